Source: an optimization exercise on an open RTL-to-GDS flow (aim: small area). Production flows keep margins and buffers that such runs may drop. Where RTL was checked, it was by simulation tests only, not by an equivalence proof against the original. Order is by start time. A run may have started before the one above it ended, and the first run may already hold edits. Some runs may be left out. An edit can pass the tests and still lose a function that they never use. The RTL of runs 5 and 6 was laid out without a check of its function. Power figures rest on the tool's default switching activity, not on a simulated workload.

<file path="run.sh">
#!/bin/bash
# synth_recipe.tcl (not shown) runs the flow's synth.tcl, then flattens the netlist and writes it again
# the make line also repeats each setting of config.mk as NAME=value (left out here)
make -C /OpenROAD-flow-scripts/flow DESIGN_CONFIG=/design/flow/config.mk WORK_HOME=/design/flow/orfs CLKGATE_MAP_FILE= SYNTH_SCRIPT=/design/flow/synth_recipe.tcl finish
</file>
<file path="config.mk">
export PLATFORM = sky130hd
export DESIGN_NAME = nmr_pulseprog_top
export DESIGN_NICKNAME = nmr_pulseprog_top
export VERILOG_FILES = /design/flow/design.v
export SDC_FILE = /design/flow/constraint.sdc
export NUM_CORES = 4
export LEC_CHECK = 0
export CAP_MARGIN = 20
export CORE_MARGIN = 2
export CORE_UTILIZATION = 40
export PLACE_DENSITY = 0.6
export SLEW_MARGIN = 20
</file>
<file path="constraint.sdc">
create_clock -name core_clock -period 10.0 [get_ports {pulseprog_clk}]
set_input_delay 2.0000 -clock core_clock [delete_from_list [all_inputs] [get_ports {pulseprog_clk}]]
set_output_delay 2.0000 -clock core_clock [all_outputs]
set_load 0.01 [all_outputs]
</file>
<file path="design.v">
package nmr_seq_pkg;
	typedef logic [31:0] cycle_cnt_t;	 
	typedef logic [15:0] echo_cnt_t;	 
	typedef struct packed {
		cycle_cnt_t	pulse90;			 
		cycle_cnt_t	delay_nosig;		 
		cycle_cnt_t	pulse180;			 
		cycle_cnt_t	delay_sig;			 
		cycle_cnt_t	rx_delay;			 
		cycle_cnt_t	samples_per_echo;	 
		echo_cnt_t	echoes;				 
		logic		phase_cycle;		 
		logic [14:0]	spare;			 
	} seq_param_t;
	typedef enum logic [2:0] {
		IDLE,		 
		P90,		 
		DLY_NOSIG,	 
		P180,		 
		DLY_SIG		 
	} seq_state_t;
endpackage
package nmr_acq_pkg;
	typedef logic [13:0]		adc_word_t;	 
	typedef logic signed [14:0]	iq_word_t;	 
	typedef logic signed [23:0]	acc_t;		 
	typedef logic [7:0]			dec_fact_t;	 
	typedef struct packed {
		iq_word_t	dc_sub;		 
		dec_fact_t	dec_fact;	 
	} acq_param_t;
	typedef struct packed {
		acc_t	i_sum;
		acc_t	q_sum;
	} iq_sample_t;
	typedef struct packed {
		iq_word_t	i;
		iq_word_t	q;
	} iq_pair_t;
endpackage
module param_loader
(
	input	logic						pulseprog_clk,
	input	logic						arst_n,
	input	logic						param_req,
	output	logic						param_ack,
	input	nmr_seq_pkg::seq_param_t	seq_param,
	input	nmr_acq_pkg::acq_param_t	acq_param,
	input	logic						busy_in,	 
	output	logic						run_start,	 
	output	nmr_seq_pkg::seq_param_t	seq_cfg,
	output	nmr_acq_pkg::acq_param_t	acq_cfg
);
	logic	can_load;	 
	logic	load;		 
	assign can_load = !busy_in && !run_start;
	assign load     = param_req && !param_ack && can_load;
	always_ff @(posedge pulseprog_clk or negedge arst_n)
	begin
		if (!arst_n)
		begin
			param_ack <= 1'b0;
			run_start <= 1'b0;
		end
		else
		begin
			run_start <= 1'b0;				 
			if (load)
				param_ack <= 1'b1;			 
			else if (param_ack && !param_req)
			begin
				param_ack <= 1'b0;			 
				run_start <= 1'b1;			 
			end
		end
	end
	always_ff @(posedge pulseprog_clk)
	begin
		if (load)
		begin
			seq_cfg <= seq_param;
			acq_cfg <= acq_param;
		end
	end
endmodule
module cpmg_sequencer
#(
	parameter int ADC_LATENCY = 5	 
)
(
	input	logic						pulseprog_clk,
	input	logic						arst_n,
	input	logic						run_start,
	input	nmr_seq_pkg::seq_param_t	seq_cfg,
	output	logic						tx_gate,		 
	output	logic						rx_en,			 
	output	logic						busy,			 
	output	logic						sample_strobe,	 
	output	logic						win_first		 
);
	nmr_seq_pkg::seq_state_t	state;
	nmr_seq_pkg::cycle_cnt_t	cnt;		 
	nmr_seq_pkg::cycle_cnt_t	cur_len;	 
	nmr_seq_pkg::echo_cnt_t		echo_cnt;	 
	logic						state_done;
	logic						last_echo;
	always_comb
	begin
		unique case (state)
			nmr_seq_pkg::P90:		cur_len = seq_cfg.pulse90;
			nmr_seq_pkg::DLY_NOSIG:	cur_len = seq_cfg.delay_nosig;
			nmr_seq_pkg::P180:		cur_len = seq_cfg.pulse180;
			nmr_seq_pkg::DLY_SIG:	cur_len = seq_cfg.delay_sig;
			default:				cur_len = '0;	 
		endcase
	end
	assign state_done = (cnt == cur_len - nmr_seq_pkg::cycle_cnt_t'(1));
	assign last_echo  = (echo_cnt == seq_cfg.echoes - nmr_seq_pkg::echo_cnt_t'(1));
	always_ff @(posedge pulseprog_clk or negedge arst_n)
	begin
		if (!arst_n)
		begin
			state    <= nmr_seq_pkg::IDLE;
			cnt      <= '0;
			echo_cnt <= '0;
		end
		else if (state == nmr_seq_pkg::IDLE)
		begin
			cnt      <= '0;
			echo_cnt <= '0;
			if (run_start)
				state <= nmr_seq_pkg::P90;	 
		end
		else if (!state_done)
			cnt <= cnt + nmr_seq_pkg::cycle_cnt_t'(1);
		else
		begin
			cnt <= '0;
			unique case (state)
				nmr_seq_pkg::P90:		state <= nmr_seq_pkg::DLY_NOSIG;
				nmr_seq_pkg::DLY_NOSIG:	state <= nmr_seq_pkg::P180;
				nmr_seq_pkg::P180:		state <= nmr_seq_pkg::DLY_SIG;
				default:
				begin
					echo_cnt <= echo_cnt + nmr_seq_pkg::echo_cnt_t'(1);
					state    <= last_echo ? nmr_seq_pkg::IDLE : nmr_seq_pkg::P180;
				end
			endcase
		end
	end
	assign tx_gate = (state == nmr_seq_pkg::P90) || (state == nmr_seq_pkg::P180);
	assign rx_en   = (state == nmr_seq_pkg::DLY_SIG);
	assign busy    = (state != nmr_seq_pkg::IDLE);
	logic [32:0]	win_end;	 
	logic			window;
	logic			win_start;
	assign win_end   = {1'b0, seq_cfg.rx_delay} + {1'b0, seq_cfg.samples_per_echo};
	assign window    = rx_en && (cnt >= seq_cfg.rx_delay) && ({1'b0, cnt} < win_end);
	assign win_start = window && (cnt == seq_cfg.rx_delay);	 
	logic [ADC_LATENCY-1:0]	win_sr;
	logic [ADC_LATENCY-1:0]	first_sr;
	always_ff @(posedge pulseprog_clk or negedge arst_n)
	begin
		if (!arst_n)
		begin
			win_sr   <= '0;
			first_sr <= '0;
		end
		else
		begin
			for (int i = ADC_LATENCY - 1; i > 0; i--)
			begin
				win_sr[i]   <= win_sr[i-1];
				first_sr[i] <= first_sr[i-1];
			end
			win_sr[0]   <= window;
			first_sr[0] <= win_start;
		end
	end
	assign sample_strobe = win_sr[ADC_LATENCY-1];	 
	assign win_first     = first_sr[ADC_LATENCY-1];
endmodule
module iq_demod
(
	input	logic						pulseprog_clk,
	input	logic						arst_n,
	input	logic						sample_strobe,
	input	logic						win_first,		 
	input	nmr_acq_pkg::adc_word_t		adc_data,
	input	nmr_acq_pkg::iq_word_t		dc_sub,
	input	logic						phase_cycle,	 
	output	nmr_acq_pkg::iq_pair_t		pair,
	output	logic						pair_valid,
	output	logic						pair_first		 
);
	nmr_acq_pkg::iq_word_t	s;			 
	nmr_acq_pkg::iq_word_t	mag;		 
	logic [1:0]				phase_k;	 
	logic [1:0]				k_cur;		 
	logic					neg;
	assign s     = $signed({1'b0, adc_data}) - dc_sub;
	assign k_cur = win_first ? 2'd0 : phase_k;
	assign neg   = k_cur[1] ^ phase_cycle;	 
	assign mag   = neg ? -s : s;
	always_ff @(posedge pulseprog_clk or negedge arst_n)
	begin
		if (!arst_n)
		begin
			phase_k    <= '0;
			pair_valid <= 1'b0;
			pair_first <= 1'b0;
		end
		else
		begin
			pair_valid <= sample_strobe;
			pair_first <= sample_strobe && win_first;
			if (sample_strobe)
				phase_k <= k_cur + 2'd1;
		end
	end
	always_ff @(posedge pulseprog_clk)
	begin
		if (sample_strobe)
		begin
			pair.i <= k_cur[0] ? nmr_acq_pkg::iq_word_t'(0) : mag;
			pair.q <= k_cur[0] ? mag : nmr_acq_pkg::iq_word_t'(0);
		end
	end
endmodule
module iq_decimator
(
	input	logic						pulseprog_clk,
	input	logic						arst_n,
	input	nmr_acq_pkg::iq_pair_t		pair,
	input	logic						pair_valid,
	input	logic						pair_first,	 
	input	nmr_acq_pkg::dec_fact_t		dec_fact,
	input	logic						run_start,	 
	output	logic						out_req,
	input	logic						out_ack,
	output	nmr_acq_pkg::iq_sample_t	out_data,
	output	logic						overrun		 
);
	nmr_acq_pkg::acc_t		acc_i;
	nmr_acq_pkg::acc_t		acc_q;
	nmr_acq_pkg::acc_t		nxt_i;
	nmr_acq_pkg::acc_t		nxt_q;
	nmr_acq_pkg::dec_fact_t	grp_cnt;	 
	nmr_acq_pkg::dec_fact_t	nxt_cnt;
	logic					grp_done;
	logic					pending;	 
	assign nxt_i    = (pair_first ? nmr_acq_pkg::acc_t'(0) : acc_i) + nmr_acq_pkg::acc_t'(pair.i);
	assign nxt_q    = (pair_first ? nmr_acq_pkg::acc_t'(0) : acc_q) + nmr_acq_pkg::acc_t'(pair.q);
	assign nxt_cnt  = (pair_first ? nmr_acq_pkg::dec_fact_t'(0) : grp_cnt) + 8'd1;
	assign grp_done = pair_valid && (nxt_cnt == dec_fact);
	assign pending  = out_req || out_ack;	 
	always_ff @(posedge pulseprog_clk or negedge arst_n)
	begin
		if (!arst_n)
			grp_cnt <= '0;
		else if (run_start || grp_done)
			grp_cnt <= '0;
		else if (pair_valid)
			grp_cnt <= nxt_cnt;
	end
	always_ff @(posedge pulseprog_clk)
	begin
		if (pair_valid)
		begin
			acc_i <= grp_done ? nmr_acq_pkg::acc_t'(0) : nxt_i;	 
			acc_q <= grp_done ? nmr_acq_pkg::acc_t'(0) : nxt_q;
		end
	end
	always_ff @(posedge pulseprog_clk or negedge arst_n)
	begin
		if (!arst_n)
		begin
			out_req <= 1'b0;
			overrun <= 1'b0;
		end
		else
		begin
			if (run_start)
				overrun <= 1'b0;
			if (grp_done && pending)
				overrun <= 1'b1;			 
			if (grp_done && !pending)
				out_req <= 1'b1;
			else if (out_req && out_ack)
				out_req <= 1'b0;			 
		end
	end
	always_ff @(posedge pulseprog_clk)
	begin
		if (grp_done && !pending)
		begin
			out_data.i_sum <= nxt_i;
			out_data.q_sum <= nxt_q;
		end
	end
endmodule
module nmr_pulseprog_top
#(
	parameter int ADC_LATENCY = 5	 
)
(
	input	logic						pulseprog_clk,
	input	logic						arst_n,
	input	logic						param_req,
	output	logic						param_ack,
	input	nmr_seq_pkg::seq_param_t	seq_param,
	input	nmr_acq_pkg::acq_param_t	acq_param,
	input	nmr_acq_pkg::adc_word_t		adc_data,
	output	logic						tx_gate,
	output	logic						rx_en,
	output	logic						busy,
	output	logic						out_req,
	input	logic						out_ack,
	output	nmr_acq_pkg::iq_sample_t	out_data,
	output	logic						overrun
);
	logic						run_start;
	nmr_seq_pkg::seq_param_t	seq_cfg;
	nmr_acq_pkg::acq_param_t	acq_cfg;
	logic						sample_strobe;
	logic						win_first;
	nmr_acq_pkg::iq_pair_t		pair;
	logic						pair_valid;
	logic						pair_first;
	param_loader u_param_loader
	(
		.pulseprog_clk	(pulseprog_clk),
		.arst_n			(arst_n),
		.param_req		(param_req),
		.param_ack		(param_ack),
		.seq_param		(seq_param),
		.acq_param		(acq_param),
		.busy_in		(busy),			 
		.run_start		(run_start),
		.seq_cfg		(seq_cfg),
		.acq_cfg		(acq_cfg)
	);
	cpmg_sequencer
	#(
		.ADC_LATENCY	(ADC_LATENCY)
	)
	u_cpmg_sequencer
	(
		.pulseprog_clk	(pulseprog_clk),
		.arst_n			(arst_n),
		.run_start		(run_start),
		.seq_cfg		(seq_cfg),
		.tx_gate		(tx_gate),
		.rx_en			(rx_en),
		.busy			(busy),
		.sample_strobe	(sample_strobe),
		.win_first		(win_first)
	);
	iq_demod u_iq_demod
	(
		.pulseprog_clk	(pulseprog_clk),
		.arst_n			(arst_n),
		.sample_strobe	(sample_strobe),
		.win_first		(win_first),
		.adc_data		(adc_data),
		.dc_sub			(acq_cfg.dc_sub),
		.phase_cycle	(seq_cfg.phase_cycle),
		.pair			(pair),
		.pair_valid		(pair_valid),
		.pair_first		(pair_first)
	);
	iq_decimator u_iq_decimator
	(
		.pulseprog_clk	(pulseprog_clk),
		.arst_n			(arst_n),
		.pair			(pair),
		.pair_valid		(pair_valid),
		.pair_first		(pair_first),
		.dec_fact		(acq_cfg.dec_fact),
		.run_start		(run_start),
		.out_req		(out_req),
		.out_ack		(out_ack),
		.out_data		(out_data),
		.overrun		(overrun)
	);
endmodule
</file>
==> results by group, run 1 <==
Run status
  • Result of the run: no timing/DRC/antenna violations

Finish
  • Core Util, Final: 49.7%
  • P&R area growth vs syn: 23.0%
  • Register area: 12700 um^2
  • Area of the multi-input gates: 10600 um^2
  • Final non-filler cell total: 3208
  • Nets: 2826
  • Layout cell share with drive strength beyond 1: 5.67%
  • Fillers: 5324

STA
  • Period minus WS final: 5920 ps
  • Max Transition Viols Final: 0
  • Worst Tran Pin Value: 1050 ps
  • Clk_skew: 24.1 ps
  • Post-Route Setup TNS: 0 ps
  • Crit share post-route: 59.2%
  • Hold Worst Slack: 343 ps
  • Fin. Hold Viols: 0
  • Setup Viol. Count Final: 0
  • RSZ-0062 raised after global routing: false
  • Achievable Freq: 0.169 GHz
  • Slew headroom: 30.1%

Place
  • Post-DP HPWL: 43200 um
  • IO Port Bufs: 303
  • Placed Cells: 3117
  • GP Congestion: 0.851

Floorplan
  • Die area: 61600 um^2
  • Initial Utilization: 40.4%
  • Die Wd: 248 um
  • Rows: 89
  • Die Y: 248 um
  • Floorplan core area: 59000 um^2
  • Top Ports: 319

Global route
  • GRT overflow: 0
  • Antenna violations before repair: 6
  • Vias in the first global route: 17200
  • First-pass GRT wire length: 90700 um
  • Largest net degree at the start of global routing: 164
  • GRT Util Overall: 18.7%

Logic synthesis
  • EDFF count, synth: 358
  • Synthesized flop and latch total: 435
  • Sequential area share after synthesis: 53.2%
  • Synthesized area: 23800 um^2
  • Post-synthesis average cell area: 11.5 um^2
  • Post-synth ARST share: 17.7%
  • Syn_nets: 2509
  • Synthesized instance count: 2079
  • Synth area leaders: edfxtp_1, ha_1, dfrtp_1
  • Distinct cells, synth: 92
  • Synth area leader: edfxtp_1
  • Yosys warns: 4
  • Most common flop cell mapped by yosys: edfxtp_1
  • Post-synth top area share: 45.1%

CTS
  • CTS tree: built
  • Worst-skew pair later-pin latency: 610 ps
  • Num CTS Buffers: 50
  • Clk sinks: 435
  • Post-cts sizing count: 0
  • Root buffer cell: clkbuf_16
  • Setup Fix Bufs, Post-CTS: 0
  • H-tree levels: 2
  • Clock transition at path regs: 60 ps
  • Cts-stage hold buffer count: 0
  • Buffer levels on the longest clock path: 3

Worst hold path
  • Worst hold-check path type: reg -> reg

Critical path
  • Critical Path RT: 10430 ps
  • CP Launch Type: flip-flop
  • Setup crit end kind: flip-flop
  • Crit-path max FO: 40
  • WP data arrival: 6350 ps
  • Worst Setup Path Type: reg -> reg

Drt
  • Final wirelength: 57800 um
  • Vias/cell: 5.26
  • ANT nets after route: 0
  • DR DRC count: 0
  • WL/cell: 18.0 um
  • DR iter-0 viols: 842
  • Pre-antenna DRT Iters: 5
  • Routed via count: 16900

Flow run
  • Total of max-cap violations: 0

Power
  • Cell area power density: 170 nW/um^2
  • Leak Pwr: 11.2 nW
  • Peak VDD IR: 0.121 mV
## area by class of cell
cell class	instances	share of cell area [%]
diodes	2	0.0171
clock buffers	62	4.42
clock inverters	27	0.862
inverters	104	1.33
multi-input cells	1487	36.1
flip-flops and latches	435	43.2
well taps	773	3.30
repair buffers	318	10.8
## registers in the layout, summed over array words and instances, names as in the netlist, 5 cells and up
signal,count
u_iq_demod.pair,30
u_cpmg_sequencer.cnt,32
u_cpmg_sequencer.first_sr,5
u_iq_decimator.acc_q,24
u_iq_decimator.out_data,48
u_iq_decimator.acc_i,24
u_cpmg_sequencer.win_sr,5
u_param_loader.acq_cfg,23
u_iq_decimator.grp_cnt,8
u_cpmg_sequencer.echo_cnt,16
u_param_loader.seq_cfg,209
## path summary, 6_finish.rpt
path                                                        start                                      to  slack [ps]  cells after the start
setup / recovery            u_cpmg_sequencer.state[2]$_DFFE_PN0P_       u_cpmg_sequencer.cnt[7]$_DFF_PN0_        4080                     13
setup reg to reg            u_cpmg_sequencer.state[2]$_DFFE_PN0P_       u_cpmg_sequencer.cnt[7]$_DFF_PN0_        4080                     13
max in group asynchronous                                  arst_n       u_cpmg_sequencer.cnt[2]$_DFF_PN0_        7640                      2
hold / removal             u_cpmg_sequencer.first_sr[2]$_DFF_PN0_  u_cpmg_sequencer.first_sr[3]$_DFF_PN0_         340                      0
hold reg to reg            u_cpmg_sequencer.first_sr[2]$_DFF_PN0_  u_cpmg_sequencer.first_sr[3]$_DFF_PN0_         340                      0
min in group asynchronous                                  arst_n      u_iq_decimator.out_req$_DFFE_PN0P_        1380                      1
## placed cells by master, fill, tap and decap left out, drive strengths merged, types with 35 or more instances in the layout
master           n
a21oi           97
clkbuf          62
clkdlybuf4s50  302
dfrtp           77
edfxtp         358
ha             161
inv            106
nand2           94
nand2b          35
nand3           48
nand4           47
nor2           186
nor2b          127
nor3            48
o21ai           81
xnor2          114
xor2            79
## Yosys cell counts (15+ instances only)
cell type / number
inv_1: 104
xnor2_1: 114
a31oi_1: 19
a21oi_1: 97
and3_1: 21
o21ai_0: 76
nor3_1: 46
clkbuf_1: 35
nand3_1: 47
nor2b_1: 127
or3_1: 16
edfxtp_1: 358
nand4_1: 46
xor2_1: 79
nand2b_1: 35
nor4_1: 15
dfrtp_1: 77
nand2_1: 94
o21a_1: 17
nor2_1: 186
a22oi_1: 23
ha_1: 161
mux2_2: 15
a21o_1: 26
## cell families after synthesis
family | share of synthesized area, %
flip-flops | 53.2
buffers and inverters | 2.63
AO/OA/AOI/OAI | 10.6
multiplexers | 1.57
AND/OR/NAND/NOR | 16.2
XOR/XNOR | 7.09
adder cells (fa/ha/maj) | 8.78
## metal layers
layer	wire length (um)	global-route usage, %	share of wire, %
met3	2580	3.28	4.5
met2	30400	34.6	53
met4	1240	5.51	2.1
met1	23500	22.2	41
met5	51	0	0.088
## where the power goes
| part | switching, mW | total (mW) | internal, mW |
|---|---|---|---|
| clock network | 0.748 | 1.75 | 1.00 |
| registers | 0.0689 | 2.19 | 2.12 |
| logic | 0.596 | 1.04 | 0.444 |
## per-stage QoR
step | instance area (um^2) | power [mW] | worst slack [ps]
2_1_floorplan | 23900 | 2.94 | 43.5
3_3_place_gp | 27800 | 3.24 | 4160
3_5_place_dp | 27800 | 3.27 | 4070
4_1_cts | 29300 | 5.04 | 4100
5_1_grt | 29300 | 5.23 | 3400
6_report | 29300 | 4.98 | 4080
## worst max-delay path, stage by stage (launching register included)
cell      delay (ps)
dfrtp_1          350
buf_4            260
inv_1            590
nor4b_1          140
a311oi_1         480
nor3b_2          530
nand4_1          560
or4_1            650
nand3_1           90
a31oi_1          130
nor4_1           540
nand2_1          390
nand2_1          880
nor2_1           120
==> inputs of run 2 (changes only) <==
==> design.v (replaced) <==
package nmr_seq_pkg;
	typedef logic [31:0] cycle_cnt_t;	 
	typedef logic [15:0] echo_cnt_t;	 
	typedef struct packed {
		cycle_cnt_t	pulse90;			 
		cycle_cnt_t	delay_nosig;		 
		cycle_cnt_t	pulse180;			 
		cycle_cnt_t	delay_sig;			 
		cycle_cnt_t	rx_delay;			 
		cycle_cnt_t	samples_per_echo;	 
		echo_cnt_t	echoes;				 
		logic		phase_cycle;		 
		logic [14:0]	spare;			 
	} seq_param_t;
	typedef enum logic [2:0] {
		IDLE		= 3'b000,	 
		P90			= 3'b001,	 
		DLY_NOSIG	= 3'b010,	 
		P180		= 3'b101,	 
		DLY_SIG		= 3'b110	 
	} seq_state_t;
endpackage
package nmr_acq_pkg;
	typedef logic [13:0]		adc_word_t;	 
	typedef logic signed [14:0]	iq_word_t;	 
	typedef logic signed [23:0]	acc_t;		 
	typedef logic [7:0]			dec_fact_t;	 
	typedef struct packed {
		iq_word_t	dc_sub;		 
		dec_fact_t	dec_fact;	 
	} acq_param_t;
	typedef struct packed {
		acc_t	i_sum;
		acc_t	q_sum;
	} iq_sample_t;
endpackage
module param_loader
(
	input	logic						pulseprog_clk,
	input	logic						arst_n,
	input	logic						param_req,
	output	logic						param_ack,
	input	nmr_seq_pkg::seq_param_t	seq_param,
	input	nmr_acq_pkg::acq_param_t	acq_param,
	input	logic						busy_in,	 
	output	logic						load,		 
	output	logic						run_start,	 
	output	logic [31:0]				delay_nosig,
	output	logic [31:0]				pulse180,
	output	logic [31:0]				delay_sig,
	output	logic [31:0]				rx_delay,
	output	logic [31:0]				samples,
	output	logic						phase_cycle,
	output	nmr_acq_pkg::iq_word_t		dc_sub,
	output	nmr_acq_pkg::dec_fact_t		dec_fact
);
	assign load = param_req && !param_ack && !busy_in && !run_start;
	always_ff @(posedge pulseprog_clk or negedge arst_n)
	begin
		if (!arst_n)
		begin
			param_ack <= 1'b0;
			run_start <= 1'b0;
		end
		else
		begin
			run_start <= 1'b0;
			if (load)
				param_ack <= 1'b1;
			else if (param_ack && !param_req)
			begin
				param_ack <= 1'b0;
				run_start <= 1'b1;
			end
		end
	end
	always_ff @(posedge pulseprog_clk)
	begin
		if (load)
		begin
			delay_nosig <= seq_param.delay_nosig;
			pulse180    <= seq_param.pulse180;
			delay_sig   <= seq_param.delay_sig;
			rx_delay    <= seq_param.rx_delay;
			samples     <= seq_param.samples_per_echo;
			phase_cycle <= seq_param.phase_cycle;
			dc_sub      <= acq_param.dc_sub;
			dec_fact    <= acq_param.dec_fact;
		end
	end
endmodule
module cpmg_sequencer
(
	input	logic						pulseprog_clk,
	input	logic						arst_n,
	input	logic						load,			 
	input	logic [31:0]				pulse90_in,		 
	input	logic [15:0]				echoes_in,
	input	logic						run_start,
	input	logic [31:0]				delay_nosig,
	input	logic [31:0]				pulse180,
	input	logic [31:0]				delay_sig,
	input	logic [31:0]				rx_delay,
	input	logic [31:0]				samples,
	output	logic						tx_gate,
	output	logic						rx_en,
	output	logic						busy,
	output	logic						sample_strobe,	 
	output	logic						win_first,		 
	output	logic						pair_valid,		 
	output	logic						pair_first		 
);
	nmr_seq_pkg::seq_state_t	state;
	logic [31:0]	v;
	logic [15:0]	e;			 
	logic			in_p90, in_p180, in_sig;
	logic			done;
	logic			last_echo;
	logic [31:0]	reload;
	assign in_p90  = (state == nmr_seq_pkg::P90);
	assign in_p180 = (state == nmr_seq_pkg::P180);
	assign in_sig  = (state == nmr_seq_pkg::DLY_SIG);
	assign done      = in_sig ? (v == delay_sig) : (&v);
	assign last_echo = (e == 16'hfffe);
	assign reload = in_p90  ? ~delay_nosig :
	                in_p180 ? 32'd0 : ~pulse180;
	always_ff @(posedge pulseprog_clk)
	begin
		if (load)
		begin
			v <= ~pulse90_in;
			e <= ~echoes_in;
		end
		else
		begin
			v <= ((busy && done) ? reload : v) + {31'd0, busy || run_start};
			e <= e + {15'd0, in_sig && done};
		end
	end
	always_ff @(posedge pulseprog_clk or negedge arst_n)
	begin
		if (!arst_n)
			state <= nmr_seq_pkg::IDLE;
		else if (state == nmr_seq_pkg::IDLE)
		begin
			if (run_start)
				state <= nmr_seq_pkg::P90;
		end
		else if (done)
		begin
			unique case (state)
				nmr_seq_pkg::P90:		state <= nmr_seq_pkg::DLY_NOSIG;
				nmr_seq_pkg::DLY_NOSIG:	state <= nmr_seq_pkg::P180;
				nmr_seq_pkg::P180:		state <= nmr_seq_pkg::DLY_SIG;
				default:				state <= last_echo ? nmr_seq_pkg::IDLE : nmr_seq_pkg::P180;
			endcase
		end
	end
	assign tx_gate = in_p90 || in_p180;
	assign rx_en   = in_sig;
	assign busy    = (state != nmr_seq_pkg::IDLE);
	logic [32:0]	d;			 
	logic			window;
	assign d      = {1'b0, v} + {1'b0, ~rx_delay};
	assign window = in_sig && d[32] && (d[31:0] < samples);
	logic [6:0]	win_sr;
	always_ff @(posedge pulseprog_clk or negedge arst_n)
	begin
		if (!arst_n)
			win_sr <= '0;
		else
			win_sr <= {win_sr[5:0], window};
	end
	assign sample_strobe = win_sr[4];
	assign win_first     = win_sr[4] && !win_sr[5];
	assign pair_valid    = win_sr[5];
	assign pair_first    = win_sr[5] && !win_sr[6];
endmodule
module iq_demod
(
	input	logic						pulseprog_clk,
	input	logic						arst_n,
	input	logic						sample_strobe,
	input	logic						win_first,		 
	input	nmr_acq_pkg::adc_word_t		adc_data,
	input	nmr_acq_pkg::iq_word_t		dc_sub,
	input	logic						phase_cycle,	 
	output	nmr_acq_pkg::iq_word_t		mag,			 
	output	logic						odd				 
);
	nmr_acq_pkg::iq_word_t	s;
	logic [1:0]				phase_k;
	logic [1:0]				k_cur;
	logic					neg;
	assign s     = $signed({1'b0, adc_data}) - dc_sub;
	assign k_cur = win_first ? 2'd0 : phase_k;
	assign neg   = k_cur[1] ^ phase_cycle;
	always_ff @(posedge pulseprog_clk or negedge arst_n)
	begin
		if (!arst_n)
			phase_k <= '0;
		else if (sample_strobe)
			phase_k <= k_cur + 2'd1;
	end
	always_ff @(posedge pulseprog_clk)
	begin
		mag <= neg ? -s : s;
		odd <= k_cur[0];
	end
endmodule
module iq_decimator
(
	input	logic						pulseprog_clk,
	input	logic						arst_n,
	input	nmr_acq_pkg::iq_word_t		mag,
	input	logic						odd,
	input	logic						pair_valid,
	input	logic						pair_first,	 
	input	nmr_acq_pkg::dec_fact_t		dec_fact,
	input	logic						run_start,	 
	output	logic						out_req,
	input	logic						out_ack,
	output	nmr_acq_pkg::iq_sample_t	out_data,
	output	logic						overrun
);
	nmr_acq_pkg::acc_t		acc_i, acc_q;
	nmr_acq_pkg::acc_t		add_i, add_q;
	nmr_acq_pkg::acc_t		nxt_i, nxt_q;
	nmr_acq_pkg::dec_fact_t	grp_cnt;
	nmr_acq_pkg::dec_fact_t	nxt_cnt;
	logic					grp_done;
	logic					pending;
	assign add_i    = (pair_valid && !odd) ? nmr_acq_pkg::acc_t'(mag) : '0;
	assign add_q    = (pair_valid &&  odd) ? nmr_acq_pkg::acc_t'(mag) : '0;
	assign nxt_i    = (pair_first ? nmr_acq_pkg::acc_t'(0) : acc_i) + add_i;
	assign nxt_q    = (pair_first ? nmr_acq_pkg::acc_t'(0) : acc_q) + add_q;
	assign nxt_cnt  = (pair_first ? 8'd0 : grp_cnt) + {7'd0, pair_valid};
	assign grp_done = pair_valid && (nxt_cnt == dec_fact);
	assign pending  = out_req || out_ack;
	always_ff @(posedge pulseprog_clk or negedge arst_n)
	begin
		if (!arst_n)
			grp_cnt <= '0;
		else if (run_start || grp_done)
			grp_cnt <= '0;
		else
			grp_cnt <= nxt_cnt;
	end
	always_ff @(posedge pulseprog_clk)
	begin
		acc_i <= grp_done ? nmr_acq_pkg::acc_t'(0) : nxt_i;
		acc_q <= grp_done ? nmr_acq_pkg::acc_t'(0) : nxt_q;
	end
	always_ff @(posedge pulseprog_clk or negedge arst_n)
	begin
		if (!arst_n)
		begin
			out_req <= 1'b0;
			overrun <= 1'b0;
		end
		else
		begin
			if (run_start)
				overrun <= 1'b0;
			if (grp_done && pending)
				overrun <= 1'b1;
			if (grp_done && !pending)
				out_req <= 1'b1;
			else if (out_req && out_ack)
				out_req <= 1'b0;
		end
	end
	always_ff @(posedge pulseprog_clk)
	begin
		if (grp_done && !pending)
		begin
			out_data.i_sum <= nxt_i;
			out_data.q_sum <= nxt_q;
		end
	end
endmodule
module nmr_pulseprog_top
(
	input	logic						pulseprog_clk,
	input	logic						arst_n,
	input	logic						param_req,
	output	logic						param_ack,
	input	nmr_seq_pkg::seq_param_t	seq_param,
	input	nmr_acq_pkg::acq_param_t	acq_param,
	input	nmr_acq_pkg::adc_word_t		adc_data,
	output	logic						tx_gate,
	output	logic						rx_en,
	output	logic						busy,
	output	logic						out_req,
	input	logic						out_ack,
	output	nmr_acq_pkg::iq_sample_t	out_data,
	output	logic						overrun
);
	logic						load;
	logic						run_start;
	logic [31:0]				delay_nosig, pulse180, delay_sig, rx_delay, samples;
	logic						phase_cycle;
	nmr_acq_pkg::iq_word_t		dc_sub;
	nmr_acq_pkg::dec_fact_t		dec_fact;
	logic						sample_strobe, win_first, pair_valid, pair_first;
	nmr_acq_pkg::iq_word_t		mag;
	logic						odd;
	param_loader u_param_loader
	(
		.pulseprog_clk	(pulseprog_clk),
		.arst_n			(arst_n),
		.param_req		(param_req),
		.param_ack		(param_ack),
		.seq_param		(seq_param),
		.acq_param		(acq_param),
		.busy_in		(busy),
		.load			(load),
		.run_start		(run_start),
		.delay_nosig	(delay_nosig),
		.pulse180		(pulse180),
		.delay_sig		(delay_sig),
		.rx_delay		(rx_delay),
		.samples		(samples),
		.phase_cycle	(phase_cycle),
		.dc_sub			(dc_sub),
		.dec_fact		(dec_fact)
	);
	cpmg_sequencer u_cpmg_sequencer
	(
		.pulseprog_clk	(pulseprog_clk),
		.arst_n			(arst_n),
		.load			(load),
		.pulse90_in		(seq_param.pulse90),
		.echoes_in		(seq_param.echoes),
		.run_start		(run_start),
		.delay_nosig	(delay_nosig),
		.pulse180		(pulse180),
		.delay_sig		(delay_sig),
		.rx_delay		(rx_delay),
		.samples		(samples),
		.tx_gate		(tx_gate),
		.rx_en			(rx_en),
		.busy			(busy),
		.sample_strobe	(sample_strobe),
		.win_first		(win_first),
		.pair_valid		(pair_valid),
		.pair_first		(pair_first)
	);
	iq_demod u_iq_demod
	(
		.pulseprog_clk	(pulseprog_clk),
		.arst_n			(arst_n),
		.sample_strobe	(sample_strobe),
		.win_first		(win_first),
		.adc_data		(adc_data),
		.dc_sub			(dc_sub),
		.phase_cycle	(phase_cycle),
		.mag			(mag),
		.odd			(odd)
	);
	iq_decimator u_iq_decimator
	(
		.pulseprog_clk	(pulseprog_clk),
		.arst_n			(arst_n),
		.mag			(mag),
		.odd			(odd),
		.pair_valid		(pair_valid),
		.pair_first		(pair_first),
		.dec_fact		(dec_fact),
		.run_start		(run_start),
		.out_req		(out_req),
		.out_ack		(out_ack),
		.out_data		(out_data),
		.overrun		(overrun)
	);
endmodule
==> run 2 against run 1 <==
  * Die area decreased by 16%
  * Final cell count decreased by 8.8%
  * Clock skew increased by 8.1 ps
  * Critical path depth increased by 4
  * Final area decreased by 14%
  * Wire length decreased by 8.0%
  * Synthesized cell count decreased by 8.1%
  * Highest routed layer is now met4
  * Combinational power increased by 48%
  * Still clean on timing, DRC and antenna
  * Sequential share of layout area decreased by 4.5 points
  * Clock-buffer cell count decreased by 8
==> results by group, run 2 <==
CTS
  • Cts-stage hold buffer count: 0 (unchanged)
  • Clk sinks: 368 (-15%)
  • Post-cts sizing count: 0 (unchanged)
  • Root buffer cell: clkbuf_16
  • H-tree levels: 2 (unchanged)
  • Setup Fix Bufs, Post-CTS: 0 (unchanged)
  • CTS tree: built
  • Worst-skew pair later-pin latency: 580 ps (-30 ps)
  • Buffer levels on the longest clock path: 3 (unchanged)
  • Clock transition at path regs: 60 ps (about the same)
  • Num CTS Buffers: 42 (-16%)

Logic synthesis
  • Post-synth ARST share: 6.52% (-11 points)
  • Synth area leaders: edfxtp_1, dfxtp_1, ha_1
  • Most frequent cells after synthesis: edfxtp_1, ha_1, inv_1, xnor2_1, nand2_1
  • Post-synth top area share: 34.7% (-10 points)
  • Sequential area share after synthesis: 48.9% (-4.3 points)
  • Synthesized instance count: 1911 (-8.1%)
  • Syn_nets: 2310 (-7.9%)
  • Post-synthesis average cell area: 10.5 um^2 (-8.5%)
  • Synthesized area: 20100 um^2 (-16%)
  • Distinct cells, synth: 81 (-12%)
  • Most common cell in the netlist: edfxtp_1
  • Synthesized flop and latch total: 368 (-15%)
  • Yosys warns: 4 (unchanged)
  • Most common flop cell mapped by yosys: edfxtp_1
  • Synth area leader: edfxtp_1
  • EDFF count, synth: 232 (-35%)

Critical path
  • Crit-path max cell delay: 650 ps (-230 ps)
  • Critical Path RT: 10470 ps (+40 ps)
  • Worst Setup Path Type: reg -> reg
  • WP data arrival: 6200 ps (-150 ps)
  • Worst-path cell chain: nand2b_4 > or2_4 > clkinv_2 > nor4_1 > nand4_1 > o31a_1 > nor2_4 > o21ai_0 > nand2_1 > ha_1 > ha_1 > nand2_1 > nor4_1 > mux2i_1 > nor4_4 > a31oi_1 > o31a_1
  • Crit-path max FO: 19 (-53%)
  • Setup crit end kind: flip-flop
  • CP Launch Type: flip-flop
  • Crit-path slowest cell: dfrtp_1

Floorplan
  • Top Ports: 319 (unchanged)
  • Die Wd: 228 um (-8.2%)
  • Initial Utilization: 40.2% (-0.18 points)
  • Die area: 52000 um^2 (-16%)
  • Floorplan core area: 49900 um^2 (-16%)
  • Rows: 82 (-7.9%)
  • Die Y: 228 um (-8.2%)

STA
  • Slew headroom: 29.0% (-1.2 points)
  • Post-Route Setup TNS: 0 ps (unchanged)
  • Worst Tran Pin Value: 1050 ps (+5.25 ps)
  • Max Transition Viols Final: 0 (unchanged)
  • Fin worst setup slack: 4260 ps (+186 ps)
  • Achievable Freq: 0.174 GHz (+3.3%)
  • RSZ-0062 raised after global routing: false
  • Crit share post-route: 57.4% (-1.9 points)
  • Setup Viol. Count Final: 0 (unchanged)
  • Fin. Hold Viols: 0 (unchanged)
  • Clk_skew: 32.3 ps (+8.11 ps)
  • Period minus WS final: 5740 ps (-186 ps)

Place
  • Setup WS pre-CTS: 4360 ps (+292 ps)
  • IO Port Bufs: 303 (unchanged)
  • Placed Cells: 2844 (-8.8%)
  • Post-DP HPWL: 41000 um (-5.1%)
  • Placed Area: 23800 um^2 (-14%)
  • GP Congestion: 0.887 (+4.3%)

Power
  • Sw power: 1.68 mW (+19%)
  • Peak VDD IR: 0.128 mV (+5.8%)
  • Clock share of power: 31.4% (-3.7 points)
  • Cell area power density: 204 nW/um^2 (+20%)
  • Combinational fraction of design power: 29.8% (+8.9 points)
  • Leak Pwr: 10.2 nW (-8.4%)
  • Sequential power share: 38.8% (-5.2 points)
  • Design internal power: 3.49 mW (-2.2%)
  • Switching Share: 32.5% (+4.1 points)

Finish
  • Biggest register: u_iq_decimator.out_data
  • Most frequent cells in the layout: clkdlybuf4s50_1, edfxtp_1, xnor2_1, ha_1, inv_1
  • Layout cell share with drive strength beyond 1: 5.20% (-0.47 points)
  • Commonest non-fill, non-tap cell in the layout: clkdlybuf4s50_1
  • Fillers: 4521 (-15%)
  • Core Util, Final: 50.7% (+1.0 points)
  • Register area: 9810 um^2 (-23%)
  • Final non-filler cell total: 2926 (-8.8%)
  • Nets: 2615 (-7.5%)
  • Area of the multi-input gates: 9560 um^2 (-9.7%)
  • P&R area growth vs syn: 26.1%
  • Largest register FFs: 48 (-77%)
  • Fin area: 25300 um^2 (-14%)

Global route
  • GRT Util Overall: 20.2% (+1.5 points)
  • Antenna violations before repair: 5 (-1)
  • Vias in the first global route: 15100 (-12%)
  • First-pass GRT wire length: 82400 um (-9.1%)
  • Largest net degree at the start of global routing: 131 (-20%)
  • GRT overflow: 0 (unchanged)

Drt
  • DR DRC count: 0 (unchanged)
  • Final wirelength: 53200 um (-8.0%)
  • ANT nets after route: 0 (unchanged)
  • DR iter-0 viols: 890 (+5.7%)
  • Pre-antenna DRT Iters: 5 (unchanged)
  • Vias/cell: 5.23 (-0.65%)
  • Routed via count: 15300 (-9.4%)
  • WL/cell: 18.2 um (+0.88%)

Run status
  • Result of the run: no timing/DRC/antenna violations

Flow run
  • Total of max-cap violations: 0 (unchanged)

Worst hold path
  • Worst hold-check path type: reg -> reg
run 2: power by group through the flow:
stage	clock, mW	combinational, mW	sequential [mW]
floorplan	0	1.13	1.94
global placement	0	1.49	2.03
detailed placement	0	1.53	2.04
CTS	1.67	1.54	2.00
global route	1.73	1.73	2.02
finish	1.62	1.54	2.00
run 2: final timing paths:
kind / slack [ps] / depth (start not counted) / to / from
setup / recovery: 4260 / 17 / u_cpmg_sequencer.v[28]$_DFF_P_ / u_cpmg_sequencer.state[0]$_DFFE_PN0P_
hold / removal: 350 / 0 / u_cpmg_sequencer.win_sr[1]$_DFF_PN0_ / u_cpmg_sequencer.win_sr[0]$_DFF_PN0_
setup reg to reg: 4260 / 17 / u_cpmg_sequencer.v[28]$_DFF_P_ / u_cpmg_sequencer.state[0]$_DFFE_PN0P_
hold reg to reg: 350 / 0 / u_cpmg_sequencer.win_sr[1]$_DFF_PN0_ / u_cpmg_sequencer.win_sr[0]$_DFF_PN0_
max in group asynchronous: 7920 / 2 / u_cpmg_sequencer.win_sr[3]$_DFF_PN0_ / arst_n
min in group asynchronous: 1820 / 2 / u_iq_decimator.out_req$_DFFE_PN0P_ / arst_n
run 2: metrics by stage:
step	total power, mW	hold WS [ps]
CTS	5.22	351
finish	5.16	348
detailed placement	3.56	335
floorplan	3.06	331
global route	5.48	352
global placement	3.53	333
run 2: layout make-up:
cell class	count	share of cell area, %
clock buffers	54	4.66
diodes	5	0.0495
flip-flops and latches	368	38.8
well taps	672	3.32
repair buffers	313	12.3
multi-input cells	1359	37.8
inverters	132	1.99
clock inverters	23	1.13
run 2: cells by family (layout without fill, tap and decap cells):
| family | Yosys count | after routing | synth area share [%] |
|---|---|---|---|
| AOI/OAI and AO/OA | 395 | 395 | 12.7 |
| xor gates and xnor gates | 183 | 183 | 7.99 |
| adders and majority gates | 134 | 134 | 8.51 |
| buffers and inverters | 184 | 522 | 3.52 |
| DFF | 368 | 368 | 48.9 |
| muxes | 43 | 43 | 2.21 |
| other | 0 | 5 | 0 |
| and+or+nand+nor | 604 | 604 | 16.2 |
run 2: worst max-delay path: cells and delay by family (launching register included):
family | cells | cell delay [ps]
simple gates | 9 | 2640
compound gates | 4 | 1020
fa+ha+maj | 2 | 810
flops | 1 | 650
mux | 1 | 380
buf+inv | 1 | 120
run 2: routing by layer:
metal,vias up,routed length [um],GRT usage [%]
met1,7250,22500,25.3
met5,-,0,0
met3,86,2890,3.39
met2,427,26300,35.1
li1,7541,-,-
met4,0,1500,7.31
==> inputs of run 3 (changes only) <==
--- a/config.mk
+++ b/config.mk
@@ -8,5 +8,7 @@
 export CAP_MARGIN = 20
 export CORE_MARGIN = 2
 export CORE_UTILIZATION = 40
+export CTS_BUF_LIST = sky130_fd_sc_hd__clkbuf_4 sky130_fd_sc_hd__clkbuf_8
+export CTS_CLUSTER_SIZE = 30
 export PLACE_DENSITY = 0.6
 export SLEW_MARGIN = 20
==> run 3 against run 2 <==
  * Sequential share of layout area grew 0.083 points
  * Synthesized cell count is the same
  * Critical path depth is the same
  * Maximum frequency grew 1.1%
  * Via count grew 1.2%
  * Clock-buffer cell count grew 43
  * Non-clock buffer count is the same
  * Sequential power is essentially flat
  * Sequential cell count is the same
  * Setup slack gained 60 ps
  * First-iteration DRC count shrank 2.5%
  * Highest routed layer is now met5
==> results by group, run 3 <==
Drt
  • DR DRC count: 0 (unchanged)
  • Vias/cell: 5.22 (-0.26%)
  • Pre-antenna DRT Iters: 5 (unchanged)
  • WL/cell: 18.1 um (-0.26%)
  • Routed via count: 15500 (+1.2%)
  • Final wirelength: 53900 um (+1.2%)
  • DR iter-0 viols: 868 (-2.5%)
  • ANT nets after route: 0 (unchanged)

Finish
  • Nets: 2640 (+0.96%)
  • Layout cell share with drive strength beyond 1: 6.94% (+1.7 points)
  • P&R area growth vs syn: 25.9%
  • Commonest non-fill, non-tap cell in the layout: clkdlybuf4s50_1
  • Biggest register: u_iq_decimator.out_data
  • Most frequent cells in the layout: clkdlybuf4s50_1, edfxtp_1, xnor2_1, ha_1, inv_1
  • Largest register FFs: 48 (unchanged)
  • Core Util, Final: 50.6% (-0.11 points)
  • Fin area: 25200 um^2 (-0.21%)

Logic synthesis
  • Post-synth ARST share: 6.52% (unchanged)
  • Synthesized instance count: 1911 (unchanged)
  • Most common cell in the netlist: edfxtp_1
  • Synthesized area: 20100 um^2 (unchanged)
  • Post-synthesis average cell area: 10.5 um^2 (unchanged)
  • Syn_nets: 2310 (unchanged)
  • Most common flop cell mapped by yosys: edfxtp_1
  • Synthesized flop and latch total: 368 (unchanged)
  • Most frequent cells after synthesis: edfxtp_1, ha_1, inv_1, xnor2_1, nand2_1
  • Synth area leader: edfxtp_1
  • Synth area leaders: edfxtp_1, dfxtp_1, ha_1
  • Sequential area share after synthesis: 48.9% (unchanged)
  • EDFF count, synth: 232 (unchanged)
  • Yosys warns: 4 (unchanged)
  • Post-synth top area share: 34.7% (unchanged)
  • Distinct cells, synth: 81 (unchanged)

CTS
  • Cts-stage hold buffer count: 0 (unchanged)
  • Root buffer cell: clkbuf_8
  • CTS tree: built
  • Clk sinks: 368 (unchanged)
  • H-tree levels: 3 (+1)
  • Num CTS Buffers: 67 (+60%)
  • Clock transition at path regs: 60 ps (about the same)
  • Setup Fix Bufs, Post-CTS: 0 (unchanged)
  • Post-cts sizing count: 0 (unchanged)
  • Buffer levels on the longest clock path: 3 (unchanged)
  • Worst-skew pair later-pin latency: 650 ps (+70 ps)

STA
  • Slew headroom: 27.0% (-2.0 points)
  • RSZ-0062 raised after global routing: false
  • Crit share post-route: 56.8% (-0.60 points)
  • Post-Route Setup TNS: 0 ps (unchanged)
  • Fin. Hold Viols: 0 (unchanged)
  • Setup Viol. Count Final: 0 (unchanged)
  • Period minus WS final: 5680 ps (-60.0 ps)
  • Achievable Freq: 0.176 GHz (+1.1%)
  • Max Transition Viols Final: 0 (unchanged)
  • Worst Tran Pin Value: 1080 ps (+29.8 ps)
  • Clk_skew: 33.1 ps (+0.802 ps)

Worst hold path
  • Hold Crit Depth: 0 (unchanged)
  • Worst hold-check path type: reg -> reg

Critical path
  • Setup crit end kind: flip-flop
  • Critical Path RT: 10510 ps (+40 ps)
  • Crit path depth: 17 (unchanged)
  • CP delay by family, top: simple AND/OR/NAND/NOR gates
  • Worst Setup Path Type: reg -> reg
  • Crit-path slowest cell: dfrtp_1
  • Reg2reg path depth: 17 (unchanged)
  • CP bufs+invs: 1 (unchanged)
  • Crit-path max cell delay: 640 ps (about the same)
  • Crit-path max FO: 19 (unchanged)
  • WP data arrival: 6190 ps (about the same)
  • CP Launch Type: flip-flop
  • Worst-path cell chain: nand2b_4 > or2_4 > clkinv_2 > nor4_1 > nand4_1 > o31a_1 > nor2_4 > o21ai_0 > nand2_1 > ha_1 > ha_1 > nand2_1 > nor4_1 > mux2i_1 > nor4_4 > a31oi_1 > o31a_1

Place
  • Post-DP HPWL: 41000 um (unchanged)
  • GP Congestion: 0.887 (unchanged)
  • Placed Area: 23800 um^2 (unchanged)
  • IO Port Bufs: 303 (unchanged)

Global route
  • GRT Util Overall: 20.5% (+0.30 points)
  • Largest net degree at the start of global routing: 131 (unchanged)
  • First-pass GRT wire length: 83200 um (+0.88%)
  • Antenna violations before repair: 6 (+1)
  • GRT overflow: 0 (unchanged)
  • Vias in the first global route: 15400 (+1.8%)

Run status
  • Result of the run: no timing/DRC/antenna violations

Power
  • Sequential power share: 39.7% (+0.9 points)
  • Clock share of power: 29.7% (-1.7 points)
  • Total power: 5.04 mW (-2.3%)
  • Switching Share: 33.4% (+0.88 points)
  • Peak VDD IR: 0.105 mV (-18%)
  • Cell area power density: 200 nW/um^2 (-2.1%)
  • Sw power: 1.68 mW (+0.33%)
  • Leak Pwr: 10.3 nW (+0.32%)
  • Design internal power: 3.36 mW (-3.6%)
  • Combinational fraction of design power: 30.5% (+0.7 points)

Floorplan
  • Die Y: 228 um (unchanged)
  • Floorplan core area: 49900 um^2 (unchanged)
  • Rows: 82 (unchanged)
  • Top Ports: 319 (unchanged)
  • Initial Utilization: 40.2% (unchanged)
  • Die area: 52000 um^2 (unchanged)
  • Die Wd: 228 um (unchanged)

Flow run
  • Total of max-cap violations: 0 (unchanged)
run 3: cell counts after synthesis:
No cell type changed its count.
run 3: worst paths after layout:
check / endpoint / start / slack [ps]
max: u_cpmg_sequencer.v[28]$_DFF_P_ / u_cpmg_sequencer.state[0]$_DFFE_PN0P_ / 4320
min: u_cpmg_sequencer.win_sr[3]$_DFF_PN0_ / u_cpmg_sequencer.win_sr[2]$_DFF_PN0_ / 350
max reg2reg: u_cpmg_sequencer.v[28]$_DFF_P_ / u_cpmg_sequencer.state[0]$_DFFE_PN0P_ / 4320
min reg2reg: u_cpmg_sequencer.win_sr[3]$_DFF_PN0_ / u_cpmg_sequencer.win_sr[2]$_DFF_PN0_ / 350
max in group asynchronous: u_iq_decimator.grp_cnt[2]$_DFF_PN0_ / arst_n / 7980
min in group asynchronous: u_cpmg_sequencer.win_sr[0]$_DFF_PN0_ / arst_n / 1750
run 3: cell type report:
cell class / count / area, um^2
flip-flops and latches: 368 / 9810
well taps: 672 / 841
diodes: 5 / 12.5
clock inverters: 23 / 184
clock buffers: 97 / 1230
multi-input cells: 1359 / 9560
repair buffers: 313 / 3110
fillers: 4562 / 24600
inverters: 132 / 504
run 3: cells by family after synthesis:
group           after synthesis  share of synthesized area, %
fa+ha+maj                   134                          8.51
flops                       368                          48.9
simple gates                604                          16.2
compound gates              395                          12.7
buf+inv                     184                          3.52
xor+xnor                    183                          7.99
mux                          43                          2.21
run 3: power groups by stage:
stage               registers, mW  logic, mW  clock network, mW
floorplan                    1.94       1.13                  0
global placement             2.03       1.49                  0
detailed placement           2.04       1.53                  0
CTS                          2.01       1.54               1.55
global route                 2.02       1.73               1.62
finish                       2.00       1.54               1.50
run 3: metal layers:
metal  vias up  GRT usage [%]  share of wire (%)
met3       109           4.39                5.5
met2       480           35.1                 49
li1       7602              -                  -
met1      7296           25.1                 42
met4         2           8.58                3.0
met5         -              0              0.024
run 3: through the flow:
stage,setup WS (ps),instances,hold WS (ps)
2_1_floorplan,1910,1911,331
3_3_place_gp,4340,2844,333
3_5_place_dp,4360,2844,335
4_1_cts,4340,2964,350
5_1_grt,3840,2969,362
6_report,4320,2969,348
==> inputs of run 4 (changes only) <==
--- a/config.mk
+++ b/config.mk
@@ -8,7 +8,7 @@
 export CAP_MARGIN = 20
 export CORE_MARGIN = 2
 export CORE_UTILIZATION = 40
-export CTS_BUF_LIST = sky130_fd_sc_hd__clkbuf_4 sky130_fd_sc_hd__clkbuf_8
-export CTS_CLUSTER_SIZE = 30
+export CTS_BUF_LIST = sky130_fd_sc_hd__clkbuf_2 sky130_fd_sc_hd__clkbuf_4
+export CTS_CLUSTER_SIZE = 20
 export PLACE_DENSITY = 0.6
 export SLEW_MARGIN = 20
==> run 4 against run 3 <==
  * Still clean on timing, DRC and antenna
  * Core utilization fell by 0.11 points
  * Combinational power about the same
  * Final cell count grew 2.3%
  * Total power is 2.2% lower
  * Sequential cell count did not move
  * Clock-buffer cell count up 57
  * Largest cell class unchanged
==> results by group, run 4 <==
CTS
  • Root buffer cell: clkbuf_4
  • Clock transition at path regs: 80 ps (+20 ps)
  • CTS tree: built
  • Worst-skew pair later-pin latency: 850 ps (+200 ps)
  • Buffer levels on the longest clock path: 3 (unchanged)
  • Cts-stage hold buffer count: 0 (unchanged)
  • Setup Fix Bufs, Post-CTS: 0 (unchanged)
  • H-tree levels: 3 (unchanged)
  • Post-cts sizing count: 0 (unchanged)
  • Clk sinks: 368 (unchanged)
  • Num CTS Buffers: 101 (+51%)

Critical path
  • WP data arrival: 6460 ps (+270 ps)
  • Crit-path max FO: 19 (unchanged)
  • CP Launch Type: flip-flop
  • Worst Setup Path Type: reg -> reg
  • Critical Path RT: 10730 ps (+220 ps)
  • Setup crit end kind: flip-flop

Drt
  • Vias/cell: 5.18 (-0.73%)
  • Pre-antenna DRT Iters: 5 (unchanged)
  • Routed via count: 15700 (+1.6%)
  • ANT nets after route: 0 (unchanged)
  • DR iter-0 viols: 863 (-0.58%)
  • DR DRC count: 0 (unchanged)
  • WL/cell: 17.8 um (-2.1%)
  • Final wirelength: 53900 um (+0.14%)

STA
  • Fin. Hold Viols: 0 (unchanged)
  • Achievable Freq: 0.175 GHz (-0.90%)
  • Setup Viol. Count Final: 0 (unchanged)
  • Max Transition Viols Final: 0 (unchanged)
  • Period minus WS final: 5730 ps (+51.5 ps)
  • Hold Worst Slack: 351 ps (+3.15 ps)
  • Worst Tran Pin Value: 1040 ps (-38.4 ps)
  • Post-Route Setup TNS: 0 ps (unchanged)
  • Slew headroom: 29.5% (+2.6 points)
  • Crit share post-route: 57.3% (+0.52 points)
  • RSZ-0062 raised after global routing: false
  • Clk_skew: 53.2 ps (+20.1 ps)

Finish
  • Nets: 2674 (+1.3%)
  • Area of the multi-input gates: 9560 um^2 (unchanged)
  • Layout cell share with drive strength beyond 1: 9.21% (+2.3 points)
  • Register area: 9810 um^2 (unchanged)
  • Commonest non-fill, non-tap cell in the layout: clkdlybuf4s50_1
  • Fillers: 4638 (+1.7%)
  • Most frequent cells in the layout: clkdlybuf4s50_1, edfxtp_1, clkbuf_4
  • Fin area: 25200 um^2 (-0.22%)
  • P&R area growth vs syn: 25.6%
  • Largest register FFs: 48 (unchanged)
  • Biggest register: u_iq_decimator.out_data

Floorplan
  • Die Wd: 228 um (unchanged)
  • Top Ports: 319 (unchanged)
  • Die area: 52000 um^2 (unchanged)
  • Rows: 82 (unchanged)
  • Die Y: 228 um (unchanged)
  • Floorplan core area: 49900 um^2 (unchanged)
  • Initial Utilization: 40.2% (unchanged)

Power
  • Combinational fraction of design power: 31.2% (+0.7 points)
  • Sequential power share: 40.6% (+0.9 points)
  • Design internal power: 3.25 mW (-3.4%)
  • Leak Pwr: 10.3 nW (+0.55%)
  • Cell area power density: 196 nW/um^2 (-2.0%)
  • Switching Share: 34.2% (+0.82 points)
  • Clock share of power: 28.3% (-1.4 points)
  • Sw power: 1.69 mW (+0.24%)
  • Peak VDD IR: 0.106 mV (+1.6%)

Logic synthesis
  • Post-synth ARST share: 6.52% (unchanged)
  • Most common cell in the netlist: edfxtp_1
  • Most frequent cells after synthesis: edfxtp_1, ha_1, inv_1, xnor2_1, nand2_1
  • Synthesized flop and latch total: 368 (unchanged)
  • Distinct cells, synth: 81 (unchanged)
  • EDFF count, synth: 232 (unchanged)
  • Synth area leaders: edfxtp_1, dfxtp_1, ha_1
  • Post-synthesis average cell area: 10.5 um^2 (unchanged)
  • Synthesized area: 20100 um^2 (unchanged)
  • Syn_nets: 2310 (unchanged)
  • Synthesized instance count: 1911 (unchanged)
  • Yosys warns: 4 (unchanged)
  • Post-synth top area share: 34.7% (unchanged)
  • Synth area leader: edfxtp_1
  • Sequential area share after synthesis: 48.9% (unchanged)
  • Most common flop cell mapped by yosys: edfxtp_1

Global route
  • GRT overflow: 0 (unchanged)
  • GRT Util Overall: 20.5% (about the same)
  • Largest net degree at the start of global routing: 131 (unchanged)
  • Antenna violations before repair: 8 (+2)
  • First-pass GRT wire length: 83400 um (+0.32%)
  • Vias in the first global route: 15700 (+2.0%)

Place
  • Placed Area: 23800 um^2 (unchanged)
  • Post-DP HPWL: 41000 um (unchanged)
  • GP Congestion: 0.887 (unchanged)
  • IO Port Bufs: 303 (unchanged)

Run status
  • Result of the run: no timing/DRC/antenna violations

Worst hold path
  • Worst hold-check path type: reg -> reg

Flow run
  • Total of max-cap violations: 0 (unchanged)
-- run 4: cell types whose count changed in the layout (fill, tap and decap cells not counted), sizes merged --
cell / delta
diode: +4
clkinvlp: +1
bufinv: -1
clkbuf: +57
clkinv: +8
-- run 4: layout make-up --
cell class                      instances  share of cell area, %
Multi-Input combinational cell       1359                   37.9
Clock inverter                         31                  0.760
Timing Repair Buffer                  313                   12.3
Tap cell                              672                   3.34
Antenna cell                            9                 0.0894
Clock buffer                          154                   4.59
Inverter                              132                   2.00
Sequential cell                       368                   38.9
-- run 4: kinds of logic (layout without fill, tap and decap cells) --
| group | after synthesis | in the layout | share of synthesized area (%) |
|---|---|---|---|
| xor gates and xnor gates | 183 | 183 | 7.99 |
| DFF | 368 | 368 | 48.9 |
| muxes | 43 | 43 | 2.21 |
| other | 0 | 9 | 0 |
| adders and majority gates | 134 | 134 | 8.51 |
| buffers and inverters | 184 | 630 | 3.52 |
| AOI/OAI and AO/OA | 395 | 395 | 12.7 |
| and+or+nand+nor | 604 | 604 | 16.2 |
-- run 4: metal layers --
layer / track usage, % / vias up / part of all wire, %
li1: - / 7744 / -
met1: 24.9 / 7378 / 42
met2: 34.9 / 502 / 49
met3: 4.89 / 108 / 5.9
met4: 8.76 / 2 / 2.9
met5: 0 / - / 0.024
-- run 4: path summary, 6_finish.rpt --
kind,slack (ps),to,cells past startpoint,start
max,4270,u_cpmg_sequencer.v[28]$_DFF_P_,17,u_cpmg_sequencer.state[0]$_DFFE_PN0P_
min,350,u_cpmg_sequencer.win_sr[4]$_DFF_PN0_,0,u_cpmg_sequencer.win_sr[3]$_DFF_PN0_
max reg2reg,4270,u_cpmg_sequencer.v[28]$_DFF_P_,17,u_cpmg_sequencer.state[0]$_DFFE_PN0P_
min reg2reg,350,u_cpmg_sequencer.win_sr[4]$_DFF_PN0_,0,u_cpmg_sequencer.win_sr[3]$_DFF_PN0_
max in group asynchronous,8160,u_cpmg_sequencer.win_sr[6]$_DFF_PN0_,2,arst_n
min in group asynchronous,1540,u_param_loader.param_ack$_DFFE_PN0P_,2,arst_n
-- run 4: power by group through the flow --
stage | clock network (mW) | registers (mW) | logic (mW)
after floorplan | 0 | 1.94 | 1.13
after global placement | 0 | 2.03 | 1.49
after detailed placement | 0 | 2.04 | 1.53
after CTS | 1.46 | 2.00 | 1.54
after global routing | 1.54 | 2.02 | 1.73
final | 1.39 | 2.00 | 1.54
-- run 4: metrics by stage --
step	worst slack [ps]	std cells	power, mW	utilization [%]
final	4270	3038	4.93	50.5
after global routing	3810	3038	5.29	50.5
after detailed placement	4360	2844	3.56	47.8
after floorplan	1910	1911	3.06	-
after global placement	4340	2844	3.53	47.8
after CTS	4340	3029	5.00	50.5
-- run 4: critical path: stages, from the launching register on --
cell and delay [ps]:
dfrtp_1 670, nand2b_4 240, or2_4 180, clkinv_2 120, nor4_1 370, nand4_1 330, o31a_1 410, nor2_4 630
o21ai_0 190, nand2_1 110, ha_1 390, ha_1 430, nand2_1 90, nor4_1 240, mux2i_1 360, nor4_4 400
a31oi_1 140, o31a_1 290
==> inputs of run 5 (changes only) <==
--- a/design.v
+++ b/design.v
@@ -45,7 +45,6 @@
 	input	logic						busy_in,	 
 	output	logic						load,		 
 	output	logic						run_start,	 
-	output	logic [31:0]				delay_nosig,
 	output	logic [31:0]				pulse180,
 	output	logic [31:0]				delay_sig,
 	output	logic [31:0]				rx_delay,
@@ -78,7 +77,6 @@
 	begin
 		if (load)
 		begin
-			delay_nosig <= seq_param.delay_nosig;
 			pulse180    <= seq_param.pulse180;
 			delay_sig   <= seq_param.delay_sig;
 			rx_delay    <= seq_param.rx_delay;
@@ -95,9 +93,9 @@
 	input	logic						arst_n,
 	input	logic						load,			 
 	input	logic [31:0]				pulse90_in,		 
+	input	logic [31:0]				delay_nosig_in,
 	input	logic [15:0]				echoes_in,
 	input	logic						run_start,
-	input	logic [31:0]				delay_nosig,
 	input	logic [31:0]				pulse180,
 	input	logic [31:0]				delay_sig,
 	input	logic [31:0]				rx_delay,
@@ -111,19 +109,21 @@
 	output	logic						pair_first		 
 );
 	nmr_seq_pkg::seq_state_t	state;
-	logic [31:0]	v;
+	logic [31:0]	v;			 
+	logic [31:0]	w;			 
 	logic [15:0]	e;			 
-	logic			in_p90, in_p180, in_sig;
+	logic			in_p90, in_nosig, in_p180, in_sig;
 	logic			done;
 	logic			last_echo;
 	logic [31:0]	reload;
 	assign in_p90  = (state == nmr_seq_pkg::P90);
+	assign in_nosig = (state == nmr_seq_pkg::DLY_NOSIG);
 	assign in_p180 = (state == nmr_seq_pkg::P180);
 	assign in_sig  = (state == nmr_seq_pkg::DLY_SIG);
-	assign done      = in_sig ? (v == delay_sig) : (&v);
+	assign done      = &v;
 	assign last_echo = (e == 16'hfffe);
-	assign reload = in_p90  ? ~delay_nosig :
-	                in_p180 ? 32'd0 : ~pulse180;
+	assign reload = in_p90  ? w :
+	                in_p180 ? ~delay_sig : ~pulse180;
 	always_ff @(posedge pulseprog_clk)
 	begin
 		if (load)
@@ -159,10 +159,39 @@
 	assign tx_gate = in_p90 || in_p180;
 	assign rx_en   = in_sig;
 	assign busy    = (state != nmr_seq_pkg::IDLE);
-	logic [32:0]	d;			 
-	logic			window;
-	assign d      = {1'b0, v} + {1'b0, ~rx_delay};
-	assign window = in_sig && d[32] && (d[31:0] < samples);
+	logic	w_open;		 
+	logic	w_done;		 
+	logic	w_start;
+	logic	window;
+	logic	spe_nz;
+	assign spe_nz  = |samples;
+	assign w_start = in_sig && !w_open && !w_done && (w == 32'd0) && spe_nz;
+	assign window  = w_start || (in_sig && w_open && !(&w));
+	always_ff @(posedge pulseprog_clk)
+	begin
+		w <= (load ? ~delay_nosig_in : (in_nosig || in_p180) ? ~rx_delay : w_start ? ~samples : w)
+		   + {31'd0, in_nosig || in_p180 || in_sig};
+	end
+	always_ff @(posedge pulseprog_clk or negedge arst_n)
+	begin
+		if (!arst_n)
+		begin
+			w_open <= 1'b0;
+			w_done <= 1'b0;
+		end
+		else if (!in_sig)
+		begin
+			w_open <= 1'b0;
+			w_done <= 1'b0;
+		end
+		else if (w_start)
+			w_open <= 1'b1;
+		else if (w_open && (&w))
+		begin
+			w_open <= 1'b0;
+			w_done <= 1'b1;
+		end
+	end
 	logic [6:0]	win_sr;
 	always_ff @(posedge pulseprog_clk or negedge arst_n)
 	begin
@@ -188,13 +217,15 @@
 	output	nmr_acq_pkg::iq_word_t		mag,			 
 	output	logic						odd				 
 );
-	nmr_acq_pkg::iq_word_t	s;
-	logic [1:0]				phase_k;
-	logic [1:0]				k_cur;
+	nmr_acq_pkg::iq_word_t	s;			 
+	logic [1:0]				phase_k;	 
+	logic [1:0]				k_cur;		 
 	logic					neg;
 	assign s     = $signed({1'b0, adc_data}) - dc_sub;
 	assign k_cur = win_first ? 2'd0 : phase_k;
-	assign neg   = k_cur[1] ^ phase_cycle;
+	assign neg   = k_cur[1] ^ phase_cycle;	 
+	assign mag   = neg ? -s : s;			 
+	assign odd   = k_cur[0];
 	always_ff @(posedge pulseprog_clk or negedge arst_n)
 	begin
 		if (!arst_n)
@@ -202,11 +233,6 @@
 		else if (sample_strobe)
 			phase_k <= k_cur + 2'd1;
 	end
-	always_ff @(posedge pulseprog_clk)
-	begin
-		mag <= neg ? -s : s;
-		odd <= k_cur[0];
-	end
 endmodule
 module iq_decimator
 (
@@ -214,7 +240,9 @@
 	input	logic						arst_n,
 	input	nmr_acq_pkg::iq_word_t		mag,
 	input	logic						odd,
-	input	logic						pair_valid,
+	input	logic						sample_strobe,
+	input	logic						win_first,	 
+	input	logic						pair_valid,	 
 	input	logic						pair_first,	 
 	input	nmr_acq_pkg::dec_fact_t		dec_fact,
 	input	logic						run_start,	 
@@ -224,19 +252,20 @@
 	output	logic						overrun
 );
 	nmr_acq_pkg::acc_t		acc_i, acc_q;
-	nmr_acq_pkg::acc_t		add_i, add_q;
-	nmr_acq_pkg::acc_t		nxt_i, nxt_q;
+	nmr_acq_pkg::acc_t		base_i, base_q;
+	nmr_acq_pkg::acc_t		sum;
 	nmr_acq_pkg::dec_fact_t	grp_cnt;
 	nmr_acq_pkg::dec_fact_t	nxt_cnt;
-	logic					grp_done;
+	logic					grp_done;	 
+	logic					clr;
 	logic					pending;
-	assign add_i    = (pair_valid && !odd) ? nmr_acq_pkg::acc_t'(mag) : '0;
-	assign add_q    = (pair_valid &&  odd) ? nmr_acq_pkg::acc_t'(mag) : '0;
-	assign nxt_i    = (pair_first ? nmr_acq_pkg::acc_t'(0) : acc_i) + add_i;
-	assign nxt_q    = (pair_first ? nmr_acq_pkg::acc_t'(0) : acc_q) + add_q;
 	assign nxt_cnt  = (pair_first ? 8'd0 : grp_cnt) + {7'd0, pair_valid};
 	assign grp_done = pair_valid && (nxt_cnt == dec_fact);
 	assign pending  = out_req || out_ack;
+	assign clr    = win_first || grp_done;
+	assign base_i = clr ? nmr_acq_pkg::acc_t'(0) : acc_i;
+	assign base_q = clr ? nmr_acq_pkg::acc_t'(0) : acc_q;
+	assign sum    = (odd ? base_q : base_i) + nmr_acq_pkg::acc_t'(mag);
 	always_ff @(posedge pulseprog_clk or negedge arst_n)
 	begin
 		if (!arst_n)
@@ -248,8 +277,8 @@
 	end
 	always_ff @(posedge pulseprog_clk)
 	begin
-		acc_i <= grp_done ? nmr_acq_pkg::acc_t'(0) : nxt_i;
-		acc_q <= grp_done ? nmr_acq_pkg::acc_t'(0) : nxt_q;
+		acc_i <= (sample_strobe && !odd) ? sum : base_i;
+		acc_q <= (sample_strobe &&  odd) ? sum : base_q;
 	end
 	always_ff @(posedge pulseprog_clk or negedge arst_n)
 	begin
@@ -263,7 +292,7 @@
 			if (run_start)
 				overrun <= 1'b0;
 			if (grp_done && pending)
-				overrun <= 1'b1;
+				overrun <= 1'b1;			 
 			if (grp_done && !pending)
 				out_req <= 1'b1;
 			else if (out_req && out_ack)
@@ -274,8 +303,8 @@
 	begin
 		if (grp_done && !pending)
 		begin
-			out_data.i_sum <= nxt_i;
-			out_data.q_sum <= nxt_q;
+			out_data.i_sum <= acc_i;
+			out_data.q_sum <= acc_q;
 		end
 	end
 endmodule
@@ -298,7 +327,7 @@
 );
 	logic						load;
 	logic						run_start;
-	logic [31:0]				delay_nosig, pulse180, delay_sig, rx_delay, samples;
+	logic [31:0]				pulse180, delay_sig, rx_delay, samples;
 	logic						phase_cycle;
 	nmr_acq_pkg::iq_word_t		dc_sub;
 	nmr_acq_pkg::dec_fact_t		dec_fact;
@@ -316,7 +345,6 @@
 		.busy_in		(busy),
 		.load			(load),
 		.run_start		(run_start),
-		.delay_nosig	(delay_nosig),
 		.pulse180		(pulse180),
 		.delay_sig		(delay_sig),
 		.rx_delay		(rx_delay),
@@ -331,9 +359,9 @@
 		.arst_n			(arst_n),
 		.load			(load),
 		.pulse90_in		(seq_param.pulse90),
+		.delay_nosig_in	(seq_param.delay_nosig),
 		.echoes_in		(seq_param.echoes),
 		.run_start		(run_start),
-		.delay_nosig	(delay_nosig),
 		.pulse180		(pulse180),
 		.delay_sig		(delay_sig),
 		.rx_delay		(rx_delay),
@@ -364,6 +392,8 @@
 		.arst_n			(arst_n),
 		.mag			(mag),
 		.odd			(odd),
+		.sample_strobe	(sample_strobe),
+		.win_first		(win_first),
 		.pair_valid		(pair_valid),
 		.pair_first		(pair_first),
 		.dec_fact		(dec_fact),
--- a/config.mk
+++ b/config.mk
@@ -8,7 +8,8 @@
 export CAP_MARGIN = 20
 export CORE_MARGIN = 2
 export CORE_UTILIZATION = 40
-export CTS_BUF_LIST = sky130_fd_sc_hd__clkbuf_2 sky130_fd_sc_hd__clkbuf_4
-export CTS_CLUSTER_SIZE = 20
+export CTS_BUF_LIST = sky130_fd_sc_hd__clkbuf_16
+export CTS_CLUSTER_DIAMETER = 100
+export CTS_CLUSTER_SIZE = 25
 export PLACE_DENSITY = 0.6
 export SLEW_MARGIN = 20
==> run 5 against run 4 <==
  * Still clean
  * Hold slack better by 4.7 ps
  * Core utilization is 0.69 points lower
  * Maximum frequency is 23% lower
  * Wire length is 11% lower
  * Setup slack worse by 1700 ps
  * Critical endpoint is now u_iq_decimator.acc_i[23]$_DFF_P_
  * Largest cell class unchanged
==> results by group, run 5 <==
Run status
  • Result of the run: no timing/DRC/antenna violations

CTS
  • Cts-stage hold buffer count: 0 (unchanged)
  • Clock transition at path regs: 100 ps (+20 ps)
  • Clk sinks: 354 (-3.8%)
  • Buffer levels on the longest clock path: 3 (unchanged)
  • Num CTS Buffers: 18 (-82%)
  • H-tree levels: 1 (-2)
  • Root buffer cell: clkbuf_16
  • Post-cts sizing count: 0 (unchanged)
  • Setup Fix Bufs, Post-CTS: 0 (unchanged)
  • Worst-skew pair later-pin latency: 530 ps (-320 ps)
  • CTS tree: built

Logic synthesis
  • Post-synth top area share: 34.8% (+0.045 points)
  • EDFF count, synth: 200 (-14%)
  • Distinct cells, synth: 89 (+9.9%)
  • Synthesized area: 17300 um^2 (-14%)
  • Synthesized instance count: 1618 (-15%)
  • Synth area leader: edfxtp_1
  • Synth area leaders: edfxtp_1, dfxtp_1, dfrtp_1
  • Post-synthesis average cell area: 10.7 um^2 (+1.7%)
  • Yosys warns: 4 (unchanged)
  • Most common flop cell mapped by yosys: edfxtp_1
  • Most frequent cells after synthesis: edfxtp_1, nand2_1, dfxtp_1
  • Most common cell in the netlist: edfxtp_1
  • Sequential area share after synthesis: 53.4% (+4.5 points)
  • Syn_nets: 1931 (-16%)
  • Post-synth ARST share: 7.34% (+0.82 points)
  • Synthesized flop and latch total: 354 (-3.8%)

Finish
  • Commonest non-fill, non-tap cell in the layout: clkdlybuf4s50_1
  • Core Util, Final: 49.8% (-0.69 points)
  • Layout cell share with drive strength beyond 1: 4.28% (-4.9 points)
  • Biggest register: u_iq_decimator.out_data
  • Most frequent cells in the layout: clkdlybuf4s50_1, edfxtp_1, nand2_1
  • Nets: 2194 (-18%)
  • Fillers: 3923 (-15%)
  • P&R area growth vs syn: 23.7%
  • Final non-filler cell total: 2479 (-18%)
  • Largest register FFs: 48 (unchanged)

Global route
  • GRT Util Overall: 21.0% (+0.46 points)
  • Antenna violations before repair: 8 (unchanged)
  • First-pass GRT wire length: 72800 um (-13%)
  • Vias in the first global route: 13000 (-17%)
  • Largest net degree at the start of global routing: 114 (-13%)
  • GRT overflow: 0 (unchanged)

Critical path
  • Worst Setup Path Type: in -> reg
  • Reg2Reg Capture Point: u_iq_decimator.acc_i[23]$_DFF_P_
  • Crit-path max FO: 6 (-13)
  • Worst R2R Start: u_cpmg_sequencer.win_sr[5]$_DFF_PN0_
  • Flop-to-flop setup slack: 3440 ps (-830 ps)
  • CP Launch Type: primary input
  • Crit-path slowest cell: a221oi_1
  • Setup crit end kind: flip-flop
  • Reg2reg path depth: 19 (+2)
  • Cell mode on critical path: a21o_1
  • CP endpoint: u_iq_decimator.acc_i[23]$_DFF_P_
  • Crit-path max cell delay: 650 ps (-20 ps)
  • Crit. Startpoint: adc_data[0]
  • WP data arrival: 7880 ps (+1420 ps)
  • Worst-path cell chain: clkdlybuf4s50_1 > inv_1 > ha_1 > inv_1 > fa_1 > a21o_1 > a311o_1 > a221o_1 > a21boi_0 > and2_1 > a21oi_1 > xnor2_1 > ha_1 > a21o_1 > a21o_1 > a221oi_1 > o31ai_1 > a41oi_1 > a21o_1 > xor3_1 > or4_1 > nand3_1
  • Critical Path RT: 10480 ps (-250 ps)

Power
  • Cell area power density: 162 nW/um^2 (-17%)
  • Leak Pwr: 7.81 nW (-24%)
  • Total power: 3.47 mW (-30%)
  • Peak VDD IR: 0.116 mV (+9.5%)

Drt
  • ANT nets after route: 0 (unchanged)
  • Final wirelength: 48100 um (-11%)
  • Vias/cell: 5.41 (+4.5%)
  • DR DRC count: 0 (unchanged)
  • Pre-antenna DRT Iters: 5 (unchanged)
  • DR iter-0 viols: 748 (-13%)
  • WL/cell: 19.4 um (+9.3%)
  • Routed via count: 13400 (-15%)

Floorplan
  • Die Wd: 212 um (-7.1%)
  • Die Y: 212 um (-7.1%)
  • Rows: 76 (-7.3%)
  • Floorplan core area: 42900 um^2 (-14%)
  • Top Ports: 319 (unchanged)
  • Initial Utilization: 40.3% (+0.041 points)
  • Die area: 44900 um^2 (-14%)

Worst hold path
  • Worst hold-check path type: reg -> reg

Place
  • IO Port Bufs: 303 (unchanged)
  • Post-DP HPWL: 36400 um (-11%)
  • Placed Cells: 2446 (-14%)
  • GP Congestion: 0.864 (-2.6%)

STA
  • Clk_skew: 15.1 ps (-38.1 ps)
  • RSZ-0062 raised after global routing: false
  • Slew headroom: 37.2% (+7.6 points)
  • Period minus WS final: 7400 ps (+1670 ps)
  • Post-Route Setup TNS: 0 ps (unchanged)
  • Achievable Freq: 0.135 GHz (-23%)
  • Hold Worst Slack: 356 ps (+4.68 ps)
  • Crit share post-route: 74.0% (+17 points)
  • Worst Tran Pin Value: 937 ps (-105 ps)
  • Max Transition Viols Final: 0 (unchanged)
  • Fin. Hold Viols: 0 (unchanged)
  • Setup Viol. Count Final: 0 (unchanged)

Flow run
  • Total of max-cap violations: 0 (unchanged)
-- run 5: changes by cell type after synthesis, sizes merged, moves of 30 or more --
cell,delta
a21o,-30
a21oi,-53
and2,-61
edfxtp,-32
ha,-84
inv,-79
nand2,+53
nor2b,-43
o22ai,+40
xnor2,-59
-- run 5: worst min-delay path by stage --
stage          cells after the start                                   end  slack, ps                                  from
4_1_cts                            0  u_cpmg_sequencer.win_sr[4]$_DFF_PN0_        360  u_cpmg_sequencer.win_sr[3]$_DFF_PN0_
3_3_place_gp                       0  u_cpmg_sequencer.win_sr[4]$_DFF_PN0_        330  u_cpmg_sequencer.win_sr[3]$_DFF_PN0_
2_1_floorplan                      0  u_cpmg_sequencer.win_sr[1]$_DFF_PN0_        330  u_cpmg_sequencer.win_sr[0]$_DFF_PN0_
6_report                           0  u_cpmg_sequencer.win_sr[4]$_DFF_PN0_        360  u_cpmg_sequencer.win_sr[3]$_DFF_PN0_
3_5_place_dp                       0  u_cpmg_sequencer.win_sr[4]$_DFF_PN0_        330  u_cpmg_sequencer.win_sr[3]$_DFF_PN0_
5_1_grt                            0  u_cpmg_sequencer.win_sr[2]$_DFF_PN0_        370  u_cpmg_sequencer.win_sr[1]$_DFF_PN0_
-- run 5: kinds of logic (layout without fill, tap and decap cells) --
| logic type | Yosys count | in the layout | share of synthesized area [%] |
|---|---|---|---|
| xor gates and xnor gates | 108 | 108 | 5.73 |
| muxes | 41 | 41 | 2.38 |
| other | 0 | 1 | 0 |
| and+or+nand+nor | 534 | 534 | 15.7 |
| DFF | 354 | 354 | 53.4 |
| AOI/OAI and AO/OA | 408 | 408 | 16.0 |
| buffers and inverters | 125 | 400 | 3.27 |
| adders and majority gates | 48 | 48 | 3.56 |
-- run 5: cell type report --
cell class / count / area [um^2] / share of cell area, %
repair buffers: 316 / 3130 / 14.7
well taps: 585 / 732 / 3.43
clock buffers: 21 / 526 / 2.46
diodes: 1 / 2.50 / 0.0117
inverters: 52 / 205 / 0.960
flip-flops and latches: 354 / 9220 / 43.1
clock inverters: 11 / 48.8 / 0.228
multi-input cells: 1139 / 7500 / 35.1
-- run 5: per-layer routing --
metal,up-vias,share of wire [%],track usage (%)
met5,-,0.17,0
met4,12,1.6,4.25
met3,53,5.4,3.69
met2,325,51,38.5
met1,6458,42,25.8
li1,6573,-,-
-- run 5: critical path: cells and delay by family --
family                     cells  cell delay (ps)
AOI/OAI and AO/OA             11             3190
adders and majority gates      3              940
and+or+nand+nor                3              720
xor gates and xnor gates       2              450
buffers and inverters          3              560
-- run 5: where the power goes --
group | switching (mW) | total [mW] | internal (mW)
Sequential | 0.122 | 1.78 | 1.66
Combinational | 0.450 | 0.835 | 0.385
Clock | 0.474 | 0.856 | 0.382
Total | 1.05 | 3.47 | 2.43
-- run 5: per-stage QoR --
stage	area, um^2	setup slack, ps
2_1_floorplan	17300	2030
3_3_place_gp	20800	2150
3_5_place_dp	20800	2070
4_1_cts	21400	2640
5_1_grt	21400	2150
6_report	21400	2600
==> inputs of run 6 (changes only) <==
==> flow/run.sh (new file) <==
#!/bin/bash
# Own layout flow: the standard ORFS flow (standard.sh) with two changes.
#  1. ABC maps the combinational logic with an area-oriented script
#     (flow/abc_area.script, picked by ABC_AREA 1); registers are untouched.
#  2. Port buffers use sky130_fd_sc_hd__buf_1 rather than the flow's default
#     choice (clkdlybuf4s50_1); every port still gets its buffer.
# Each step's full output stays in orfs/logs/ (ORFS writes one log per step);
# make's own output goes to flow_make.log here.
set -euo pipefail
W=$(pwd)
rm -rf "$W/scripts"
cp -r "$FLOW_HOME/scripts" "$W/scripts"
cp "$W/flow/abc_area.script" "$W/scripts/abc_area.script"
export BUFFER_PORTS_ARGS="-buffer_cell sky130_fd_sc_hd__buf_1"
sed "s|make -C |make SCRIPTS_DIR=$W/scripts -C |" standard.sh > "$W/standard_own.sh"
bash "$W/standard_own.sh" finish > "$W/flow_make.log" 2>&1
==> flow/abc_area.script (new file) <==
strash
&get -n
&fraig -x
&put
dc2
dc2
strash
&get -n
&synch2
&nf -a
&put
==> standard.sh (new file) <==
#!/bin/bash
# synth_recipe.tcl (not shown) runs the flow's synth.tcl, then flattens the netlist and writes it again
# the make line also repeats each setting of config.mk as NAME=value (left out here)
make -C /OpenROAD-flow-scripts/flow DESIGN_CONFIG=/design/flow/config.mk WORK_HOME=/design/flow/orfs CLKGATE_MAP_FILE= SYNTH_SCRIPT=/design/flow/synth_recipe.tcl "${@:-finish}"
==> config.mk (replaced) <==
export PLATFORM = sky130hd
export DESIGN_NAME = nmr_pulseprog_top
export DESIGN_NICKNAME = nmr_pulseprog_top
export VERILOG_FILES = /design/flow/design.v
export SDC_FILE = /design/flow/constraint.sdc
export NUM_CORES = 4
export LEC_CHECK = 0
export ABC_AREA = 1
export CAP_MARGIN = 20
export CORE_MARGIN = 2
export CORE_UTILIZATION = 40
export PLACE_DENSITY = 0.6
export SLEW_MARGIN = 20
removed: run.sh
==> run 6 against run 5 <==
  * Global-route usage shrank 0.71 points
  * Synthesized cell count fell by 9.0%
  * Final area fell by 12%
  * Synthesized area decreased by 9.3%
  * Hold slack got worse by 19 ps
  * Clock-buffer cell count rose by 32
  * Maximum frequency shrank 5.9%
  * Sequential cell count stayed put
  * Sequential power rose by 12%
  * Critical path type is now reg -> reg
  * Highest routed layer unchanged
==> results by group, run 6 <==
Run status
  • Result of the run: no timing/DRC/antenna violations

Global route
  • GRT Util Overall: 20.3% (-0.71 points)
  • GRT overflow: 0 (unchanged)
  • Vias in the first global route: 11900 (-8.7%)
  • Antenna violations before repair: 8 (unchanged)
  • Largest net degree at the start of global routing: 83 (-27%)
  • First-pass GRT wire length: 64200 um (-12%)

Critical path
  • Cell mode on critical path: a21oi_1
  • Crit-path max cell delay: 540 ps (-110 ps)
  • Critical Path RT: 10410 ps (-70 ps)
  • Worst R2R Start: u_cpmg_sequencer.win_sr[5]$_DFF_PN0_
  • Worst Setup Path Type: reg -> reg
  • Setup crit end kind: flip-flop
  • Reg2reg path depth: 39 (+20)
  • CP Launch Type: flip-flop
  • WP data arrival: 8280 ps (+400 ps)
  • Crit-path slowest cell: and2_2
  • Crit-path max FO: 44 (+38)
  • Crit. Startpoint: u_cpmg_sequencer.win_sr[5]$_DFF_PN0_
  • Flop-to-flop setup slack: 2140 ps (-1300 ps)

Finish
  • Biggest register: u_iq_decimator.out_data
  • Layout cell share with drive strength beyond 1: 4.56% (+0.28 points)
  • Core Util, Final: 48.8% (-1.1 points)
  • Most frequent cells in the layout: buf_1, edfxtp_1, o21ai_0
  • Commonest non-fill, non-tap cell in the layout: buf_1
  • Nets: 2146 (-2.2%)
  • P&R area growth vs syn: 20.4%
  • Largest register FFs: 48 (unchanged)

Floorplan
  • Initial Utilization: 40.5% (+0.24 points)
  • Die Wd: 202 um (-4.7%)
  • Rows: 72 (-5.3%)
  • Top Ports: 319 (unchanged)
  • Die Y: 202 um (-4.7%)
  • Die area: 40700 um^2 (-9.2%)
  • Floorplan core area: 38600 um^2 (-9.9%)

Drt
  • Routed via count: 12200 (-9.2%)
  • Vias/cell: 5.10 (-5.8%)
  • DR iter-0 viols: 622 (-17%)
  • Pre-antenna DRT Iters: 7 (+2)
  • Final wirelength: 41500 um (-14%)
  • ANT nets after route: 0 (unchanged)
  • DR DRC count: 0 (unchanged)
  • WL/cell: 17.4 um (-11%)

Place
  • Post-DP HPWL: 30700 um (-16%)
  • IO Port Bufs: 303 (unchanged)
  • GP Congestion: 0.848 (-1.9%)
  • Setup WS pre-CTS: 2000 ps (-65.9 ps)

Power
  • Sequential power share: 44.6% (-6.7 points)
  • Switching Share: 32.7% (+2.6 points)
  • Leak Pwr: 6.87 nW (-12%)
  • Sw power: 1.47 mW (+40%)
  • Peak VDD IR: 0.156 mV (+34%)
  • Clock share of power: 31.0% (+6.4 points)
  • Design internal power: 3.02 mW (+25%)
  • Cell area power density: 238 nW/um^2 (+47%)
  • Combinational fraction of design power: 24.5% (+0.5 points)

CTS
  • Buffer levels on the longest clock path: 3 (unchanged)
  • Root buffer cell: clkbuf_16
  • Cts-stage hold buffer count: 0 (unchanged)
  • H-tree levels: 2 (+1)
  • Post-cts sizing count: 0 (unchanged)
  • Worst-skew pair later-pin latency: 570 ps (+40 ps)
  • Clk sinks: 354 (unchanged)
  • CTS tree: built
  • Clock transition at path regs: 60 ps (-40 ps)
  • Num CTS Buffers: 40 (+22)
  • Setup Fix Bufs, Post-CTS: 0 (unchanged)

Worst hold path
  • Hold Crit Depth: 0 (unchanged)
  • Hold Crit Start: u_cpmg_sequencer.win_sr[3]$_DFF_PN0_
  • Worst hold-check path type: reg -> reg

Logic synthesis
  • Syn_nets: 1786 (-7.5%)
  • Synthesized flop and latch total: 354 (unchanged)
  • Synthesized instance count: 1473 (-9.0%)
  • Distinct cells, synth: 39 (-56%)
  • Post-synthesis average cell area: 10.6 um^2 (-0.42%)
  • Most frequent cells after synthesis: edfxtp_1, o21ai_0, nand2_1
  • Sequential area share after synthesis: 58.9% (+5.5 points)
  • Post-synth ARST share: 7.34% (unchanged)
  • Synth area leader: edfxtp_1
  • Yosys warns: 4 (unchanged)
  • Most common cell in the netlist: edfxtp_1
  • Most common flop cell mapped by yosys: edfxtp_1
  • Synthesized area: 15700 um^2 (-9.3%)
  • Post-synth top area share: 38.4% (+3.6 points)
  • Synth area leaders: edfxtp_1, dfxtp_1, o21ai_0
  • EDFF count, synth: 200 (unchanged)

STA
  • Post-Route Setup TNS: 0 ps (unchanged)
  • Fin. Hold Viols: 0 (unchanged)
  • RSZ-0062 raised after global routing: false
  • Slew headroom: 41.3% (+4.1 points)
  • Fin worst setup slack: 2140 ps (-461 ps)
  • Max Transition Viols Final: 0 (unchanged)
  • Hold Worst Slack: 337 ps (-19.4 ps)
  • Crit share post-route: 78.6% (+4.6 points)
  • Period minus WS final: 7860 ps (+461 ps)
  • Worst Tran Pin Value: 874 ps (-63.3 ps)
  • Setup Viol. Count Final: 0 (unchanged)
  • Achievable Freq: 0.127 GHz (-5.9%)
  • Clk_skew: 19.5 ps (+4.42 ps)

Flow run
  • Total of max-cap violations: 0 (unchanged)
run 6: logic make-up after synthesis:
family          share of synthesized area [%]
compound gates                           14.2
xor+xnor                                 6.94
fa+ha+maj                                3.93
buf+inv                                  1.77
flops                                    58.9
mux                                    0.0719
simple gates                             14.2
run 6: path summary, 6_finish.rpt:
check	to
min in group asynchronous	u_cpmg_sequencer.win_sr[1]$_DFF_PN0_
worst max-delay path	u_iq_decimator.acc_i[23]$_DFF_P_
worst min-delay path	u_cpmg_sequencer.win_sr[4]$_DFF_PN0_
worst max register to register	u_iq_decimator.acc_i[23]$_DFF_P_
max in group asynchronous	u_cpmg_sequencer.state[2]$_DFFE_PN0P_
worst min register to register	u_cpmg_sequencer.win_sr[4]$_DFF_PN0_
run 6: area by class of cell:
cell class / instances / area [um^2]
Antenna cell: 6 / 15.0
Clock inverter: 21 / 140
Multi-Input combinational cell: 1045 / 6190
Fill cell: 3620 / 19800
Tap cell: 518 / 648
Inverter: 74 / 283
Timing Repair Buffer: 318 / 1250
Sequential cell: 354 / 9220
Clock buffer: 53 / 1100
run 6: layer usage:
metal / up-vias / routed length [um] / GRT usage [%]
li1: 6146 / - / -
met1: 5621 / 17800 / 25.6
met2: 324 / 19900 / 34.4
met3: 84 / 2640 / 4.80
met4: 8 / 1060 / 6.38
met5: - / 57 / 0
run 6: worst max-delay path: cells and delay by family (launching register included):
kind	cells	cell delay, ps
XOR/XNOR	3	450
AND/OR/NAND/NOR	8	2080
AO/OA/AOI/OAI	25	4160
flip-flops	1	450
adder cells (fa/ha/maj)	3	580
run 6: power groups by stage:
stage          Sequential [mW]  Clock [mW]  Combinational [mW]
6_report                  2.00        1.39                1.10
5_1_grt                   2.03        1.49                1.26
4_1_cts                   2.00        1.43                1.11
3_5_place_dp              2.03           0                1.11
3_3_place_gp              2.02           0                1.08
2_1_floorplan             1.95           0               0.831
run 6: stage by stage:
stage                     cell area [um^2]  std cells  power, mW
after floorplan                      15700       1473       2.78
after global placement               17600       2309       3.10
after detailed placement             17600       2309       3.13
after CTS                            18800       2383       4.54
after global routing                 18800       2384       4.78
final                                18800       2389       4.49
==> inputs of run 7 (changes only) <==
--- a/design.v
+++ b/design.v
@@ -113,29 +113,30 @@
 	logic [31:0]	w;			 
 	logic [15:0]	e;			 
 	logic			in_p90, in_nosig, in_p180, in_sig;
+	logic			v_end, w_end;
 	logic			done;
 	logic			last_echo;
-	logic [31:0]	reload;
-	assign in_p90  = (state == nmr_seq_pkg::P90);
+	assign in_p90   = (state == nmr_seq_pkg::P90);
 	assign in_nosig = (state == nmr_seq_pkg::DLY_NOSIG);
-	assign in_p180 = (state == nmr_seq_pkg::P180);
-	assign in_sig  = (state == nmr_seq_pkg::DLY_SIG);
-	assign done      = &v;
+	assign in_p180  = (state == nmr_seq_pkg::P180);
+	assign in_sig   = (state == nmr_seq_pkg::DLY_SIG);
+	assign v_end     = &v;
+	assign w_end     = &w;
+	assign done      = in_nosig ? w_end : v_end;
 	assign last_echo = (e == 16'hfffe);
-	assign reload = in_p90  ? w :
-	                in_p180 ? ~delay_sig : ~pulse180;
+	logic	w_open;		 
+	logic	w_done;		 
+	logic	w_start;
+	logic	window;
+	assign w_start = in_sig && !w_open && !w_done && w_end && (|samples);
+	assign window  = w_start || (in_sig && w_open && !w_end);
 	always_ff @(posedge pulseprog_clk)
 	begin
-		if (load)
-		begin
-			v <= ~pulse90_in;
-			e <= ~echoes_in;
-		end
-		else
-		begin
-			v <= ((busy && done) ? reload : v) + {31'd0, busy || run_start};
-			e <= e + {15'd0, in_sig && done};
-		end
+		v <= (load ? ~pulse90_in : (busy && done) ? (in_p180 ? ~delay_sig : ~pulse180) : v)
+		   + {31'd0, busy || run_start};
+		w <= (load ? ~delay_nosig_in : in_p180 ? ~rx_delay : w_start ? ~samples : w)
+		   + {31'd0, in_nosig || in_sig || (in_p90 && v_end)};
+		e <= (load ? ~echoes_in : e) + {15'd0, in_sig && done};
 	end
 	always_ff @(posedge pulseprog_clk or negedge arst_n)
 	begin
@@ -159,34 +160,16 @@
 	assign tx_gate = in_p90 || in_p180;
 	assign rx_en   = in_sig;
 	assign busy    = (state != nmr_seq_pkg::IDLE);
-	logic	w_open;		 
-	logic	w_done;		 
-	logic	w_start;
-	logic	window;
-	logic	spe_nz;
-	assign spe_nz  = |samples;
-	assign w_start = in_sig && !w_open && !w_done && (w == 32'd0) && spe_nz;
-	assign window  = w_start || (in_sig && w_open && !(&w));
 	always_ff @(posedge pulseprog_clk)
 	begin
-		w <= (load ? ~delay_nosig_in : (in_nosig || in_p180) ? ~rx_delay : w_start ? ~samples : w)
-		   + {31'd0, in_nosig || in_p180 || in_sig};
-	end
-	always_ff @(posedge pulseprog_clk or negedge arst_n)
-	begin
-		if (!arst_n)
-		begin
-			w_open <= 1'b0;
-			w_done <= 1'b0;
-		end
-		else if (!in_sig)
+		if (!in_sig)
 		begin
 			w_open <= 1'b0;
 			w_done <= 1'b0;
 		end
 		else if (w_start)
 			w_open <= 1'b1;
-		else if (w_open && (&w))
+		else if (w_open && w_end)
 		begin
 			w_open <= 1'b0;
 			w_done <= 1'b1;
@@ -217,20 +200,16 @@
 	output	nmr_acq_pkg::iq_word_t		mag,			 
 	output	logic						odd				 
 );
-	nmr_acq_pkg::iq_word_t	s;			 
 	logic [1:0]				phase_k;	 
 	logic [1:0]				k_cur;		 
 	logic					neg;
-	assign s     = $signed({1'b0, adc_data}) - dc_sub;
 	assign k_cur = win_first ? 2'd0 : phase_k;
 	assign neg   = k_cur[1] ^ phase_cycle;	 
-	assign mag   = neg ? -s : s;			 
+	assign mag   = ({1'b0, adc_data} ^ {15{neg}}) + (dc_sub ^ {15{!neg}}) + 15'd1;
 	assign odd   = k_cur[0];
-	always_ff @(posedge pulseprog_clk or negedge arst_n)
+	always_ff @(posedge pulseprog_clk)
 	begin
-		if (!arst_n)
-			phase_k <= '0;
-		else if (sample_strobe)
+		if (sample_strobe)
 			phase_k <= k_cur + 2'd1;
 	end
 endmodule
@@ -266,11 +245,9 @@
 	assign base_i = clr ? nmr_acq_pkg::acc_t'(0) : acc_i;
 	assign base_q = clr ? nmr_acq_pkg::acc_t'(0) : acc_q;
 	assign sum    = (odd ? base_q : base_i) + nmr_acq_pkg::acc_t'(mag);
-	always_ff @(posedge pulseprog_clk or negedge arst_n)
+	always_ff @(posedge pulseprog_clk)
 	begin
-		if (!arst_n)
-			grp_cnt <= '0;
-		else if (run_start || grp_done)
+		if (run_start || grp_done)
 			grp_cnt <= '0;
 		else
 			grp_cnt <= nxt_cnt;
--- a/config.mk
+++ b/config.mk
@@ -9,5 +9,8 @@
 export CAP_MARGIN = 20
 export CORE_MARGIN = 2
 export CORE_UTILIZATION = 40
+export CTS_BUF_LIST = sky130_fd_sc_hd__clkbuf_16
+export CTS_CLUSTER_DIAMETER = 100
+export CTS_CLUSTER_SIZE = 25
 export PLACE_DENSITY = 0.6
 export SLEW_MARGIN = 20
==> run 7 against run 6 <==
  * Final area fell by 4.4%
  * Total power decreased by 23%
  * Hold slack better by 12 ps
  * Synthesized cell count is 3.3% lower
  * Critical path depth is 1 lower
  * Combinational power decreased by 32%
  * Clock skew about the same
  * Final cell count is 4.0% lower
  * Sequential share of layout area up 2.0 points
  * Clock-buffer cell count decreased by 34
==> results by group, run 7 <==
Run status
  • Result of the run: no timing/DRC/antenna violations

Global route
  • First-pass GRT wire length: 57000 um (-11%)
  • Vias in the first global route: 11100 (-6.5%)
  • Largest net degree at the start of global routing: 107 (+29%)
  • Antenna violations before repair: 5 (-3)
  • GRT overflow: 0 (unchanged)
  • GRT Util Overall: 17.3% (-2.9 points)

STA
  • Clk_skew: 19.6 ps (+0.129 ps)
  • Fin. Hold Viols: 0 (unchanged)
  • Slew headroom: 32.5% (-8.8 points)
  • Max Transition Viols Final: 0 (unchanged)
  • Period minus WS final: 7780 ps (-85.3 ps)
  • Crit share post-route: 77.8% (-0.85 points)
  • Achievable Freq: 0.129 GHz (+1.1%)
  • Setup Viol. Count Final: 0 (unchanged)
  • Post-Route Setup TNS: 0 ps (unchanged)
  • Worst Tran Pin Value: 1010 ps (+137 ps)
  • RSZ-0062 raised after global routing: false

Logic synthesis
  • Synth area leader: edfxtp_1
  • Distinct cells, synth: 44 (+13%)
  • Most common cell in the netlist: edfxtp_1
  • Synth area leaders: edfxtp_1, dfxtp_1, o21ai_0
  • Post-synthesis average cell area: 10.9 um^2 (+2.6%)
  • Synthesized area: 15500 um^2 (-0.72%)
  • Synthesized instance count: 1425 (-3.3%)
  • Most frequent cells after synthesis: edfxtp_1, o21ai_0, nand2_1
  • Syn_nets: 1723 (-3.5%)
  • Synthesized flop and latch total: 354 (unchanged)
  • Yosys warns: 4 (unchanged)
  • Post-synth ARST share: 3.95% (-3.4 points)
  • Most common flop cell mapped by yosys: edfxtp_1
  • Sequential area share after synthesis: 59.1% (+0.17 points)
  • EDFF count, synth: 202 (+1.0%)
  • Post-synth top area share: 39.0% (+0.66 points)

Floorplan
  • Die Wd: 201 um (-0.35%)
  • Die Y: 201 um (-0.35%)
  • Top Ports: 319 (unchanged)
  • Die area: 40400 um^2 (-0.70%)
  • Floorplan core area: 38500 um^2 (-0.47%)
  • Initial Utilization: 40.4% (-0.10 points)
  • Rows: 72 (unchanged)

CTS
  • Post-cts sizing count: 0 (unchanged)
  • Root buffer cell: clkbuf_16
  • CTS tree: built
  • Worst-skew pair later-pin latency: 530 ps (-40 ps)
  • Setup Fix Bufs, Post-CTS: 0 (unchanged)
  • H-tree levels: 1 (-1)
  • Clk sinks: 354 (unchanged)
  • Buffer levels on the longest clock path: 3 (unchanged)
  • Num CTS Buffers: 18 (-55%)
  • Clock transition at path regs: 110 ps (+50 ps)
  • Cts-stage hold buffer count: 0 (unchanged)

Place
  • Placed Area: 17500 um^2 (-0.77%)
  • GP Congestion: 0.808 (-4.7%)
  • Placed Cells: 2258 (-2.2%)
  • Post-DP HPWL: 26600 um (-13%)
  • IO Port Bufs: 303 (unchanged)

Worst hold path
  • Worst hold-check path type: reg -> reg
  • Hold Crit Start: u_cpmg_sequencer.win_sr[3]$_DFF_PN0_

Critical path
  • WP data arrival: 8170 ps (-110 ps)
  • Worst Setup Path Type: reg -> reg
  • Critical Path RT: 10390 ps (-20 ps)
  • CP Launch Type: flip-flop
  • CP delay by family, top: compound AO/OA/AOI/OAI gates
  • Crit-path slowest cell: and2_2
  • Cell mode on critical path: a21oi_1
  • Setup crit end kind: flip-flop
  • Crit. Startpoint: u_cpmg_sequencer.win_sr[5]$_DFF_PN0_
  • Crit-path max FO: 44 (unchanged)
  • Crit-path max cell delay: 560 ps (+20 ps)
  • CP bufs+invs: 0 (unchanged)
  • Worst R2R Start: u_cpmg_sequencer.win_sr[5]$_DFF_PN0_

Drt
  • DR DRC count: 0 (unchanged)
  • ANT nets after route: 0 (unchanged)
  • DR iter-0 viols: 544 (-13%)
  • Vias/cell: 5.03 (-1.3%)
  • Final wirelength: 35600 um (-14%)
  • WL/cell: 15.5 um (-11%)
  • Routed via count: 11500 (-5.3%)
  • Pre-antenna DRT Iters: 5 (-2)

Finish
  • Area of the multi-input gates: 6210 um^2 (+0.38%)
  • Register area: 9180 um^2 (-0.43%)
  • Fillers: 3644 (+0.66%)
  • Layout cell share with drive strength beyond 1: 2.43% (-2.1 points)
  • Nets: 2058 (-4.1%)
  • Commonest non-fill, non-tap cell in the layout: buf_1
  • Biggest register: u_iq_decimator.out_data
  • Most frequent cells in the layout: buf_1, edfxtp_1, o21ai_0
  • Fin area: 18000 um^2 (-4.4%)
  • P&R area growth vs syn: 15.9%
  • Largest register FFs: 48 (unchanged)
  • Final non-filler cell total: 2293 (-4.0%)

Power
  • Cell area power density: 191 nW/um^2 (-20%)
  • Peak VDD IR: 0.163 mV (+4.6%)
  • Leak Pwr: 6.71 nW (-2.2%)

Flow run
  • Total of max-cap violations: 0 (unchanged)
## run 7: cell type report
| type | count | share of cell area (%) |
|---|---|---|
| Inverter | 50 | 1.08 |
| Multi-Input combinational cell | 1021 | 34.5 |
| Clock inverter | 13 | 0.354 |
| Sequential cell | 354 | 51.0 |
| Clock buffer | 19 | 2.64 |
| Timing Repair Buffer | 315 | 6.82 |
| Tap cell | 518 | 3.60 |
| Antenna cell | 3 | 0.0417 |
## run 7: stage by stage
step	worst slack (ps)	power, mW	hold slack (ps)	util (%)
6_report	2220	3.44	349	46.8
5_1_grt	1260	3.66	366	46.8
4_1_cts	2080	3.48	351	46.8
3_5_place_dp	2170	2.66	335	45.4
3_3_place_gp	2190	2.64	341	45.4
2_1_floorplan	206	2.44	331	-
## run 7: cells by family after synthesis
group                    Yosys count  synth area share (%)
adder cells (fa/ha/maj)           33                  2.70
flip-flops                       354                  59.1
XOR/XNOR                         124                  6.99
multiplexers                      44                  2.87
AND/OR/NAND/NOR                  459                  14.5
AO/OA/AOI/OAI                    361                  12.7
buffers and inverters             50                  1.21
## run 7: path summary, 6_finish.rpt
path / slack [ps] / cells past startpoint / end
max in group asynchronous: 7900 / 1 / u_cpmg_sequencer.win_sr[0]$_DFF_PN0_
max reg2reg: 2220 / 38 / u_iq_decimator.acc_i[23]$_DFF_P_
max: 2220 / 38 / u_iq_decimator.acc_i[23]$_DFF_P_
min: 350 / 0 / u_cpmg_sequencer.win_sr[4]$_DFF_PN0_
min reg2reg: 350 / 0 / u_cpmg_sequencer.win_sr[4]$_DFF_PN0_
min in group asynchronous: 1550 / 1 / u_cpmg_sequencer.win_sr[5]$_DFF_PN0_
## run 7: report_power, final
group | internal [mW] | leakage (nW) | switching (mW)
combinational | 0.327 | 3.27 | 0.421
sequential | 1.73 | 3.14 | 0.146
clock | 0.351 | 0.300 | 0.462
total | 2.41 | 6.71 | 1.03
## run 7: layer usage
metal  track usage [%]  share of wire [%]  wire length (um)  vias to the layer above
met5                 0               0.12                44                        -
met4              3.31                1.4               505                        6
met3              3.08                5.4              1940                       37
met2              30.4                 49             17500                      254
met1              22.5                 44             15500                     5317
li1                  -                  -                 -                     5925
==> inputs of run 8 (changes only) <==
==> flow/abc_area.script (replaced) <==
strash
&get -n
&fraig -x
&put
dc2
dc2
strash
&get -n
&dch -f
&nf -p -a -R 100 -F 8 -A 8
&put
--- a/config.mk
+++ b/config.mk
@@ -8,9 +8,9 @@
 export ABC_AREA = 1
 export CAP_MARGIN = 20
 export CORE_MARGIN = 2
-export CORE_UTILIZATION = 40
+export CORE_UTILIZATION = 55
 export CTS_BUF_LIST = sky130_fd_sc_hd__clkbuf_16
 export CTS_CLUSTER_DIAMETER = 100
 export CTS_CLUSTER_SIZE = 25
-export PLACE_DENSITY = 0.6
+export PLACE_DENSITY = 0.7
 export SLEW_MARGIN = 20
==> run 8 against run 7 <==
  * Hold slack gained 7.6 ps
  * Setup slack gained 72 ps
  * Critical path depth grew 1
  * Clock-buffer cell count is the same
  * Synthesized area shrank 2.2%
  * Largest power group unchanged
  * First-iteration DRC count grew 68%
  * Sequential cell count is the same
==> results by group, run 8 <==
Run status
  • Result of the run: no timing/DRC/antenna violations

Critical path
  • Critical Path RT: 10390 ps (about the same)
  • Crit-path slowest cell: and2_2
  • Crit-path max cell delay: 660 ps (+100 ps)
  • WP data arrival: 8100 ps (-70 ps)
  • CP Launch Type: flip-flop
  • Flop-to-flop setup slack: 2290 ps (+70 ps)
  • Setup crit end kind: flip-flop
  • Worst Setup Path Type: reg -> reg
  • Cell mode on critical path: a21oi_1
  • Crit-path max FO: 39 (-11%)

STA
  • Setup Viol. Count Final: 0 (unchanged)
  • Achievable Freq: 0.130 GHz (+0.93%)
  • RSZ-0062 raised after global routing: false
  • Slew headroom: 30.5% (-2.0 points)
  • Clk_skew: 23.3 ps (+3.63 ps)
  • Period minus WS final: 7710 ps (-71.8 ps)
  • Hold Worst Slack: 357 ps (+7.64 ps)
  • Post-Route Setup TNS: 0 ps (unchanged)
  • Max Transition Viols Final: 0 (unchanged)
  • Worst Tran Pin Value: 1030 ps (+23.4 ps)
  • Fin. Hold Viols: 0 (unchanged)
  • Crit share post-route: 77.1% (-0.72 points)

Floorplan
  • Top Ports: 319 (unchanged)
  • Die Y: 170 um (-15%)
  • Floorplan core area: 27000 um^2 (-30%)
  • Initial Utilization: 56.2% (+16 points)
  • Rows: 60 (-17%)
  • Die area: 29000 um^2 (-28%)
  • Die Wd: 170 um (-15%)

Finish
  • Fillers: 2192 (-40%)
  • Area of the multi-input gates: 5950 um^2 (-4.1%)
  • Nets: 2015 (-2.1%)
  • Register area: 9180 um^2 (unchanged)
  • Biggest register: u_iq_decimator.out_data
  • Largest register FFs: 48 (unchanged)
  • P&R area growth vs syn: 14.7%
  • Commonest non-fill, non-tap cell in the layout: buf_1
  • Layout cell share with drive strength beyond 1: 2.31% (-0.11 points)
  • Most frequent cells in the layout: buf_1, edfxtp_1, a21oi_1

Power
  • Cell area power density: 220 nW/um^2 (+15%)
  • Leak Pwr: 6.30 nW (-6.2%)
  • Combinational fraction of design power: 28.8% (+7.0 points)
  • Peak VDD IR: 0.164 mV (+0.27%)
  • Design internal power: 2.55 mW (+5.6%)
  • Sw power: 1.28 mW (+25%)
  • Sequential power share: 50.2% (-4.4 points)
  • Switching Share: 33.5% (+3.6 points)
  • Clock share of power: 21.1% (-2.5 points)

CTS
  • Post-cts sizing count: 0 (unchanged)
  • Setup Fix Bufs, Post-CTS: 0 (unchanged)
  • H-tree levels: 1 (unchanged)
  • CTS tree: built
  • Cts-stage hold buffer count: 0 (unchanged)
  • Buffer levels on the longest clock path: 3 (unchanged)
  • Root buffer cell: clkbuf_16
  • Clock transition at path regs: 90 ps (-20 ps)
  • Clk sinks: 354 (unchanged)
  • Num CTS Buffers: 18 (unchanged)
  • Worst-skew pair later-pin latency: 530 ps (about the same)

Global route
  • Largest net degree at the start of global routing: 160 (+50%)
  • First-pass GRT wire length: 52100 um (-8.6%)
  • GRT Util Overall: 22.5% (+5.1 points)
  • Vias in the first global route: 10800 (-2.9%)
  • Antenna violations before repair: 6 (+1)
  • GRT overflow: 0 (unchanged)

Logic synthesis
  • Most common flop cell mapped by yosys: edfxtp_1
  • Sequential area share after synthesis: 60.4% (+1.3 points)
  • Synth area leaders: edfxtp_1, dfxtp_1, a21oi_1
  • Synth area leader: edfxtp_1
  • Yosys warns: 4 (unchanged)
  • Synthesized instance count: 1382 (-3.0%)
  • Most common cell in the netlist: edfxtp_1
  • Post-synth top area share: 39.9% (+0.89 points)
  • Syn_nets: 1680 (-2.5%)
  • Distinct cells, synth: 42 (-4.5%)
  • EDFF count, synth: 202 (unchanged)
  • Synthesized area: 15200 um^2 (-2.2%)
  • Post-synth ARST share: 3.95% (unchanged)
  • Post-synthesis average cell area: 11.0 um^2 (+0.82%)
  • Synthesized flop and latch total: 354 (unchanged)
  • Most frequent cells after synthesis: edfxtp_1, a21oi_1, o21ai_0

Place
  • IO Port Bufs: 303 (unchanged)
  • GP Congestion: 0.868 (+7.5%)
  • Post-DP HPWL: 23900 um (-10%)

Drt
  • WL/cell: 16.0 um (+3.0%)
  • Final wirelength: 33100 um (-6.9%)
  • Pre-antenna DRT Iters: 5 (unchanged)
  • Routed via count: 11600 (+0.80%)
  • DR iter-0 viols: 913 (+68%)
  • Vias/cell: 5.61 (+11%)
  • ANT nets after route: 0 (unchanged)
  • DR DRC count: 0 (unchanged)

Worst hold path
  • Worst hold-check path type: reg -> reg

Flow run
  • Total of max-cap violations: 0 (unchanged)
run 8: path summary, 6_finish.rpt:
kind	cells after the start	to	from
setup / recovery	39	u_iq_decimator.acc_q[22]$_DFF_P_	u_cpmg_sequencer.win_sr[5]$_DFF_PN0_
hold / removal	0	u_cpmg_sequencer.win_sr[3]$_DFF_PN0_	u_cpmg_sequencer.win_sr[2]$_DFF_PN0_
setup reg to reg	39	u_iq_decimator.acc_q[22]$_DFF_P_	u_cpmg_sequencer.win_sr[5]$_DFF_PN0_
hold reg to reg	0	u_cpmg_sequencer.win_sr[3]$_DFF_PN0_	u_cpmg_sequencer.win_sr[2]$_DFF_PN0_
max in group asynchronous	1	u_cpmg_sequencer.win_sr[3]$_DFF_PN0_	arst_n
min in group asynchronous	1	u_param_loader.param_ack$_DFFE_PN0P_	arst_n
run 8: cell families (layout without fill, tap and decap cells):
logic type	count (synthesis)	after routing	synth area share, %
fa+ha+maj	33	33	2.77
xor+xnor	86	86	4.96
mux	1	1	0.0659
compound gates	444	444	16.5
flops	354	354	60.4
other cells	0	3	0
simple gates	441	441	14.7
buf+inv	23	370	0.568
run 8: layout make-up:
cell class	instances	share of cell area [%]
clock inverter	13	0.431
multi-input combinational	1005	34.1
tap	341	2.45
antenna	3	0.0431
clock buffer	19	2.73
timing repair buffer	315	7.04
inverter	23	0.538
sequential	354	52.6
run 8: critical path, delay by kind of cell (launching register included):
family / cells / cell delay, ps
buffers and inverters: 2 / 140
AO/OA/AOI/OAI: 21 / 3470
adder cells (fa/ha/maj): 4 / 990
AND/OR/NAND/NOR: 9 / 2110
XOR/XNOR: 3 / 420
flip-flops: 1 / 440
run 8: metrics by stage:
step	util [%]	setup slack, ps	cell area, um^2	cells	power (mW)
floorplan	-	691	15200	1382	2.75
detailed placement	62.5	2250	16900	2038	3.04
global route	64.5	952	17400	2073	4.08
CTS	64.5	2230	17400	2070	3.84
finish	64.5	2290	17400	2073	3.83
global placement	62.5	2380	16900	2038	3.01
run 8: power by group through the flow:
| stage | Combinational (mW) | Clock [mW] | Sequential (mW) |
|---|---|---|---|
| after global placement | 1.06 | 0 | 1.94 |
| after global routing | 1.26 | 0.877 | 1.94 |
| after CTS | 1.10 | 0.828 | 1.92 |
| final | 1.10 | 0.807 | 1.92 |
| after floorplan | 0.848 | 0 | 1.90 |
| after detailed placement | 1.09 | 0 | 1.95 |
run 8: layer usage:
layer | routed length [um] | vias to the layer above | GRT usage (%)
met5 | 35 | - | 0
met1 | 14300 | 5340 | 29.5
met3 | 2090 | 51 | 3.81
met4 | 813 | 6 | 6.65
met2 | 15800 | 327 | 38.5
li1 | - | 5907 | -
==> inputs of run 9 (changes only) <==
--- a/config.mk
+++ b/config.mk
@@ -8,9 +8,9 @@
 export ABC_AREA = 1
 export CAP_MARGIN = 20
 export CORE_MARGIN = 2
-export CORE_UTILIZATION = 55
+export CORE_UTILIZATION = 70
 export CTS_BUF_LIST = sky130_fd_sc_hd__clkbuf_16
 export CTS_CLUSTER_DIAMETER = 100
 export CTS_CLUSTER_SIZE = 25
-export PLACE_DENSITY = 0.7
+export PLACE_DENSITY = 0.8
 export SLEW_MARGIN = 20
==> run 9 against run 8 <==
  * Still clean on timing, DRC and antenna
  * Synthesized area is the same
  * Clock-buffer cell count is the same
  * Die area shrank 21%
  * Via count grew 3.4%
  * Global-route usage grew 7.8 points
  * Wire length grew 5.2%
  * Core utilization grew 18 points
  * Critical endpoint unchanged
  * Highest routed layer is now met4
==> results by group, run 9 <==
Logic synthesis
  • Synthesized instance count: 1382 (unchanged)
  • Most frequent cells after synthesis: edfxtp_1, a21oi_1, o21ai_0
  • Syn_nets: 1680 (unchanged)
  • Post-synth top area share: 39.9% (unchanged)
  • Synth area leader: edfxtp_1
  • Post-synthesis average cell area: 11.0 um^2 (unchanged)
  • Most common flop cell mapped by yosys: edfxtp_1
  • Sequential area share after synthesis: 60.4% (unchanged)
  • Synthesized area: 15200 um^2 (unchanged)
  • Synthesized flop and latch total: 354 (unchanged)
  • EDFF count, synth: 202 (unchanged)
  • Yosys warns: 4 (unchanged)
  • Post-synth ARST share: 3.95% (unchanged)
  • Synth area leaders: edfxtp_1, dfxtp_1, a21oi_1
  • Most common cell in the netlist: edfxtp_1
  • Distinct cells, synth: 42 (unchanged)

CTS
  • Clock transition at path regs: 100 ps (about the same)
  • Root buffer cell: clkbuf_16
  • CTS tree: built
  • Post-cts sizing count: 0 (unchanged)
  • Setup Fix Bufs, Post-CTS: 0 (unchanged)
  • H-tree levels: 1 (unchanged)
  • Worst-skew pair later-pin latency: 520 ps (about the same)
  • Clk sinks: 354 (unchanged)
  • Cts-stage hold buffer count: 0 (unchanged)
  • Num CTS Buffers: 18 (unchanged)
  • Buffer levels on the longest clock path: 3 (unchanged)

Finish
  • Biggest register: u_iq_decimator.out_data
  • Commonest non-fill, non-tap cell in the layout: buf_1
  • Most frequent cells in the layout: buf_1, edfxtp_1, a21oi_1
  • P&R area growth vs syn: 14.3%
  • Final non-filler cell total: 2010 (-3.0%)
  • Area of the multi-input gates: 5950 um^2 (unchanged)
  • Register area: 9180 um^2 (unchanged)
  • Largest register FFs: 48 (unchanged)
  • Fillers: 1333 (-39%)
  • Nets: 2016 (+0.050%)
  • Layout cell share with drive strength beyond 1: 2.37% (+0.056 points)

Run status
  • Result of the run: no timing/DRC/antenna violations

Drt
  • WL/cell: 17.3 um (+8.5%)
  • Routed via count: 12000 (+3.4%)
  • Post-Route M1 WL: 13500 um (-5.8%)
  • Routed wl met2: 17400 um (+9.7%)
  • DR DRC count: 0 (unchanged)
  • Vias/cell: 5.98 (+6.6%)
  • Routed wl met3: 2810 um (+35%)
  • Pre-antenna DRT Iters: 5 (unchanged)
  • ANT nets after route: 0 (unchanged)
  • DR iter-0 viols: 710 (-22%)
  • Final wirelength: 34800 um (+5.2%)
  • Top Layer Used: met4

STA
  • Achievable Freq: 0.120 GHz (-7.8%)
  • Crit share post-route: 83.6% (+6.5 points)
  • RSZ-0062 raised after global routing: false
  • Fin. Hold Viols: 0 (unchanged)
  • Period minus WS final: 8360 ps (+649 ps)
  • Clk_skew: 22.7 ps (-0.619 ps)
  • Setup Viol. Count Final: 0 (unchanged)
  • Hold Worst Slack: 353 ps (-3.20 ps)
  • Post-Route Setup TNS: 0 ps (unchanged)
  • Slew headroom: 32.4% (+1.9 points)
  • Max Transition Viols Final: 0 (unchanged)
  • Worst Tran Pin Value: 1010 ps (-27.8 ps)

Critical path
  • Critical Path RT: 10380 ps (about the same)
  • Setup crit end kind: flip-flop
  • Crit-path max FO: 47 (+21%)
  • CP Launch Type: flip-flop
  • Cell mode on critical path: a21oi_1
  • WP data arrival: 8730 ps (+630 ps)
  • Crit-path slowest cell: and2_2
  • Crit-path max cell delay: 760 ps (+100 ps)
  • Worst Setup Path Type: reg -> reg

Global route
  • Antenna violations before repair: 4 (-2)
  • First-pass GRT wire length: 54600 um (+4.8%)
  • Vias in the first global route: 11400 (+5.6%)
  • Largest net degree at the start of global routing: 119 (-26%)
  • GRT Util Overall: 30.3% (+7.8 points)
  • GRT overflow: 0 (unchanged)

Place
  • GP Congestion: 0.851 (-1.9%)
  • IO Port Bufs: 303 (unchanged)
  • Post-DP HPWL: 24700 um (+3.3%)
  • Placed Cells: 1973 (-3.2%)

Floorplan
  • Die Y: 151 um (-11%)
  • Rows: 53 (-12%)
  • Top Ports: 319 (unchanged)
  • Floorplan core area: 21200 um^2 (-22%)
  • Initial Utilization: 71.8% (+16 points)
  • Die area: 22900 um^2 (-21%)
  • Die Wd: 151 um (-11%)

Power
  • Leak Pwr: 6.30 nW (about the same)
  • Cell area power density: 222 nW/um^2 (+1.1%)
  • Peak VDD IR: 0.191 mV (+17%)

Worst hold path
  • Worst hold-check path type: reg -> reg

Flow run
  • Total of max-cap violations: 0 (unchanged)
run 9: cell counts after synthesis:
Identical to the previous run, type by type.
run 9: critical path, delay by kind of cell, from the launching register on:
family                     cells  cell delay (ps)
AOI/OAI and AO/OA             21             3780
xor gates and xnor gates       3              480
adders and majority gates      4             1020
buffers and inverters          2              150
DFF                            1              440
and+or+nand+nor                9             2310
run 9: area by class of cell:
type,count,area share (%)
antenna,5,0.0720
clock buffer,19,2.74
clock inverter,13,0.432
inverter,23,0.540
multi-input combinational,1005,34.3
sequential,354,52.8
tap,275,1.98
timing repair buffer,316,7.11
run 9: kinds of logic (layout without fill, tap and decap cells):
group / count (synthesis) / in the layout / share of synthesized area, %
adders and majority gates: 33 / 33 / 2.77
buffers and inverters: 23 / 371 / 0.568
DFF: 354 / 354 / 60.4
and+or+nand+nor: 441 / 441 / 14.7
other: 0 / 5 / 0
AOI/OAI and AO/OA: 444 / 444 / 16.5
muxes: 1 / 1 / 0.0659
xor gates and xnor gates: 86 / 86 / 4.96
run 9: path summary, 6_finish.rpt:
kind	startpoint	end	slack, ps	cells after the start
max	u_cpmg_sequencer.win_sr[5]$_DFF_PN0_	u_iq_decimator.acc_q[22]$_DFF_P_	1640	39
min	u_cpmg_sequencer.win_sr[0]$_DFF_PN0_	u_cpmg_sequencer.win_sr[1]$_DFF_PN0_	350	0
max reg2reg	u_cpmg_sequencer.win_sr[5]$_DFF_PN0_	u_iq_decimator.acc_q[22]$_DFF_P_	1640	39
min reg2reg	u_cpmg_sequencer.win_sr[0]$_DFF_PN0_	u_cpmg_sequencer.win_sr[1]$_DFF_PN0_	350	0
max in group asynchronous	arst_n	u_cpmg_sequencer.state[0]$_DFFE_PN0P_	7940	1
min in group asynchronous	arst_n	u_iq_decimator.out_req$_DFFE_PN0P_	1550	1
run 9: through the flow:
stage / worst slack (ps) / util [%] / total power, mW / cell area [um^2]
2_1_floorplan: 691 / - / 2.75 / 15200
3_3_place_gp: 2310 / 79.4 / 2.99 / 16800
3_5_place_dp: 1790 / 79.4 / 3.05 / 16800
4_1_cts: 1680 / 82.0 / 3.84 / 17400
5_1_grt: 595 / 82.1 / 4.09 / 17400
6_report: 1640 / 82.1 / 3.86 / 17400
run 9: per-layer routing:
layer,up-vias,GRT usage [%]
li1,5906,-
met1,5533,38.6
met2,506,52.8
met3,79,4.64
met4,0,11.1
met5,-,0
run 9: power by group:
part	switching, mW	internal, mW	leakage [nW]
Sequential	0.152	1.77	3.14
Combinational	0.711	0.422	2.85
Clock	0.446	0.353	0.310
Total	1.31	2.55	6.30
==> inputs of run 10 (changes only) <==
--- a/config.mk
+++ b/config.mk
@@ -8,9 +8,10 @@
 export ABC_AREA = 1
 export CAP_MARGIN = 20
 export CORE_MARGIN = 2
-export CORE_UTILIZATION = 70
+export CORE_UTILIZATION = 55
 export CTS_BUF_LIST = sky130_fd_sc_hd__clkbuf_16
 export CTS_CLUSTER_DIAMETER = 100
 export CTS_CLUSTER_SIZE = 25
-export PLACE_DENSITY = 0.8
+export GPL_TIMING_DRIVEN = 0
+export PLACE_DENSITY = 0.7
 export SLEW_MARGIN = 20
==> run 10 against run 9 <==
  * Die area increased by 27%
  * Final cell count increased by 3.3%
  * Maximum frequency is 7.6% higher
  * Core utilization is 17 points lower
  * Critical endpoint unchanged
  * Hold slack better by 1.8 ps
  * Sequential share of layout area fell by 0.84 points
  * Sequential power about the same
  * Critical path depth grew 1
==> results by group, run 10 <==
Run status
  • Result of the run: no timing/DRC/antenna violations

Logic synthesis
  • Synthesized instance count: 1382 (unchanged)
  • Synth area leader: edfxtp_1
  • Synthesized area: 15200 um^2 (unchanged)
  • Sequential area share after synthesis: 60.4% (unchanged)
  • Synth area leaders: edfxtp_1, dfxtp_1, a21oi_1
  • Most frequent cells after synthesis: edfxtp_1, a21oi_1, o21ai_0
  • Post-synth ARST share: 3.95% (unchanged)
  • Most common flop cell mapped by yosys: edfxtp_1
  • Most common cell in the netlist: edfxtp_1
  • Yosys warns: 4 (unchanged)
  • EDFF count, synth: 202 (unchanged)
  • Post-synthesis average cell area: 11.0 um^2 (unchanged)
  • Post-synth top area share: 39.9% (unchanged)
  • Synthesized flop and latch total: 354 (unchanged)
  • Distinct cells, synth: 42 (unchanged)
  • Syn_nets: 1680 (unchanged)

Critical path
  • Crit-path max cell delay: 460 ps (-300 ps)
  • Crit-path max FO: 80 (+70%)
  • CP Launch Type: flip-flop
  • Setup crit end kind: flip-flop
  • Worst Setup Path Type: reg -> reg
  • WP data arrival: 8170 ps (-560 ps)
  • Crit-path slowest cell: dfrtp_1
  • Critical Path RT: 10400 ps (+20 ps)
  • Cell mode on critical path: a21oi_1

Power
  • Leak Pwr: 6.38 nW (+1.3%)
  • Sw power: 1.30 mW (-0.93%)
  • Sequential power share: 49.8% (about the same)
  • Design internal power: 2.57 mW (+0.76%)
  • Cell area power density: 219 nW/um^2 (-1.4%)
  • Peak VDD IR: 0.172 mV (-10%)
  • Combinational fraction of design power: 29.3% (about the same)
  • Switching Share: 33.6% (-0.38 points)
  • Clock share of power: 20.9% (+0.2 points)

CTS
  • Cts-stage hold buffer count: 0 (unchanged)
  • Clk sinks: 354 (unchanged)
  • Setup Fix Bufs, Post-CTS: 0 (unchanged)
  • H-tree levels: 1 (unchanged)
  • Worst-skew pair later-pin latency: 520 ps (about the same)
  • Root buffer cell: clkbuf_16
  • Buffer levels on the longest clock path: 3 (unchanged)
  • Post-cts sizing count: 0 (unchanged)
  • Clock transition at path regs: 90 ps (about the same)
  • CTS tree: built
  • Num CTS Buffers: 18 (unchanged)

Floorplan
  • Top Ports: 319 (unchanged)
  • Die area: 29000 um^2 (+27%)
  • Floorplan core area: 27000 um^2 (+28%)
  • Die Y: 170 um (+12%)
  • Rows: 60 (+13%)
  • Initial Utilization: 56.2% (-16 points)
  • Die Wd: 170 um (+12%)

Global route
  • GRT Util Overall: 23.1% (-7.2 points)
  • Antenna violations before repair: 8 (+4)
  • Most used routing layer: met2
  • Routing usage on met1: 30.5% (-8.1 points)
  • Vias in the first global route: 11100 (-2.5%)
  • Global Route met2 Usage: 39.4% (-13 points)
  • GRT overflow: 0 (unchanged)
  • Largest net degree at the start of global routing: 177 (+49%)
  • First-pass GRT wire length: 53700 um (-1.5%)
  • GR Util met3: 4.02% (-0.62 points)

STA
  • Max Transition Viols Final: 0 (unchanged)
  • Crit share post-route: 77.6% (-5.9 points)
  • Fin. Hold Viols: 0 (unchanged)
  • Period minus WS final: 7760 ps (-591 ps)
  • Achievable Freq: 0.129 GHz (+7.6%)
  • RSZ-0062 raised after global routing: false
  • Setup Viol. Count Final: 0 (unchanged)
  • Worst Tran Pin Value: 1050 ps (+46.1 ps)
  • Clk_skew: 29.9 ps (+7.28 ps)
  • Hold Worst Slack: 355 ps (+1.76 ps)
  • Slew headroom: 29.3% (-3.1 points)

Drt
  • ANT nets after route: 0 (unchanged)
  • Pre-antenna DRT Iters: 8 (+3)
  • DR iter-0 viols: 871 (+23%)
  • Final wirelength: 33800 um (-2.9%)
  • Routed via count: 11700 (-2.7%)
  • DR DRC count: 0 (unchanged)
  • Vias/cell: 5.63 (-5.8%)
  • WL/cell: 16.3 um (-6.0%)

Finish
  • Fillers: 2230 (+67%)
  • Biggest register: u_iq_decimator.out_data
  • P&R area growth vs syn: 16.1%
  • Register area: 9180 um^2 (unchanged)
  • Layout cell share with drive strength beyond 1: 2.60% (+0.23 points)
  • Commonest non-fill, non-tap cell in the layout: buf_1
  • Nets: 2017 (+0.050%)
  • Most frequent cells in the layout: buf_1, edfxtp_1, a21oi_1
  • Largest register FFs: 48 (unchanged)
  • Area of the multi-input gates: 5980 um^2 (+0.42%)
  • Core Util, Final: 65.3% (-17 points)

Place
  • Post-DP HPWL: 24500 um (-0.78%)
  • GP Congestion: 0.842 (-1.1%)
  • IO Port Bufs: 303 (unchanged)

Worst hold path
  • Worst hold-check path type: reg -> reg

Flow run
  • Total of max-cap violations: 0 (unchanged)
## run 10: cell count changes in the layout (fill, tap and decap cells not counted), moves of 2 or more
| cell | previous run | this run |
|---|---|---|
| buf_4 | 13 | 3 |
| nand2_4 | 0 | 2 |
| buf_16 | 0 | 6 |
| buf_8 | 0 | 3 |
## run 10: cell families (layout without fill, tap and decap cells)
group           Yosys count  count (layout)  synth area share (%)
buf+inv                  23             372                 0.568
simple gates            441             441                  14.7
flops                   354             354                  60.4
fa+ha+maj                33              33                  2.77
xor+xnor                 86              86                  4.96
other cells               0               5                     0
compound gates          444             444                  16.5
mux                       1               1                0.0659
## run 10: path summary, 6_finish.rpt
kind | startpoint | slack, ps | to | cells after the start
min in group asynchronous | arst_n | 1540 | u_iq_decimator.out_req$_DFFE_PN0P_ | 1
worst min register to register | u_cpmg_sequencer.win_sr[3]$_DFF_PN0_ | 360 | u_cpmg_sequencer.win_sr[4]$_DFF_PN0_ | 0
max in group asynchronous | arst_n | 7940 | u_cpmg_sequencer.state[1]$_DFFE_PN0P_ | 1
worst max-delay path | u_cpmg_sequencer.win_sr[5]$_DFF_PN0_ | 2240 | u_iq_decimator.acc_q[22]$_DFF_P_ | 40
worst max register to register | u_cpmg_sequencer.win_sr[5]$_DFF_PN0_ | 2240 | u_iq_decimator.acc_q[22]$_DFF_P_ | 40
worst min-delay path | u_cpmg_sequencer.win_sr[3]$_DFF_PN0_ | 360 | u_cpmg_sequencer.win_sr[4]$_DFF_PN0_ | 0
## run 10: critical path, delay by kind of cell (launching register included)
| family | cells | cell delay [ps] |
|---|---|---|
| adders and majority gates | 4 | 1000 |
| buffers and inverters | 3 | 440 |
| AOI/OAI and AO/OA | 21 | 3510 |
| and+or+nand+nor | 9 | 1750 |
| DFF | 1 | 460 |
| xor gates and xnor gates | 3 | 440 |
## run 10: power by group through the flow
| stage | clock (mW) | combinational [mW] | sequential, mW |
|---|---|---|---|
| after CTS | 0.830 | 1.13 | 1.92 |
| after floorplan | 0 | 0.848 | 1.90 |
| after detailed placement | 0 | 1.13 | 1.95 |
| after global routing | 0.876 | 1.30 | 1.95 |
| final | 0.808 | 1.13 | 1.92 |
| after global placement | 0 | 1.06 | 1.95 |
## run 10: area by class of cell
class | count | area share, %
Timing Repair Buffer | 317 | 7.94
Clock buffer | 19 | 2.69
Inverter | 23 | 0.560
Antenna cell | 5 | 0.0709
Sequential cell | 354 | 52.0
Multi-Input combinational cell | 1005 | 33.9
Tap cell | 341 | 2.42
Clock inverter | 13 | 0.425
## run 10: metrics by stage
stage / area, um^2 / setup TNS (ps) / setup slack (ps) / total power [mW] / instances
floorplan: 15200 / 0 / 691 / 2.75 / 1382
global placement: 16800 / -38140 / -1930 / 3.01 / 2026
detailed placement: 17100 / 0 / 2240 / 3.08 / 2040
CTS: 17600 / 0 / 2200 / 3.88 / 2072
global route: 17600 / 0 / 1100 / 4.12 / 2076
finish: 17600 / 0 / 2240 / 3.86 / 2077
## run 10: routing by layer
| metal | vias to the layer above | routed length [um] |
|---|---|---|
| li1 | 5908 | - |
| met1 | 5410 | 14700 |
| met2 | 315 | 16200 |
| met3 | 60 | 2030 |
| met4 | 6 | 881 |
| met5 | - | 46 |
==> inputs of run 11 (changes only) <==
--- a/design.v
+++ b/design.v
@@ -105,8 +105,7 @@
 	output	logic						busy,
 	output	logic						sample_strobe,	 
 	output	logic						win_first,		 
-	output	logic						pair_valid,		 
-	output	logic						pair_first		 
+	output	logic						pair_valid		 
 );
 	nmr_seq_pkg::seq_state_t	state;
 	logic [31:0]	v;			 
@@ -130,13 +129,27 @@
 	logic	window;
 	assign w_start = in_sig && !w_open && !w_done && w_end && (|samples);
 	assign window  = w_start || (in_sig && w_open && !w_end);
+	logic	v_ds, v_p180, v_keep;
+	logic	w_rx, w_spe, w_keep;
+	assign v_ds   = busy && done && in_p180;
+	assign v_p180 = busy && done && !in_p180;
+	assign v_keep = !load && !(busy && done);
+	assign w_rx   = in_p180;
+	assign w_spe  = w_start;
+	assign w_keep = !load && !in_p180 && !w_start;
 	always_ff @(posedge pulseprog_clk)
 	begin
-		v <= (load ? ~pulse90_in : (busy && done) ? (in_p180 ? ~delay_sig : ~pulse180) : v)
+		v <= (({32{load}}   & ~pulse90_in)
+		    | ({32{v_ds}}   & ~delay_sig)
+		    | ({32{v_p180}} & ~pulse180)
+		    | ({32{v_keep}} & v))
 		   + {31'd0, busy || run_start};
-		w <= (load ? ~delay_nosig_in : in_p180 ? ~rx_delay : w_start ? ~samples : w)
+		w <= (({32{load}}   & ~delay_nosig_in)
+		    | ({32{w_rx}}   & ~rx_delay)
+		    | ({32{w_spe}}  & ~samples)
+		    | ({32{w_keep}} & w))
 		   + {31'd0, in_nosig || in_sig || (in_p90 && v_end)};
-		e <= (load ? ~echoes_in : e) + {15'd0, in_sig && done};
+		e <= (({16{load}} & ~echoes_in) | ({16{!load}} & e)) + {15'd0, in_sig && done};
 	end
 	always_ff @(posedge pulseprog_clk or negedge arst_n)
 	begin
@@ -175,18 +188,17 @@
 			w_done <= 1'b1;
 		end
 	end
-	logic [6:0]	win_sr;
+	logic [5:0]	win_sr;
 	always_ff @(posedge pulseprog_clk or negedge arst_n)
 	begin
 		if (!arst_n)
 			win_sr <= '0;
 		else
-			win_sr <= {win_sr[5:0], window};
+			win_sr <= {win_sr[4:0], window};
 	end
 	assign sample_strobe = win_sr[4];
 	assign win_first     = win_sr[4] && !win_sr[5];
 	assign pair_valid    = win_sr[5];
-	assign pair_first    = win_sr[5] && !win_sr[6];
 endmodule
 module iq_demod
 (
@@ -222,7 +234,6 @@
 	input	logic						sample_strobe,
 	input	logic						win_first,	 
 	input	logic						pair_valid,	 
-	input	logic						pair_first,	 
 	input	nmr_acq_pkg::dec_fact_t		dec_fact,
 	input	logic						run_start,	 
 	output	logic						out_req,
@@ -231,31 +242,35 @@
 	output	logic						overrun
 );
 	nmr_acq_pkg::acc_t		acc_i, acc_q;
-	nmr_acq_pkg::acc_t		base_i, base_q;
 	nmr_acq_pkg::acc_t		sum;
 	nmr_acq_pkg::dec_fact_t	grp_cnt;
 	nmr_acq_pkg::dec_fact_t	nxt_cnt;
 	logic					grp_done;	 
 	logic					clr;
 	logic					pending;
-	assign nxt_cnt  = (pair_first ? 8'd0 : grp_cnt) + {7'd0, pair_valid};
+	assign nxt_cnt  = grp_cnt + {7'd0, pair_valid};
 	assign grp_done = pair_valid && (nxt_cnt == dec_fact);
 	assign pending  = out_req || out_ack;
+	logic	wr_i, wr_q;		 
+	logic	keep_i, keep_q;
 	assign clr    = win_first || grp_done;
-	assign base_i = clr ? nmr_acq_pkg::acc_t'(0) : acc_i;
-	assign base_q = clr ? nmr_acq_pkg::acc_t'(0) : acc_q;
-	assign sum    = (odd ? base_q : base_i) + nmr_acq_pkg::acc_t'(mag);
+	assign wr_i   = sample_strobe && !odd;
+	assign wr_q   = sample_strobe &&  odd;
+	assign keep_i = !clr && !wr_i;
+	assign keep_q = !clr && !wr_q;
+	assign sum    = (({24{!clr && !odd}} & acc_i) | ({24{!clr && odd}} & acc_q))
+	              + nmr_acq_pkg::acc_t'(mag);
 	always_ff @(posedge pulseprog_clk)
 	begin
-		if (run_start || grp_done)
+		if (run_start || grp_done || win_first)
 			grp_cnt <= '0;
 		else
 			grp_cnt <= nxt_cnt;
 	end
 	always_ff @(posedge pulseprog_clk)
 	begin
-		acc_i <= (sample_strobe && !odd) ? sum : base_i;
-		acc_q <= (sample_strobe &&  odd) ? sum : base_q;
+		acc_i <= ({24{wr_i}} & sum) | ({24{keep_i}} & acc_i);
+		acc_q <= ({24{wr_q}} & sum) | ({24{keep_q}} & acc_q);
 	end
 	always_ff @(posedge pulseprog_clk or negedge arst_n)
 	begin
@@ -308,7 +323,7 @@
 	logic						phase_cycle;
 	nmr_acq_pkg::iq_word_t		dc_sub;
 	nmr_acq_pkg::dec_fact_t		dec_fact;
-	logic						sample_strobe, win_first, pair_valid, pair_first;
+	logic						sample_strobe, win_first, pair_valid;
 	nmr_acq_pkg::iq_word_t		mag;
 	logic						odd;
 	param_loader u_param_loader
@@ -348,8 +363,7 @@
 		.busy			(busy),
 		.sample_strobe	(sample_strobe),
 		.win_first		(win_first),
-		.pair_valid		(pair_valid),
-		.pair_first		(pair_first)
+		.pair_valid		(pair_valid)
 	);
 	iq_demod u_iq_demod
 	(
@@ -372,7 +386,6 @@
 		.sample_strobe	(sample_strobe),
 		.win_first		(win_first),
 		.pair_valid		(pair_valid),
-		.pair_first		(pair_first),
 		.dec_fact		(dec_fact),
 		.run_start		(run_start),
 		.out_req		(out_req),
--- a/config.mk
+++ b/config.mk
@@ -8,10 +8,9 @@
 export ABC_AREA = 1
 export CAP_MARGIN = 20
 export CORE_MARGIN = 2
-export CORE_UTILIZATION = 55
+export CORE_UTILIZATION = 42
 export CTS_BUF_LIST = sky130_fd_sc_hd__clkbuf_16
 export CTS_CLUSTER_DIAMETER = 100
 export CTS_CLUSTER_SIZE = 25
-export GPL_TIMING_DRIVEN = 0
-export PLACE_DENSITY = 0.7
+export PLACE_DENSITY = 0.65
 export SLEW_MARGIN = 20
==> run 11 against run 10 <==
  * Clock skew decreased by 11 ps
  * Highest routed layer unchanged
  * Hold slack better by 1.4 ps
  * Sequential power is 2% higher
  * Sequential share of layout area up 1.6 points
  * Final cell count down 3.9%
  * Total power grew 0.42%
  * Die area grew 25%
  * Largest cell class unchanged
  * Non-clock buffer count grew 4
  * Register-to-register slack lost 160 ps
==> results by group, run 11 <==
Run status
  • Result of the run: no timing/DRC/antenna violations

Global route
  • Antenna violations before repair: 8 (unchanged)
  • GRT Util Overall: 18.2% (-4.8 points)
  • Vias in the first global route: 10400 (-6.5%)
  • First-pass GRT wire length: 52600 um (-2.0%)
  • Largest net degree at the start of global routing: 98 (-45%)
  • GRT overflow: 0 (unchanged)

Logic synthesis
  • Sequential area share after synthesis: 62.8% (+2.4 points)
  • Synthesized area: 14600 um^2 (-4.1%)
  • Post-synth top area share: 41.6% (+1.7 points)
  • Synthesized flop and latch total: 353 (-0.28%)
  • Synth area leaders: edfxtp_1, dfxtp_1, a22o_1
  • Most common cell in the netlist: edfxtp_1
  • Post-synthesis average cell area: 12.3 um^2 (+12%)
  • Synthesized instance count: 1182 (-14%)
  • EDFF count, synth: 202 (unchanged)
  • Most common flop cell mapped by yosys: edfxtp_1
  • Most frequent cells after synthesis: edfxtp_1, dfxtp_1, nor2_1
  • Syn_nets: 1480 (-12%)
  • Yosys warns: 4 (unchanged)
  • Post-synth ARST share: 3.68% (-0.27 points)
  • Synth area leader: edfxtp_1
  • Distinct cells, synth: 44 (+4.8%)

Critical path
  • Cell mode on critical path: a21oi_1
  • CP Launch Type: flip-flop
  • Crit path depth: 38 (-5.0%)
  • Crit-path max FO: 24 (-70%)
  • WP data arrival: 8320 ps (+150 ps)
  • Crit-path max cell delay: 670 ps (+210 ps)
  • CP delay by family, top: compound AO/OA/AOI/OAI gates
  • Crit-path slowest cell: a2111oi_0
  • CP bufs+invs: 2 (-1)
  • Setup crit end kind: flip-flop
  • Critical Path RT: 10400 ps (about the same)
  • Worst Setup Path Type: reg -> reg
  • Reg2reg path depth: 38 (-5.0%)

Flow run
  • Total of max-cap violations: 0 (unchanged)

Drt
  • DR iter-0 viols: 595 (-32%)
  • Final wirelength: 33900 um (about the same)
  • ANT nets after route: 0 (unchanged)
  • DR DRC count: 0 (unchanged)
  • WL/cell: 17.0 um (+4.1%)
  • Routed via count: 10500 (-10%)
  • Vias/cell: 5.26 (-6.6%)
  • Pre-antenna DRT Iters: 5 (-3)

CTS
  • Buffer levels on the longest clock path: 3 (unchanged)
  • Cts-stage hold buffer count: 0 (unchanged)
  • Setup Fix Bufs, Post-CTS: 0 (unchanged)
  • Root buffer cell: clkbuf_16
  • H-tree levels: 1 (unchanged)
  • Clk sinks: 353 (-0.28%)
  • Num CTS Buffers: 18 (unchanged)
  • CTS tree: built
  • Post-cts sizing count: 0 (unchanged)
  • Clock transition at path regs: 100 ps (about the same)
  • Worst-skew pair later-pin latency: 530 ps (about the same)

Finish
  • Nets: 1821 (-9.7%)
  • P&R area growth vs syn: 17.1%
  • Most frequent cells in the layout: buf_1, edfxtp_1, dfxtp_1
  • Largest register FFs: 48 (unchanged)
  • Biggest register: u_iq_decimator.out_data
  • Area of the multi-input gates: 5390 um^2 (-9.8%)
  • Layout cell share with drive strength beyond 1: 3.97% (+1.4 points)
  • Fillers: 3118 (+40%)
  • Commonest non-fill, non-tap cell in the layout: buf_1
  • Final non-filler cell total: 1996 (-3.9%)
  • Register area: 9150 um^2 (-0.27%)

STA
  • Slew headroom: 30.2% (+0.90 points)
  • Setup Viol. Count Final: 0 (unchanged)
  • Achievable Freq: 0.126 GHz (-2.0%)
  • Period minus WS final: 7920 ps (+157 ps)
  • Clk_skew: 18.9 ps (-11.0 ps)
  • Post-Route Setup TNS: 0 ps (unchanged)
  • Max Transition Viols Final: 0 (unchanged)
  • Worst Tran Pin Value: 1050 ps (-5.91 ps)
  • RSZ-0062 raised after global routing: false
  • Crit share post-route: 79.2% (+1.6 points)
  • Fin. Hold Viols: 0 (unchanged)

Floorplan
  • Die Wd: 190 um (+12%)
  • Die Y: 190 um (+12%)
  • Rows: 68 (+13%)
  • Die area: 36200 um^2 (+25%)
  • Initial Utilization: 42.4% (-14 points)
  • Floorplan core area: 34400 um^2 (+27%)
  • Top Ports: 319 (unchanged)

Worst hold path
  • Worst hold-check path type: reg -> reg
  • Hold Crit Depth: 0 (unchanged)

Place
  • Post-DP HPWL: 24600 um (+0.38%)
  • GP Congestion: 0.826 (-2.0%)
  • IO Port Bufs: 303 (unchanged)
  • Placed Cells: 1958 (-4.0%)

Power
  • Peak VDD IR: 0.180 mV (+4.6%)
  • Cell area power density: 227 nW/um^2 (+3.8%)
  • Leak Pwr: 6.05 nW (-5.2%)
run 11: cell types whose count changed in the layout (fill, tap and decap cells not counted), moves of 29 or more:
| cell | change |
|---|---|
| o21ai_0 | -87 |
| a21o_1 | -31 |
| nand2_1 | -59 |
| o22ai_1 | +53 |
| a22o_1 | +66 |
| a21oi_1 | -100 |
| a211o_1 | +32 |
| a31oi_1 | -29 |
| nand3_1 | -59 |
| xor2_1 | +35 |
run 11: cells by family (layout without fill, tap and decap cells):
kind of cell / after synthesis / after routing / share of synthesized area, %
xor+xnor: 111 / 111 / 6.67
buf+inv: 32 / 385 / 0.824
compound gates: 345 / 345 / 16.0
flops: 353 / 353 / 62.8
simple gates: 300 / 300 / 10.3
other cells: 0 / 6 / 0
fa+ha+maj: 33 / 33 / 2.89
mux: 8 / 8 / 0.550
run 11: final timing paths:
path	startpoint	end	slack (ps)
min	u_cpmg_sequencer.win_sr[3]$_DFF_PN0_	u_cpmg_sequencer.win_sr[4]$_DFF_PN0_	360
max in group asynchronous	arst_n	u_iq_decimator.overrun$_DFFE_PN0P_	7970
max reg2reg	u_cpmg_sequencer.win_sr[5]$_DFF_PN0_	u_iq_decimator.acc_i[23]$_DFF_P_	2080
min in group asynchronous	arst_n	u_iq_decimator.out_req$_DFFE_PN0P_	1520
max	u_cpmg_sequencer.win_sr[5]$_DFF_PN0_	u_iq_decimator.acc_i[23]$_DFF_P_	2080
min reg2reg	u_cpmg_sequencer.win_sr[3]$_DFF_PN0_	u_cpmg_sequencer.win_sr[4]$_DFF_PN0_	360
run 11: metal layers:
layer | track usage [%] | vias up | wire [um]
met1 | 22.9 | 4941 | 14400
li1 | - | 5223 | -
met5 | 0 | - | 57
met4 | 5.49 | 8 | 979
met2 | 31.8 | 276 | 16400
met3 | 3.77 | 56 | 2040
run 11: final cells by class:
| type | count | area share [%] |
|---|---|---|
| clock buffers | 19 | 2.79 |
| inverters | 32 | 0.733 |
| well taps | 455 | 3.34 |
| multi-input cells | 797 | 31.6 |
| flip-flops and latches | 353 | 53.6 |
| clock inverters | 13 | 0.374 |
| repair buffers | 321 | 7.45 |
| diodes | 6 | 0.0880 |
run 11: power by group:
group / switching, mW / internal (mW) / total [mW]
sequential: 0.133 / 1.82 / 1.96
clock: 0.459 / 0.352 / 0.811
combinational: 0.670 / 0.442 / 1.11
run 11: through the flow:
step / utilization [%] / instance area (um^2) / hold slack, ps / worst slack, ps / total power, mW
2_1_floorplan: - / 14600 / 331 / -2950 / 2.81
3_3_place_gp: 48.0 / 16500 / 338 / 2140 / 3.06
3_5_place_dp: 48.0 / 16500 / 339 / 1990 / 3.10
4_1_cts: 49.6 / 17100 / 363 / 1930 / 3.92
5_1_grt: 49.6 / 17100 / 374 / 1290 / 4.12
6_report: 49.7 / 17100 / 357 / 2080 / 3.88
==> inputs of run 12 (changes only) <==
==> flow/abc_area.script (replaced) <==
strash
&get -n
&fraig -x
&put
dc2
dc2
strash
dch -f
amap
topo
==> run 12 against run 11 <==
  * Still clean on timing, DRC and antenna
  * Clock power increased by 3.2%
  * Via count increased by 8.2%
  * Maximum frequency decreased by 3.3%
  * Total power increased by 6.3%
  * Core utilization decreased by 0.11 points
  * Sequential cell count unchanged
  * Clock-buffer cell count unchanged
  * Clock skew decreased by 2.1 ps
  * Highest routed layer unchanged
==> results by group, run 12 <==
Run status
  • Result of the run: no timing/DRC/antenna violations

Global route
  • Vias in the first global route: 10700 (+3.7%)
  • Antenna violations before repair: 7 (-1)
  • Largest net degree at the start of global routing: 105 (+7.1%)
  • GRT Util Overall: 18.8% (+0.54 points)
  • GRT overflow: 0 (unchanged)
  • First-pass GRT wire length: 54400 um (+3.3%)

Power
  • Total power: 4.12 mW (+6.3%)
  • Switching Share: 33.9% (+1.4 points)
  • Peak VDD IR: 0.156 mV (-14%)
  • Clock share of power: 20.3% (-0.6 points)
  • Sequential power share: 48.7% (-1.7 points)
  • Design internal power: 2.73 mW (+4.1%)
  • Leak Pwr: 5.84 nW (-3.5%)
  • Cell area power density: 242 nW/um^2 (+6.2%)
  • Combinational fraction of design power: 31.0% (+2.3 points)
  • Sw power: 1.40 mW (+11%)

STA
  • Achievable Freq: 0.122 GHz (-3.3%)
  • Crit share post-route: 81.9% (+2.7 points)
  • Period minus WS final: 8190 ps (+271 ps)
  • RSZ-0062 raised after global routing: false
  • Clk_skew: 16.8 ps (-2.15 ps)
  • Worst Tran Pin Value: 997 ps (-49.8 ps)
  • Max Transition Viols Final: 0 (unchanged)
  • Setup Viol. Count Final: 0 (unchanged)
  • Slew headroom: 32.6% (+2.4 points)
  • Fin. Hold Viols: 0 (unchanged)
  • Post-Route Setup TNS: 0 ps (unchanged)

Floorplan
  • Initial Utilization: 42.6% (+0.20 points)
  • Top Ports: 319 (unchanged)
  • Die Wd: 191 um (+0.35%)
  • Rows: 68 (unchanged)
  • Die area: 36500 um^2 (+0.71%)
  • Die Y: 191 um (+0.35%)
  • Floorplan core area: 34500 um^2 (+0.25%)

Logic synthesis
  • Synth area leaders: edfxtp_1, dfxtp_1, o22ai_1
  • Most common flop cell mapped by yosys: edfxtp_1
  • Yosys warns: 4 (unchanged)
  • Multiplexer area fraction after synthesis: 0% (-0.55 points)
  • Synth area leader: edfxtp_1
  • Simple-gate share of the synthesized area: 11.6% (+1.4 points)
  • Most common cell in the netlist: edfxtp_1
  • Main combinational cell family by area after synthesis: compound AO/OA/AOI/OAI gates
  • Post-synthesis average cell area: 10.8 um^2 (-13%)
  • Adder-cell share of the synthesized area: 2.86% (-0.021 points)
  • Post-synth top area share: 41.3% (-0.30 points)
  • Distinct cells, synth: 44 (unchanged)
  • Synthesized area: 14700 um^2 (+0.72%)
  • Synthesized flop and latch total: 353 (unchanged)
  • Sequential area share after synthesis: 62.4% (-0.45 points)
  • Most frequent cells after synthesis: edfxtp_1, nor2_1, clkinv_1
  • EDFF count, synth: 202 (unchanged)
  • Synthesized instance count: 1364 (+15%)
  • XOR/XNOR Fraction of Synth Area: 0.119% (-6.6 points)
  • Post-synth ARST share: 3.68% (unchanged)
  • Syn_nets: 1662 (+12%)
  • Compound-Gate Fraction of Synth Area: 19.2% (+3.2 points)

Drt
  • Final wirelength: 35100 um (+3.8%)
  • Pre-antenna DRT Iters: 5 (unchanged)
  • Routed via count: 11400 (+8.2%)
  • Vias/cell: 5.24 (-0.51%)
  • WL/cell: 16.2 um (-4.6%)
  • DR iter-0 viols: 645 (+8.4%)
  • DR DRC count: 0 (unchanged)
  • ANT nets after route: 0 (unchanged)

Worst hold path
  • Worst hold-check path type: reg -> reg

Finish
  • Core Util, Final: 49.5% (-0.11 points)
  • Biggest register: u_iq_decimator.out_data
  • Fillers: 3194 (+2.4%)
  • P&R area growth vs syn: 16.3%
  • Largest register FFs: 48 (unchanged)
  • Layout cell share with drive strength beyond 1: 2.22% (-1.8 points)
  • Commonest non-fill, non-tap cell in the layout: buf_1
  • Most frequent cells in the layout: buf_1, edfxtp_1, nor2_1
  • Fin area: 17100 um^2 (about the same)
  • Nets: 1996 (+9.6%)

Place
  • Post-DP HPWL: 25800 um (+4.7%)
  • GP Congestion: 0.859 (+4.0%)
  • Placed Area: 16500 um^2 (-0.14%)
  • IO Port Bufs: 303 (unchanged)

CTS
  • Post-cts sizing count: 0 (unchanged)
  • Root buffer cell: clkbuf_16
  • Num CTS Buffers: 18 (unchanged)
  • H-tree levels: 1 (unchanged)
  • Setup Fix Bufs, Post-CTS: 0 (unchanged)
  • Buffer levels on the longest clock path: 3 (unchanged)
  • Clk sinks: 353 (unchanged)
  • Clock transition at path regs: 100 ps (about the same)
  • CTS tree: built
  • Worst-skew pair later-pin latency: 530 ps (about the same)
  • Cts-stage hold buffer count: 0 (unchanged)

Critical path
  • WP data arrival: 8570 ps (+250 ps)
  • Setup crit end kind: flip-flop
  • Crit-path max FO: 24 (unchanged)
  • CP Launch Type: flip-flop
  • Critical Path RT: 10380 ps (-20 ps)
  • Cell mode on critical path: nor2_1
  • Worst Setup Path Type: reg -> reg
  • Crit-path max cell delay: 580 ps (-90 ps)
  • Crit-path slowest cell: nor4bb_1

Flow run
  • Total of max-cap violations: 0 (unchanged)
-- run 12: metrics by stage --
step,instances,hold WS [ps],setup WS [ps]
4_1_cts,2165,354,1370
6_report,2171,356,1810
2_1_floorplan,1364,331,306
5_1_grt,2168,373,790
3_3_place_gp,2133,337,1600
3_5_place_dp,2133,335,1440
-- run 12: final cells by class --
class | count | area [um^2] | share of cell area, %
diodes | 6 | 15.0 | 0.0879
clock inverters | 13 | 87.6 | 0.513
inverters | 148 | 561 | 3.28
flip-flops and latches | 353 | 9150 | 53.6
clock buffers | 19 | 475 | 2.78
repair buffers | 315 | 1230 | 7.19
well taps | 455 | 569 | 3.33
multi-input cells | 862 | 4980 | 29.2
-- run 12: cells by family (layout without fill, tap and decap cells) --
| logic type | after synthesis | in the layout |
|---|---|---|
| adders and majority gates | 33 | 33 |
| DFF | 353 | 353 |
| xor gates and xnor gates | 2 | 2 |
| buffers and inverters | 149 | 495 |
| and+or+nand+nor | 383 | 383 |
| AOI/OAI and AO/OA | 444 | 444 |
| other | 0 | 6 |
-- run 12: routing by layer --
metal	wire length (um)	share of wire (%)	vias to the layer above	GRT usage, %
li1	-	-	5791	-
met1	15300	44	5200	24.6
met2	16800	48	324	31.8
met3	2350	6.7	46	3.82
met4	669	1.9	6	4.80
met5	38	0.11	-	0
-- run 12: final timing paths --
check	start	end	slack, ps	depth (start not counted)
setup / recovery	u_cpmg_sequencer.win_sr[5]$_DFF_PN0_	u_iq_decimator.acc_q[23]$_DFF_P_	1810	52
hold / removal	u_cpmg_sequencer.win_sr[0]$_DFF_PN0_	u_cpmg_sequencer.win_sr[1]$_DFF_PN0_	360	0
setup reg to reg	u_cpmg_sequencer.win_sr[5]$_DFF_PN0_	u_iq_decimator.acc_q[23]$_DFF_P_	1810	52
hold reg to reg	u_cpmg_sequencer.win_sr[0]$_DFF_PN0_	u_cpmg_sequencer.win_sr[1]$_DFF_PN0_	360	0
max in group asynchronous	arst_n	u_cpmg_sequencer.win_sr[0]$_DFF_PN0_	8010	1
min in group asynchronous	arst_n	u_cpmg_sequencer.win_sr[5]$_DFF_PN0_	1510	1
-- run 12: worst max-delay path, delay by kind of cell (launching register included) --
kind,cells,cell delay [ps]
flip-flops,1,430
adder cells (fa/ha/maj),3,680
AND/OR/NAND/NOR,29,3680
buffers and inverters,4,800
AO/OA/AOI/OAI,16,2440
-- run 12: power by group through the flow --
stage | Sequential (mW) | Combinational (mW) | Clock (mW)
final | 2.01 | 1.28 | 0.837
after global routing | 2.04 | 1.46 | 0.919
after CTS | 2.01 | 1.28 | 0.865
after detailed placement | 2.04 | 1.28 | 0
after global placement | 2.03 | 1.24 | 0
after floorplan | 2.01 | 0.985 | 0
==> inputs of run 13 (changes only) <==
==> flow/abc_area.script (replaced) <==
strash
&get -n
&fraig -x
&put
dc2
dc2
strash
&get -n
&dch -f
&nf -p -a -R 100 -F 8 -A 8
&put
--- a/config.mk
+++ b/config.mk
@@ -9,8 +9,8 @@
 export CAP_MARGIN = 20
 export CORE_MARGIN = 2
 export CORE_UTILIZATION = 42
-export CTS_BUF_LIST = sky130_fd_sc_hd__clkbuf_16
-export CTS_CLUSTER_DIAMETER = 100
-export CTS_CLUSTER_SIZE = 25
+export CTS_BUF_LIST = sky130_fd_sc_hd__clkbuf_8
+export CTS_CLUSTER_DIAMETER = 70
+export CTS_CLUSTER_SIZE = 16
 export PLACE_DENSITY = 0.65
 export SLEW_MARGIN = 20
==> run 13 against run 12 <==
  * Via count decreased by 6.6%
  * Synthesized cell count decreased by 13%
  * Largest cell class unchanged
  * Wire length decreased by 3.4%
  * Clock power decreased by 3.9%
==> results by group, run 13 <==
Run status
  • Result of the run: no timing/DRC/antenna violations

Critical path
  • Crit-path slowest cell: a2111oi_0
  • CP delay by family, top: compound AO/OA/AOI/OAI gates
  • WP data arrival: 8350 ps (-220 ps)
  • Crit-path max cell delay: 670 ps (+90 ps)
  • CP bufs+invs: 2 (-2)
  • Worst Setup Path Type: reg -> reg
  • Critical Path RT: 10480 ps (+100 ps)
  • Crit-path max FO: 24 (unchanged)
  • Cell mode on critical path: a21oi_1
  • CP Launch Type: flip-flop
  • Setup crit end kind: flip-flop

Global route
  • Most used routing layer: met2
  • GR Util met3: 4.09% (+0.27 points)
  • Routing usage on met1: 22.8% (-1.8 points)
  • GRT Util Overall: 18.3% (-0.44 points)
  • GRT overflow: 0 (unchanged)
  • Vias in the first global route: 10400 (-2.8%)
  • Global Route met2 Usage: 31.9% (+0.12 points)
  • First-pass GRT wire length: 53000 um (-2.7%)
  • Largest net degree at the start of global routing: 98 (-6.7%)
  • Antenna violations before repair: 8 (+1)

Finish
  • Largest register FFs: 48 (unchanged)
  • P&R area growth vs syn: 17.4%
  • Biggest register: u_iq_decimator.out_data
  • Commonest non-fill, non-tap cell in the layout: buf_1
  • Most frequent cells in the layout: buf_1, edfxtp_1, dfxtp_1
  • Layout cell share with drive strength beyond 1: 4.95% (+2.7 points)
  • Final non-filler cell total: 2017 (-7.1%)
  • Nets: 1832 (-8.2%)

Floorplan
  • Die Wd: 190 um (-0.35%)
  • Die Y: 190 um (-0.35%)
  • Die area: 36200 um^2 (-0.70%)
  • Rows: 68 (unchanged)
  • Initial Utilization: 42.4% (-0.20 points)
  • Floorplan core area: 34400 um^2 (-0.25%)
  • Top Ports: 319 (unchanged)

CTS
  • Clk sinks: 353 (unchanged)
  • Root buffer cell: clkbuf_8
  • Buffer levels on the longest clock path: 3 (unchanged)
  • CTS tree: built
  • Cts-stage hold buffer count: 0 (unchanged)
  • Clock transition at path regs: 90 ps (about the same)
  • H-tree levels: 1 (unchanged)
  • Num CTS Buffers: 29 (+11)
  • Post-cts sizing count: 0 (unchanged)
  • Worst-skew pair later-pin latency: 610 ps (+80 ps)
  • Setup Fix Bufs, Post-CTS: 0 (unchanged)

Drt
  • ANT nets after route: 0 (unchanged)
  • Routed via count: 10600 (-6.6%)
  • WL/cell: 16.8 um (+4.0%)
  • DR iter-0 viols: 548 (-15%)
  • Vias/cell: 5.26 (+0.50%)
  • Pre-antenna DRT Iters: 5 (unchanged)
  • Final wirelength: 34000 um (-3.4%)
  • DR DRC count: 0 (unchanged)

Logic synthesis
  • Synthesized instance count: 1182 (-13%)
  • Post-synthesis average cell area: 12.3 um^2 (+15%)
  • Sequential area share after synthesis: 62.8% (+0.45 points)
  • Post-synth ARST share: 3.68% (unchanged)
  • Syn_nets: 1480 (-11%)
  • Most common cell in the netlist: edfxtp_1
  • Distinct cells, synth: 44 (unchanged)
  • Synthesized flop and latch total: 353 (unchanged)
  • Yosys warns: 4 (unchanged)
  • Most common flop cell mapped by yosys: edfxtp_1
  • Synth area leaders: edfxtp_1, dfxtp_1, a22o_1
  • Synthesized area: 14600 um^2 (-0.72%)
  • EDFF count, synth: 202 (unchanged)
  • Post-synth top area share: 41.6% (+0.30 points)
  • Synth area leader: edfxtp_1
  • Most frequent cells after synthesis: edfxtp_1, dfxtp_1, nor2_1

STA
  • Clk_skew: 30.5 ps (+13.7 ps)
  • Crit share post-route: 78.7% (-3.2 points)
  • Max Transition Viols Final: 0 (unchanged)
  • RSZ-0062 raised after global routing: false
  • Setup Viol. Count Final: 0 (unchanged)
  • Post-Route Setup TNS: 0 ps (unchanged)
  • Slew headroom: 30.9% (-1.7 points)
  • Period minus WS final: 7870 ps (-324 ps)
  • Achievable Freq: 0.127 GHz (+4.1%)
  • Worst Tran Pin Value: 1040 ps (+40.0 ps)
  • Fin. Hold Viols: 0 (unchanged)

Power
  • Leak Pwr: 6.09 nW (+4.3%)
  • Cell area power density: 226 nW/um^2 (-6.3%)
  • Peak VDD IR: 0.154 mV (-0.94%)
  • Combinational fraction of design power: 28.7% (-2.3 points)
  • Sequential power share: 50.5% (+1.8 points)
  • Switching Share: 33.3% (-0.62 points)
  • Clock share of power: 20.8% (+0.5 points)
  • Sw power: 1.29 mW (-7.8%)
  • Design internal power: 2.58 mW (-5.2%)

Place
  • GP Congestion: 0.826 (-3.9%)
  • IO Port Bufs: 303 (unchanged)
  • Post-DP HPWL: 24600 um (-4.5%)
  • Placed Cells: 1958 (-8.2%)

Worst hold path
  • Worst hold-check path type: reg -> reg

Flow run
  • Total of max-cap violations: 0 (unchanged)
## run 13: cell count changes after synthesis, sizes merged, moves of 30 or more
cell,delta
o22ai,-91
nor2,-87
a211o,+30
xor2,+56
xnor2,+53
nand2,-36
o21a,-44
clkinv,-116
a22o,+66
## run 13: cell type report
cell class,instances,area (um^2)
antenna,6,15.0
tap,455,569
timing repair buffer,321,1270
clock inverter,23,161
multi-input combinational,797,5390
sequential,353,9150
inverter,32,125
fill,3124,17300
clock buffer,30,413
## run 13: worst paths after layout
kind,from,to,slack [ps],depth (start not counted)
max,u_cpmg_sequencer.win_sr[5]$_DFF_PN0_,u_iq_decimator.acc_i[23]$_DFF_P_,2130,38
min,u_cpmg_sequencer.win_sr[1]$_DFF_PN0_,u_cpmg_sequencer.win_sr[2]$_DFF_PN0_,360,0
max reg2reg,u_cpmg_sequencer.win_sr[5]$_DFF_PN0_,u_iq_decimator.acc_i[23]$_DFF_P_,2130,38
min reg2reg,u_cpmg_sequencer.win_sr[1]$_DFF_PN0_,u_cpmg_sequencer.win_sr[2]$_DFF_PN0_,360,0
max in group asynchronous,arst_n,u_cpmg_sequencer.win_sr[5]$_DFF_PN0_,8040,1
min in group asynchronous,arst_n,u_cpmg_sequencer.state[2]$_DFFE_PN0P_,1440,1
## run 13: cells by family after synthesis
kind of cell	count (synthesis)	share of synthesized area [%]
AO/OA/AOI/OAI	345	16.0
XOR/XNOR	111	6.67
adder cells (fa/ha/maj)	33	2.89
buffers and inverters	32	0.824
flip-flops	353	62.8
multiplexers	8	0.550
AND/OR/NAND/NOR	300	10.3
## run 13: metrics by stage
stage | utilization [%] | instance area (um^2) | setup WS [ps] | total power, mW | hold slack (ps)
floorplan | - | 14600 | -2950 | 2.81 | 331
global placement | 48.0 | 16500 | 2140 | 3.06 | 338
detailed placement | 48.0 | 16500 | 1990 | 3.10 | 339
CTS | 49.7 | 17100 | 1970 | 3.91 | 361
global route | 49.7 | 17100 | 1340 | 4.12 | 369
finish | 49.8 | 17100 | 2130 | 3.87 | 357
## run 13: worst reg2reg max path, delay by kind of cell (launching register included)
family / cells / cell delay (ps)
compound gates: 25 / 4880
flops: 1 / 440
buf+inv: 2 / 340
xor+xnor: 3 / 530
fa+ha+maj: 3 / 760
simple gates: 5 / 840
## run 13: routing by layer
metal  vias to the layer above  wire (um)
met5                         -         57
met4                         8        971
met3                        65       2160
met2                       299      16400
met1                      4990      14300
li1                       5251          -
## run 13: power by group through the flow
stage	Combinational, mW	Sequential [mW]	Clock [mW]
detailed placement	1.11	1.99	0
global placement	1.08	1.98	0
finish	1.11	1.96	0.804
floorplan	0.856	1.96	0
CTS	1.12	1.95	0.839
global route	1.25	1.98	0.883
==> inputs of run 14 (changes only) <==
--- a/config.mk
+++ b/config.mk
@@ -9,8 +9,8 @@
 export CAP_MARGIN = 20
 export CORE_MARGIN = 2
 export CORE_UTILIZATION = 42
-export CTS_BUF_LIST = sky130_fd_sc_hd__clkbuf_8
-export CTS_CLUSTER_DIAMETER = 70
-export CTS_CLUSTER_SIZE = 16
+export CTS_BUF_LIST = sky130_fd_sc_hd__clkbuf_16
+export CTS_CLUSTER_DIAMETER = 100
+export CTS_CLUSTER_SIZE = 28
 export PLACE_DENSITY = 0.65
 export SLEW_MARGIN = 20
==> run 14 against run 13 <==
  * Die area stayed put
  * Core utilization is 0.28 points lower
  * Register-to-register slack lost 70 ps
  * Final cell count shrank 1.1%
  * Synthesized area stayed put
  * Global-route usage fell by 0.13 points
  * Final area decreased by 0.56%
  * Setup slack worse by 75 ps
  * Combinational power about the same
  * Largest power group unchanged
==> results by group, run 14 <==
Run status
  • Result of the run: no timing/DRC/antenna violations

Finish
  • Area of the multi-input gates: 5390 um^2 (unchanged)
  • Biggest register: u_iq_decimator.out_data
  • Register area: 9150 um^2 (unchanged)
  • Nets: 1819 (-0.71%)
  • Most frequent cells in the layout: buf_1, edfxtp_1, dfxtp_1
  • Commonest non-fill, non-tap cell in the layout: buf_1
  • P&R area growth vs syn: 16.7%
  • Fillers: 3120 (-0.13%)
  • Final non-filler cell total: 1994 (-1.1%)
  • Layout cell share with drive strength beyond 1: 3.85% (-1.1 points)
  • Largest register FFs: 48 (unchanged)

Drt
  • WL/cell: 16.9 um (+0.60%)
  • Final wirelength: 33800 um (-0.55%)
  • DR iter-0 viols: 524 (-4.4%)
  • ANT nets after route: 0 (unchanged)
  • Pre-antenna DRT Iters: 5 (unchanged)
  • DR DRC count: 0 (unchanged)
  • Routed via count: 10500 (-1.1%)
  • Vias/cell: 5.27 (about the same)

Floorplan
  • Top Ports: 319 (unchanged)
  • Die Y: 190 um (unchanged)
  • Die area: 36200 um^2 (unchanged)
  • Floorplan core area: 34400 um^2 (unchanged)
  • Initial Utilization: 42.4% (unchanged)
  • Die Wd: 190 um (unchanged)
  • Rows: 68 (unchanged)

CTS
  • Num CTS Buffers: 16 (-45%)
  • H-tree levels: 1 (unchanged)
  • Clock transition at path regs: 110 ps (+20 ps)
  • Buffer levels on the longest clock path: 3 (unchanged)
  • Post-cts sizing count: 0 (unchanged)
  • Root buffer cell: clkbuf_16
  • Worst-skew pair later-pin latency: 520 ps (-90 ps)
  • CTS tree: built
  • Cts-stage hold buffer count: 0 (unchanged)
  • Setup Fix Bufs, Post-CTS: 0 (unchanged)
  • Clk sinks: 353 (unchanged)

Place
  • Post-DP HPWL: 24600 um (unchanged)
  • Setup WS pre-CTS: 1990 ps (unchanged)
  • IO Port Bufs: 303 (unchanged)
  • GP Congestion: 0.826 (unchanged)
  • Placed Cells: 1958 (unchanged)

STA
  • Fin. Hold Viols: 0 (unchanged)
  • Achievable Freq: 0.126 GHz (-0.94%)
  • Period minus WS final: 7940 ps (+74.9 ps)
  • Clk_skew: 13.6 ps (-16.8 ps)
  • Crit share post-route: 79.4% (+0.75 points)
  • RSZ-0062 raised after global routing: false
  • Fin worst setup slack: 2060 ps (-74.9 ps)
  • Setup Viol. Count Final: 0 (unchanged)
  • Worst Tran Pin Value: 1030 ps (-6.94 ps)
  • Post-Route Setup TNS: 0 ps (unchanged)
  • Slew headroom: 31.3% (+0.46 points)
  • Max Transition Viols Final: 0 (unchanged)

Global route
  • First-pass GRT wire length: 52500 um (-0.85%)
  • Antenna violations before repair: 8 (unchanged)
  • Vias in the first global route: 10300 (-1.3%)
  • Largest net degree at the start of global routing: 98 (unchanged)
  • GRT overflow: 0 (unchanged)
  • GRT Util Overall: 18.2% (-0.13 points)

Logic synthesis
  • Synthesized area: 14600 um^2 (unchanged)
  • Post-synthesis average cell area: 12.3 um^2 (unchanged)
  • Distinct cells, synth: 44 (unchanged)
  • Sequential area share after synthesis: 62.8% (unchanged)
  • Most common flop cell mapped by yosys: edfxtp_1
  • Post-synth ARST share: 3.68% (unchanged)
  • Yosys warns: 4 (unchanged)
  • Syn_nets: 1480 (unchanged)
  • Most common cell in the netlist: edfxtp_1
  • Synthesized flop and latch total: 353 (unchanged)
  • EDFF count, synth: 202 (unchanged)
  • Synth area leaders: edfxtp_1, dfxtp_1, a22o_1
  • Most frequent cells after synthesis: edfxtp_1, dfxtp_1, nor2_1
  • Post-synth top area share: 41.6% (unchanged)
  • Synthesized instance count: 1182 (unchanged)
  • Synth area leader: edfxtp_1

Critical path
  • Cell mode on critical path: a21oi_1
  • WP data arrival: 8340 ps (about the same)
  • Worst Setup Path Type: reg -> reg
  • Crit. Startpoint: u_cpmg_sequencer.win_sr[5]$_DFF_PN0_
  • Crit-path max cell delay: 660 ps (about the same)
  • Reg2Reg Capture Point: u_iq_decimator.acc_i[23]$_DFF_P_
  • Crit-path max FO: 24 (unchanged)
  • CP Launch Type: flip-flop
  • Critical Path RT: 10400 ps (-80 ps)
  • Worst R2R Start: u_cpmg_sequencer.win_sr[5]$_DFF_PN0_
  • Crit-path slowest cell: a2111oi_0
  • Flop-to-flop setup slack: 2060 ps (-70 ps)
  • Setup crit end kind: flip-flop
  • Reg2reg path depth: 38 (unchanged)
  • CP endpoint: u_iq_decimator.acc_i[23]$_DFF_P_

Power
  • Peak VDD IR: 0.151 mV (-1.9%)
  • Leak Pwr: 6.01 nW (-1.3%)
  • Cell area power density: 225 nW/um^2 (-0.62%)

Flow run
  • Total of max-cap violations: 0 (unchanged)

Worst hold path
  • Worst hold-check path type: reg -> reg
## run 14: cell counts after synthesis
No cell type changed its count.
## run 14: kinds of logic after synthesis
kind of cell / after synthesis / synth area share (%)
DFF: 353 / 62.8
AOI/OAI and AO/OA: 345 / 16.0
and+or+nand+nor: 300 / 10.3
xor gates and xnor gates: 111 / 6.67
adders and majority gates: 33 / 2.89
buffers and inverters: 32 / 0.824
muxes: 8 / 0.550
## run 14: how the worst min path moves through the flow
| stage | cells past startpoint | slack, ps | from | endpoint |
|---|---|---|---|---|
| after global placement | 0 | 340 | u_cpmg_sequencer.win_sr[2]$_DFF_PN0_ | u_cpmg_sequencer.win_sr[3]$_DFF_PN0_ |
| after global routing | 0 | 370 | u_cpmg_sequencer.win_sr[3]$_DFF_PN0_ | u_cpmg_sequencer.win_sr[4]$_DFF_PN0_ |
| after floorplan | 0 | 330 | u_cpmg_sequencer.win_sr[0]$_DFF_PN0_ | u_cpmg_sequencer.win_sr[1]$_DFF_PN0_ |
| final | 0 | 360 | u_cpmg_sequencer.win_sr[1]$_DFF_PN0_ | u_cpmg_sequencer.win_sr[2]$_DFF_PN0_ |
| after CTS | 0 | 360 | u_cpmg_sequencer.win_sr[1]$_DFF_PN0_ | u_cpmg_sequencer.win_sr[2]$_DFF_PN0_ |
| after detailed placement | 0 | 340 | u_cpmg_sequencer.win_sr[1]$_DFF_PN0_ | u_cpmg_sequencer.win_sr[2]$_DFF_PN0_ |
## run 14: stage by stage
stage	util, %	total power, mW	area, um^2	hold slack (ps)
final	49.5	3.83	17000	362
after global routing	49.4	4.06	17000	374
after detailed placement	48.0	3.10	16500	339
after global placement	48.0	3.06	16500	338
after floorplan	-	2.81	14600	331
after CTS	49.4	3.86	17000	365
## run 14: layer usage
| metal | vias up | GRT usage, % | share of wire [%] |
|---|---|---|---|
| li1 | 5220 | - | - |
| met1 | 4936 | 22.8 | 43 |
| met2 | 283 | 31.7 | 48 |
| met3 | 52 | 3.63 | 6.0 |
| met4 | 8 | 5.66 | 2.9 |
| met5 | - | 0 | 0.17 |
## run 14: report_power, final
part | internal (mW) | switching, mW | total (mW) | leakage [nW]
logic | 0.442 | 0.670 | 1.11 | 2.59
registers | 1.82 | 0.132 | 1.96 | 3.16
clock network | 0.314 | 0.445 | 0.759 | 0.264
total | 2.58 | 1.25 | 3.83 | 6.01
## run 14: worst max-delay path, delay by kind of cell (launching register included)
kind            cells  cell delay (ps)
fa+ha+maj           3              760
compound gates     25             4890
flops               1              450
xor+xnor            3              520
buf+inv             2              340
simple gates        5              850
## run 14: layout make-up
type | count | area share (%)
Sequential cell | 353 | 53.8
Multi-Input combinational cell | 797 | 31.7
Timing Repair Buffer | 321 | 7.48
Tap cell | 455 | 3.35
Clock buffer | 17 | 2.50
Inverter | 32 | 0.736
Clock inverter | 11 | 0.280
Antenna cell | 8 | 0.118
==> inputs of run 15 (changes only) <==
--- a/design.v
+++ b/design.v
@@ -119,10 +119,10 @@
 	assign in_nosig = (state == nmr_seq_pkg::DLY_NOSIG);
 	assign in_p180  = (state == nmr_seq_pkg::P180);
 	assign in_sig   = (state == nmr_seq_pkg::DLY_SIG);
-	assign v_end     = &v;
-	assign w_end     = &w;
+	assign v_end     = ~|v;
+	assign w_end     = ~|w;
 	assign done      = in_nosig ? w_end : v_end;
-	assign last_echo = (e == 16'hfffe);
+	assign last_echo = (e == 16'd1);
 	logic	w_open;		 
 	logic	w_done;		 
 	logic	w_start;
@@ -139,17 +139,17 @@
 	assign w_keep = !load && !in_p180 && !w_start;
 	always_ff @(posedge pulseprog_clk)
 	begin
-		v <= (({32{load}}   & ~pulse90_in)
-		    | ({32{v_ds}}   & ~delay_sig)
-		    | ({32{v_p180}} & ~pulse180)
+		v <= (({32{load}}   & pulse90_in)
+		    | ({32{v_ds}}   & delay_sig)
+		    | ({32{v_p180}} & pulse180)
 		    | ({32{v_keep}} & v))
-		   + {31'd0, busy || run_start};
-		w <= (({32{load}}   & ~delay_nosig_in)
-		    | ({32{w_rx}}   & ~rx_delay)
-		    | ({32{w_spe}}  & ~samples)
+		   - {31'd0, busy || run_start};
+		w <= (({32{load}}   & delay_nosig_in)
+		    | ({32{w_rx}}   & rx_delay)
+		    | ({32{w_spe}}  & samples)
 		    | ({32{w_keep}} & w))
-		   + {31'd0, in_nosig || in_sig || (in_p90 && v_end)};
-		e <= (({16{load}} & ~echoes_in) | ({16{!load}} & e)) + {15'd0, in_sig && done};
+		   - {31'd0, in_nosig || in_sig || (in_p90 && v_end)};
+		e <= (({16{load}} & echoes_in) | ({16{!load}} & e)) - {15'd0, in_sig && done};
 	end
 	always_ff @(posedge pulseprog_clk or negedge arst_n)
 	begin
==> run 15 against run 14 <==
  * Setup slack improved by 180 ps
  * Hold slack worse by 3.1 ps
  * Final cell count down 0.35%
  * Final area is 0.95% higher
  * Synthesized cell count hardly changed
  * Clock-buffer cell count stayed put
==> results by group, run 15 <==
Run status
  • Result of the run: no timing/DRC/antenna violations

STA
  • Setup Viol. Count Final: 0 (unchanged)
  • RSZ-0062 raised after global routing: false
  • Max Transition Viols Final: 0 (unchanged)
  • Fin. Hold Viols: 0 (unchanged)
  • Crit share post-route: 77.6% (-1.8 points)
  • Fin worst setup slack: 2240 ps (+180 ps)
  • Worst Tran Pin Value: 1050 ps (+23.9 ps)
  • Achievable Freq: 0.129 GHz (+2.3%)
  • Period minus WS final: 7760 ps (-180 ps)
  • Clk_skew: 28.3 ps (+14.7 ps)
  • Slew headroom: 29.7% (-1.6 points)

Logic synthesis
  • Post-synth top area share: 41.5% (-0.16 points)
  • Sequential area share after synthesis: 62.6% (-0.24 points)
  • Most common cell in the netlist: edfxtp_1
  • Syn_nets: 1479 (-0.068%)
  • Most frequent cells after synthesis: edfxtp_1, nand2_1, dfxtp_1
  • Distinct cells, synth: 47 (+6.8%)
  • Synth area leader: edfxtp_1
  • Synthesized area: 14600 um^2 (+0.39%)
  • Post-synth ARST share: 3.68% (unchanged)
  • Most common flop cell mapped by yosys: edfxtp_1
  • Synth area leaders: edfxtp_1, dfxtp_1, a222oi_1
  • EDFF count, synth: 202 (unchanged)
  • Yosys warns: 4 (unchanged)
  • Synthesized instance count: 1181 (-0.085%)
  • Synthesized flop and latch total: 353 (unchanged)
  • Post-synthesis average cell area: 12.4 um^2 (+0.47%)

Critical path
  • Crit-path max FO: 32 (+33%)
  • WP data arrival: 8200 ps (-140 ps)
  • Worst Setup Path Type: in -> reg
  • Setup crit end kind: flip-flop
  • CP Launch Type: primary input
  • Worst R2R Start: u_cpmg_sequencer.win_sr[5]$_DFF_PN0_
  • Critical Path RT: 10430 ps (+30 ps)
  • Crit. Startpoint: param_req

Global route
  • Vias in the first global route: 10400 (+1.3%)
  • GRT overflow: 0 (unchanged)
  • Antenna violations before repair: 7 (-1)
  • GRT Util Overall: 18.7% (+0.49 points)
  • Largest net degree at the start of global routing: 105 (+7.1%)
  • First-pass GRT wire length: 53900 um (+2.7%)

CTS
  • Cts-stage hold buffer count: 0 (unchanged)
  • Root buffer cell: clkbuf_16
  • Num CTS Buffers: 16 (unchanged)
  • Buffer levels on the longest clock path: 3 (unchanged)
  • Setup Fix Bufs, Post-CTS: 0 (unchanged)
  • CTS tree: built
  • Clock transition at path regs: 110 ps (about the same)
  • Post-cts sizing count: 0 (unchanged)
  • Clk sinks: 353 (unchanged)
  • H-tree levels: 1 (unchanged)
  • Worst-skew pair later-pin latency: 520 ps (about the same)

Finish
  • Biggest register: u_iq_decimator.out_data
  • Fillers: 3084 (-1.2%)
  • Register area: 9150 um^2 (unchanged)
  • Commonest non-fill, non-tap cell in the layout: buf_1
  • Area of the multi-input gates: 5550 um^2 (+3.0%)
  • P&R area growth vs syn: 17.4%
  • Largest register FFs: 48 (unchanged)
  • Most frequent cells in the layout: buf_1, edfxtp_1, nand2_1
  • Fin area: 17200 um^2 (+0.95%)
  • Layout cell share with drive strength beyond 1: 4.39% (+0.53 points)
  • Final non-filler cell total: 1987 (-0.35%)
  • Nets: 1816 (-0.16%)

Place
  • GP Congestion: 0.826 (about the same)
  • Placed Area: 16700 um^2 (+1.0%)
  • Post-DP HPWL: 24800 um (+0.91%)
  • Setup WS pre-CTS: 1740 ps (-255 ps)
  • IO Port Bufs: 303 (unchanged)
  • Placed Cells: 1955 (-0.15%)

Power
  • Leak Pwr: 6.23 nW (+3.7%)
  • Peak VDD IR: 0.147 mV (-2.6%)
  • Total power: 3.75 mW (-1.9%)
  • Cell area power density: 219 nW/um^2 (-2.8%)

Floorplan
  • Die area: 36300 um^2 (+0.37%)
  • Rows: 68 (unchanged)
  • Die Y: 191 um (+0.19%)
  • Floorplan core area: 34500 um^2 (+0.25%)
  • Die Wd: 191 um (+0.19%)
  • Initial Utilization: 42.5% (+0.059 points)
  • Top Ports: 319 (unchanged)

Drt
  • Routed via count: 10700 (+2.1%)
  • WL/cell: 17.2 um (+1.4%)
  • Final wirelength: 34100 um (+1.0%)
  • DR DRC count: 0 (unchanged)
  • Vias/cell: 5.39 (+2.4%)
  • ANT nets after route: 0 (unchanged)
  • DR iter-0 viols: 812 (+55%)
  • Pre-antenna DRT Iters: 10 (+5)

Worst hold path
  • Worst hold-check path type: reg -> reg
  • Hold Crit Start: u_cpmg_sequencer.win_sr[0]$_DFF_PN0_

Flow run
  • Total of max-cap violations: 0 (unchanged)
[run 15: cell types whose count changed after synthesis, sizes merged, moves of 13 or more]
cell    change
nand2     +111
a222oi     +62
nor2       -57
o22ai      -52
a211o      -32
a21oi      -21
mux2i      +17
nand4      -17
nor4       +17
or3        +15
a211oi     -13
nor2b      -13
or2        +13
[run 15: final cells by class]
type | instances | area share (%)
Tap cell | 455 | 3.32
Inverter | 37 | 0.809
Antenna cell | 5 | 0.0729
Clock buffer | 17 | 2.48
Sequential cell | 353 | 53.3
Multi-Input combinational cell | 791 | 32.3
Clock inverter | 10 | 0.262
Timing Repair Buffer | 319 | 7.40
[run 15: final timing paths]
path | endpoint | slack [ps] | cells past startpoint
worst max-delay path | u_cpmg_sequencer.w[31]$_DFF_P_ | 2240 | 23
worst min-delay path | u_cpmg_sequencer.win_sr[1]$_DFF_PN0_ | 360 | 0
worst max register to register | u_iq_decimator.acc_q[23]$_DFF_P_ | 2480 | 39
worst min register to register | u_cpmg_sequencer.win_sr[1]$_DFF_PN0_ | 360 | 0
max in group asynchronous | u_cpmg_sequencer.win_sr[4]$_DFF_PN0_ | 8030 | 1
min in group asynchronous | u_iq_decimator.out_req$_DFFE_PN0P_ | 1500 | 1
[run 15: critical path, cell delays in order]
cell and delay, ps:
buf_1 170, nand2_4 80, nor2_4 590, nor3_2 60, buf_4 270, a222oi_1 310, nand2_1 150, nor3b_2 230
or3b_1 400, or2_1 260, nor4_2 210, nand3_1 130, or3_1 360, or3_1 360, or3_1 370, or3_1 360
or3_1 390, or3_1 370, or3_4 420, nor3_4 170, nand4_1 190, nor3_2 170, xor2_1 150
[run 15: cell families (layout without fill, tap and decap cells)]
kind of cell	after synthesis	in the layout	share of synthesized area, %
muxes	26	26	1.79
xor gates and xnor gates	101	101	6.05
buffers and inverters	37	383	0.949
AOI/OAI and AO/OA	265	265	13.5
DFF	353	353	62.6
other	0	5	0
and+or+nand+nor	366	366	12.2
adders and majority gates	33	33	2.87
[run 15: per-stage QoR]
step | TNS, ps | hold WS [ps] | utilization (%)
6_report | 0 | 359 | 49.8
5_1_grt | 0 | 369 | 49.8
4_1_cts | 0 | 362 | 49.8
3_5_place_dp | 0 | 336 | 48.4
3_3_place_gp | 0 | 337 | 48.4
2_1_floorplan | -24970 | 331 | -
[run 15: metal layers]
metal	share of wire, %	up-vias	global-route usage [%]
met2	47	359	30.7
li1	-	5225	-
met1	43	5067	24.6
met3	6.4	63	3.63
met4	3.4	4	6.80
met5	0.082	-	0
[run 15: power by group]
group	switching [mW]	internal, mW	total (mW)
Clock	0.441	0.314	0.755
Sequential	0.143	1.83	1.98
Combinational	0.630	0.393	1.02
==> inputs of run 16 (changes only) <==
==> flow/abc_area.script (replaced) <==
strash
&get -n
&fraig -x
&put
dc2
dc2
strash
dch -f
amap
topo
==> run 16 against run 15 <==
  * Critical path type is now reg -> reg
  * Sequential share of layout area is 0.80 points higher
  * Core utilization shrank 0.62 points
  * Clock-buffer cell count unchanged
  * Critical endpoint is now u_iq_decimator.acc_i[23]$_DFF_P_
==> results by group, run 16 <==
Global route
  • Most used routing layer: met2
  • Global Route met2 Usage: 32.5% (+1.8 points)
  • GR Util met3: 3.50% (-0.13 points)
  • GRT Util Overall: 18.8% (+0.11 points)
  • Largest net degree at the start of global routing: 97 (-7.6%)
  • Routing usage on met1: 24.1% (-0.53 points)
  • GRT overflow: 0 (unchanged)
  • Vias in the first global route: 10900 (+4.0%)
  • Antenna violations before repair: 5 (-2)
  • First-pass GRT wire length: 54500 um (+0.96%)

Floorplan
  • Floorplan core area: 34400 um^2 (-0.25%)
  • Die area: 36200 um^2 (-0.31%)
  • Die Y: 190 um (-0.16%)
  • Initial Utilization: 42.4% (about the same)
  • Top Ports: 319 (unchanged)
  • Die Wd: 190 um (-0.16%)
  • Rows: 68 (unchanged)

Logic synthesis
  • Most common cell in the netlist: edfxtp_1
  • Syn_nets: 1602 (+8.3%)
  • Yosys warns: 4 (unchanged)
  • Post-synth top area share: 41.6% (+0.14 points)
  • Synth area leaders: edfxtp_1, dfxtp_1, o22ai_1
  • Synthesized instance count: 1304 (+10%)
  • Post-synthesis average cell area: 11.2 um^2 (-9.7%)
  • Synthesized flop and latch total: 353 (unchanged)
  • Most common flop cell mapped by yosys: edfxtp_1
  • Post-synth ARST share: 3.68% (unchanged)
  • Synthesized area: 14600 um^2 (-0.33%)
  • Most frequent cells after synthesis: edfxtp_1, clkinv_1, dfxtp_1
  • Distinct cells, synth: 42 (-11%)
  • Synth area leader: edfxtp_1
  • Sequential area share after synthesis: 62.8% (+0.20 points)
  • EDFF count, synth: 202 (unchanged)

Drt
  • DR DRC count: 0 (unchanged)
  • WL/cell: 16.7 um (-3.0%)
  • Routed via count: 11300 (+5.8%)
  • Vias/cell: 5.38 (-0.22%)
  • ANT nets after route: 0 (unchanged)
  • DR iter-0 viols: 721 (-11%)
  • Pre-antenna DRT Iters: 5 (-5)
  • Final wirelength: 35100 um (+2.8%)

Finish
  • Biggest register: u_iq_decimator.out_data
  • P&R area growth vs syn: 16.0%
  • Largest register FFs: 48 (unchanged)
  • Core Util, Final: 49.2% (-0.62 points)
  • Final non-filler cell total: 2107 (+6.0%)
  • Most frequent cells in the layout: buf_1, edfxtp_1, clkinv_1
  • Layout cell share with drive strength beyond 1: 2.43% (-2.0 points)
  • Nets: 1936 (+6.6%)
  • Commonest non-fill, non-tap cell in the layout: buf_1

CTS
  • Buffer levels on the longest clock path: 3 (unchanged)
  • Worst-skew pair later-pin latency: 520 ps (about the same)
  • Setup Fix Bufs, Post-CTS: 0 (unchanged)
  • Num CTS Buffers: 16 (unchanged)
  • Clock transition at path regs: 110 ps (about the same)
  • H-tree levels: 1 (unchanged)
  • Cts-stage hold buffer count: 0 (unchanged)
  • Post-cts sizing count: 0 (unchanged)
  • Root buffer cell: clkbuf_16
  • CTS tree: built
  • Clk sinks: 353 (unchanged)

Place
  • Post-DP HPWL: 25500 um (+2.7%)
  • IO Port Bufs: 303 (unchanged)
  • GP Congestion: 0.839 (+1.5%)
  • Placed Cells: 2075 (+6.1%)

Power
  • Total power: 3.33 mW (-11%)
  • Cell area power density: 197 nW/um^2 (-10%)
  • Leak Pwr: 5.77 nW (-7.4%)
  • Peak VDD IR: 0.137 mV (-6.9%)

Critical path
  • Reg2reg path depth: 51 (+31%)
  • Worst Setup Path Type: reg -> reg
  • Crit path depth: 51 (+120%)
  • Critical Path RT: 10370 ps (-60 ps)
  • CP Launch Type: flip-flop
  • Cell mode on critical path: nor2_1
  • Crit-path max cell delay: 480 ps (-110 ps)
  • CP delay by family, top: simple AND/OR/NAND/NOR gates
  • Crit-path max FO: 24 (-25%)
  • Setup crit end kind: flip-flop
  • WP data arrival: 8810 ps (+610 ps)
  • Crit-path slowest cell: nor4_1
  • CP bufs+invs: 4 (+2)

STA
  • Slew headroom: 32.7% (+3.0 points)
  • Post-Route Setup TNS: 0 ps (unchanged)
  • Period minus WS final: 8440 ps (+678 ps)
  • Crit share post-route: 84.4% (+6.8 points)
  • Fin. Hold Viols: 0 (unchanged)
  • Worst Tran Pin Value: 1010 ps (-44.6 ps)
  • Setup Viol. Count Final: 0 (unchanged)
  • Clk_skew: 24.6 ps (-3.66 ps)
  • Achievable Freq: 0.118 GHz (-8.0%)
  • RSZ-0062 raised after global routing: false
  • Max Transition Viols Final: 0 (unchanged)
  • Hold Worst Slack: 359 ps (+0.289 ps)

Worst hold path
  • Worst hold-check path type: reg -> reg
  • Hold Crit Depth: 0 (unchanged)

Flow run
  • Total of max-cap violations: 0 (unchanged)

Run status
  • Result of the run: no timing/DRC/antenna violations
## run 16: kinds of logic (layout without fill, tap and decap cells)
kind of cell / after synthesis / count (layout) / share of synthesized area, %
buffers and inverters: 160 / 504 / 4.12
other: 0 / 4 / 0
AO/OA/AOI/OAI: 394 / 394 / 19.0
XOR/XNOR: 3 / 3 / 0.180
flip-flops: 353 / 353 / 62.8
AND/OR/NAND/NOR: 361 / 361 / 11.0
adder cells (fa/ha/maj): 33 / 33 / 2.88
## run 16: final cells by class
class                      instances  area (um^2)
antenna                            4         10.0
clock buffer                      17          425
clock inverter                    11         48.8
fill                            3174        17500
inverter                         159          604
multi-input combinational        791         4860
sequential                       353         9150
tap                              455          569
timing repair buffer             317         1240
## run 16: final timing paths
kind | from | to | slack (ps)
max | u_cpmg_sequencer.win_sr[5]$_DFF_PN0_ | u_iq_decimator.acc_i[23]$_DFF_P_ | 1560
min | u_cpmg_sequencer.win_sr[0]$_DFF_PN0_ | u_cpmg_sequencer.win_sr[1]$_DFF_PN0_ | 360
max reg2reg | u_cpmg_sequencer.win_sr[5]$_DFF_PN0_ | u_iq_decimator.acc_i[23]$_DFF_P_ | 1560
min reg2reg | u_cpmg_sequencer.win_sr[0]$_DFF_PN0_ | u_cpmg_sequencer.win_sr[1]$_DFF_PN0_ | 360
max in group asynchronous | arst_n | u_cpmg_sequencer.win_sr[5]$_DFF_PN0_ | 8070
min in group asynchronous | arst_n | u_param_loader.run_start$_DFF_PN0_ | 1480
## run 16: report_power, final
group | switching, mW | internal [mW] | leakage [nW]
clock network | 0.448 | 0.315 | 0.269
registers | 0.113 | 1.75 | 3.12
logic | 0.410 | 0.294 | 2.38
## run 16: routing by layer
| layer | part of all wire, % | routed length (um) | vias to the layer above |
|---|---|---|---|
| met3 | 6.7 | 2360 | 49 |
| met4 | 2.4 | 826 | 4 |
| met5 | 0.080 | 28 | - |
| met2 | 49 | 17100 | 356 |
| li1 | - | - | 5641 |
| met1 | 42 | 14800 | 5290 |
## run 16: metrics by stage
step / instance area [um^2] / setup WS (ps)
after floorplan: 14600 / 870
final: 16900 / 1560
after detailed placement: 16400 / 1500
after CTS: 16900 / 1480
after global placement: 16400 / 1610
after global routing: 16900 / 688
## run 16: worst register-to-register path: cells and delay by family (launching register included)
family                   cells  cell delay (ps)
flip-flops                   1              400
adder cells (fa/ha/maj)      3              690
AND/OR/NAND/NOR             27             3550
AO/OA/AOI/OAI               17             2940
buffers and inverters        4              760
==> inputs of run 17 (changes only) <==
--- a/design.v
+++ b/design.v
@@ -124,10 +124,9 @@
 	assign done      = in_nosig ? w_end : v_end;
 	assign last_echo = (e == 16'd1);
 	logic	w_open;		 
-	logic	w_done;		 
 	logic	w_start;
 	logic	window;
-	assign w_start = in_sig && !w_open && !w_done && w_end && (|samples);
+	assign w_start = in_sig && !w_open && w_end && (|samples);
 	assign window  = w_start || (in_sig && w_open && !w_end);
 	logic	v_ds, v_p180, v_keep;
 	logic	w_rx, w_spe, w_keep;
@@ -175,18 +174,8 @@
 	assign busy    = (state != nmr_seq_pkg::IDLE);
 	always_ff @(posedge pulseprog_clk)
 	begin
-		if (!in_sig)
-		begin
-			w_open <= 1'b0;
-			w_done <= 1'b0;
-		end
-		else if (w_start)
-			w_open <= 1'b1;
-		else if (w_open && w_end)
-		begin
-			w_open <= 1'b0;
-			w_done <= 1'b1;
-		end
+		if (!in_sig || w_end)
+			w_open <= w_start;
 	end
 	logic [5:0]	win_sr;
 	always_ff @(posedge pulseprog_clk or negedge arst_n)
==> run 17 against run 16 <==
  * Still clean on timing, DRC and antenna
  * Highest routed layer unchanged
  * Clock-buffer cell count is 1 higher
  * Sequential share of layout area is 0.13 points higher
  * Sequential power barely moved
  * Synthesized area is 0.54% lower
  * Die area shrank 0.53%
  * Register-to-register slack got worse by 450 ps
  * Final area down 0.35%
  * Via count down 3.0%
  * Final cell count fell by 0.62%
  * Wire length is 4.2% lower
  * Total power grew 3.4%
==> results by group, run 17 <==
Critical path
  • Reg2reg path depth: 53 (+3.9%)
  • Crit-path max FO: 24 (unchanged)
  • Crit-path slowest cell: a2111oi_0
  • Setup crit end kind: flip-flop
  • CP bufs+invs: 5 (+1)
  • Critical Path RT: 10370 ps (about the same)
  • WP data arrival: 9260 ps (+450 ps)
  • Crit-path max cell delay: 760 ps (+280 ps)
  • Worst R2R Start: u_cpmg_sequencer.win_sr[5]$_DFF_PN0_
  • Reg2Reg Capture Point: u_iq_decimator.acc_i[23]$_DFF_P_
  • Worst Setup Path Type: reg -> reg
  • Cell mode on critical path: nor2_1
  • Flop-to-flop setup slack: 1110 ps (-450 ps)
  • CP delay by family, top: compound AO/OA/AOI/OAI gates
  • CP Launch Type: flip-flop

STA
  • Clk_skew: 22.9 ps (-1.80 ps)
  • Achievable Freq: 0.113 GHz (-5.0%)
  • Setup Viol. Count Final: 0 (unchanged)
  • Period minus WS final: 8890 ps (+447 ps)
  • Hold Worst Slack: 357 ps (-2.80 ps)
  • RSZ-0062 raised after global routing: false
  • Crit share post-route: 88.9% (+4.5 points)
  • Slew headroom: 34.5% (+1.7 points)
  • Worst Tran Pin Value: 958 ps (-51.0 ps)
  • Max Transition Viols Final: 0 (unchanged)
  • Post-Route Setup TNS: 0 ps (unchanged)
  • Fin. Hold Viols: 0 (unchanged)

Logic synthesis
  • Most common flop cell mapped by yosys: edfxtp_1
  • Synthesized area: 14500 um^2 (-0.54%)
  • Synth area leader: edfxtp_1
  • Most common cell in the netlist: edfxtp_1
  • Synth area leaders: edfxtp_1, dfxtp_1, o22ai_1
  • Sequential area share after synthesis: 63.1% (+0.27 points)
  • EDFF count, synth: 203 (+0.50%)
  • Synthesized instance count: 1291 (-1.0%)
  • Synthesized flop and latch total: 352 (-0.28%)
  • Syn_nets: 1589 (-0.81%)
  • Yosys warns: 4 (unchanged)
  • Distinct cells, synth: 45 (+7.1%)
  • Post-synthesis average cell area: 11.2 um^2 (+0.46%)
  • Post-synth ARST share: 3.69% (+0.010 points)
  • Post-synth top area share: 42.0% (+0.43 points)
  • Most frequent cells after synthesis: edfxtp_1, clkinv_1, dfxtp_1

Drt
  • Vias/cell: 5.25 (-2.4%)
  • DR iter-0 viols: 614 (-15%)
  • WL/cell: 16.0 um (-3.6%)
  • Pre-antenna DRT Iters: 5 (unchanged)
  • DR DRC count: 0 (unchanged)
  • ANT nets after route: 0 (unchanged)
  • Routed via count: 11000 (-3.0%)
  • Final wirelength: 33600 um (-4.2%)

Finish
  • Biggest register: u_iq_decimator.out_data
  • Largest register FFs: 48 (unchanged)
  • P&R area growth vs syn: 16.2%
  • Commonest non-fill, non-tap cell in the layout: buf_1
  • Most frequent cells in the layout: buf_1, edfxtp_1, clkinv_1
  • Layout cell share with drive strength beyond 1: 2.63% (+0.20 points)
  • Fin area: 16900 um^2 (-0.35%)
  • Nets: 1925 (-0.57%)

Worst hold path
  • Worst hold-check path type: reg -> reg
  • WHS Endpoint: u_cpmg_sequencer.win_sr[2]$_DFF_PN0_
  • Hold Crit Depth: 0 (unchanged)
  • Hold Crit Start: u_cpmg_sequencer.win_sr[1]$_DFF_PN0_

Floorplan
  • Floorplan core area: 34300 um^2 (-0.25%)
  • Rows: 68 (unchanged)
  • Die Wd: 190 um (-0.27%)
  • Die Y: 190 um (-0.27%)
  • Die area: 36000 um^2 (-0.53%)
  • Top Ports: 319 (unchanged)
  • Initial Utilization: 42.3% (-0.12 points)

Run status
  • Result of the run: no timing/DRC/antenna violations

CTS
  • Clk sinks: 352 (-0.28%)
  • Clock transition at path regs: 100 ps (about the same)
  • Worst-skew pair later-pin latency: 520 ps (about the same)
  • Cts-stage hold buffer count: 0 (unchanged)
  • CTS tree: built
  • Num CTS Buffers: 16 (unchanged)
  • Post-cts sizing count: 0 (unchanged)
  • Root buffer cell: clkbuf_16
  • H-tree levels: 1 (unchanged)
  • Setup Fix Bufs, Post-CTS: 0 (unchanged)
  • Buffer levels on the longest clock path: 3 (unchanged)

Power
  • Cell area power density: 204 nW/um^2 (+3.7%)
  • Total power: 3.44 mW (+3.4%)
  • Peak VDD IR: 0.135 mV (-2.0%)
  • Leak Pwr: 5.83 nW (+0.94%)

Global route
  • Vias in the first global route: 10600 (-2.6%)
  • GRT overflow: 0 (unchanged)
  • First-pass GRT wire length: 53200 um (-2.3%)
  • Antenna violations before repair: 2 (-3)
  • Largest net degree at the start of global routing: 81 (-16%)
  • GRT Util Overall: 18.3% (-0.47 points)

Place
  • Post-DP HPWL: 24800 um (-2.5%)
  • Placed Area: 16400 um^2 (-0.44%)
  • GP Congestion: 0.850 (+1.4%)
  • IO Port Bufs: 303 (unchanged)

Flow run
  • Total of max-cap violations: 0 (unchanged)
## run 17: cells by family (layout without fill, tap and decap cells)
logic type	Yosys count	after routing	share of synthesized area, %
adder cells (fa/ha/maj)	33	33	2.90
other	0	2	0
AND/OR/NAND/NOR	360	360	11.1
buffers and inverters	152	498	3.93
flip-flops	352	352	63.1
AO/OA/AOI/OAI	387	387	18.6
XOR/XNOR	7	7	0.423
## run 17: layer usage
| metal | up-vias | GRT usage (%) | wire [um] |
|---|---|---|---|
| li1 | 5575 | - | - |
| met1 | 5098 | 23.5 | 14700 |
| met2 | 291 | 32.3 | 16300 |
| met3 | 37 | 3.36 | 1950 |
| met4 | 2 | 4.26 | 609 |
| met5 | - | 0 | 12 |
## run 17: stage by stage
stage | util, % | std cells | worst slack [ps]
floorplan | - | 1291 | 324
detailed placement | 47.7 | 2064 | 1090
global placement | 47.7 | 2064 | 1220
CTS | 49.1 | 2092 | 1010
finish | 49.2 | 2094 | 1110
global route | 49.1 | 2092 | 125
## run 17: cell type report
| cell class | instances | area (um^2) |
|---|---|---|
| antenna | 2 | 5.00 |
| inverter | 152 | 578 |
| multi-input combinational | 787 | 4820 |
| tap | 455 | 569 |
| sequential | 352 | 9140 |
| clock buffer | 18 | 450 |
| fill | 3165 | 17400 |
| timing repair buffer | 318 | 1250 |
| clock inverter | 10 | 42.5 |
## run 17: worst max-delay path by stage
stage / from / endpoint / slack (ps) / depth (start not counted)
after detailed placement: u_cpmg_sequencer.win_sr[5]$_DFF_PN0_ / u_iq_decimator.acc_q[23]$_DFF_P_ / 1090 / 53
after global routing: u_cpmg_sequencer.win_sr[5]$_DFF_PN0_ / u_iq_decimator.acc_q[23]$_DFF_P_ / 120 / 53
after CTS: u_cpmg_sequencer.win_sr[5]$_DFF_PN0_ / u_iq_decimator.acc_i[23]$_DFF_P_ / 1010 / 53
after global placement: u_cpmg_sequencer.win_sr[5]$_DFF_PN0_ / u_iq_decimator.acc_q[23]$_DFF_P_ / 1220 / 53
final: u_cpmg_sequencer.win_sr[5]$_DFF_PN0_ / u_iq_decimator.acc_i[23]$_DFF_P_ / 1110 / 53
after floorplan: param_req / u_cpmg_sequencer.w[30]$_DFF_P_ / 320 / 25
## run 17: power by group
part / switching (mW) / internal [mW]
Combinational: 0.463 / 0.321
Sequential: 0.116 / 1.77
Clock: 0.439 / 0.330
Total: 1.02 / 2.42
## run 17: worst reg2reg max path, delay by kind of cell, from the launching register on
family / cells / cell delay [ps]
AO/OA/AOI/OAI: 18 / 3720
AND/OR/NAND/NOR: 27 / 3000
buffers and inverters: 5 / 910
adder cells (fa/ha/maj): 3 / 690
flip-flops: 1 / 410
==> inputs of run 18 (changes only) <==
--- a/design.v
+++ b/design.v
@@ -230,8 +230,9 @@
 	output	nmr_acq_pkg::iq_sample_t	out_data,
 	output	logic						overrun
 );
-	nmr_acq_pkg::acc_t		acc_i, acc_q;
-	nmr_acq_pkg::acc_t		sum;
+	logic [22:0]			acc_i, acc_q;
+	logic [22:0]			sum;
+	logic [22:0]			res_i, res_q;
 	nmr_acq_pkg::dec_fact_t	grp_cnt;
 	nmr_acq_pkg::dec_fact_t	nxt_cnt;
 	logic					grp_done;	 
@@ -247,8 +248,8 @@
 	assign wr_q   = sample_strobe &&  odd;
 	assign keep_i = !clr && !wr_i;
 	assign keep_q = !clr && !wr_q;
-	assign sum    = (({24{!clr && !odd}} & acc_i) | ({24{!clr && odd}} & acc_q))
-	              + nmr_acq_pkg::acc_t'(mag);
+	assign sum    = (({23{!clr && !odd}} & acc_i) | ({23{!clr && odd}} & acc_q))
+	              + {{8{mag[14]}}, mag};
 	always_ff @(posedge pulseprog_clk)
 	begin
 		if (run_start || grp_done || win_first)
@@ -258,8 +259,8 @@
 	end
 	always_ff @(posedge pulseprog_clk)
 	begin
-		acc_i <= ({24{wr_i}} & sum) | ({24{keep_i}} & acc_i);
-		acc_q <= ({24{wr_q}} & sum) | ({24{keep_q}} & acc_q);
+		acc_i <= ({23{wr_i}} & sum) | ({23{keep_i}} & acc_i);
+		acc_q <= ({23{wr_q}} & sum) | ({23{keep_q}} & acc_q);
 	end
 	always_ff @(posedge pulseprog_clk or negedge arst_n)
 	begin
@@ -284,10 +285,12 @@
 	begin
 		if (grp_done && !pending)
 		begin
-			out_data.i_sum <= acc_i;
-			out_data.q_sum <= acc_q;
+			res_i <= acc_i;
+			res_q <= acc_q;
 		end
 	end
+	assign out_data.i_sum = {res_i[22], res_i};
+	assign out_data.q_sum = {res_q[22], res_q};
 endmodule
 module nmr_pulseprog_top
 (
==> run 18 against run 17 <==
  * Core utilization up 0.50 points
  * Setup slack better by 180 ps
  * Final cell count shrank 0.96%
  * Via count is 0.19% lower
  * Wire length increased by 0.99%
  * Maximum frequency rose by 2.1%
  * Sequential cell count fell by 4
  * Die area is 1.0% lower
==> results by group, run 18 <==
Logic synthesis
  • Most common cell in the netlist: edfxtp_1
  • Sequential area share after synthesis: 63.0% (about the same)
  • Distinct cells, synth: 46 (+2.2%)
  • Syn_nets: 1576 (-0.82%)
  • Post-synth top area share: 42.1% (about the same)
  • Most frequent cells after synthesis: edfxtp_1, clkinv_1, dfxtp_1
  • EDFF count, synth: 201 (-0.99%)
  • Synthesized instance count: 1279 (-0.93%)
  • Post-synth ARST share: 3.74% (+0.042 points)
  • Synthesized area: 14400 um^2 (-1.0%)
  • Synth area leader: edfxtp_1
  • Post-synthesis average cell area: 11.2 um^2 (about the same)
  • Most common flop cell mapped by yosys: edfxtp_1
  • Synth area leaders: edfxtp_1, dfxtp_1, o22ai_1
  • Yosys warns: 4 (unchanged)
  • Synthesized flop and latch total: 348 (-1.1%)

STA
  • Worst Tran Pin Value: 1010 ps (+55.8 ps)
  • Achievable Freq: 0.115 GHz (+2.1%)
  • Post-Route Setup TNS: 0 ps (unchanged)
  • Clk_skew: 25.9 ps (+3.08 ps)
  • RSZ-0062 raised after global routing: false
  • Fin. Hold Viols: 0 (unchanged)
  • Crit share post-route: 87.1% (-1.8 points)
  • Max Transition Viols Final: 0 (unchanged)
  • Setup Viol. Count Final: 0 (unchanged)
  • Slew headroom: 32.4% (-2.1 points)
  • Fin worst setup slack: 1290 ps (+180 ps)
  • Period minus WS final: 8710 ps (-180 ps)

Floorplan
  • Initial Utilization: 42.7% (+0.41 points)
  • Rows: 67 (-1.5%)
  • Top Ports: 319 (unchanged)
  • Die area: 35700 um^2 (-1.0%)
  • Die Wd: 189 um (-0.50%)
  • Floorplan core area: 33600 um^2 (-2.0%)
  • Die Y: 189 um (-0.50%)

Finish
  • Fin area: 16700 um^2 (-0.97%)
  • Core Util, Final: 49.7% (+0.50 points)
  • P&R area growth vs syn: 16.3% (about the same)
  • Layout cell share with drive strength beyond 1: 2.53% (-0.097 points)
  • Most frequent cells in the layout: buf_1, edfxtp_1, clkinv_1
  • Commonest non-fill, non-tap cell in the layout: buf_1
  • Nets: 1908 (-0.88%)

Global route
  • Antenna violations before repair: 8 (+6)
  • GR Util met3: 3.78% (+0.42 points)
  • First-pass GRT wire length: 53600 um (+0.73%)
  • Largest net degree at the start of global routing: 116 (+43%)
  • GRT overflow: 0 (unchanged)
  • Most used routing layer: met2
  • Routing usage on met1: 23.7% (+0.25 points)
  • GRT Util Overall: 18.8% (+0.42 points)
  • Vias in the first global route: 10600 (+0.43%)
  • Global Route met2 Usage: 32.9% (+0.61 points)

Run status
  • Result of the run: no timing/DRC/antenna violations

Drt
  • DR DRC count: 0 (unchanged)
  • Final wirelength: 33900 um (+0.99%)
  • DR iter-0 viols: 461 (-25%)
  • Vias/cell: 5.30 (+0.77%)
  • Routed via count: 11000 (-0.19%)
  • Pre-antenna DRT Iters: 5 (unchanged)
  • WL/cell: 16.4 um (+2.0%)
  • ANT nets after route: 0 (unchanged)

Power
  • Clock share of power: 22.4% (about the same)
  • Cell area power density: 210 nW/um^2 (+3.1%)
  • Design internal power: 2.43 mW (+0.51%)
  • Leak Pwr: 5.79 nW (-0.58%)
  • Combinational fraction of design power: 23.7% (+0.9 points)
  • Peak VDD IR: 0.191 mV (+42%)
  • Sequential power share: 54.0% (-0.8 points)
  • Sw power: 1.08 mW (+5.8%)
  • Switching Share: 30.7% (+1.1 points)

CTS
  • Setup Fix Bufs, Post-CTS: 0 (unchanged)
  • H-tree levels: 1 (unchanged)
  • Post-cts sizing count: 0 (unchanged)
  • Buffer levels on the longest clock path: 3 (unchanged)
  • Clk sinks: 348 (-1.1%)
  • CTS tree: built
  • Num CTS Buffers: 17 (+1)
  • Clock transition at path regs: 100 ps (about the same)
  • Worst-skew pair later-pin latency: 520 ps (about the same)
  • Cts-stage hold buffer count: 0 (unchanged)
  • Root buffer cell: clkbuf_16

Critical path
  • Crit-path max cell delay: 630 ps (-130 ps)
  • Setup crit end kind: flip-flop
  • Flop-to-flop setup slack: 1290 ps (+180 ps)
  • Crit-path max FO: 11 (-54%)
  • Crit-path slowest cell: or2_0
  • WP data arrival: 9070 ps (-190 ps)
  • Critical Path RT: 10360 ps (about the same)
  • Worst Setup Path Type: reg -> reg
  • Cell mode on critical path: nor2_1
  • CP Launch Type: flip-flop

Worst hold path
  • Worst hold-check path type: reg -> reg

Place
  • Placed Area: 16200 um^2 (-1.1%)
  • IO Port Bufs: 303 (unchanged)
  • Post-DP HPWL: 25000 um (+0.57%)
  • Setup WS pre-CTS: 1320 ps (+232 ps)
  • GP Congestion: 0.818 (-3.8%)

Flow run
  • Total of max-cap violations: 0 (unchanged)
run 18: cell types whose count changed after synthesis, sizes merged, moves of 3 or more:
cell / before / now
nand2: 116 / 119
nor4: 27 / 23
a21oi: 28 / 31
o22ai: 115 / 111
nor2: 127 / 123
or2: 10 / 15
a22o: 40 / 43
a21o: 21 / 26
clkinv: 152 / 149
nand3: 24 / 19
or4: 0 / 4
a221oi: 42 / 38
a222oi: 16 / 12
xor2: 4 / 1
run 18: kinds of logic (layout without fill, tap and decap cells):
family          count (synthesis)  count (layout)  synth area share (%)
xor+xnor                        3               3                 0.183
buf+inv                       151             493                  4.00
simple gates                  352             352                  10.9
fa+ha+maj                      32              32                  2.84
other cells                     0               5                     0
flops                         348             348                  63.0
compound gates                393             393                  19.0
run 18: final timing paths:
kind / startpoint / endpoint / depth (start not counted)
min in group asynchronous: arst_n / u_cpmg_sequencer.state[0]$_DFFE_PN0P_ / 1
setup / recovery: u_cpmg_sequencer.win_sr[5]$_DFF_PN0_ / u_iq_decimator.acc_i[22]$_DFF_P_ / 52
hold reg to reg: u_cpmg_sequencer.win_sr[2]$_DFF_PN0_ / u_cpmg_sequencer.win_sr[3]$_DFF_PN0_ / 0
setup reg to reg: u_cpmg_sequencer.win_sr[5]$_DFF_PN0_ / u_iq_decimator.acc_i[22]$_DFF_P_ / 52
max in group asynchronous: arst_n / u_iq_decimator.out_req$_DFFE_PN0P_ / 1
hold / removal: u_cpmg_sequencer.win_sr[2]$_DFF_PN0_ / u_cpmg_sequencer.win_sr[3]$_DFF_PN0_ / 0
run 18: through the flow:
step	hold slack (ps)	power [mW]	std cells
floorplan	331	2.52	1279
finish	361	3.51	2074
global route	381	3.72	2072
CTS	360	3.54	2069
global placement	332	2.72	2040
detailed placement	335	2.75	2040
run 18: power by group through the flow:
stage	Combinational [mW]	Clock [mW]	Sequential [mW]
5_1_grt	0.949	0.859	1.92
4_1_cts	0.834	0.814	1.89
3_5_place_dp	0.832	0	1.92
6_report	0.830	0.786	1.89
2_1_floorplan	0.634	0	1.89
3_3_place_gp	0.804	0	1.92
run 18: routing by layer:
| metal | wire length (um) | up-vias | part of all wire, % |
|---|---|---|---|
| met5 | 40 | - | 0.12 |
| met4 | 690 | 6 | 2.0 |
| met3 | 2180 | 48 | 6.4 |
| met2 | 16700 | 325 | 49 |
| met1 | 14300 | 5080 | 42 |
| li1 | - | 5523 | - |
run 18: worst max-delay path: cells and delay by family (launching register included):
kind                       cells  cell delay, ps
AOI/OAI and AO/OA             18            3420
buffers and inverters          7             780
DFF                            1             400
adders and majority gates      4             780
and+or+nand+nor               23            3180
run 18: area by class of cell:
class	count	area (um^2)
multi-input cells	780	4770
diodes	5	12.5
flip-flops and latches	348	9040
clock inverters	12	83.8
well taps	448	561
fillers	3093	16900
inverters	149	567
clock buffers	17	425
repair buffers	315	1230
==> inputs of run 19 (changes only) <==
==> flow/abc_area.script (replaced) <==
strash
&get -n
&fraig -x
&put
dc2
dc2
strash
&get -n
&dch -f
&nf -p -a -R 100 -F 8 -A 8
&put
==> run 19 against run 18 <==
  * Synthesized area up 1.1%
  * Sequential share of layout area down 1.1 points
  * Final area increased by 2.1%
  * Via count fell by 7.4%
  * Critical path depth is 26 lower
  * First-iteration DRC count up 29%
  * Core utilization rose by 0.063 points
  * Non-clock buffer count is 3 higher
  * Die area rose by 1.1%
  * Critical path type is now in -> reg
==> results by group, run 19 <==
Run status
  • Result of the run: no timing/DRC/antenna violations

Global route
  • GRT overflow: 0 (unchanged)
  • GRT Util Overall: 17.7% (-1.0 points)
  • Most used routing layer: met2
  • Routing usage on met1: 23.1% (-0.61 points)
  • GR Util met3: 2.90% (-0.89 points)
  • Largest net degree at the start of global routing: 189 (+63%)
  • Antenna violations before repair: 2 (-6)
  • Vias in the first global route: 10000 (-5.6%)
  • Global Route met2 Usage: 31.3% (-1.6 points)
  • First-pass GRT wire length: 51300 um (-4.3%)

Power
  • Leak Pwr: 6.04 nW (+4.3%)
  • Cell area power density: 209 nW/um^2 (-0.67%)
  • Peak VDD IR: 0.146 mV (-24%)
  • Total power: 3.56 mW (+1.4%)

Drt
  • Routed via count: 10200 (-7.4%)
  • Final wirelength: 32300 um (-4.9%)
  • Vias/cell: 5.25 (-0.79%)
  • Pre-antenna DRT Iters: 7 (+2)
  • DR iter-0 viols: 594 (+29%)
  • WL/cell: 16.7 um (+1.9%)
  • ANT nets after route: 0 (unchanged)
  • DR DRC count: 0 (unchanged)

CTS
  • CTS tree: built
  • Setup Fix Bufs, Post-CTS: 0 (unchanged)
  • H-tree levels: 1 (unchanged)
  • Clock transition at path regs: 110 ps (about the same)
  • Buffer levels on the longest clock path: 3 (unchanged)
  • Clk sinks: 348 (unchanged)
  • Num CTS Buffers: 16 (-1)
  • Cts-stage hold buffer count: 0 (unchanged)
  • Post-cts sizing count: 0 (unchanged)
  • Worst-skew pair later-pin latency: 520 ps (about the same)
  • Root buffer cell: clkbuf_16

STA
  • Period minus WS final: 7380 ps (-1320 ps)
  • Clk_skew: 18.7 ps (-7.26 ps)
  • Setup Viol. Count Final: 0 (unchanged)
  • Worst Tran Pin Value: 1060 ps (+49.0 ps)
  • RSZ-0062 raised after global routing: false
  • Hold Worst Slack: 358 ps (-2.38 ps)
  • Slew headroom: 29.1% (-3.3 points)
  • Achievable Freq: 0.135 GHz (+18%)
  • Fin. Hold Viols: 0 (unchanged)
  • Max Transition Viols Final: 0 (unchanged)
  • Crit share post-route: 73.8% (-13 points)

Logic synthesis
  • Synthesized area: 14500 um^2 (+1.1%)
  • Yosys warns: 4 (unchanged)
  • Most common cell in the netlist: edfxtp_1
  • Synthesized instance count: 1135 (-11%)
  • Post-synth ARST share: 3.74% (unchanged)
  • EDFF count, synth: 201 (unchanged)
  • Most frequent cells after synthesis: edfxtp_1, dfxtp_1, nand2_1
  • Syn_nets: 1432 (-9.1%)
  • Most common flop cell mapped by yosys: edfxtp_1
  • Compound-Gate Fraction of Synth Area: 15.0% (-4.1 points)
  • Synthesized flop and latch total: 348 (unchanged)
  • Post-synthesis average cell area: 12.8 um^2 (+14%)
  • XOR/XNOR Fraction of Synth Area: 6.40% (+6.2 points)
  • Sequential area share after synthesis: 62.3% (-0.70 points)
  • Main combinational cell family by area after synthesis: compound AO/OA/AOI/OAI gates
  • Multiplexer area fraction after synthesis: 1.59% (+1.6 points)
  • Synth area leaders: edfxtp_1, dfxtp_1, a22o_1
  • Post-synth top area share: 41.6% (-0.46 points)
  • Synth area leader: edfxtp_1
  • Distinct cells, synth: 46 (unchanged)
  • Adder-cell share of the synthesized area: 2.81% (-0.031 points)
  • Simple-gate share of the synthesized area: 11.0% (+0.11 points)

Floorplan
  • Floorplan core area: 34300 um^2 (+2.0%)
  • Initial Utilization: 42.3% (-0.37 points)
  • Rows: 68 (+1.5%)
  • Die Y: 190 um (+0.55%)
  • Top Ports: 319 (unchanged)
  • Die Wd: 190 um (+0.55%)
  • Die area: 36100 um^2 (+1.1%)

Critical path
  • Critical Path RT: 10420 ps (+60 ps)
  • CP Launch Type: primary input
  • Worst R2R Start: u_cpmg_sequencer.win_sr[5]$_DFF_PN0_
  • Reg2Reg Capture Point: u_iq_decimator.acc_q[21]$_DFF_P_
  • Worst Setup Path Type: in -> reg
  • Setup crit end kind: flip-flop
  • Crit-path max FO: 188 (+177)
  • Flop-to-flop setup slack: 2930 ps (+1640 ps)
  • Reg2reg path depth: 35 (-33%)
  • WP data arrival: 7800 ps (-1270 ps)

Finish
  • Final non-filler cell total: 1936 (-6.7%)
  • Most frequent cells in the layout: buf_1, edfxtp_1, dfxtp_1
  • Layout cell share with drive strength beyond 1: 5.21% (+2.7 points)
  • Commonest non-fill, non-tap cell in the layout: buf_1
  • P&R area growth vs syn: 17.5%
  • Nets: 1766 (-7.4%)
  • Fin area: 17000 um^2 (+2.1%)

Place
  • Placed Cells: 1906 (-6.6%)
  • Placed Area: 16600 um^2 (+2.4%)
  • GP Congestion: 0.819 (about the same)
  • IO Port Bufs: 303 (unchanged)
  • Post-DP HPWL: 23500 um (-5.8%)

Worst hold path
  • Hold Crit Start: u_cpmg_sequencer.win_sr[1]$_DFF_PN0_
  • WHS Endpoint: u_cpmg_sequencer.win_sr[2]$_DFF_PN0_
  • Hold Crit Depth: 0 (unchanged)
  • Worst hold-check path type: reg -> reg

Flow run
  • Total of max-cap violations: 0 (unchanged)
[run 19: metrics by stage]
step                      utilization [%]  TNS (ps)  setup slack (ps)
after floorplan                         -    -18360             -1390
after global placement               48.3         0              2080
after detailed placement             48.3         0              1960
after CTS                            49.7         0              2520
after global routing                 49.7         0              2000
final                                49.7         0              2620
[run 19: logic make-up (layout without fill, tap and decap cells)]
family | count (synthesis) | in the layout
flip-flops | 348 | 348
AND/OR/NAND/NOR | 312 | 312
AO/OA/AOI/OAI | 282 | 282
XOR/XNOR | 106 | 106
adder cells (fa/ha/maj) | 32 | 32
buffers and inverters | 32 | 376
multiplexers | 23 | 23
other | 0 | 2
[run 19: worst max path at each step]
stage | from | to | cells after the start | slack, ps
floorplan | param_req | u_cpmg_sequencer.w[31]$_DFF_P_ | 23 | -1390
global placement | param_req | u_cpmg_sequencer.w[31]$_DFF_P_ | 26 | 2080
detailed placement | param_req | u_cpmg_sequencer.w[30]$_DFF_P_ | 26 | 1960
CTS | param_req | u_cpmg_sequencer.w[30]$_DFF_P_ | 26 | 2520
global route | param_req | u_cpmg_sequencer.w[30]$_DFF_P_ | 26 | 2000
finish | param_req | u_cpmg_sequencer.w[30]$_DFF_P_ | 26 | 2620
[run 19: report_power, final]
group / switching [mW] / internal [mW]
sequential: 0.128 / 1.78
combinational: 0.520 / 0.386
clock: 0.434 / 0.315
[run 19: layer usage]
metal  part of all wire (%)  routed length, um
met4                    1.7                564
met3                    5.7               1830
met5                      0                  0
met1                     43              14000
met2                     49              15800
[run 19: cell type report]
type	count	area [um^2]
inverters	30	114
well taps	455	569
diodes	2	5.00
fillers	3115	17200
clock inverters	11	52.6
multi-input cells	755	5580
repair buffers	318	1260
clock buffers	17	425
flip-flops and latches	348	9040
[run 19: critical path: stages]
cell,delay (ps)
buf_1,170
nand2_4,80
nor2_4,160
buf_12,640
nor3_2,60
buf_4,270
a221oi_1,320
ha_2,240
ha_1,170
nand2b_1,70
or4_1,440
or3_1,360
nor3_1,300
and2_0,250
nand2_1,110
nor3_1,250
or3b_1,440
nor3_2,200
nand2b_1,110
nor4_1,420
nand2_1,100
nor2_1,170
nand2_1,110
nor2_1,100
nand2_1,70
xnor2_1,150
==> inputs of run 20 (changes only) <==
==> flow/abc_area.script (replaced) <==
strash
&get -n
&fraig -x
&put
dc2
dc2
strash
dch -f
amap
topo
--- a/config.mk
+++ b/config.mk
@@ -6,11 +6,11 @@
 export NUM_CORES = 4
 export LEC_CHECK = 0
 export ABC_AREA = 1
-export CAP_MARGIN = 20
+export CAP_MARGIN = 5
 export CORE_MARGIN = 2
 export CORE_UTILIZATION = 42
 export CTS_BUF_LIST = sky130_fd_sc_hd__clkbuf_16
 export CTS_CLUSTER_DIAMETER = 100
 export CTS_CLUSTER_SIZE = 28
 export PLACE_DENSITY = 0.65
-export SLEW_MARGIN = 20
+export SLEW_MARGIN = 5
==> run 20 against run 19 <==
  * Combinational power decreased by 8.4%
  * Final cell count increased by 7.1%
  * Global-route usage increased by 1.0 points
  * Clock power rose by 3.5%
  * Sequential share of layout area up 1.2 points
  * Sequential power barely moved
  * Sequential cell count did not move
  * Register-to-register slack worse by 1700 ps
  * Non-clock buffer count down 3
  * Clock skew about the same
  * Critical path type is now reg -> reg
  * Largest cell class unchanged
  * Largest power group unchanged
==> results by group, run 20 <==
Critical path
  • CP endpoint: u_iq_decimator.acc_i[22]$_DFF_P_
  • Critical Path RT: 10370 ps (-50 ps)
  • CP delay by family, top: compound AO/OA/AOI/OAI gates
  • Cell mode on critical path: nor2_1
  • Flop-to-flop setup slack: 1200 ps (-1730 ps)
  • Setup crit end kind: flip-flop
  • Worst R2R Start: u_cpmg_sequencer.win_sr[5]$_DFF_PN0_
  • CP Launch Type: flip-flop
  • WP data arrival: 9170 ps (+1370 ps)
  • Worst Setup Path Type: reg -> reg
  • Crit. Startpoint: u_cpmg_sequencer.win_sr[5]$_DFF_PN0_
  • Crit-path slowest cell: or2_0
  • Reg2Reg Capture Point: u_iq_decimator.acc_i[22]$_DFF_P_
  • Crit path depth: 52 (+100%)
  • CP bufs+invs: 7 (+4)
  • Crit-path max FO: 11 (-94%)
  • Reg2reg path depth: 52 (+49%)
  • Crit-path max cell delay: 640 ps (about the same)

Logic synthesis
  • Yosys warns: 4 (unchanged)
  • Synth area leaders: edfxtp_1, dfxtp_1, o22ai_1
  • Synthesized flop and latch total: 348 (unchanged)
  • Most common cell in the netlist: edfxtp_1
  • Post-synth top area share: 42.1% (+0.46 points)
  • Distinct cells, synth: 46 (unchanged)
  • Sequential area share after synthesis: 63.0% (+0.70 points)
  • Post-synthesis average cell area: 11.2 um^2 (-12%)
  • Most common flop cell mapped by yosys: edfxtp_1
  • Post-synth ARST share: 3.74% (unchanged)
  • Syn_nets: 1576 (+10%)
  • Synth area leader: edfxtp_1
  • Most frequent cells after synthesis: edfxtp_1, clkinv_1, dfxtp_1
  • EDFF count, synth: 201 (unchanged)
  • Synthesized instance count: 1279 (+13%)
  • Synthesized area: 14400 um^2 (-1.1%)

Drt
  • Routed via count: 11000 (+7.8%)
  • ANT nets after route: 0 (unchanged)
  • DR iter-0 viols: 503 (-15%)
  • Pre-antenna DRT Iters: 5 (-2)
  • Vias/cell: 5.29 (+0.72%)
  • DR DRC count: 0 (unchanged)
  • Final wirelength: 33800 um (+4.6%)
  • WL/cell: 16.3 um (-2.3%)

STA
  • Crit share post-route: 88.0% (+14 points)
  • Clk_skew: 18.8 ps (+0.124 ps)
  • Worst Tran Pin Value: 1040 ps (-27.9 ps)
  • Period minus WS final: 8800 ps (+1420 ps)
  • Max Transition Viols Final: 0 (unchanged)
  • Achievable Freq: 0.114 GHz (-16%)
  • Setup Viol. Count Final: 0 (unchanged)
  • Slew headroom: 31.0% (+1.9 points)
  • Fin. Hold Viols: 0 (unchanged)
  • Post-Route Setup TNS: 0 ps (unchanged)
  • RSZ-0062 raised after global routing: false

Place
  • GP Congestion: 0.818 (about the same)
  • Post-DP HPWL: 25000 um (+6.1%)
  • IO Port Bufs: 303 (unchanged)

Finish
  • Core Util, Final: 49.6% (-0.093 points)
  • Nets: 1907 (+8.0%)
  • P&R area growth vs syn: 16.2%
  • Commonest non-fill, non-tap cell in the layout: buf_1
  • Layout cell share with drive strength beyond 1: 2.47% (-2.7 points)
  • Most frequent cells in the layout: buf_1, edfxtp_1, clkinv_1

Power
  • Cell area power density: 210 nW/um^2 (+0.39%)
  • Sw power: 1.05 mW (-3.0%)
  • Combinational fraction of design power: 23.8% (-1.7 points)
  • Clock share of power: 22.2% (+1.2 points)
  • Sequential power share: 54.1% (+0.6 points)
  • Peak VDD IR: 0.144 mV (-0.85%)
  • Switching Share: 30.0% (-0.37 points)
  • Design internal power: 2.45 mW (-1.2%)
  • Leak Pwr: 5.79 nW (-4.2%)

Floorplan
  • Die Wd: 189 um (-0.54%)
  • Die area: 35700 um^2 (-1.1%)
  • Die Y: 189 um (-0.54%)
  • Initial Utilization: 42.7% (+0.37 points)
  • Rows: 67 (-1.5%)
  • Floorplan core area: 33600 um^2 (-2.0%)
  • Top Ports: 319 (unchanged)

CTS
  • Setup Fix Bufs, Post-CTS: 0 (unchanged)
  • H-tree levels: 1 (unchanged)
  • Root buffer cell: clkbuf_16
  • Clock transition at path regs: 110 ps (about the same)
  • Post-cts sizing count: 0 (unchanged)
  • Num CTS Buffers: 16 (unchanged)
  • CTS tree: built
  • Worst-skew pair later-pin latency: 520 ps (about the same)
  • Clk sinks: 348 (unchanged)
  • Buffer levels on the longest clock path: 3 (unchanged)
  • Cts-stage hold buffer count: 0 (unchanged)

Run status
  • Result of the run: no timing/DRC/antenna violations

Global route
  • Largest net degree at the start of global routing: 116 (-39%)
  • GRT Util Overall: 18.7% (+1.0 points)
  • Antenna violations before repair: 7 (+5)
  • First-pass GRT wire length: 53700 um (+4.7%)
  • GRT overflow: 0 (unchanged)
  • Vias in the first global route: 10700 (+7.0%)

Worst hold path
  • Worst hold-check path type: reg -> reg

Flow run
  • Total of max-cap violations: 0 (unchanged)
==> run 20: cell count changes in the layout (fill, tap and decap cells not counted), moves of 17 or more <==
cell      change
a21o_1       +22
nand2_1      +23
xnor2_1      -56
xor2_1       -46
clkinv_1    +119
a221oi_1     +35
o21ai_0      +41
mux2i_1      -23
o22ai_1     +110
o21bai_1     -17
a22o_1       -52
a221o_1      -18
a222oi_1     -17
nor2_1       +78
==> run 20: cell families after synthesis <==
group,Yosys count,share of synthesized area (%)
AOI/OAI and AO/OA,393,19.0
buffers and inverters,151,4.00
adders and majority gates,32,2.84
DFF,348,63.0
and+or+nand+nor,352,10.9
xor gates and xnor gates,3,0.183
==> run 20: power groups by stage <==
stage	registers [mW]	clock network (mW)	logic, mW
final	1.89	0.775	0.831
after global routing	1.92	0.849	0.950
after floorplan	1.89	0	0.634
after CTS	1.89	0.804	0.835
after detailed placement	1.92	0	0.833
after global placement	1.92	0	0.804
==> run 20: per-stage QoR <==
stage | hold WS, ps | cell area [um^2] | setup WS, ps | instances | power, mW
after floorplan | 331 | 14400 | 164 | 1279 | 2.52
after global placement | 332 | 16200 | 1360 | 2040 | 2.72
after detailed placement | 335 | 16200 | 1300 | 2040 | 2.75
after CTS | 360 | 16700 | 1220 | 2068 | 3.53
after global routing | 381 | 16700 | 167 | 2072 | 3.71
final | 359 | 16700 | 1200 | 2073 | 3.50
==> run 20: area by class of cell <==
type | count | area, um^2
fillers | 3091 | 16900
well taps | 448 | 561
inverters | 149 | 567
clock inverters | 11 | 73.8
multi-input cells | 780 | 4770
clock buffers | 17 | 425
flip-flops and latches | 348 | 9040
diodes | 5 | 12.5
repair buffers | 315 | 1230
==> run 20: worst min-delay path by stage <==
stage | startpoint | to | slack (ps) | depth (start not counted)
after global routing | u_cpmg_sequencer.win_sr[1]$_DFF_PN0_ | u_cpmg_sequencer.win_sr[2]$_DFF_PN0_ | 380 | 0
after CTS | u_cpmg_sequencer.win_sr[3]$_DFF_PN0_ | u_cpmg_sequencer.win_sr[4]$_DFF_PN0_ | 360 | 0
after floorplan | u_cpmg_sequencer.win_sr[0]$_DFF_PN0_ | u_cpmg_sequencer.win_sr[1]$_DFF_PN0_ | 330 | 0
after global placement | u_cpmg_sequencer.win_sr[3]$_DFF_PN0_ | u_cpmg_sequencer.win_sr[4]$_DFF_PN0_ | 330 | 0
after detailed placement | u_cpmg_sequencer.win_sr[3]$_DFF_PN0_ | u_cpmg_sequencer.win_sr[4]$_DFF_PN0_ | 330 | 0
final | u_cpmg_sequencer.win_sr[3]$_DFF_PN0_ | u_cpmg_sequencer.win_sr[4]$_DFF_PN0_ | 360 | 0
==> run 20: per-layer routing <==
layer / global-route usage [%] / up-vias / wire length (um)
li1: - / 5510 / -
met1: 24.0 / 5071 / 14400
met4: 5.41 / 4 / 721
met2: 32.9 / 338 / 16600
met5: 0 / - / 28
met3: 2.97 / 45 / 2000
==> inputs of run 21 (changes only) <==
--- a/config.mk
+++ b/config.mk
@@ -6,11 +6,11 @@
 export NUM_CORES = 4
 export LEC_CHECK = 0
 export ABC_AREA = 1
-export CAP_MARGIN = 5
+export CAP_MARGIN = 20
 export CORE_MARGIN = 2
-export CORE_UTILIZATION = 42
+export CORE_UTILIZATION = 50
 export CTS_BUF_LIST = sky130_fd_sc_hd__clkbuf_16
 export CTS_CLUSTER_DIAMETER = 100
 export CTS_CLUSTER_SIZE = 28
-export PLACE_DENSITY = 0.65
-export SLEW_MARGIN = 5
+export PLACE_DENSITY = 0.7
+export SLEW_MARGIN = 20
==> run 21 against run 20 <==
  * Critical path depth did not move
  * Non-clock buffer count is 3 higher
  * Maximum frequency about the same
  * Critical path type unchanged
  * Clock skew grew 2.9 ps
  * Final cell count decreased by 3.1%
  * Die area decreased by 16%
  * Register-to-register slack hardly changed
==> results by group, run 21 <==
Run status
  • Result of the run: no timing/DRC/antenna violations

CTS
  • H-tree levels: 1 (unchanged)
  • CTS tree: built
  • Worst-skew pair later-pin latency: 520 ps (about the same)
  • Clk sinks: 348 (unchanged)
  • Root buffer cell: clkbuf_16
  • Num CTS Buffers: 16 (unchanged)
  • Cts-stage hold buffer count: 0 (unchanged)
  • Post-cts sizing count: 0 (unchanged)
  • Buffer levels on the longest clock path: 3 (unchanged)
  • Setup Fix Bufs, Post-CTS: 0 (unchanged)
  • Clock transition at path regs: 110 ps (about the same)

Logic synthesis
  • Multiplexer area fraction after synthesis: 0% (unchanged)
  • Synth area leaders: edfxtp_1, dfxtp_1, o22ai_1
  • Synthesized area: 14400 um^2 (unchanged)
  • Sequential area share after synthesis: 63.0% (unchanged)
  • Most common flop cell mapped by yosys: edfxtp_1
  • Syn_nets: 1576 (unchanged)
  • Post-synth top area share: 42.1% (unchanged)
  • Post-synthesis average cell area: 11.2 um^2 (unchanged)
  • Yosys warns: 4 (unchanged)
  • Main combinational cell family by area after synthesis: compound AO/OA/AOI/OAI gates
  • Adder-cell share of the synthesized area: 2.84% (unchanged)
  • EDFF count, synth: 201 (unchanged)
  • Simple-gate share of the synthesized area: 10.9% (unchanged)
  • Distinct cells, synth: 46 (unchanged)
  • Most frequent cells after synthesis: edfxtp_1, clkinv_1, dfxtp_1
  • Synthesized instance count: 1279 (unchanged)
  • Synthesized flop and latch total: 348 (unchanged)
  • Synth area leader: edfxtp_1
  • Compound-Gate Fraction of Synth Area: 19.0% (unchanged)
  • Most common cell in the netlist: edfxtp_1
  • Post-synth ARST share: 3.74% (unchanged)
  • XOR/XNOR Fraction of Synth Area: 0.183% (unchanged)

Worst hold path
  • Hold Crit Start: u_cpmg_sequencer.win_sr[3]$_DFF_PN0_
  • WHS Endpoint: u_cpmg_sequencer.win_sr[4]$_DFF_PN0_
  • Worst hold-check path type: reg -> reg
  • Hold Crit Depth: 0 (unchanged)

Floorplan
  • Rows: 62 (-7.5%)
  • Top Ports: 319 (unchanged)
  • Die Wd: 173 um (-8.2%)
  • Die area: 30100 um^2 (-16%)
  • Initial Utilization: 50.4% (+7.7 points)
  • Die Y: 173 um (-8.2%)
  • Floorplan core area: 28500 um^2 (-15%)

Critical path
  • CP Launch Type: flip-flop
  • Crit-path max FO: 10 (-1)
  • Flop-to-flop setup slack: 1190 ps (about the same)
  • Setup crit end kind: flip-flop
  • Reg2Reg Capture Point: u_iq_decimator.acc_i[22]$_DFF_P_
  • Worst R2R Start: u_cpmg_sequencer.win_sr[5]$_DFF_PN0_
  • Reg2reg path depth: 52 (unchanged)
  • Crit-path max cell delay: 730 ps (+90 ps)
  • Crit-path slowest cell: a2111oi_0
  • Critical Path RT: 10360 ps (about the same)
  • Cell mode on critical path: nor2_1
  • WP data arrival: 9170 ps (about the same)
  • Worst Setup Path Type: reg -> reg

STA
  • Fin. Hold Viols: 0 (unchanged)
  • Worst Tran Pin Value: 921 ps (-115 ps)
  • Setup Viol. Count Final: 0 (unchanged)
  • Post-Route Setup TNS: 0 ps (unchanged)
  • Clk_skew: 21.7 ps (+2.92 ps)
  • Slew headroom: 37.0% (+6.1 points)
  • Crit share post-route: 88.1% (about the same)
  • Period minus WS final: 8810 ps (+8.69 ps)
  • Max Transition Viols Final: 0 (unchanged)
  • RSZ-0062 raised after global routing: false
  • Achievable Freq: 0.113 GHz (about the same)

Place
  • Post-DP HPWL: 23800 um (-4.7%)
  • GP Congestion: 0.806 (-1.5%)
  • IO Port Bufs: 303 (unchanged)

Power
  • Leak Pwr: 5.79 nW (about the same)
  • Peak VDD IR: 0.133 mV (-7.8%)
  • Cell area power density: 209 nW/um^2 (-0.26%)
  • Total power: 3.47 mW (-0.83%)

Global route
  • First-pass GRT wire length: 52100 um (-2.9%)
  • Largest net degree at the start of global routing: 101 (-13%)
  • Antenna violations before repair: 2 (-5)
  • GRT Util Overall: 21.2% (+2.5 points)
  • Vias in the first global route: 10600 (-1.6%)
  • GRT overflow: 0 (unchanged)

Drt
  • DR DRC count: 0 (unchanged)
  • ANT nets after route: 0 (unchanged)
  • Vias/cell: 5.49 (+3.8%)
  • WL/cell: 16.2 um (-0.27%)
  • Final wirelength: 32600 um (-3.4%)
  • Routed via count: 11000 (+0.59%)
  • DR iter-0 viols: 751 (+49%)
  • Pre-antenna DRT Iters: 5 (unchanged)

Flow run
  • Total of max-cap violations: 0 (unchanged)

Finish
  • Most frequent cells in the layout: buf_1, edfxtp_1, clkinv_1
  • Nets: 1910 (+0.16%)
  • Layout cell share with drive strength beyond 1: 2.65% (+0.18 points)
  • Core Util, Final: 58.3% (+8.6 points)
  • Commonest non-fill, non-tap cell in the layout: buf_1
  • Fillers: 2443 (-21%)
  • P&R area growth vs syn: 15.6%
[run 21: changes by cell type in the layout (fill, tap and decap cells not counted), sizes merged]
cell and delta:
buf +3, bufinv -1, clkinv +1, diode -4
[run 21: report_power, final]
part / switching (mW) / leakage [nW] / internal (mW) / total (mW)
clock: 0.435 / 0.267 / 0.316 / 0.751
combinational: 0.488 / 2.43 / 0.339 / 0.827
sequential: 0.123 / 3.10 / 1.77 / 1.89
[run 21: per-stage QoR]
stage	cells	instance area, um^2	hold slack (ps)	setup slack (ps)
detailed placement	1979	16100	335	1200
global placement	1979	16100	332	1330
CTS	2007	16600	359	1110
global route	2008	16600	366	279
floorplan	1279	14400	331	164
finish	2008	16600	358	1190
[run 21: cell type report]
cell class                      count  area [um^2]  area share [%]
Antenna cell                        1         2.50          0.0151
Clock inverter                     11         55.1           0.332
Sequential cell                   348         9040            54.5
Tap cell                          384          480            2.90
Inverter                          149          567            3.42
Clock buffer                       17          425            2.56
Multi-Input combinational cell    780         4760            28.7
Timing Repair Buffer              318         1250            7.54
[run 21: worst max-delay path: cells and delay by family, from the launching register on]
family          cells  cell delay (ps)
simple gates       23             3040
flops               1              410
buf+inv             7              800
fa+ha+maj           4              810
compound gates     18             3600
[run 21: how the worst max path moves through the flow]
stage	slack, ps	cells past startpoint	from	endpoint
floorplan	160	33	param_req	u_cpmg_sequencer.v[30]$_DFF_P_
CTS	1110	52	u_cpmg_sequencer.win_sr[5]$_DFF_PN0_	u_iq_decimator.acc_i[22]$_DFF_P_
global placement	1330	52	u_cpmg_sequencer.win_sr[5]$_DFF_PN0_	u_iq_decimator.acc_q[22]$_DFF_P_
detailed placement	1200	52	u_cpmg_sequencer.win_sr[5]$_DFF_PN0_	u_iq_decimator.acc_i[22]$_DFF_P_
global route	280	52	u_cpmg_sequencer.win_sr[5]$_DFF_PN0_	u_iq_decimator.acc_i[22]$_DFF_P_
finish	1190	52	u_cpmg_sequencer.win_sr[5]$_DFF_PN0_	u_iq_decimator.acc_i[22]$_DFF_P_
[run 21: cell families after synthesis]
group / after synthesis
adder cells (fa/ha/maj): 32
XOR/XNOR: 3
flip-flops: 348
AND/OR/NAND/NOR: 352
AO/OA/AOI/OAI: 393
buffers and inverters: 151
[run 21: layer usage]
layer | wire length (um) | vias to the layer above | track usage (%)
met2 | 15800 | 326 | 36.7
li1 | - | 5515 | -
met1 | 13900 | 5136 | 27.2
met4 | 997 | 0 | 6.32
met3 | 1920 | 56 | 4.06
met5 | 0 | - | 0

## static timing again, ports no longer ideal
In the flow no input, the clock included, has a driving cell. The finished layouts below were timed again as built, in two steps. Step 1: set_driving_cell puts a clkbuf_16 on pulseprog_clk and a buf_2 on each other input, an assumption about the parent block. Step 2 moves the port delays by t, midway between the first and last clock arrival at a register: inputs arrive t later, outputs are due t later. That takes back most of the time a late clock gives input paths. Three values: no drivers, after step 1, after step 2; two values: the first two.
run	t, ns	setup WS [ns]	worst setup path after step 2	worst register clock-pin slew, ns	worst slew at a driven data input, ns
run 1	0.657	4.077 / 4.077 / 4.077	register to register	0.06 / 0.06	0.11
run 2	0.623	4.263 / 4.263 / 4.263	register to register	0.06 / 0.06	0.10
run 3	0.678	4.323 / 4.323 / 4.323	register to register	0.06 / 0.06	0.11
run 4	0.874	4.272 / 4.272 / 4.272	register to register	0.08 / 0.08	0.10
run 5	0.579	2.597 / 2.620 / 2.041	input to register	0.10 / 0.10	0.11
run 6	0.615	2.136 / 2.136 / 2.014	input to register	0.06 / 0.06	0.10
run 7	0.576	2.222 / 2.222 / 2.222	register to register	0.11 / 0.11	0.08
run 8	0.570	2.294 / 2.294 / 2.294	register to register	0.10 / 0.10	0.08
run 9	0.553	1.645 / 1.645 / 1.645	register to register	0.10 / 0.10	0.09
run 10	0.560	2.236 / 2.236 / 2.236	register to register	0.10 / 0.10	0.08
run 11	0.568	2.079 / 2.079 / 2.079	register to register	0.10 / 0.10	0.10
run 12	0.571	1.809 / 1.809 / 1.809	register to register	0.10 / 0.10	0.10
run 13	0.640	2.133 / 2.133 / 2.133	register to register	0.10 / 0.10	0.10
run 14	0.564	2.058 / 2.058 / 2.058	register to register	0.11 / 0.11	0.10
run 15	0.559	2.237 / 2.226 / 1.667	input to register	0.11 / 0.11	0.08
run 16	0.564	1.559 / 1.559 / 1.559	register to register	0.11 / 0.11	0.10
run 17	0.555	1.113 / 1.113 / 1.113	register to register	0.11 / 0.11	0.08
run 18	0.559	1.293 / 1.293 / 1.293	register to register	0.11 / 0.11	0.09
run 19	0.557	2.618 / 2.600 / 2.043	input to register	0.11 / 0.11	0.09
run 20	0.557	1.197 / 1.197 / 1.197	register to register	0.11 / 0.11	0.09
run 21	0.555	1.188 / 1.188 / 1.188	register to register	0.11 / 0.11	0.09
After both steps every run listed still meets setup and hold. For run 19, which loses most, drivers alone change the setup slack by -0.018 ns; drivers and shift together by -0.575 ns.
